What follows belongs to an exercise in optimizing a design on an open flow for small area, a short achievable clock period and few clock cycles per item; a production flow would make more cautious choices.
Where RTL was checked, it was by simulation tests only, not by an equivalence proof against the original.
The runs stand in the order in which they began. Some may have run side by side, so a run need not build on the results above it, and the first need not be the original design.
The series may have gaps, and a smaller design here may also do less where the tests do not look.
No functional check of the RTL was part of runs 1 to 5, 8, 16 and 18.

$ cat run.sh
#!/bin/bash
# synth_recipe.tcl (not shown) runs the flow's synth.tcl, then flattens the netlist and writes it again
# the make line also repeats each setting of config.mk as NAME=value (left out here)
make -C /OpenROAD-flow-scripts/flow DESIGN_CONFIG=/design/flow/config.mk WORK_HOME=/design/flow/orfs CLKGATE_MAP_FILE= SYNTH_SCRIPT=/design/flow/synth_recipe.tcl finish
$ cat config.mk
export PLATFORM = sky130hd
export DESIGN_NAME = marching_squares_cell_classifier_unit
export DESIGN_NICKNAME = marching_squares_cell_classifier_unit
export VERILOG_FILES = /design/flow/design.v
export SDC_FILE = /design/flow/constraint.sdc
export NUM_CORES = 4
export LEC_CHECK = 0
export ABC_CLOCK_PERIOD_IN_PS = 2500
export CAP_MARGIN = 20
export CORE_MARGIN = 2
export CORE_UTILIZATION = 50
export SETUP_SLACK_MARGIN = 5
export SLEW_MARGIN = 20
export SYNTH_MEMORY_MAX_BITS = 16384
$ cat constraint.sdc
create_clock -name core_clock -period 8.0 [get_ports {clk}]
set_input_delay 1.6000 -clock core_clock [delete_from_list [all_inputs] [get_ports {clk}]]
set_output_delay 1.6000 -clock core_clock [all_outputs]
set_load 0.01 [all_outputs]
$ cat design.v
package mscc_pkg;
  localparam int MAX_WIDTH  = 256;
  localparam int MAX_HEIGHT = 1024;
  localparam int MAX_LEVELS = 8;
  localparam int COL_W  = $clog2(MAX_WIDTH);
  localparam int ROW_W  = $clog2(MAX_HEIGHT);
  localparam int LVL_W  = 3;
  localparam int LCNT_W = 4;
  localparam int RW_W   = 11;
  localparam int THR_W  = 64;
  localparam int GRAY_W = 8;
  localparam int SUM_W  = 10;
  localparam int PROD_W = 20;
  localparam logic [SUM_W-1:0] GRAY_RECIP = SUM_W'(683);
  localparam int               GRAY_SHIFT = 11;
  localparam logic [LCNT_W-1:0] LEVEL_COUNT_RST = LCNT_W'(1);
  localparam logic [RW_W-1:0]   ROW_WIDTH_RST   = RW_W'(MAX_WIDTH);
  localparam logic [3:0] CODE_ALL_ABOVE = 4'hF;
  localparam logic [3:0] CODE_UNIFORM   = 4'h0;
  typedef enum logic [1:0] {
    CFG_LEVEL_COUNT = 2'd0,
    CFG_THRESHOLDS  = 2'd1,
    CFG_ROW_WIDTH   = 2'd2
  } cfg_idx_t;
endpackage
import mscc_pkg::*;
module marching_squares_cell_classifier_unit (
  input  logic                clk,
  input  logic                rst_n,
  input  logic                cfg_we,
  input  logic [1:0]          cfg_index,
  input  logic [THR_W-1:0]    cfg_data,
  input  logic                in_valid,
  output logic                in_ready,
  input  logic [7:0]          in_red,
  input  logic [7:0]          in_green,
  input  logic [7:0]          in_blue,
  input  logic                in_frame_start,
  output logic                out_valid,
  input  logic                out_ready,
  output logic [9:0]          out_cell_x,
  output logic [9:0]          out_cell_y,
  output logic [2:0]          out_level,
  output logic [3:0]          out_case_code,
  output logic                out_last
);
  logic [LCNT_W-1:0] level_count_r;
  logic [THR_W-1:0]  thresholds_r;
  logic [RW_W-1:0]   row_width_r;
  always_ff @(posedge clk) begin
    if (!rst_n) begin
      level_count_r <= LEVEL_COUNT_RST;
      thresholds_r  <= '0;
      row_width_r   <= ROW_WIDTH_RST;
    end else if (cfg_we) begin
      case (cfg_index)
        CFG_LEVEL_COUNT: level_count_r <= cfg_data[LCNT_W-1:0];
        CFG_THRESHOLDS:  thresholds_r  <= cfg_data;
        CFG_ROW_WIDTH:   row_width_r   <= cfg_data[RW_W-1:0];
        default: ;
      endcase
    end
  end
  logic [RW_W-1:0]   width_eff;
  logic [LCNT_W-1:0] levels_eff;
  logic [COL_W-1:0]  wm1_r;      
  logic [COL_W-1:0]  lbsel_r;    
  logic [LVL_W-1:0]  lvl_last_r;
  logic              lvl_one_r;
  always_comb begin
    width_eff = row_width_r;
    if (row_width_r < RW_W'(2)) begin
      width_eff = RW_W'(2);
    end else if (row_width_r > RW_W'(MAX_WIDTH)) begin
      width_eff = RW_W'(MAX_WIDTH);
    end
  end
  always_comb begin
    levels_eff = level_count_r;
    if (level_count_r == '0) begin
      levels_eff = LCNT_W'(1);
    end else if (level_count_r > LCNT_W'(MAX_LEVELS)) begin
      levels_eff = LCNT_W'(MAX_LEVELS);
    end
  end
  always_ff @(posedge clk) begin
    wm1_r      <= COL_W'(width_eff - RW_W'(1));
    lbsel_r    <= COL_W'(width_eff - RW_W'(2));
    lvl_last_r <= LVL_W'(levels_eff - LCNT_W'(1));
    lvl_one_r  <= (levels_eff == LCNT_W'(1));
  end
  logic d_cell_r;      
  logic last_r;        
  logic skid_valid_r;
  logic adv;
  logic fire;
  assign fire     = d_cell_r && !skid_valid_r;
  assign adv      = !d_cell_r || (!skid_valid_r && last_r);
  assign in_ready = !d_cell_r || (!skid_valid_r && last_r);
  logic       a_valid_r;
  logic       a_fs_r;
  logic [7:0] a_red_r, a_green_r, a_blue_r;
  always_ff @(posedge clk) begin
    if (!rst_n) begin
      a_valid_r <= 1'b0;
    end else if (adv) begin
      a_valid_r <= in_valid;
    end
  end
  always_ff @(posedge clk) begin
    if (adv) begin
      a_fs_r    <= in_frame_start;
      a_red_r   <= in_red;
      a_green_r <= in_green;
      a_blue_r  <= in_blue;
    end
  end
  logic             b_valid_r;
  logic             b_fs_r;
  logic [SUM_W-1:0] b_sum_r;
  always_ff @(posedge clk) begin
    if (!rst_n) begin
      b_valid_r <= 1'b0;
    end else if (adv) begin
      b_valid_r <= a_valid_r;
    end
  end
  always_ff @(posedge clk) begin
    if (adv) begin
      b_fs_r  <= a_fs_r;
      b_sum_r <= SUM_W'(a_red_r) + SUM_W'(a_green_r) + SUM_W'(a_blue_r);
    end
  end
  logic              c_valid_r;
  logic              c_fs_r;
  logic [GRAY_W-1:0] c_gray_r;
  logic [PROD_W-1:0] b_prod;
  assign b_prod = PROD_W'(b_sum_r) * PROD_W'(GRAY_RECIP);
  always_ff @(posedge clk) begin
    if (!rst_n) begin
      c_valid_r <= 1'b0;
    end else if (adv) begin
      c_valid_r <= b_valid_r;
    end
  end
  always_ff @(posedge clk) begin
    if (adv) begin
      c_fs_r   <= b_fs_r;
      c_gray_r <= b_prod[GRAY_SHIFT +: GRAY_W];
    end
  end
  logic [COL_W-1:0] col_r;
  logic [ROW_W-1:0] row_r;
  logic [COL_W-1:0] x_cur;
  logic [ROW_W-1:0] y_cur;
  logic             x_end;
  logic             push;
  assign push = adv && c_valid_r;
  always_comb begin
    x_cur = c_fs_r ? '0 : col_r;
    y_cur = c_fs_r ? '0 : row_r;
    if (x_cur > wm1_r) begin
      x_cur = '0;
    end
    x_end = (x_cur == wm1_r);
  end
  always_ff @(posedge clk) begin
    if (!rst_n) begin
      col_r <= '0;
      row_r <= '0;
    end else if (push) begin
      col_r <= x_end ? '0 : x_cur + COL_W'(1);
      row_r <= x_end ? y_cur + ROW_W'(1) : y_cur;
    end
  end
  logic [GRAY_W-1:0] lb_f1_r, lb_f2_r;
  logic [GRAY_W-1:0] seg0 [1];
  logic [GRAY_W-1:0] seg1 [2];
  logic [GRAY_W-1:0] seg2 [4];
  logic [GRAY_W-1:0] seg3 [8];
  logic [GRAY_W-1:0] seg4 [16];
  logic [GRAY_W-1:0] seg5 [32];
  logic [GRAY_W-1:0] seg6 [64];
  logic [GRAY_W-1:0] seg7 [128];
  logic [GRAY_W-1:0] m0, m1, m2, m3, m4, m5, m6, m7;
  assign m0 = lbsel_r[0] ? seg0[0]   : lb_f1_r;
  assign m1 = lbsel_r[1] ? seg1[1]   : m0;
  assign m2 = lbsel_r[2] ? seg2[3]   : m1;
  assign m3 = lbsel_r[3] ? seg3[7]   : m2;
  assign m4 = lbsel_r[4] ? seg4[15]  : lb_f2_r;
  assign m5 = lbsel_r[5] ? seg5[31]  : m4;
  assign m6 = lbsel_r[6] ? seg6[63]  : m5;
  assign m7 = lbsel_r[7] ? seg7[127] : m6;
  always_ff @(posedge clk) begin
    if (push) begin
      lb_f1_r <= c_gray_r;
      seg0[0] <= lb_f1_r;
      for (int i = 1; i < 2; i++)   seg1[i] <= seg1[i-1];
      seg1[0] <= m0;
      for (int i = 1; i < 4; i++)   seg2[i] <= seg2[i-1];
      seg2[0] <= m1;
      for (int i = 1; i < 8; i++)   seg3[i] <= seg3[i-1];
      seg3[0] <= m2;
      lb_f2_r <= m3;
      for (int i = 1; i < 16; i++)  seg4[i] <= seg4[i-1];
      seg4[0] <= lb_f2_r;
      for (int i = 1; i < 32; i++)  seg5[i] <= seg5[i-1];
      seg5[0] <= m4;
      for (int i = 1; i < 64; i++)  seg6[i] <= seg6[i-1];
      seg6[0] <= m5;
      for (int i = 1; i < 128; i++) seg7[i] <= seg7[i-1];
      seg7[0] <= m6;
    end
  end
  logic [GRAY_W-1:0] d_ul_r, d_ll_r, d_ur_r, d_lr_r;
  logic [COL_W-1:0]  d_cx_r;
  logic [ROW_W-1:0]  d_cy_r;
  logic [LVL_W-1:0]  d_lvl_r;
  logic [GRAY_W-1:0] d_thr_r;
  logic [LVL_W-1:0]  lvl_nxt;
  always_ff @(posedge clk) begin
    if (push) begin
      d_ul_r <= d_ur_r;
      d_ll_r <= d_lr_r;
      d_ur_r <= m7;
      d_lr_r <= c_gray_r;
      d_cx_r <= x_cur - COL_W'(1);
      d_cy_r <= y_cur - ROW_W'(1);
    end
  end
  always_comb begin
    lvl_nxt = d_lvl_r;
    if (adv) begin
      lvl_nxt = '0;
    end else if (fire) begin
      lvl_nxt = d_lvl_r + LVL_W'(1);
    end
  end
  always_ff @(posedge clk) begin
    if (!rst_n) begin
      d_cell_r <= 1'b0;
    end else if (adv) begin
      d_cell_r <= c_valid_r && (x_cur != '0) && (y_cur != '0);
    end
  end
  always_ff @(posedge clk) begin
    d_lvl_r <= lvl_nxt;
    d_thr_r <= thresholds_r[lvl_nxt*GRAY_W +: GRAY_W];
    if (adv) begin
      last_r <= lvl_one_r;
    end else if (fire) begin
      last_r <= (d_lvl_r + LVL_W'(1)) == lvl_last_r;
    end
  end
  logic [3:0] code_raw;
  logic [3:0] code;
  assign code_raw = {d_ul_r > d_thr_r, d_ll_r > d_thr_r, d_ur_r > d_thr_r, d_lr_r > d_thr_r};
  assign code     = (code_raw == CODE_ALL_ABOVE) ? CODE_UNIFORM : code_raw;
  logic              out_valid_r;
  logic [COL_W-1:0]  out_cx_r;
  logic [ROW_W-1:0]  out_cy_r;
  logic [2:0]        out_level_r;
  logic [3:0]        out_code_r;
  logic              out_last_r;
  logic [COL_W-1:0]  sk_cx_r;
  logic [ROW_W-1:0]  sk_cy_r;
  logic [2:0]        sk_level_r;
  logic [3:0]        sk_code_r;
  logic              sk_last_r;
  logic              out_free;
  assign out_free = !out_valid_r || out_ready;
  always_ff @(posedge clk) begin
    if (!rst_n) begin
      out_valid_r  <= 1'b0;
      skid_valid_r <= 1'b0;
    end else if (out_free) begin
      out_valid_r  <= skid_valid_r || fire;
      skid_valid_r <= 1'b0;
    end else if (fire) begin
      skid_valid_r <= 1'b1;
    end
  end
  always_ff @(posedge clk) begin
    if (out_free) begin
      if (skid_valid_r) begin
        out_cx_r    <= sk_cx_r;
        out_cy_r    <= sk_cy_r;
        out_level_r <= sk_level_r;
        out_code_r  <= sk_code_r;
        out_last_r  <= sk_last_r;
      end else begin
        out_cx_r    <= d_cx_r;
        out_cy_r    <= d_cy_r;
        out_level_r <= d_lvl_r;
        out_code_r  <= code;
        out_last_r  <= last_r;
      end
    end
  end
  always_ff @(posedge clk) begin
    if (!out_free && !skid_valid_r) begin
      sk_cx_r    <= d_cx_r;
      sk_cy_r    <= d_cy_r;
      sk_level_r <= d_lvl_r;
      sk_code_r  <= code;
      sk_last_r  <= last_r;
    end
  end
  assign out_valid     = out_valid_r;
  assign out_cell_x    = 10'(out_cx_r);
  assign out_cell_y    = out_cy_r;
  assign out_level     = out_level_r;
  assign out_case_code = out_code_r;
  assign out_last      = out_last_r;
endmodule
==> reports/metrics.json, run 1 <==
{
  "yosys": {
    "synth_area_leader_cell": "edfxtp_1",
    "syn-instance-count": 3423,
    "synth_area_leaders": "edfxtp_1, dfxtp_1, ha_1, mux2_2, nand2_1",
    "syn_avg_cell_area_um2": 22.3,
    "synth_common_cells": "edfxtp_1, nand2_1, dfxtp_1",
    "synth_enable_flop_cells": 2188,
    "syn_area_mm2": 0.0762,
    "post-synth-top-area-fraction_pct": 86.3,
    "yosys.cell_types.count": 74,
    "most_used_standard_cell_by_instance_count_after_synthesis": "edfxtp_1",
    "async_flop_share_pct": 0,
    "synth_sequential_area_ratio_pct": 89.8,
    "synthFlopType": "edfxtp_1",
    "synth.ff_latch_count": 2322,
    "yosysWarningCount": 9
  },
  "critical_path": {
    "worst-r2r-cell-count": 18,
    "r2r_setup_slack_ns": 3.58,
    "regToRegStartpoint": "b_sum_r[5]$_DFFE_PN_",
    "regToRegEndpoint": "c_gray_r[6]$_DFFE_PN_",
    "worst_path_largest_cell_delay_ns": 0.51,
    "cp_slowest_cell": "fa_1",
    "crit_arrival_ns": 4.97,
    "worst-setup-path-type": "register to register",
    "cp_cell_sequence": "buf_6 -> ha_4 -> ha_4 -> inv_2 -> fa_1 -> inv_1 -> fa_1 -> inv_1 -> fa_1 -> inv_2 -> ha_4 -> a211oi_2 -> nor2_2 -> o41ai_4 -> o21ai_2 -> or2_4 -> a21oi_4 -> xnor2_1",
    "end_kind": "register",
    "worstPathBufferInverterCount": 5,
    "critPathLaunchType": "register",
    "critical-path-top-delay-family": "adder cells",
    "worst-endpoint-required_ns": 8.55,
    "crit_fanout": 3
  },
  "global_routing": {
    "first_global_vias": 29200,
    "grt_pass1_wl_mm": 176,
    "total_congestion_overflow_after_global_routing": 0,
    "antenna_found_initial": 1,
    "globalRouteTotalUtil_pct": 14.8,
    "pin_count_of_the_biggest_net_entering_global_routing": 203
  },
  "placement": {
    "placement.io_buffers": 123,
    "routabilityCongestion": 0.787,
    "dp_hpwl_mm": 61.6
  },
  "route": {
    "routed-via-count": 30700,
    "average_wire_per_cell_in_the_routed_design_um": 19.5,
    "remaining_drc_errors": 0,
    "postRouteAntennaNets": 0,
    "drt_first_iter_violations": 2780,
    "routed_wirelength_mm": 117,
    "viasPerCell": 5.09,
    "first_pass_iters": 6
  },
  "hold_path": {
    "hold_path_depth": 0,
    "hold_path_end": "seg5[6][6]$_DFFE_PP_",
    "timing.hold.worst.class": "register to register",
    "hold_path_startpoint": "seg5[5][6]$_DFFE_PP_"
  },
  "clock_tree": {
    "tritoncts_clock_tree": "built",
    "cts-root-buf": "clkbuf_16",
    "cts_made_buffers": 215,
    "cts.htree.levels": 4,
    "ctsHoldBuffers": 0,
    "clk_pin_slew_worst_paths_ns": 0.06,
    "worstSkewPairLatency_ns": 0.81,
    "clock_tree.buffer_depth": 3,
    "cts.sinks": 2322
  },
  "timing": {
    "final.setup.tns_ns": 0,
    "maxSlewViolCount": 0,
    "clock_skew_ns": 0.0541,
    "finalWorstPathRequiredPeriod_ns": 4.42,
    "layout_worst_path_cycle_share_pct": 55.2,
    "setup_viol_count_final": 0,
    "hold_violations": 0,
    "max_slew_margin_pct": 32.3,
    "least_margin_pin_slew_ns": 1.01,
    "max_freq_ghz": 0.226,
    "rsz0062_at_grt": "yes"
  },
  "floorplanning": {
    "die_height_um": 394,
    "placeableCoreArea_mm2": 0.152,
    "ios": 126,
    "rows": 143,
    "design.die.area_mm2": 0.155,
    "start_util_pct": 50.3,
    "floorplan.die.width_um": 394
  },
  "layout": {
    "layout-drive-gt1-share_pct": 16.8,
    "antenna_cells": 0,
    "design.final.nets": 4055,
    "syn2layout_area_growth_pct": 16.8
  },
  "run": {
    "drv_cap": 0
  },
  "status": {
    "result_of_the_run": "complete, no violations"
  }
}
[worst max path at each step]
stage	cells after the start	end	slack, ns	from
finish	18	c_gray_r[6]$_DFFE_PN_	3.58	b_sum_r[5]$_DFFE_PN_
global route	18	c_gray_r[6]$_DFFE_PN_	3.41	b_sum_r[5]$_DFFE_PN_
CTS	18	c_gray_r[6]$_DFFE_PN_	3.56	b_sum_r[5]$_DFFE_PN_
detailed placement	17	c_gray_r[6]$_DFFE_PN_	2.73	b_sum_r[5]$_DFFE_PN_
global placement	17	c_gray_r[6]$_DFFE_PN_	2.76	b_sum_r[5]$_DFFE_PN_
floorplan	4	d_cx_r[0]$_DFFE_PP_	2.45	last_r$_DFFE_PP_
[layout by cell type (no fill, tap or decap), types with 52 or more instances in the layout]
cell type and n:
a21oi_1 106, buf_4 63, clkbuf_1 53, clkbuf_16 223, clkdlybuf4s50_1 95, dfxtp_1 128
edfxtp_1 2188, ha_1 89, inv_1 100, mux2_2 84, nand2_1 177, nor2_1 52
[timing repair]
item                                     CTS  global route
pin swaps                                 53            64
gates cloned                               7             5
resized for setup                        242            97
setup buffers                             47            31
endpoints found under the setup margin  1796           900
[flip-flops by register name, indices dropped and copies added, names as in the netlist, 11 cells and up]
| register | flops |
|---|---|
| row_width_r | 11 |
| seg5 | 256 |
| seg1 | 16 |
| seg6 | 512 |
| seg7 | 1024 |
| thresholds_r | 64 |
| seg2 | 32 |
| seg3 | 64 |
| seg4 | 128 |
[worst register-to-register path: cells and delay by family (launching register included)]
family | cells | cell delay, ns
fa+ha+maj | 6 | 2.16
compound gates | 4 | 0.86
flops | 1 | 0.40
simple gates | 2 | 0.36
buf+inv | 5 | 0.32
xor+xnor | 1 | 0.08
[cell type report]
class / count / area (um^2)
clock buffers: 275 / 5710
clock inverters: 131 / 1410
fillers: 10900 / 62600
inverters: 109 / 464
multi-input cells: 935 / 8010
flip-flops and latches: 2322 / 68400
well taps: 2030 / 2540
repair buffers: 229 / 2420
repair inverters: 1 / 16.3
[metrics by stage]
stage / worst slack [ns] / utilization (%) / area [um^2] / hold slack (ns) / cells
2_1_floorplan: 2.45 / - / 76200 / 0.400 / 3424
5_1_grt: 3.41 / 58.7 / 89000 / 0.377 / 6032
3_3_place_gp: 2.76 / 52.8 / 80000 / 0.401 / 5536
3_5_place_dp: 2.73 / 52.8 / 80000 / 0.405 / 5536
4_1_cts: 3.56 / 58.2 / 88100 / 0.353 / 5996
6_report: 3.58 / 58.7 / 89000 / 0.369 / 6032
[per-layer routing]
layer  routed length [um]  up-vias  track usage [%]
li1                     -    14100                -
met1                58700    15700             23.7
met2                49400      676             19.7
met3                 6190      217             3.56
met4                 3190        0             4.96
met5                    0        -                0
[logic make-up after synthesis]
logic type                 synth area share [%]
other                                   0.00492
xor gates and xnor gates                  0.437
buffers and inverters                     0.882
AOI/OAI and AO/OA                          1.76
and+or+nand+nor                            2.34
DFF                                        89.8
muxes                                      2.10
adders and majority gates                  2.69
Power of run 1 is not shown: the default activity estimate is doubtful for this run.
==> run 2, diff against run 1 <==
--- a/design.v
+++ b/design.v
@@ -64,6 +64,7 @@
   logic [RW_W-1:0]   width_eff;
   logic [LCNT_W-1:0] levels_eff;
   logic [COL_W-1:0]  wm1_r;      
+  logic [COL_W-1:0]  wm2_r;      
   logic [COL_W-1:0]  lbsel_r;    
   logic [LVL_W-1:0]  lvl_last_r;
   logic              lvl_one_r;
@@ -85,18 +86,63 @@
   end
   always_ff @(posedge clk) begin
     wm1_r      <= COL_W'(width_eff - RW_W'(1));
+    wm2_r      <= COL_W'(width_eff - RW_W'(2));
     lbsel_r    <= COL_W'(width_eff - RW_W'(2));
     lvl_last_r <= LVL_W'(levels_eff - LCNT_W'(1));
     lvl_one_r  <= (levels_eff == LCNT_W'(1));
   end
+  logic [LVL_W-1:0] d_lvl_r;
   logic d_cell_r;      
   logic last_r;        
   logic skid_valid_r;
+  logic out_valid_r;
+  logic adv_r;
+  logic push_r;
   logic adv;
   logic fire;
+  logic out_free;
+  logic d_cell_n, last_n, skid_valid_n, out_valid_n, c_valid_n;
+  logic c_valid_r, b_valid_r;
+  logic c_cell;
+  assign adv      = adv_r;
   assign fire     = d_cell_r && !skid_valid_r;
-  assign adv      = !d_cell_r || (!skid_valid_r && last_r);
-  assign in_ready = !d_cell_r || (!skid_valid_r && last_r);
+  assign out_free = !out_valid_r || out_ready;
+  assign in_ready = adv_r;
+  always_comb begin
+    d_cell_n     = d_cell_r;
+    last_n       = last_r;
+    skid_valid_n = skid_valid_r;
+    out_valid_n  = out_valid_r;
+    c_valid_n    = c_valid_r;
+    if (adv) begin
+      d_cell_n  = c_cell;
+      last_n    = lvl_one_r;
+      c_valid_n = b_valid_r;
+    end else if (fire) begin
+      last_n    = (d_lvl_r + LVL_W'(1)) == lvl_last_r;
+    end
+    if (out_free) begin
+      out_valid_n  = skid_valid_r || fire;
+      skid_valid_n = 1'b0;
+    end else if (fire) begin
+      skid_valid_n = 1'b1;
+    end
+    if (!rst_n) begin
+      d_cell_n     = 1'b0;
+      skid_valid_n = 1'b0;
+      out_valid_n  = 1'b0;
+      c_valid_n    = 1'b0;
+    end
+  end
+  always_ff @(posedge clk) begin
+    d_cell_r     <= d_cell_n;
+    last_r       <= last_n;
+    skid_valid_r <= skid_valid_n;
+    out_valid_r  <= out_valid_n;
+    c_valid_r    <= c_valid_n;
+    adv_r        <= !d_cell_n || (!skid_valid_n && last_n);
+    push_r       <= c_valid_n && (!d_cell_n || (!skid_valid_n && last_n));
+  end
   logic       a_valid_r;
   logic       a_fs_r;
   logic [7:0] a_red_r, a_green_r, a_blue_r;
@@ -115,7 +161,6 @@
       a_blue_r  <= in_blue;
     end
   end
-  logic             b_valid_r;
   logic             b_fs_r;
   logic [SUM_W-1:0] b_sum_r;
   always_ff @(posedge clk) begin
@@ -131,46 +176,84 @@
       b_sum_r <= SUM_W'(a_red_r) + SUM_W'(a_green_r) + SUM_W'(a_blue_r);
     end
   end
-  logic              c_valid_r;
   logic              c_fs_r;
   logic [GRAY_W-1:0] c_gray_r;
-  logic [PROD_W-1:0] b_prod;
-  assign b_prod = PROD_W'(b_sum_r) * PROD_W'(GRAY_RECIP);
-  always_ff @(posedge clk) begin
-    if (!rst_n) begin
-      c_valid_r <= 1'b0;
-    end else if (adv) begin
-      c_valid_r <= b_valid_r;
+  logic [GRAY_W-1:0] b_gray;
+  logic [2:0]        dg [5];
+  logic [2:0]        rm [10];
+  logic [2:0]        dg21;
+  function automatic logic [2:0] m3add(input logic [2:0] a, input logic [2:0] b);
+    m3add[0] = (a[0] & b[0]) | (a[1] & b[2]) | (a[2] & b[1]);
+    m3add[1] = (a[0] & b[1]) | (a[1] & b[0]) | (a[2] & b[2]);
+    m3add[2] = (a[0] & b[2]) | (a[1] & b[1]) | (a[2] & b[0]);
+  endfunction
+  function automatic logic [2:0] m3sub(input logic b, input logic [2:0] a);
+    m3sub = b ? {a[2], a[0], a[1]} : {a[1], a[2], a[0]};
+  endfunction
+  always_comb begin
+    for (int k = 0; k < 5; k++) begin
+      dg[k][0] = (b_sum_r[2*k+1] == b_sum_r[2*k]);
+      dg[k][1] = !b_sum_r[2*k+1] && b_sum_r[2*k];
+      dg[k][2] = b_sum_r[2*k+1] && !b_sum_r[2*k];
+    end
+    dg21  = m3add(dg[2], dg[1]);
+    rm[9] = {1'b0, b_sum_r[9], !b_sum_r[9]};
+    rm[8] = dg[4];
+    rm[6] = m3add(dg[4], dg[3]);
+    rm[4] = m3add(rm[6], dg[2]);
+    rm[2] = m3add(rm[6], dg21);
+    rm[0] = 3'b001;
+    rm[7] = m3sub(b_sum_r[7], rm[8]);
+    rm[5] = m3sub(b_sum_r[5], rm[6]);
+    rm[3] = m3sub(b_sum_r[3], rm[4]);
+    rm[1] = m3sub(b_sum_r[1], rm[2]);
+    for (int i = 0; i < GRAY_W; i++) begin
+      b_gray[i] = rm[i+1][2] || (rm[i+1][1] && b_sum_r[i]);
     end
   end
   always_ff @(posedge clk) begin
     if (adv) begin
       c_fs_r   <= b_fs_r;
-      c_gray_r <= b_prod[GRAY_SHIFT +: GRAY_W];
+      c_gray_r <= b_gray;
     end
   end
   logic [COL_W-1:0] col_r;
   logic [ROW_W-1:0] row_r;
+  logic             end_r;
+  logic             over_r;
+  logic             colnz_r;
+  logic             rownz_r;
   logic [COL_W-1:0] x_cur;
   logic [ROW_W-1:0] y_cur;
+  logic             x_zero;
   logic             x_end;
   logic             push;
-  assign push = adv && c_valid_r;
-  always_comb begin
-    x_cur = c_fs_r ? '0 : col_r;
-    y_cur = c_fs_r ? '0 : row_r;
-    if (x_cur > wm1_r) begin
-      x_cur = '0;
-    end
-    x_end = (x_cur == wm1_r);
-  end
+  logic [ROW_W-1:0] y_inc;
+  assign push   = adv && c_valid_r;
+  assign x_zero = c_fs_r || over_r;
+  assign x_cur  = x_zero ? '0 : col_r;
+  assign y_cur  = c_fs_r ? '0 : row_r;
+  assign x_end  = x_zero ? 1'b0 : end_r;
+  assign y_inc  = y_cur + ROW_W'(1);
+  assign c_cell = c_valid_r && !x_zero && colnz_r && !c_fs_r && rownz_r;
   always_ff @(posedge clk) begin
     if (!rst_n) begin
-      col_r <= '0;
-      row_r <= '0;
+      col_r   <= '0;
+      row_r   <= '0;
+      colnz_r <= 1'b0;
+      rownz_r <= 1'b0;
+      end_r   <= 1'b0;
+      over_r  <= 1'b0;
     end else if (push) begin
-      col_r <= x_end ? '0 : x_cur + COL_W'(1);
-      row_r <= x_end ? y_cur + ROW_W'(1) : y_cur;
+      col_r   <= x_end ? '0 : x_cur + COL_W'(1);
+      row_r   <= x_end ? y_inc : y_cur;
+      colnz_r <= !x_end;
+      rownz_r <= x_end ? (y_cur != ROW_W'(MAX_HEIGHT - 1)) : !c_fs_r && rownz_r;
+      end_r   <= !x_end && (x_zero ? (wm1_r == COL_W'(1)) : (col_r == wm2_r));
+      over_r  <= 1'b0;
+    end else begin
+      end_r   <= (col_r == wm1_r);
+      over_r  <= (col_r > wm1_r);
     end
   end
   logic [GRAY_W-1:0] lb_f1_r, lb_f2_r;
@@ -192,7 +275,7 @@
   assign m6 = lbsel_r[6] ? seg6[63]  : m5;
   assign m7 = lbsel_r[7] ? seg7[127] : m6;
   always_ff @(posedge clk) begin
-    if (push) begin
+    if (push_r) begin
       lb_f1_r <= c_gray_r;
       seg0[0] <= lb_f1_r;
       for (int i = 1; i < 2; i++)   seg1[i] <= seg1[i-1];
@@ -215,7 +298,6 @@
   logic [GRAY_W-1:0] d_ul_r, d_ll_r, d_ur_r, d_lr_r;
   logic [COL_W-1:0]  d_cx_r;
   logic [ROW_W-1:0]  d_cy_r;
-  logic [LVL_W-1:0]  d_lvl_r;
   logic [GRAY_W-1:0] d_thr_r;
   logic [LVL_W-1:0]  lvl_nxt;
   always_ff @(posedge clk) begin
@@ -224,8 +306,8 @@
       d_ll_r <= d_lr_r;
       d_ur_r <= m7;
       d_lr_r <= c_gray_r;
-      d_cx_r <= x_cur - COL_W'(1);
-      d_cy_r <= y_cur - ROW_W'(1);
+      d_cx_r <= x_cur;
+      d_cy_r <= y_cur;
     end
   end
   always_comb begin
@@ -237,49 +319,27 @@
     end
   end
   always_ff @(posedge clk) begin
-    if (!rst_n) begin
-      d_cell_r <= 1'b0;
-    end else if (adv) begin
-      d_cell_r <= c_valid_r && (x_cur != '0) && (y_cur != '0);
-    end
-  end
-  always_ff @(posedge clk) begin
     d_lvl_r <= lvl_nxt;
     d_thr_r <= thresholds_r[lvl_nxt*GRAY_W +: GRAY_W];
-    if (adv) begin
-      last_r <= lvl_one_r;
-    end else if (fire) begin
-      last_r <= (d_lvl_r + LVL_W'(1)) == lvl_last_r;
-    end
   end
   logic [3:0] code_raw;
   logic [3:0] code;
   assign code_raw = {d_ul_r > d_thr_r, d_ll_r > d_thr_r, d_ur_r > d_thr_r, d_lr_r > d_thr_r};
   assign code     = (code_raw == CODE_ALL_ABOVE) ? CODE_UNIFORM : code_raw;
-  logic              out_valid_r;
   logic [COL_W-1:0]  out_cx_r;
   logic [ROW_W-1:0]  out_cy_r;
   logic [2:0]        out_level_r;
   logic [3:0]        out_code_r;
   logic              out_last_r;
+  logic [COL_W-1:0]  res_cx;
+  logic [ROW_W-1:0]  res_cy;
+  assign res_cx = d_cx_r - COL_W'(1);
+  assign res_cy = d_cy_r - ROW_W'(1);
   logic [COL_W-1:0]  sk_cx_r;
   logic [ROW_W-1:0]  sk_cy_r;
   logic [2:0]        sk_level_r;
   logic [3:0]        sk_code_r;
   logic              sk_last_r;
-  logic              out_free;
-  assign out_free = !out_valid_r || out_ready;
-  always_ff @(posedge clk) begin
-    if (!rst_n) begin
-      out_valid_r  <= 1'b0;
-      skid_valid_r <= 1'b0;
-    end else if (out_free) begin
-      out_valid_r  <= skid_valid_r || fire;
-      skid_valid_r <= 1'b0;
-    end else if (fire) begin
-      skid_valid_r <= 1'b1;
-    end
-  end
   always_ff @(posedge clk) begin
     if (out_free) begin
       if (skid_valid_r) begin
@@ -289,8 +349,8 @@
         out_code_r  <= sk_code_r;
         out_last_r  <= sk_last_r;
       end else begin
-        out_cx_r    <= d_cx_r;
-        out_cy_r    <= d_cy_r;
+        out_cx_r    <= res_cx;
+        out_cy_r    <= res_cy;
         out_level_r <= d_lvl_r;
         out_code_r  <= code;
         out_last_r  <= last_r;
@@ -298,9 +358,9 @@
     end
   end
   always_ff @(posedge clk) begin
-    if (!out_free && !skid_valid_r) begin
-      sk_cx_r    <= d_cx_r;
-      sk_cy_r    <= d_cy_r;
+    if (!skid_valid_r) begin
+      sk_cx_r    <= res_cx;
+      sk_cy_r    <= res_cy;
       sk_level_r <= d_lvl_r;
       sk_code_r  <= code;
       sk_last_r  <= last_r;
--- a/config.mk
+++ b/config.mk
@@ -8,7 +8,8 @@
 export ABC_CLOCK_PERIOD_IN_PS = 2500
 export CAP_MARGIN = 20
 export CORE_MARGIN = 2
-export CORE_UTILIZATION = 50
-export SETUP_SLACK_MARGIN = 5
+export CORE_UTILIZATION = 55
+export CTS_BUF_LIST = sky130_fd_sc_hd__clkbuf_8
+export CTS_CLUSTER_SIZE = 20
 export SLEW_MARGIN = 20
 export SYNTH_MEMORY_MAX_BITS = 16384
==> run 2 against run 1 <==
  * Count of clock-buffer cells in the layout increased by 120
  * Via count fell by 0.59%
  * Utilization rose by 4.4 points
  * Design area shrank 3.7%
  * Maximum frequency grew 19%
  * Die area shrank 9.9%
  * Critical endpoint is now in_ready
==> reports/metrics.json, run 2 <==
{
  "yosys": {
    "yosys.cell_types.count": 73,
    "synthFlopType": "edfxtp_1",
    "largest_family_of_logic_cells_by_synthesized_area": "compound AO/OA/AOI/OAI gates",
    "share_of_cell_area_taken_by_muxes_after_synthesis_pct": 1.40,
    "synth.ff_latch_count": 2344,
    "synth_area_leaders": "edfxtp_1, dfxtp_1, ha_1, mux2_2, nand2_1",
    "synth_sequential_area_ratio_pct": 91.1,
    "post-synth-top-area-fraction_pct": 86.7,
    "async_flop_share_pct": 0,
    "yosysWarningCount": 11,
    "syn_area_mm2": 0.0754,
    "synthesized_area_fraction_occupied_by_xor_and_xnor_cells_pct": 0.533,
    "synthAdderAreaFrac_pct": 1.32,
    "synth_enable_flop_cells": 2177,
    "synth_common_cells": "edfxtp_1, nand2_1, dfxtp_1",
    "syn_avg_cell_area_um2": 22.6,
    "synth_area_leader_cell": "edfxtp_1",
    "most_used_standard_cell_by_instance_count_after_synthesis": "edfxtp_1",
    "syn-instance-count": 3334,
    "synth_compound_gate_area_share_pct": 2.59,
    "synth-simple-area-share_pct": 2.34
  },
  "route": {
    "average_wire_per_cell_in_the_routed_design_um": 19.2,
    "remaining_drc_errors": 0,
    "first_pass_iters": 6,
    "postRouteAntennaNets": 0,
    "viasPerCell": 5.22,
    "routed-via-count": 30500,
    "routed_wirelength_mm": 112,
    "drt_first_iter_violations": 2894
  },
  "timing": {
    "rsz0062_at_grt": "no",
    "least_margin_pin_slew_ns": 1.12,
    "clock_skew_ns": 0.0792,
    "hold_violations": 0,
    "max_freq_ghz": 0.269,
    "layout_worst_path_cycle_share_pct": 46.5,
    "finalWorstPathRequiredPeriod_ns": 3.72,
    "maxSlewViolCount": 0,
    "max_slew_margin_pct": 25.5,
    "final.setup.tns_ns": 0,
    "setup_viol_count_final": 0
  },
  "clock_tree": {
    "cts.htree.levels": 5,
    "post_cts_buffers": 0,
    "tritoncts_clock_tree": "built",
    "post_cts_resized": 0,
    "cts.sinks": 2344,
    "cts-root-buf": "clkbuf_8",
    "clock_tree.buffer_depth": 4,
    "ctsHoldBuffers": 0,
    "cts_made_buffers": 371,
    "worstSkewPairLatency_ns": 1.02,
    "clk_pin_slew_worst_paths_ns": 0.06
  },
  "placement": {
    "placement.io_buffers": 123,
    "dp_hpwl_mm": 58.4,
    "post_place_instance_area_mm2": 0.0789,
    "routabilityCongestion": 0.788
  },
  "critical_path": {
    "crit_arrival_ns": 2.12,
    "critPathLaunchType": "register",
    "regToRegEndpoint": "d_thr_r[0]$_DFF_P_",
    "regToRegStartpoint": "d_cell_r$_DFF_P_",
    "worst-setup-path-type": "register to output pin",
    "timing.critical_path.depth": 1,
    "cp_cell_sequence": "clkdlybuf4s50_1",
    "worstPathBufferInverterCount": 1,
    "critical_path.startpoint": "adv_r$_DFF_P_",
    "worst-r2r-cell-count": 7,
    "setup.worst_path.end": "in_ready",
    "worst_path_largest_cell_delay_ns": 0.61,
    "end_kind": "output pin",
    "r2r_setup_slack_ns": 4.62,
    "critical-path-top-delay-family": "buffers and inverters",
    "worst-endpoint-required_ns": 6.40,
    "cp_slowest_cell": "clkdlybuf4s50_1",
    "crit_fanout": 14
  },
  "global_routing": {
    "total_congestion_overflow_after_global_routing": 0,
    "antenna_found_initial": 12,
    "pin_count_of_the_biggest_net_entering_global_routing": 205,
    "grt_pass1_wl_mm": 174,
    "globalRouteTotalUtil_pct": 15.9,
    "first_global_vias": 30900
  },
  "layout": {
    "finalInstanceArea_mm2": 0.0857,
    "register_bank_with_the_most_flops": "seg7",
    "largest_register_ffs": 1024,
    "design.final.nets": 3961,
    "biggestRegsByFlops": "seg7: 1024 flops, seg6: 512 flops, seg5: 256 flops",
    "layout-drive-gt1-share_pct": 14.1,
    "final_common_cell": "edfxtp_1",
    "syn2layout_area_growth_pct": 13.6,
    "most_used_cells_in_the_layout_excluding_fill_and_tap_cells": "edfxtp_1, clkbuf_8, nand2_1"
  },
  "floorplanning": {
    "ios": 126,
    "floorplan.die.width_um": 374,
    "placeableCoreArea_mm2": 0.136,
    "design.die.area_mm2": 0.140,
    "die_height_um": 374,
    "start_util_pct": 55.5,
    "rows": 135
  },
  "status": {
    "result_of_the_run": "complete, no violations"
  },
  "hold_path": {
    "timing.hold.worst.class": "register to register"
  },
  "run": {
    "drv_cap": 0
  }
}
-- run 2: routing by layer --
layer	track usage (%)	vias up	part of all wire, %
met5	0	-	0.020
met4	6.28	4	2.4
met3	4.76	225	6.6
met2	20.9	883	41
met1	25.1	15400	50
li1	-	14000	-
-- run 2: stage by stage --
stage / worst slack, ns / std cells / util [%] / hold slack, ns
final: 4.28 / 5853 / 63.1 / 0.378
after global routing: 4.16 / 5852 / 63.1 / 0.381
after CTS: 4.16 / 5847 / 63.1 / 0.366
after detailed placement: 4.46 / 5198 / 58.1 / 0.405
after global placement: 4.55 / 5198 / 58.1 / 0.401
after floorplan: -6.86 / 3335 / - / 0.400
-- run 2: worst min-delay path by stage --
stage                    startpoint              endpoint  slack, ns  cells past startpoint
2_1_floorplan      a_fs_r$_DFFE_PP_      b_fs_r$_DFFE_PP_       0.40                      0
3_3_place_gp   seg7[0][7]$_DFFE_PP_  seg7[1][7]$_DFFE_PP_       0.40                      0
3_5_place_dp   seg3[6][4]$_DFFE_PP_  seg3[7][4]$_DFFE_PP_       0.40                      0
4_1_cts        seg7[3][3]$_DFFE_PP_  seg7[4][3]$_DFFE_PP_       0.37                      0
5_1_grt        seg7[3][7]$_DFFE_PP_  seg7[4][7]$_DFFE_PP_       0.38                      0
6_report       seg7[3][3]$_DFFE_PP_  seg7[4][3]$_DFFE_PP_       0.38                      0
-- run 2: logic make-up after synthesis --
logic type / Yosys count
flops: 2344
simple gates: 376
compound gates: 272
buf+inv: 125
mux: 97
fa+ha+maj: 74
xor+xnor: 45
other cells: 1
-- run 2: area by class of cell --
cell class | instances | area [um^2]
antenna | 5 | 12.5
inverter | 59 | 223
clock buffer | 395 | 5440
clock inverter | 254 | 1320
multi-input combinational | 866 | 6190
fill | 9190 | 50100
sequential | 2344 | 68700
tap | 1781 | 2230
timing repair buffer | 149 | 1540
-- run 2: worst register-to-register path, delay by kind of cell (launching register included) --
family	cells	cell delay (ns)
buffers and inverters	2	0.76
AO/OA/AOI/OAI	1	0.78
flip-flops	1	0.52
AND/OR/NAND/NOR	2	0.60
multiplexers	2	0.53
Power of run 2 is not shown: the default activity estimate is doubtful for this run.
==> run 3, diff against run 2 <==
--- a/config.mk
+++ b/config.mk
@@ -11,5 +11,6 @@
 export CORE_UTILIZATION = 55
 export CTS_BUF_LIST = sky130_fd_sc_hd__clkbuf_8
 export CTS_CLUSTER_SIZE = 20
+export SETUP_SLACK_MARGIN = 5
 export SLEW_MARGIN = 20
 export SYNTH_MEMORY_MAX_BITS = 16384
==> run 3 against run 2 <==
  * Critical path depth is the same
  * Highest routed layer unchanged
  * Setup slack better by 0.51 ns
  * Design area about the same
  * Critical path type unchanged
  * Final cell count hardly changed
  * Worst hold slack got worse by 0.0030 ns
  * Global-route usage about the same
==> reports/metrics.json, run 3 <==
{
  "timing": {
    "maxSlewViolCount": 0,
    "clock_skew_ns": 0.0697,
    "setup_viol_count_final": 0,
    "final.setup.tns_ns": 0,
    "finalWorstPathRequiredPeriod_ns": 3.21,
    "rsz0062_at_grt": "yes",
    "max_slew_margin_pct": 25.9,
    "hold_violations": 0,
    "max_freq_ghz": 0.311,
    "worst_slack_ns": 4.79,
    "least_margin_pin_slew_ns": 1.11,
    "layout_worst_path_cycle_share_pct": 40.1
  },
  "critical_path": {
    "cp_cell_sequence": "buf_2",
    "critical_path.startpoint": "out_last_r$_DFFE_PP_",
    "cp_slowest_cell": "edfxtp_1",
    "crit_fanout": 1,
    "worstPathBufferInverterCount": 1,
    "critPathLaunchType": "register",
    "worst-endpoint-required_ns": 6.40,
    "crit_arrival_ns": 1.61,
    "end_kind": "output pin",
    "regToRegStartpoint": "d_cell_r$_DFF_P_",
    "worst-setup-path-type": "register to output pin",
    "worst_path_largest_cell_delay_ns": 0.45,
    "critical-path-top-delay-family": "flip-flops"
  },
  "run": {
    "drv_cap": 0
  },
  "clock_tree": {
    "cts_made_buffers": 371,
    "clk_pin_slew_worst_paths_ns": 0.06,
    "ctsHoldBuffers": 0,
    "cts.htree.levels": 5,
    "cts-root-buf": "clkbuf_8",
    "clock_tree.buffer_depth": 4,
    "cts.sinks": 2344,
    "tritoncts_clock_tree": "built",
    "worstSkewPairLatency_ns": 1.02
  },
  "layout": {
    "largest_register_ffs": 1024,
    "ff_latch_area_mm2": 0.0687,
    "multiInputGateArea_mm2": 0.00622,
    "most_used_cells_in_the_layout_excluding_fill_and_tap_cells": "edfxtp_1, clkbuf_8, nand2_1",
    "register_bank_with_the_most_flops": "seg7",
    "design.final.nets": 3963,
    "final_common_cell": "edfxtp_1",
    "finish.utilization_pct": 63.1,
    "layout-drive-gt1-share_pct": 15.0,
    "syn2layout_area_growth_pct": 13.6,
    "post_layout_nonfiller_instances": 5856,
    "biggestRegsByFlops": "seg7: 1024 flops, seg6: 512 flops, seg5: 256 flops",
    "nFillCells": 9202
  },
  "yosys": {
    "yosys.cell_types.count": 73,
    "synth_enable_flop_cells": 2177,
    "synth.ff_latch_count": 2344,
    "yosysWarningCount": 11,
    "async_flop_share_pct": 0,
    "syn_avg_cell_area_um2": 22.6,
    "synth_area_leader_cell": "edfxtp_1",
    "synth_area_leaders": "edfxtp_1, dfxtp_1, ha_1, mux2_2, nand2_1",
    "most_used_standard_cell_by_instance_count_after_synthesis": "edfxtp_1",
    "syn-instance-count": 3334,
    "post-synth-top-area-fraction_pct": 86.7,
    "syn_area_mm2": 0.0754,
    "synthFlopType": "edfxtp_1",
    "synth_sequential_area_ratio_pct": 91.1,
    "synth_common_cells": "edfxtp_1, nand2_1, dfxtp_1"
  },
  "floorplanning": {
    "design.die.area_mm2": 0.140,
    "ios": 126,
    "rows": 135,
    "start_util_pct": 55.5,
    "placeableCoreArea_mm2": 0.136,
    "die_height_um": 374,
    "floorplan.die.width_um": 374
  },
  "placement": {
    "place.detailed.instances": 5198,
    "dpl_worst_slack_ns": 4.46,
    "placement.io_buffers": 123,
    "routabilityCongestion": 0.788,
    "dp_hpwl_mm": 58.4
  },
  "global_routing": {
    "total_congestion_overflow_after_global_routing": 0,
    "grt_pass1_wl_mm": 174,
    "pin_count_of_the_biggest_net_entering_global_routing": 205,
    "antenna_found_initial": 13,
    "first_global_vias": 30900,
    "globalRouteTotalUtil_pct": 16.0
  },
  "route": {
    "postRouteAntennaNets": 0,
    "viasPerCell": 5.24,
    "routed-via-count": 30700,
    "drt_first_iter_violations": 2787,
    "first_pass_iters": 6,
    "routed_wirelength_mm": 113,
    "remaining_drc_errors": 0,
    "average_wire_per_cell_in_the_routed_design_um": 19.3
  },
  "hold_path": {
    "hold_path_startpoint": "seg7[31][4]$_DFFE_PP_",
    "timing.hold.worst.class": "register to register"
  },
  "status": {
    "result_of_the_run": "complete, no violations"
  }
}
## run 3: cell counts after synthesis
No cell type changed its count.
## run 3: kinds of logic (layout without fill, tap and decap cells)
family	after synthesis	after routing	share of synthesized area, %
compound gates	272	272	2.59
xor+xnor	45	45	0.533
fa+ha+maj	74	74	1.32
buf+inv	125	859	0.684
flops	2344	2344	91.1
mux	97	97	1.40
other cells	1	8	0.00497
simple gates	376	376	2.34
## run 3: final timing paths
| check | cells after the start | slack, ns | endpoint |
|---|---|---|---|
| worst max-delay path | 1 | 4.79 | out_last |
| worst min-delay path | 0 | 0.37 | seg7[32][4]$_DFFE_PP_ |
| worst max register to register | 7 | 5.19 | d_thr_r[4]$_DFF_P_ |
| worst min register to register | 0 | 0.37 | seg7[32][4]$_DFFE_PP_ |
## run 3: per-stage QoR
step,hold slack [ns],area (um^2)
3_3_place_gp,0.401,78900
2_1_floorplan,0.400,75400
3_5_place_dp,0.405,78900
4_1_cts,0.366,85500
6_report,0.375,85700
5_1_grt,0.381,85700
## run 3: repair_timing
action	4_1_cts	5_1_grt
setup endpoints to repair	123	495
setup buffers	1	1
pin swaps	0	0
gates resized for setup	125	12
## run 3: routing by layer
layer	vias up	share of wire, %	GRT usage, %
met1	15400	50	25.2
met2	978	41	20.9
met4	6	2.5	6.33
li1	14000	-	-
met5	-	0.030	0
met3	244	6.7	4.86
## run 3: cell type report
class	instances	area share, %
antenna	6	0.0175
timing repair buffer	151	1.73
multi-input combinational	866	7.27
clock inverter	254	1.54
inverter	59	0.264
sequential	2344	80.2
tap	1781	2.60
clock buffer	395	6.35
Power of run 3 is not shown: the default activity estimate is doubtful for this run.
==> run 4, diff against run 3 <==
--- a/design.v
+++ b/design.v
@@ -44,66 +44,72 @@
   output logic [3:0]          out_case_code,
   output logic                out_last
 );
-  logic [LCNT_W-1:0] level_count_r;
   logic [THR_W-1:0]  thresholds_r;
-  logic [RW_W-1:0]   row_width_r;
+  logic [LVL_W-1:0]  lvl_last_r;    
+  logic              lvl_one_r;     
+  logic [COL_W-1:0]  wm1_r;         
+  logic [COL_W-1:0]  wm2_r;         
+  logic [RW_W-1:0]   cfg_w;
+  logic [LCNT_W-1:0] cfg_l;
+  logic [COL_W-1:0]  cfg_wm1;
+  logic [COL_W-1:0]  cfg_wm2;
+  logic [LVL_W-1:0]  cfg_lvl_last;
+  assign cfg_w = cfg_data[RW_W-1:0];
+  assign cfg_l = cfg_data[LCNT_W-1:0];
+  always_comb begin
+    if (cfg_w < RW_W'(2)) begin
+      cfg_wm1 = COL_W'(1);
+      cfg_wm2 = COL_W'(0);
+    end else if (cfg_w > RW_W'(MAX_WIDTH)) begin
+      cfg_wm1 = COL_W'(MAX_WIDTH - 1);
+      cfg_wm2 = COL_W'(MAX_WIDTH - 2);
+    end else begin
+      cfg_wm1 = COL_W'(cfg_w - RW_W'(1));
+      cfg_wm2 = COL_W'(cfg_w - RW_W'(2));
+    end
+    if (cfg_l == '0) begin
+      cfg_lvl_last = '0;
+    end else if (cfg_l > LCNT_W'(MAX_LEVELS)) begin
+      cfg_lvl_last = LVL_W'(MAX_LEVELS - 1);
+    end else begin
+      cfg_lvl_last = LVL_W'(cfg_l - LCNT_W'(1));
+    end
+  end
   always_ff @(posedge clk) begin
     if (!rst_n) begin
-      level_count_r <= LEVEL_COUNT_RST;
-      thresholds_r  <= '0;
-      row_width_r   <= ROW_WIDTH_RST;
+      lvl_last_r   <= '0;
+      lvl_one_r    <= 1'b1;
+      thresholds_r <= '0;
+      wm1_r        <= COL_W'(MAX_WIDTH - 1);
+      wm2_r        <= COL_W'(MAX_WIDTH - 2);
     end else if (cfg_we) begin
       case (cfg_index)
-        CFG_LEVEL_COUNT: level_count_r <= cfg_data[LCNT_W-1:0];
-        CFG_THRESHOLDS:  thresholds_r  <= cfg_data;
-        CFG_ROW_WIDTH:   row_width_r   <= cfg_data[RW_W-1:0];
+        CFG_LEVEL_COUNT: begin
+          lvl_last_r <= cfg_lvl_last;
+          lvl_one_r  <= (cfg_lvl_last == '0);
+        end
+        CFG_THRESHOLDS:  thresholds_r <= cfg_data;
+        CFG_ROW_WIDTH: begin
+          wm1_r <= cfg_wm1;
+          wm2_r <= cfg_wm2;
+        end
         default: ;
       endcase
     end
   end
-  logic [RW_W-1:0]   width_eff;
-  logic [LCNT_W-1:0] levels_eff;
-  logic [COL_W-1:0]  wm1_r;      
-  logic [COL_W-1:0]  wm2_r;      
-  logic [COL_W-1:0]  lbsel_r;    
-  logic [LVL_W-1:0]  lvl_last_r;
-  logic              lvl_one_r;
-  always_comb begin
-    width_eff = row_width_r;
-    if (row_width_r < RW_W'(2)) begin
-      width_eff = RW_W'(2);
-    end else if (row_width_r > RW_W'(MAX_WIDTH)) begin
-      width_eff = RW_W'(MAX_WIDTH);
-    end
-  end
-  always_comb begin
-    levels_eff = level_count_r;
-    if (level_count_r == '0) begin
-      levels_eff = LCNT_W'(1);
-    end else if (level_count_r > LCNT_W'(MAX_LEVELS)) begin
-      levels_eff = LCNT_W'(MAX_LEVELS);
-    end
-  end
-  always_ff @(posedge clk) begin
-    wm1_r      <= COL_W'(width_eff - RW_W'(1));
-    wm2_r      <= COL_W'(width_eff - RW_W'(2));
-    lbsel_r    <= COL_W'(width_eff - RW_W'(2));
-    lvl_last_r <= LVL_W'(levels_eff - LCNT_W'(1));
-    lvl_one_r  <= (levels_eff == LCNT_W'(1));
-  end
   logic [LVL_W-1:0] d_lvl_r;
   logic d_cell_r;      
   logic last_r;        
   logic skid_valid_r;
   logic out_valid_r;
-  logic adv_r;
-  logic push_r;
+  logic b_valid_r;
+  logic adv_r;         
+  logic push_r;        
   logic adv;
   logic fire;
   logic out_free;
-  logic d_cell_n, last_n, skid_valid_n, out_valid_n, c_valid_n;
-  logic c_valid_r, b_valid_r;
-  logic c_cell;
+  logic b_cell;
+  logic d_cell_n, last_n, skid_valid_n, out_valid_n, b_valid_n, adv_n;
   assign adv      = adv_r;
   assign fire     = d_cell_r && !skid_valid_r;
   assign out_free = !out_valid_r || out_ready;
@@ -113,11 +119,11 @@
     last_n       = last_r;
     skid_valid_n = skid_valid_r;
     out_valid_n  = out_valid_r;
-    c_valid_n    = c_valid_r;
+    b_valid_n    = b_valid_r;
     if (adv) begin
-      d_cell_n  = c_cell;
+      d_cell_n  = b_cell;
       last_n    = lvl_one_r;
-      c_valid_n = b_valid_r;
+      b_valid_n = in_valid;
     end else if (fire) begin
       last_n    = (d_lvl_r + LVL_W'(1)) == lvl_last_r;
     end
@@ -131,53 +137,27 @@
       d_cell_n     = 1'b0;
       skid_valid_n = 1'b0;
       out_valid_n  = 1'b0;
-      c_valid_n    = 1'b0;
+      b_valid_n    = 1'b0;
     end
+    adv_n = !d_cell_n || (!skid_valid_n && last_n);
   end
   always_ff @(posedge clk) begin
     d_cell_r     <= d_cell_n;
     last_r       <= last_n;
     skid_valid_r <= skid_valid_n;
     out_valid_r  <= out_valid_n;
-    c_valid_r    <= c_valid_n;
-    adv_r        <= !d_cell_n || (!skid_valid_n && last_n);
-    push_r       <= c_valid_n && (!d_cell_n || (!skid_valid_n && last_n));
-  end
-  logic       a_valid_r;
-  logic       a_fs_r;
-  logic [7:0] a_red_r, a_green_r, a_blue_r;
-  always_ff @(posedge clk) begin
-    if (!rst_n) begin
-      a_valid_r <= 1'b0;
-    end else if (adv) begin
-      a_valid_r <= in_valid;
-    end
-  end
-  always_ff @(posedge clk) begin
-    if (adv) begin
-      a_fs_r    <= in_frame_start;
-      a_red_r   <= in_red;
-      a_green_r <= in_green;
-      a_blue_r  <= in_blue;
-    end
+    b_valid_r    <= b_valid_n;
+    adv_r        <= adv_n;
+    push_r       <= adv_n && b_valid_n;
   end
   logic             b_fs_r;
   logic [SUM_W-1:0] b_sum_r;
   always_ff @(posedge clk) begin
-    if (!rst_n) begin
-      b_valid_r <= 1'b0;
-    end else if (adv) begin
-      b_valid_r <= a_valid_r;
-    end
-  end
-  always_ff @(posedge clk) begin
     if (adv) begin
-      b_fs_r  <= a_fs_r;
-      b_sum_r <= SUM_W'(a_red_r) + SUM_W'(a_green_r) + SUM_W'(a_blue_r);
+      b_fs_r  <= in_frame_start;
+      b_sum_r <= SUM_W'(in_red) + SUM_W'(in_green) + SUM_W'(in_blue);
     end
   end
-  logic              c_fs_r;
-  logic [GRAY_W-1:0] c_gray_r;
   logic [GRAY_W-1:0] b_gray;
   logic [2:0]        dg [5];
   logic [2:0]        rm [10];
@@ -211,12 +191,6 @@
       b_gray[i] = rm[i+1][2] || (rm[i+1][1] && b_sum_r[i]);
     end
   end
-  always_ff @(posedge clk) begin
-    if (adv) begin
-      c_fs_r   <= b_fs_r;
-      c_gray_r <= b_gray;
-    end
-  end
   logic [COL_W-1:0] col_r;
   logic [ROW_W-1:0] row_r;
   logic             end_r;
@@ -229,13 +203,13 @@
   logic             x_end;
   logic             push;
   logic [ROW_W-1:0] y_inc;
-  assign push   = adv && c_valid_r;
-  assign x_zero = c_fs_r || over_r;
+  assign push   = adv && b_valid_r;
+  assign x_zero = b_fs_r || over_r;
   assign x_cur  = x_zero ? '0 : col_r;
-  assign y_cur  = c_fs_r ? '0 : row_r;
+  assign y_cur  = b_fs_r ? '0 : row_r;
   assign x_end  = x_zero ? 1'b0 : end_r;
   assign y_inc  = y_cur + ROW_W'(1);
-  assign c_cell = c_valid_r && !x_zero && colnz_r && !c_fs_r && rownz_r;
+  assign b_cell = b_valid_r && !x_zero && colnz_r && !b_fs_r && rownz_r;
   always_ff @(posedge clk) begin
     if (!rst_n) begin
       col_r   <= '0;
@@ -248,7 +222,7 @@
       col_r   <= x_end ? '0 : x_cur + COL_W'(1);
       row_r   <= x_end ? y_inc : y_cur;
       colnz_r <= !x_end;
-      rownz_r <= x_end ? (y_cur != ROW_W'(MAX_HEIGHT - 1)) : !c_fs_r && rownz_r;
+      rownz_r <= x_end ? (y_cur != ROW_W'(MAX_HEIGHT - 1)) : !b_fs_r && rownz_r;
       end_r   <= !x_end && (x_zero ? (wm1_r == COL_W'(1)) : (col_r == wm2_r));
       over_r  <= 1'b0;
     end else begin
@@ -256,7 +230,8 @@
       over_r  <= (col_r > wm1_r);
     end
   end
-  logic [GRAY_W-1:0] lb_f1_r, lb_f2_r;
+  logic [GRAY_W-1:0] d_ul_r, d_ll_r, d_ur_r, d_lr_r;
+  logic [GRAY_W-1:0] lb_f2_r;
   logic [GRAY_W-1:0] seg0 [1];
   logic [GRAY_W-1:0] seg1 [2];
   logic [GRAY_W-1:0] seg2 [4];
@@ -266,18 +241,17 @@
   logic [GRAY_W-1:0] seg6 [64];
   logic [GRAY_W-1:0] seg7 [128];
   logic [GRAY_W-1:0] m0, m1, m2, m3, m4, m5, m6, m7;
-  assign m0 = lbsel_r[0] ? seg0[0]   : lb_f1_r;
-  assign m1 = lbsel_r[1] ? seg1[1]   : m0;
-  assign m2 = lbsel_r[2] ? seg2[3]   : m1;
-  assign m3 = lbsel_r[3] ? seg3[7]   : m2;
-  assign m4 = lbsel_r[4] ? seg4[15]  : lb_f2_r;
-  assign m5 = lbsel_r[5] ? seg5[31]  : m4;
-  assign m6 = lbsel_r[6] ? seg6[63]  : m5;
-  assign m7 = lbsel_r[7] ? seg7[127] : m6;
+  assign m0 = wm2_r[0] ? seg0[0]   : d_lr_r;
+  assign m1 = wm2_r[1] ? seg1[1]   : m0;
+  assign m2 = wm2_r[2] ? seg2[3]   : m1;
+  assign m3 = wm2_r[3] ? seg3[7]   : m2;
+  assign m4 = wm2_r[4] ? seg4[15]  : lb_f2_r;
+  assign m5 = wm2_r[5] ? seg5[31]  : m4;
+  assign m6 = wm2_r[6] ? seg6[63]  : m5;
+  assign m7 = wm2_r[7] ? seg7[127] : m6;
   always_ff @(posedge clk) begin
     if (push_r) begin
-      lb_f1_r <= c_gray_r;
-      seg0[0] <= lb_f1_r;
+      seg0[0] <= d_lr_r;
       for (int i = 1; i < 2; i++)   seg1[i] <= seg1[i-1];
       seg1[0] <= m0;
       for (int i = 1; i < 4; i++)   seg2[i] <= seg2[i-1];
@@ -295,9 +269,8 @@
       seg7[0] <= m6;
     end
   end
-  logic [GRAY_W-1:0] d_ul_r, d_ll_r, d_ur_r, d_lr_r;
-  logic [COL_W-1:0]  d_cx_r;
-  logic [ROW_W-1:0]  d_cy_r;
+  logic [COL_W-1:0]  d_x_r;
+  logic [ROW_W-1:0]  d_y_r;
   logic [GRAY_W-1:0] d_thr_r;
   logic [LVL_W-1:0]  lvl_nxt;
   always_ff @(posedge clk) begin
@@ -305,9 +278,9 @@
       d_ul_r <= d_ur_r;
       d_ll_r <= d_lr_r;
       d_ur_r <= m7;
-      d_lr_r <= c_gray_r;
-      d_cx_r <= x_cur;
-      d_cy_r <= y_cur;
+      d_lr_r <= b_gray;
+      d_x_r  <= x_cur;
+      d_y_r  <= y_cur;
     end
   end
   always_comb begin
@@ -322,19 +295,19 @@
     d_lvl_r <= lvl_nxt;
     d_thr_r <= thresholds_r[lvl_nxt*GRAY_W +: GRAY_W];
   end
-  logic [3:0] code_raw;
-  logic [3:0] code;
+  logic [3:0]        code_raw;
+  logic [3:0]        code;
+  logic [COL_W-1:0]  res_cx;
+  logic [ROW_W-1:0]  res_cy;
   assign code_raw = {d_ul_r > d_thr_r, d_ll_r > d_thr_r, d_ur_r > d_thr_r, d_lr_r > d_thr_r};
   assign code     = (code_raw == CODE_ALL_ABOVE) ? CODE_UNIFORM : code_raw;
+  assign res_cx   = d_x_r - COL_W'(1);
+  assign res_cy   = d_y_r - ROW_W'(1);
   logic [COL_W-1:0]  out_cx_r;
   logic [ROW_W-1:0]  out_cy_r;
   logic [2:0]        out_level_r;
   logic [3:0]        out_code_r;
   logic              out_last_r;
-  logic [COL_W-1:0]  res_cx;
-  logic [ROW_W-1:0]  res_cy;
-  assign res_cx = d_cx_r - COL_W'(1);
-  assign res_cy = d_cy_r - ROW_W'(1);
   logic [COL_W-1:0]  sk_cx_r;
   logic [ROW_W-1:0]  sk_cy_r;
   logic [2:0]        sk_level_r;
--- a/config.mk
+++ b/config.mk
@@ -8,9 +8,10 @@
 export ABC_CLOCK_PERIOD_IN_PS = 2500
 export CAP_MARGIN = 20
 export CORE_MARGIN = 2
-export CORE_UTILIZATION = 55
-export CTS_BUF_LIST = sky130_fd_sc_hd__clkbuf_8
-export CTS_CLUSTER_SIZE = 20
+export CORE_UTILIZATION = 62
+export CTS_BUF_LIST = sky130_fd_sc_hd__clkbuf_16
+export CTS_CLUSTER_DIAMETER = 60
+export CTS_CLUSTER_SIZE = 24
 export SETUP_SLACK_MARGIN = 5
 export SLEW_MARGIN = 20
 export SYNTH_MEMORY_MAX_BITS = 16384
==> run 4 against run 3 <==
  * Still clean
  * Final cell count is 13% lower
  * Utilization is 5.9 points higher
  * Maximum frequency is 5.0% higher
  * First-iteration DRC count is 0.29% lower
  * Die area is 13% lower
  * Largest cell class unchanged
==> reports/metrics.json, run 4 <==
{
  "placement": {
    "dpl_worst_slack_ns": 3.62,
    "routabilityCongestion": 0.821,
    "placement.io_buffers": 123,
    "dp_hpwl_mm": 53.3,
    "post_place_instance_area_mm2": 0.0767
  },
  "critical_path": {
    "worst-setup-path-type": "input pin to register",
    "crit_fanout": 2,
    "crit_arrival_ns": 3.52,
    "regToRegEndpoint": "d_thr_r[2]$_DFF_P_",
    "regToRegStartpoint": "d_lvl_r[0]$_DFF_P_",
    "worst-r2r-cell-count": 6,
    "r2r_setup_slack_ns": 5.13,
    "worst-endpoint-required_ns": 8.46,
    "end_kind": "register",
    "cp_cell_sequence": "buf_6 -> fa_1 -> ha_2 -> fa_2 -> a21o_1 -> a21oi_2 -> o21bai_1 -> a21oi_2 -> nand2b_4 -> a21boi_2",
    "critPathLaunchType": "input pin",
    "worst_path_largest_cell_delay_ns": 0.47,
    "timing.critical_path.mode_cell": "a21oi_2",
    "cp_slowest_cell": "fa_1"
  },
  "clock_tree": {
    "worstSkewPairLatency_ns": 0.73,
    "cts.sinks": 2285,
    "cts-root-buf": "clkbuf_16",
    "cts_made_buffers": 136,
    "cts.htree.levels": 4,
    "clk_pin_slew_worst_paths_ns": 0.08,
    "tritoncts_clock_tree": "built",
    "clock_tree.buffer_depth": 3
  },
  "route": {
    "routed_wirelength_mm": 100,
    "remaining_drc_errors": 0,
    "postRouteAntennaNets": 0,
    "viasPerCell": 5.52,
    "drt_first_iter_violations": 2779,
    "average_wire_per_cell_in_the_routed_design_um": 19.7,
    "routed-via-count": 28100,
    "first_pass_iters": 7
  },
  "floorplanning": {
    "ios": 126,
    "floorplan.die.width_um": 348,
    "placeableCoreArea_mm2": 0.118,
    "rows": 126,
    "die_height_um": 348,
    "design.die.area_mm2": 0.121,
    "start_util_pct": 62.4
  },
  "timing": {
    "hold_violations": 0,
    "max_freq_ghz": 0.327,
    "finalWorstPathRequiredPeriod_ns": 3.06,
    "setup_viol_count_final": 0,
    "maxSlewViolCount": 0,
    "layout_worst_path_cycle_share_pct": 38.2,
    "worst_slack_ns": 4.94,
    "hold_slack_ns": 0.407,
    "clock_skew_ns": 0.0239,
    "least_margin_pin_slew_ns": 1.08,
    "max_slew_margin_pct": 28.0,
    "rsz0062_at_grt": "yes",
    "final.setup.tns_ns": 0
  },
  "layout": {
    "most_used_cells_in_the_layout_excluding_fill_and_tap_cells": "edfxtp_1, nand2_1, dfxtp_1",
    "register_bank_with_the_most_flops": "seg7",
    "design.final.nets": 3634,
    "layout-drive-gt1-share_pct": 10.2,
    "largest_register_ffs": 1024,
    "biggestRegsByFlops": "seg7: 1024 flops, seg6: 512 flops, seg5: 256 flops",
    "finalInstanceArea_mm2": 0.0814,
    "final_common_cell": "edfxtp_1",
    "syn2layout_area_growth_pct": 10.6
  },
  "yosys": {
    "yosysWarningCount": 11,
    "synth_common_cells": "edfxtp_1, nand2_1, dfxtp_1",
    "synthFlopType": "edfxtp_1",
    "syn-instance-count": 3233,
    "syn_area_mm2": 0.0736,
    "syn_avg_cell_area_um2": 22.8,
    "async_flop_share_pct": 0,
    "synth_area_leader_cell": "edfxtp_1",
    "post-synth-top-area-fraction_pct": 87.2,
    "synth_sequential_area_ratio_pct": 91.2,
    "synth_enable_flop_cells": 2135,
    "most_used_standard_cell_by_instance_count_after_synthesis": "edfxtp_1",
    "synth.ff_latch_count": 2285,
    "synth_area_leaders": "edfxtp_1, dfxtp_1, ha_1, nand2_1, mux2_2",
    "yosys.cell_types.count": 67
  },
  "status": {
    "result_of_the_run": "complete, no violations"
  },
  "hold_path": {
    "hold_path_startpoint": "seg7[17][1]$_DFFE_PP_",
    "hold_path_end": "seg7[18][1]$_DFFE_PP_",
    "hold_path_depth": 0,
    "timing.hold.worst.class": "register to register"
  },
  "run": {
    "drv_cap": 0
  },
  "global_routing": {
    "pin_count_of_the_biggest_net_entering_global_routing": 216,
    "grt_pass1_wl_mm": 156,
    "total_congestion_overflow_after_global_routing": 0,
    "globalRouteTotalUtil_pct": 16.4,
    "antenna_found_initial": 4,
    "first_global_vias": 27100
  }
}
run 4: cell types whose count changed after synthesis, moves of 14 or more:
cell      delta
a211oi_1    -29
edfxtp_1    -42
dfxtp_1     -17
o21a_1      -25
nand2_1     +14
nor2b_1     -16
run 4: how the worst max path moves through the flow:
stage / start / end / slack [ns] / depth (start not counted)
final: in_blue[1] / b_sum_r[9]$_DFFE_PP_ / 4.94 / 10
after global routing: in_blue[1] / b_sum_r[9]$_DFFE_PP_ / 4.90 / 10
after CTS: adv_r$_DFF_P_ / in_ready / 4.82 / 2
after detailed placement: in_red[1] / b_sum_r[9]$_DFFE_PP_ / 3.62 / 10
after global placement: in_red[1] / b_sum_r[9]$_DFFE_PP_ / 3.65 / 10
after floorplan: push_r$_DFF_P_ / lb_f2_r[0]$_DFFE_PP_ / -6.80 / 0
run 4: routing by layer:
metal	global-route usage (%)	share of wire, %
met4	4.86	2.2
met5	0	0.013
met1	26.7	50
met2	23.3	44
met3	2.81	3.5
run 4: what timing repair did:
item	4_1_cts	5_1_grt
setup endpoints to repair	53	31
gates resized for setup	138	22
cloned	1	0
setup buffers	8	1
hold buffers	0	0
pin swaps	14	11
run 4: cell type report:
cell class | count | area (um^2)
Sequential cell | 2285 | 67100
Timing Repair Buffer | 152 | 1490
Inverter | 56 | 211
Fill cell | 7229 | 36500
Antenna cell | 1 | 2.50
Tap cell | 1536 | 1920
Clock buffer | 140 | 3500
Clock inverter | 94 | 1100
Multi-Input combinational cell | 834 | 6020
run 4: worst max-delay path, delay by kind of cell:
family / cells / cell delay, ns
buffers and inverters: 1 / 0.09
AND/OR/NAND/NOR: 1 / 0.15
adder cells (fa/ha/maj): 3 / 1.01
AO/OA/AOI/OAI: 5 / 0.65
run 4: per-stage QoR:
stage	std cells	utilization, %
2_1_floorplan	3234	-
3_3_place_gp	4853	65.1
3_5_place_dp	4853	65.1
4_1_cts	5096	69.0
5_1_grt	5097	69.0
6_report	5098	69.0
run 4: cell families after synthesis:
kind of cell | Yosys count | synth area share (%)
compound gates | 235 | 2.29
xor+xnor | 52 | 0.619
fa+ha+maj | 73 | 1.33
buf+inv | 115 | 0.658
flops | 2285 | 91.2
mux | 103 | 1.52
other cells | 1 | 0.00510
simple gates | 369 | 2.33
Power of run 4 is not shown: the default activity estimate is doubtful for this run.
==> run 5, diff against run 4 <==
--- a/config.mk
+++ b/config.mk
@@ -10,8 +10,8 @@
 export CORE_MARGIN = 2
 export CORE_UTILIZATION = 62
 export CTS_BUF_LIST = sky130_fd_sc_hd__clkbuf_16
-export CTS_CLUSTER_DIAMETER = 60
-export CTS_CLUSTER_SIZE = 24
+export CTS_CLUSTER_DIAMETER = 45
+export CTS_CLUSTER_SIZE = 30
 export SETUP_SLACK_MARGIN = 5
 export SLEW_MARGIN = 20
 export SYNTH_MEMORY_MAX_BITS = 16384
==> run 5 against run 4 <==
  * Count of clock-buffer cells in the layout up 43
  * Still clean on timing, DRC and antenna
  * Worst hold slack worse by 0.0069 ns
  * Design area up 2.1%
  * Critical path depth unchanged
  * Routed wire length up 2.0%
  * Flip-flop and latch count unchanged
  * Sequential share of layout area down 1.7 points
==> reports/metrics.json, run 5 <==
{
  "placement": {
    "dp_hpwl_mm": 53.3,
    "routabilityCongestion": 0.821,
    "placement.io_buffers": 123
  },
  "global_routing": {
    "pin_count_of_the_biggest_net_entering_global_routing": 216,
    "first_global_vias": 27600,
    "total_congestion_overflow_after_global_routing": 0,
    "globalRouteTotalUtil_pct": 16.8,
    "antenna_found_initial": 1,
    "grt_pass1_wl_mm": 158
  },
  "layout": {
    "largest_register_ffs": 1024,
    "most_used_cells_in_the_layout_excluding_fill_and_tap_cells": "edfxtp_1, nand2_1, clkbuf_16",
    "biggestRegsByFlops": "seg7: 1024 flops, seg6: 512 flops, seg5: 256 flops",
    "final_common_cell": "edfxtp_1",
    "syn2layout_area_growth_pct": 13.0,
    "layout-drive-gt1-share_pct": 12.9,
    "antenna_cells": 0,
    "register_bank_with_the_most_flops": "seg7",
    "design.final.nets": 3675
  },
  "route": {
    "drt_first_iter_violations": 2808,
    "routed-via-count": 28400,
    "first_pass_iters": 6,
    "routed_wirelength_mm": 102,
    "postRouteAntennaNets": 0,
    "average_wire_per_cell_in_the_routed_design_um": 19.7,
    "remaining_drc_errors": 0,
    "viasPerCell": 5.47
  },
  "yosys": {
    "post-synth-top-area-fraction_pct": 87.2,
    "syn-instance-count": 3233,
    "synth_enable_flop_cells": 2135,
    "syn_area_mm2": 0.0736,
    "synth_area_leader_cell": "edfxtp_1",
    "yosysWarningCount": 11,
    "synthFlopType": "edfxtp_1",
    "synth_area_leaders": "edfxtp_1, dfxtp_1, ha_1, nand2_1, mux2_2",
    "most_used_standard_cell_by_instance_count_after_synthesis": "edfxtp_1",
    "synth_common_cells": "edfxtp_1, nand2_1, dfxtp_1",
    "syn_avg_cell_area_um2": 22.8,
    "synth.ff_latch_count": 2285,
    "synth_sequential_area_ratio_pct": 91.2,
    "async_flop_share_pct": 0,
    "yosys.cell_types.count": 67
  },
  "critical_path": {
    "critPathLaunchType": "input pin",
    "worstPathBufferInverterCount": 1,
    "crit_arrival_ns": 3.52,
    "worst-setup-path-type": "input pin to register",
    "cp_cell_sequence": "buf_6 -> fa_1 -> ha_2 -> fa_2 -> a21o_1 -> a21oi_2 -> o21bai_1 -> a21oi_2 -> nand2b_4 -> a21boi_2",
    "cp_slowest_cell": "fa_1",
    "worst-r2r-cell-count": 6,
    "crit_fanout": 2,
    "timing.critical_path.depth": 10,
    "worst-endpoint-required_ns": 8.52,
    "end_kind": "register",
    "timing.critical_path.mode_cell": "a21oi_2",
    "critical-path-top-delay-family": "adder cells",
    "worst_path_largest_cell_delay_ns": 0.47
  },
  "timing": {
    "layout_worst_path_cycle_share_pct": 37.5,
    "setup_viol_count_final": 0,
    "final.setup.tns_ns": 0,
    "rsz0062_at_grt": "yes",
    "finalWorstPathRequiredPeriod_ns": 3.00,
    "maxSlewViolCount": 0,
    "least_margin_pin_slew_ns": 1.11,
    "hold_violations": 0,
    "max_slew_margin_pct": 25.8,
    "max_freq_ghz": 0.333,
    "clock_skew_ns": 0.0368
  },
  "floorplanning": {
    "ios": 126,
    "rows": 126,
    "floorplan.die.width_um": 348,
    "start_util_pct": 62.4,
    "placeableCoreArea_mm2": 0.118,
    "die_height_um": 348,
    "design.die.area_mm2": 0.121
  },
  "status": {
    "result_of_the_run": "complete, no violations"
  },
  "clock_tree": {
    "cts.sinks": 2285,
    "clk_pin_slew_worst_paths_ns": 0.09,
    "ctsHoldBuffers": 0,
    "clock_tree.buffer_depth": 3,
    "tritoncts_clock_tree": "built",
    "cts_made_buffers": 175,
    "cts.htree.levels": 4,
    "worstSkewPairLatency_ns": 0.80,
    "cts-root-buf": "clkbuf_16"
  },
  "hold_path": {
    "hold_path_depth": 0,
    "timing.hold.worst.class": "register to register"
  },
  "run": {
    "drv_cap": 0
  }
}
[run 5: layout make-up]
class                      instances  area [um^2]
fill                            7076        34800
clock buffer                     183         4580
tap                             1536         1920
timing repair buffer             154         1530
sequential                      2285        67100
multi-input combinational        834         6020
clock inverter                   144         1690
inverter                          56          211
[run 5: worst reg2reg max path: stages, from the launching register on]
cell	delay, ns
dfxtp_1	0.65
ha_1	0.34
xor2_1	0.44
nand3_1	0.16
a21oi_1	0.68
a22o_1	0.32
a221oi_1	0.09
[run 5: kinds of logic after synthesis]
group	after synthesis	synth area share, %
DFF	2285	91.2
and+or+nand+nor	369	2.33
AOI/OAI and AO/OA	235	2.29
buffers and inverters	115	0.658
muxes	103	1.52
adders and majority gates	73	1.33
xor gates and xnor gates	52	0.619
other	1	0.00510
[run 5: worst paths after layout]
kind / startpoint / end / slack, ns
hold reg to reg: seg5[18][1]$_DFFE_PP_ / seg5[19][1]$_DFFE_PP_ / 0.40
setup reg to reg: d_lvl_r[0]$_DFF_P_ / d_thr_r[2]$_DFF_P_ / 5.15
hold / removal: seg5[18][1]$_DFFE_PP_ / seg5[19][1]$_DFFE_PP_ / 0.40
setup / recovery: in_red[1] / b_sum_r[9]$_DFFE_PP_ / 5.00
[run 5: what timing repair did]
item	CTS	global route
setup endpoints to repair	50	30
resized for setup	141	25
pin swaps	12	11
cloned	1	0
endpoints found under the hold margin	0	0
setup buffers	10	1
[run 5: stage by stage]
stage          util (%)  cells  hold slack (ns)  setup WS, ns  area [um^2]
2_1_floorplan         -   3234            0.400         -6.80        73600
3_3_place_gp       65.1   4853            0.401          3.65        76700
3_5_place_dp       65.1   4853            0.405          3.62        76700
4_1_cts            70.4   5191            0.401          4.96        83000
5_1_grt            70.5   5192            0.411          4.95        83100
6_report           70.5   5192            0.400          5.00        83100
[run 5: layer usage]
layer | part of all wire (%) | track usage (%) | wire [um]
met5 | 0 | 0 | 0
met2 | 44 | 23.5 | 44700
met1 | 50 | 27.2 | 51700
met3 | 3.7 | 3.23 | 3750
met4 | 2.3 | 5.59 | 2330
Power of run 5 is not shown: the default activity estimate is doubtful for this run.
==> run 6, diff against run 5 <==
--- a/design.v
+++ b/design.v
@@ -105,6 +105,7 @@
   logic b_valid_r;
   logic adv_r;         
   logic push_r;        
+  logic in_ready_r;    
   logic adv;
   logic fire;
   logic out_free;
@@ -113,7 +114,7 @@
   assign adv      = adv_r;
   assign fire     = d_cell_r && !skid_valid_r;
   assign out_free = !out_valid_r || out_ready;
-  assign in_ready = adv_r;
+  assign in_ready = in_ready_r;
   always_comb begin
     d_cell_n     = d_cell_r;
     last_n       = last_r;
@@ -123,7 +124,7 @@
     if (adv) begin
       d_cell_n  = b_cell;
       last_n    = lvl_one_r;
-      b_valid_n = in_valid;
+      b_valid_n = in_valid && in_ready_r;
     end else if (fire) begin
       last_n    = (d_lvl_r + LVL_W'(1)) == lvl_last_r;
     end
@@ -148,14 +149,19 @@
     out_valid_r  <= out_valid_n;
     b_valid_r    <= b_valid_n;
     adv_r        <= adv_n;
+    in_ready_r   <= rst_n && adv_n;
     push_r       <= adv_n && b_valid_n;
   end
   logic             b_fs_r;
   logic [SUM_W-1:0] b_sum_r;
+  logic [7:0]       csa_s;     
+  logic [7:0]       csa_c;     
+  assign csa_s = in_red ^ in_green ^ in_blue;
+  assign csa_c = (in_red & in_green) | (in_red & in_blue) | (in_green & in_blue);
   always_ff @(posedge clk) begin
     if (adv) begin
       b_fs_r  <= in_frame_start;
-      b_sum_r <= SUM_W'(in_red) + SUM_W'(in_green) + SUM_W'(in_blue);
+      b_sum_r <= SUM_W'(csa_s) + SUM_W'({csa_c, 1'b0});
     end
   end
   logic [GRAY_W-1:0] b_gray;
@@ -191,43 +197,39 @@
       b_gray[i] = rm[i+1][2] || (rm[i+1][1] && b_sum_r[i]);
     end
   end
-  logic [COL_W-1:0] col_r;
-  logic [ROW_W-1:0] row_r;
+  logic [COL_W-1:0] cm_r;
+  logic [ROW_W-1:0] rm_r;
   logic             end_r;
   logic             over_r;
-  logic             colnz_r;
-  logic             rownz_r;
+  logic [COL_W-1:0] x_m1;
+  logic [ROW_W-1:0] y_m1;
   logic [COL_W-1:0] x_cur;
   logic [ROW_W-1:0] y_cur;
   logic             x_zero;
   logic             x_end;
   logic             push;
-  logic [ROW_W-1:0] y_inc;
   assign push   = adv && b_valid_r;
   assign x_zero = b_fs_r || over_r;
-  assign x_cur  = x_zero ? '0 : col_r;
-  assign y_cur  = b_fs_r ? '0 : row_r;
+  assign x_m1   = x_zero ? '1 : cm_r;
+  assign y_m1   = b_fs_r ? '1 : rm_r;
+  assign x_cur  = x_zero ? '0 : cm_r + COL_W'(1);
+  assign y_cur  = b_fs_r ? '0 : rm_r + ROW_W'(1);
   assign x_end  = x_zero ? 1'b0 : end_r;
-  assign y_inc  = y_cur + ROW_W'(1);
-  assign b_cell = b_valid_r && !x_zero && colnz_r && !b_fs_r && rownz_r;
+  assign b_cell = b_valid_r && (x_m1 != '1) && (y_m1 != '1);
   always_ff @(posedge clk) begin
     if (!rst_n) begin
-      col_r   <= '0;
-      row_r   <= '0;
-      colnz_r <= 1'b0;
-      rownz_r <= 1'b0;
-      end_r   <= 1'b0;
-      over_r  <= 1'b0;
+      cm_r   <= '1;
+      rm_r   <= '1;
+      end_r  <= 1'b0;
+      over_r <= 1'b0;
     end else if (push) begin
-      col_r   <= x_end ? '0 : x_cur + COL_W'(1);
-      row_r   <= x_end ? y_inc : y_cur;
-      colnz_r <= !x_end;
-      rownz_r <= x_end ? (y_cur != ROW_W'(MAX_HEIGHT - 1)) : !b_fs_r && rownz_r;
-      end_r   <= !x_end && (x_zero ? (wm1_r == COL_W'(1)) : (col_r == wm2_r));
-      over_r  <= 1'b0;
+      cm_r   <= x_end ? '1 : x_cur;
+      rm_r   <= x_end ? y_cur : y_m1;
+      end_r  <= !x_end && (x_zero ? (wm1_r == COL_W'(1)) : (cm_r == wm2_r - COL_W'(1)));
+      over_r <= 1'b0;
     end else begin
-      end_r   <= (col_r == wm1_r);
-      over_r  <= (col_r > wm1_r);
+      end_r  <= (cm_r == wm2_r);
+      over_r <= (cm_r != '1) && (cm_r >= wm1_r);
     end
   end
   logic [GRAY_W-1:0] d_ul_r, d_ll_r, d_ur_r, d_lr_r;
@@ -279,8 +281,8 @@
       d_ll_r <= d_lr_r;
       d_ur_r <= m7;
       d_lr_r <= b_gray;
-      d_x_r  <= x_cur;
-      d_y_r  <= y_cur;
+      d_x_r  <= x_m1;
+      d_y_r  <= y_m1;
     end
   end
   always_comb begin
@@ -301,8 +303,8 @@
   logic [ROW_W-1:0]  res_cy;
   assign code_raw = {d_ul_r > d_thr_r, d_ll_r > d_thr_r, d_ur_r > d_thr_r, d_lr_r > d_thr_r};
   assign code     = (code_raw == CODE_ALL_ABOVE) ? CODE_UNIFORM : code_raw;
-  assign res_cx   = d_x_r - COL_W'(1);
-  assign res_cy   = d_y_r - ROW_W'(1);
+  assign res_cx   = d_x_r;
+  assign res_cy   = d_y_r;
   logic [COL_W-1:0]  out_cx_r;
   logic [ROW_W-1:0]  out_cy_r;
   logic [2:0]        out_level_r;
--- a/config.mk
+++ b/config.mk
@@ -10,8 +10,8 @@
 export CORE_MARGIN = 2
 export CORE_UTILIZATION = 62
 export CTS_BUF_LIST = sky130_fd_sc_hd__clkbuf_16
-export CTS_CLUSTER_DIAMETER = 45
-export CTS_CLUSTER_SIZE = 30
+export CTS_CLUSTER_DIAMETER = 60
+export CTS_CLUSTER_SIZE = 24
 export SETUP_SLACK_MARGIN = 5
 export SLEW_MARGIN = 20
 export SYNTH_MEMORY_MAX_BITS = 16384
==> run 6 against run 5 <==
  * Non-clock buffer count grew 6
  * Synthesized area grew 0.31%
  * Setup slack lost 0.045 ns
  * Maximum frequency shrank 1.5%
  * Global-route usage is essentially flat
  * Sequential share of layout area grew 1.6 points
  * Synthesized cell count grew 0.84%
  * Via count grew 0.63%
  * Register-to-register slack is essentially flat
==> reports/metrics.json, run 6 <==
{
  "timing": {
    "max_slew_margin_pct": 25.6,
    "setup_viol_count_final": 0,
    "finalWorstPathRequiredPeriod_ns": 3.05,
    "clock_skew_ns": 0.0298,
    "least_margin_pin_slew_ns": 1.12,
    "maxSlewViolCount": 0,
    "hold_violations": 0,
    "layout_worst_path_cycle_share_pct": 38.1,
    "final.setup.tns_ns": 0,
    "max_freq_ghz": 0.328,
    "rsz0062_at_grt": "yes"
  },
  "hold_path": {
    "timing.hold.worst.class": "register to register"
  },
  "floorplanning": {
    "start_util_pct": 62.5,
    "rows": 126,
    "die_height_um": 349,
    "design.die.area_mm2": 0.122,
    "placeableCoreArea_mm2": 0.118,
    "ios": 126,
    "floorplan.die.width_um": 349
  },
  "route": {
    "routed-via-count": 28600,
    "viasPerCell": 5.60,
    "drt_first_iter_violations": 2701,
    "postRouteAntennaNets": 0,
    "average_wire_per_cell_in_the_routed_design_um": 20.2,
    "remaining_drc_errors": 0,
    "first_pass_iters": 5,
    "routed_wirelength_mm": 103
  },
  "critical_path": {
    "setup.worst_path.end": "b_sum_r[9]$_DFFE_PP_",
    "r2r_setup_slack_ns": 5.16,
    "critical_path.startpoint": "in_blue[1]",
    "end_kind": "register",
    "worst-r2r-cell-count": 2,
    "regToRegEndpoint": "seg6[62][5]$_DFFE_PP_",
    "crit_fanout": 3,
    "regToRegStartpoint": "push_r$_DFF_P_",
    "worst-endpoint-required_ns": 8.51,
    "crit_arrival_ns": 3.55,
    "critPathLaunchType": "input pin",
    "worst-setup-path-type": "input pin to register"
  },
  "yosys": {
    "syn_avg_cell_area_um2": 22.6,
    "synth_area_leaders": "edfxtp_1, dfxtp_1, mux2_2, ha_1, nand2_1",
    "most_used_standard_cell_by_instance_count_after_synthesis": "edfxtp_1",
    "yosysWarningCount": 11,
    "synth.ff_latch_count": 2284,
    "post-synth-top-area-fraction_pct": 86.9,
    "yosys.cell_types.count": 76,
    "synth_enable_flop_cells": 2135,
    "syn-instance-count": 3260,
    "synth_common_cells": "edfxtp_1, nand2_1, dfxtp_1",
    "syn_area_mm2": 0.0738,
    "synth_sequential_area_ratio_pct": 90.9,
    "async_flop_share_pct": 0,
    "synth_area_leader_cell": "edfxtp_1",
    "synthFlopType": "edfxtp_1"
  },
  "global_routing": {
    "pin_count_of_the_biggest_net_entering_global_routing": 220,
    "first_global_vias": 27300,
    "antenna_found_initial": 2,
    "grt_pass1_wl_mm": 158,
    "total_congestion_overflow_after_global_routing": 0,
    "globalRouteTotalUtil_pct": 16.8
  },
  "run": {
    "drv_cap": 0
  },
  "layout": {
    "nFillCells": 7196,
    "largest_register_ffs": 1024,
    "design.final.nets": 3658,
    "biggestRegsByFlops": "seg7: 1024 flops, seg6: 512 flops, seg5: 256 flops",
    "final_common_cell": "edfxtp_1",
    "syn2layout_area_growth_pct": 10.4,
    "layout-drive-gt1-share_pct": 10.8,
    "antenna_cells": 0,
    "register_bank_with_the_most_flops": "seg7",
    "most_used_cells_in_the_layout_excluding_fill_and_tap_cells": "edfxtp_1, nand2_1, dfxtp_1"
  },
  "status": {
    "result_of_the_run": "complete, no violations"
  },
  "clock_tree": {
    "tritoncts_clock_tree": "built",
    "worstSkewPairLatency_ns": 0.74,
    "cts.htree.levels": 4,
    "cts_made_buffers": 135,
    "clk_pin_slew_worst_paths_ns": 0.09,
    "clock_tree.buffer_depth": 3,
    "cts-root-buf": "clkbuf_16",
    "cts.sinks": 2284
  },
  "placement": {
    "placement.io_buffers": 123,
    "routabilityCongestion": 0.816,
    "dp_hpwl_mm": 53.9
  }
}
-- run 6: cell families after synthesis --
family	count (synthesis)	synth area share (%)
flops	2284	90.9
fa+ha+maj	72	1.31
buf+inv	124	0.683
mux	99	1.51
simple gates	351	2.23
other cells	1	0.00508
compound gates	294	2.88
xor+xnor	35	0.434
-- run 6: timing repair --
item	4_1_cts	5_1_grt
setup buffers	8	3
hold buffers	0	0
endpoints found under the setup margin	655	217
gates resized for setup	135	27
pin swaps	15	12
cloned	1	0
-- run 6: routing by layer --
metal / vias up / GRT usage (%) / share of wire (%) / wire length (um)
li1: 13200 / - / - / -
met1: 14700 / 27.7 / 51 / 52300
met2: 576 / 23.4 / 43 / 44200
met3: 173 / 3.00 / 4.5 / 4630
met4: 0 / 5.00 / 2.2 / 2240
met5: - / 0 / 0 / 0
-- run 6: worst min path at each step --
stage / from / end / slack, ns / cells past startpoint
floorplan: seg1[0][0]$_DFFE_PP_ / seg1[1][0]$_DFFE_PP_ / 0.40 / 0
global placement: seg6[21][1]$_DFFE_PP_ / seg6[22][1]$_DFFE_PP_ / 0.40 / 0
detailed placement: seg3[1][4]$_DFFE_PP_ / seg3[2][4]$_DFFE_PP_ / 0.40 / 0
CTS: seg5[27][0]$_DFFE_PP_ / seg5[28][0]$_DFFE_PP_ / 0.40 / 0
global route: seg5[27][0]$_DFFE_PP_ / seg5[28][0]$_DFFE_PP_ / 0.41 / 0
finish: seg5[27][0]$_DFFE_PP_ / seg5[28][0]$_DFFE_PP_ / 0.40 / 0
-- run 6: cell type report --
type,count,area [um^2],share of cell area (%)
Multi-Input combinational cell,854,6280,7.71
Tap cell,1536,1920,2.36
Clock inverter,82,920,1.13
Clock buffer,139,3480,4.27
Inverter,55,210,0.258
Sequential cell,2284,67100,82.4
Timing Repair Buffer,160,1570,1.92
-- run 6: per-stage QoR --
stage                     hold WS (ns)  setup WS (ns)  cell area [um^2]  util, %  instances
after CTS                        0.399           4.99             81400     68.9       5105
after floorplan                  0.400          -6.80             73800        -       3261
after global routing             0.408           4.94             81500     69.0       5110
after detailed placement         0.405           3.67             76900     65.1       4875
after global placement           0.402           3.69             76900     65.1       4875
final                            0.399           4.95             81500     69.0       5110
-- run 6: critical path, stage by stage --
cell	delay [ns]
buf_6	0.09
fa_1	0.47
ha_2	0.21
fa_2	0.38
a21o_1	0.20
a21oi_2	0.20
o21a_1	0.18
nor2_2	0.05
o21a_1	0.17
Testbench counts for the RTL of run 6, summed over its fixed seeds: cycles 89,986, results 87,749.
Power of run 6 is not shown: the default activity estimate is doubtful for this run.
==> run 7, diff against run 6 <==
--- a/config.mk
+++ b/config.mk
@@ -10,8 +10,8 @@
 export CORE_MARGIN = 2
 export CORE_UTILIZATION = 62
 export CTS_BUF_LIST = sky130_fd_sc_hd__clkbuf_16
-export CTS_CLUSTER_DIAMETER = 60
-export CTS_CLUSTER_SIZE = 24
+export CTS_CLUSTER_DIAMETER = 75
+export CTS_CLUSTER_SIZE = 30
 export SETUP_SLACK_MARGIN = 5
 export SLEW_MARGIN = 20
 export SYNTH_MEMORY_MAX_BITS = 16384
==> run 7 against run 6 <==
  * Routed wire length is 1.1% lower
  * Via count is 1.0% lower
  * Count of clock-buffer cells in the layout is 42 lower
  * Final cell count is 1.4% lower
  * Design area is 1.8% lower
  * Maximum frequency is 1.3% lower
  * Register-to-register slack better by 0.04 ns
  * Synthesized cell count stayed put
  * Die area stayed put
  * Critical path depth stayed put
  * Synthesized area stayed put
  * Sequential share of layout area is 1.5 points higher
==> reports/metrics.json, run 7 <==
{
  "floorplanning": {
    "placeableCoreArea_mm2": 0.118,
    "design.die.area_mm2": 0.122,
    "floorplan.die.width_um": 349,
    "ios": 126,
    "start_util_pct": 62.5,
    "die_height_um": 349,
    "rows": 126
  },
  "route": {
    "average_wire_per_cell_in_the_routed_design_um": 20.3,
    "routed-via-count": 28300,
    "remaining_drc_errors": 0,
    "drt_first_iter_violations": 2913,
    "viasPerCell": 5.62,
    "routed_wirelength_mm": 102,
    "postRouteAntennaNets": 0,
    "first_pass_iters": 5
  },
  "critical_path": {
    "r2r_setup_slack_ns": 5.20,
    "critical_path.startpoint": "in_red[1]",
    "setup.worst_path.end": "b_sum_r[9]$_DFFE_PP_",
    "crit_fanout": 3,
    "regToRegStartpoint": "d_lvl_r[1]$_DFF_P_",
    "worst-r2r-cell-count": 6,
    "worst-setup-path-type": "input pin to register",
    "crit_arrival_ns": 3.57,
    "worst-endpoint-required_ns": 8.48,
    "regToRegEndpoint": "d_thr_r[4]$_DFF_P_",
    "end_kind": "register",
    "critPathLaunchType": "input pin"
  },
  "clock_tree": {
    "clock_tree.buffer_depth": 3,
    "cts_made_buffers": 96,
    "clk_pin_slew_worst_paths_ns": 0.10,
    "cts-root-buf": "clkbuf_16",
    "cts.htree.levels": 3,
    "worstSkewPairLatency_ns": 0.73,
    "cts.sinks": 2284,
    "tritoncts_clock_tree": "built"
  },
  "yosys": {
    "synthFlopType": "edfxtp_1",
    "syn_area_mm2": 0.0738,
    "synth_area_leader_cell": "edfxtp_1",
    "async_flop_share_pct": 0,
    "synth.ff_latch_count": 2284,
    "yosysWarningCount": 11,
    "synth_enable_flop_cells": 2135,
    "post-synth-top-area-fraction_pct": 86.9,
    "syn_avg_cell_area_um2": 22.6,
    "synth_common_cells": "edfxtp_1, nand2_1, dfxtp_1",
    "syn-instance-count": 3260,
    "synth_area_leaders": "edfxtp_1, dfxtp_1, mux2_2, ha_1, nand2_1",
    "synth_sequential_area_ratio_pct": 90.9,
    "yosys.cell_types.count": 76,
    "most_used_standard_cell_by_instance_count_after_synthesis": "edfxtp_1"
  },
  "global_routing": {
    "grtUsageMet1_pct": 27.6,
    "antenna_found_initial": 2,
    "global_route.usage.met2_pct": 23.3,
    "met3_usage_pct": 2.61,
    "pin_count_of_the_biggest_net_entering_global_routing": 220,
    "globalRouteTotalUtil_pct": 16.6,
    "grt_busiest_layer": "met1",
    "grt_pass1_wl_mm": 157,
    "total_congestion_overflow_after_global_routing": 0,
    "first_global_vias": 26900
  },
  "timing": {
    "max_slew_margin_pct": 27.7,
    "hold_violations": 0,
    "layout_worst_path_cycle_share_pct": 38.6,
    "clock_skew_ns": 0.0353,
    "max_freq_ghz": 0.324,
    "finalWorstPathRequiredPeriod_ns": 3.09,
    "final.setup.tns_ns": 0,
    "maxSlewViolCount": 0,
    "least_margin_pin_slew_ns": 1.08,
    "rsz0062_at_grt": "yes",
    "setup_viol_count_final": 0
  },
  "layout": {
    "antenna_cells": 0,
    "design.final.nets": 3616,
    "ff_latch_area_mm2": 0.0671,
    "syn2layout_area_growth_pct": 8.44,
    "multiInputGateArea_mm2": 0.00628,
    "biggestRegsByFlops": "seg7: 1024 flops, seg6: 512 flops, seg5: 256 flops",
    "register_bank_with_the_most_flops": "seg7",
    "layout-drive-gt1-share_pct": 8.94,
    "nFillCells": 7344,
    "final_common_cell": "edfxtp_1",
    "largest_register_ffs": 1024,
    "most_used_cells_in_the_layout_excluding_fill_and_tap_cells": "edfxtp_1, nand2_1, dfxtp_1"
  },
  "run": {
    "drv_cap": 0
  },
  "placement": {
    "placement.io_buffers": 123,
    "dp_hpwl_mm": 53.9,
    "routabilityCongestion": 0.816
  },
  "status": {
    "result_of_the_run": "complete, no violations"
  },
  "hold_path": {
    "timing.hold.worst.class": "register to register"
  }
}
-- run 7: cell count changes in the layout (fill, tap and decap cells not counted), sizes merged --
cell and change:
clkinvlp -5, clkinv -27, dlymetal6s2s +1, inv +13, clkdlybuf4s15 -1, bufinv -10, buf -6, clkdlybuf4s50 -1
clkbuf -38
-- run 7: logic make-up after synthesis --
| group | count (synthesis) | share of synthesized area, % |
|---|---|---|
| adder cells (fa/ha/maj) | 72 | 1.31 |
| buffers and inverters | 124 | 0.683 |
| other | 1 | 0.00508 |
| XOR/XNOR | 35 | 0.434 |
| AO/OA/AOI/OAI | 294 | 2.88 |
| multiplexers | 99 | 1.51 |
| AND/OR/NAND/NOR | 351 | 2.23 |
| flip-flops | 2284 | 90.9 |
-- run 7: timing repair --
item / in CTS / in global routing
endpoints found under the setup margin: 656 / 192
pin swaps: 15 / 12
setup buffers: 8 / 2
hold buffers: 0 / 0
gates resized for setup: 126 / 30
cloned: 1 / 0
-- run 7: per-layer routing --
layer  wire (um)  vias to the layer above
li1            -                    13000
met1       52100                    14600
met2       43800                      507
met3        3970                      142
met4        2330                        0
met5           0                        -
-- run 7: worst min path at each step --
| stage | from | to | depth (start not counted) |
|---|---|---|---|
| 5_1_grt | seg7[28][7]$_DFFE_PP_ | seg7[29][7]$_DFFE_PP_ | 0 |
| 6_report | seg7[35][7]$_DFFE_PP_ | seg7[36][7]$_DFFE_PP_ | 0 |
| 2_1_floorplan | seg1[0][0]$_DFFE_PP_ | seg1[1][0]$_DFFE_PP_ | 0 |
| 3_3_place_gp | seg6[21][1]$_DFFE_PP_ | seg6[22][1]$_DFFE_PP_ | 0 |
| 3_5_place_dp | seg3[1][4]$_DFFE_PP_ | seg3[2][4]$_DFFE_PP_ | 0 |
| 4_1_cts | seg7[35][7]$_DFFE_PP_ | seg7[36][7]$_DFFE_PP_ | 0 |
-- run 7: final cells by class --
type	count	share of cell area, %
sequential	2284	83.9
multi-input combinational	854	7.85
clock buffer	97	3.03
tap	1536	2.40
timing repair buffer	157	1.86
clock inverter	53	0.723
inverter	55	0.263
-- run 7: critical path, cell delays in order --
cell and delay [ns]:
buf_6 0.09, fa_1 0.47, ha_2 0.21, fa_2 0.38, a21o_1 0.20, a21oi_2 0.20
o21a_1 0.18, nor2_2 0.05, o21a_1 0.17
-- run 7: metrics by stage --
step / area, um^2 / utilization (%) / worst slack (ns) / cells / hold slack, ns
CTS: 80000 / 67.7 / 5.00 / 5034 / 0.406
global placement: 76900 / 65.1 / 3.69 / 4875 / 0.402
finish: 80000 / 67.8 / 4.91 / 5036 / 0.410
floorplan: 73800 / - / -6.80 / 3261 / 0.400
global route: 80000 / 67.8 / 4.94 / 5036 / 0.413
detailed placement: 76900 / 65.1 / 3.67 / 4875 / 0.405
Power of run 7 is not shown: the default activity estimate is doubtful for this run.
==> run 8, diff against run 7 <==
--- a/design.v
+++ b/design.v
@@ -47,6 +47,7 @@
   logic [THR_W-1:0]  thresholds_r;
   logic [LVL_W-1:0]  lvl_last_r;    
   logic              lvl_one_r;     
+  logic [RW_W-1:0]   row_width_r;
   logic [COL_W-1:0]  wm1_r;         
   logic [COL_W-1:0]  wm2_r;         
   logic [RW_W-1:0]   cfg_w;
@@ -54,7 +55,7 @@
   logic [COL_W-1:0]  cfg_wm1;
   logic [COL_W-1:0]  cfg_wm2;
   logic [LVL_W-1:0]  cfg_lvl_last;
-  assign cfg_w = cfg_data[RW_W-1:0];
+  assign cfg_w = row_width_r;
   assign cfg_l = cfg_data[LCNT_W-1:0];
   always_comb begin
     if (cfg_w < RW_W'(2)) begin
@@ -80,8 +81,7 @@
       lvl_last_r   <= '0;
       lvl_one_r    <= 1'b1;
       thresholds_r <= '0;
-      wm1_r        <= COL_W'(MAX_WIDTH - 1);
-      wm2_r        <= COL_W'(MAX_WIDTH - 2);
+      row_width_r  <= ROW_WIDTH_RST;
     end else if (cfg_we) begin
       case (cfg_index)
         CFG_LEVEL_COUNT: begin
@@ -89,14 +89,15 @@
           lvl_one_r  <= (cfg_lvl_last == '0);
         end
         CFG_THRESHOLDS:  thresholds_r <= cfg_data;
-        CFG_ROW_WIDTH: begin
-          wm1_r <= cfg_wm1;
-          wm2_r <= cfg_wm2;
-        end
+        CFG_ROW_WIDTH:   row_width_r  <= cfg_data[RW_W-1:0];
         default: ;
       endcase
     end
   end
+  always_ff @(posedge clk) begin
+    wm1_r <= cfg_wm1;
+    wm2_r <= cfg_wm2;
+  end
   logic [LVL_W-1:0] d_lvl_r;
   logic d_cell_r;      
   logic last_r;        
@@ -152,22 +153,6 @@
     in_ready_r   <= rst_n && adv_n;
     push_r       <= adv_n && b_valid_n;
   end
-  logic             b_fs_r;
-  logic [SUM_W-1:0] b_sum_r;
-  logic [7:0]       csa_s;     
-  logic [7:0]       csa_c;     
-  assign csa_s = in_red ^ in_green ^ in_blue;
-  assign csa_c = (in_red & in_green) | (in_red & in_blue) | (in_green & in_blue);
-  always_ff @(posedge clk) begin
-    if (adv) begin
-      b_fs_r  <= in_frame_start;
-      b_sum_r <= SUM_W'(csa_s) + SUM_W'({csa_c, 1'b0});
-    end
-  end
-  logic [GRAY_W-1:0] b_gray;
-  logic [2:0]        dg [5];
-  logic [2:0]        rm [10];
-  logic [2:0]        dg21;
   function automatic logic [2:0] m3add(input logic [2:0] a, input logic [2:0] b);
     m3add[0] = (a[0] & b[0]) | (a[1] & b[2]) | (a[2] & b[1]);
     m3add[1] = (a[0] & b[1]) | (a[1] & b[0]) | (a[2] & b[2]);
@@ -176,27 +161,66 @@
   function automatic logic [2:0] m3sub(input logic b, input logic [2:0] a);
     m3sub = b ? {a[2], a[0], a[1]} : {a[1], a[2], a[0]};
   endfunction
-  always_comb begin
-    for (int k = 0; k < 5; k++) begin
-      dg[k][0] = (b_sum_r[2*k+1] == b_sum_r[2*k]);
-      dg[k][1] = !b_sum_r[2*k+1] && b_sum_r[2*k];
-      dg[k][2] = b_sum_r[2*k+1] && !b_sum_r[2*k];
-    end
-    dg21  = m3add(dg[2], dg[1]);
-    rm[9] = {1'b0, b_sum_r[9], !b_sum_r[9]};
-    rm[8] = dg[4];
-    rm[6] = m3add(dg[4], dg[3]);
-    rm[4] = m3add(rm[6], dg[2]);
-    rm[2] = m3add(rm[6], dg21);
-    rm[0] = 3'b001;
-    rm[7] = m3sub(b_sum_r[7], rm[8]);
-    rm[5] = m3sub(b_sum_r[5], rm[6]);
-    rm[3] = m3sub(b_sum_r[3], rm[4]);
-    rm[1] = m3sub(b_sum_r[1], rm[2]);
-    for (int i = 0; i < GRAY_W; i++) begin
-      b_gray[i] = rm[i+1][2] || (rm[i+1][1] && b_sum_r[i]);
+  function automatic logic [2:0] m3dig(input logic h, input logic l);
+    m3dig = {h & !l, !h & l, h == l};
+  endfunction
+  function automatic logic [8:0] div3(input logic [7:0] c);
+    logic [2:0] r6, r4, r2, r0, r7, r5, r3, r1;
+    r6 = m3dig(c[7], c[6]);
+    r4 = m3add(r6, m3dig(c[5], c[4]));
+    r2 = m3add(r4, m3dig(c[3], c[2]));
+    r0 = m3add(r4, m3add(m3dig(c[3], c[2]), m3dig(c[1], c[0])));
+    r7 = {1'b0, c[7], !c[7]};
+    r5 = m3sub(c[5], r6);
+    r3 = m3sub(c[3], r4);
+    r1 = m3sub(c[1], r2);
+    div3[6] = r7[2] | (r7[1] & c[6]);
+    div3[5] = r6[2] | (r6[1] & c[5]);
+    div3[4] = r5[2] | (r5[1] & c[4]);
+    div3[3] = r4[2] | (r4[1] & c[3]);
+    div3[2] = r3[2] | (r3[1] & c[2]);
+    div3[1] = r2[2] | (r2[1] & c[1]);
+    div3[0] = r1[2] | (r1[1] & c[0]);
+    div3[8:7] = r0[2:1];
+  endfunction
+  logic [8:0] dv_r, dv_g, dv_b;
+  assign dv_r = div3(in_red);
+  assign dv_g = div3(in_green);
+  assign dv_b = div3(in_blue);
+  logic       b_fs_r;
+  logic [6:0] b_qr_r, b_qg_r, b_qb_r;
+  logic [1:0] b_mr_r, b_mg_r, b_mb_r;    
+  always_ff @(posedge clk) begin
+    if (adv) begin
+      b_fs_r <= in_frame_start;
+      b_qr_r <= dv_r[6:0];
+      b_qg_r <= dv_g[6:0];
+      b_qb_r <= dv_b[6:0];
+      b_mr_r <= dv_r[8:7];
+      b_mg_r <= dv_g[8:7];
+      b_mb_r <= dv_b[8:7];
     end
   end
+  logic [1:0] b_k;
+  logic [GRAY_W-1:0] b_gray;
+  logic two_r, two_g, two_b, one_r, one_g, one_b;
+  always_comb begin
+    two_r = b_mr_r[1];
+    two_g = b_mg_r[1];
+    two_b = b_mb_r[1];
+    one_r = b_mr_r[0];
+    one_g = b_mg_r[0];
+    one_b = b_mb_r[0];
+    b_k[1] = two_r & two_g & two_b;
+    b_k[0] = (one_r & one_g & one_b)
+           | (two_r & !two_g & !two_b & (one_g | one_b))
+           | (!two_r & two_g & !two_b & (one_r | one_b))
+           | (!two_r & !two_g & two_b & (one_r | one_g))
+           | (two_r & two_g & !two_b)
+           | (two_r & !two_g & two_b)
+           | (!two_r & two_g & two_b);
+  end
+  assign b_gray = GRAY_W'(b_qr_r) + GRAY_W'(b_qg_r) + GRAY_W'(b_qb_r) + GRAY_W'(b_k);
   logic [COL_W-1:0] cm_r;
   logic [ROW_W-1:0] rm_r;
   logic             end_r;
==> run 8 against run 7 <==
  * Count of clock-buffer cells in the layout is 5 higher
  * Routed wire length grew 6.1%
  * Synthesized area grew 1.8%
  * Critical path depth fell by 8
  * Synthesized cell count increased by 3.5%
  * Utilization up 0.32 points
  * Final cell count grew 4.2%
  * First-iteration DRC count is 6.1% higher
  * Worst hold slack gained 0.0026 ns
  * Design area up 2.1%
  * Register-to-register slack lost 0.15 ns
  * Sequential share of layout area is 0.81 points lower
  * Critical path type is now register to output pin
  * Critical endpoint is now out_case_code[3]
  * Largest cell class unchanged
==> reports/metrics.json, run 8 <==
{
  "floorplanning": {
    "rows": 127,
    "placeableCoreArea_mm2": 0.120,
    "die_height_um": 352,
    "floorplan.die.width_um": 352,
    "ios": 126,
    "start_util_pct": 62.6,
    "design.die.area_mm2": 0.124
  },
  "yosys": {
    "yosys.cell_types.count": 66,
    "synth_enable_flop_cells": 2152,
    "syn_area_mm2": 0.0751,
    "syn-instance-count": 3375,
    "synth_common_cells": "edfxtp_1, nand2_1, dfxtp_1",
    "synth_sequential_area_ratio_pct": 90.3,
    "synth_area_leaders": "edfxtp_1, dfxtp_1, ha_1, nand2_1, mux2_2",
    "synth.ff_latch_count": 2312,
    "most_used_standard_cell_by_instance_count_after_synthesis": "edfxtp_1",
    "async_flop_share_pct": 0,
    "synthFlopType": "edfxtp_1",
    "post-synth-top-area-fraction_pct": 86.0,
    "synth_area_leader_cell": "edfxtp_1",
    "yosysWarningCount": 9,
    "syn_avg_cell_area_um2": 22.3
  },
  "placement": {
    "placement.io_buffers": 123,
    "dpl_worst_slack_ns": 3.84,
    "routabilityCongestion": 0.843,
    "dp_hpwl_mm": 59.4
  },
  "clock_tree": {
    "worstSkewPairLatency_ns": 0.71,
    "clock_tree.buffer_depth": 3,
    "cts.htree.levels": 3,
    "cts.sinks": 2312,
    "cts-root-buf": "clkbuf_16",
    "clk_pin_slew_worst_paths_ns": 0.11,
    "tritoncts_clock_tree": "built",
    "ctsHoldBuffers": 0,
    "cts_made_buffers": 98
  },
  "critical_path": {
    "critical-path-top-delay-family": "flip-flops",
    "worst-r2r-cell-count": 11,
    "worst-endpoint-required_ns": 6.40,
    "worstPathBufferInverterCount": 1,
    "worst-setup-path-type": "register to output pin",
    "cp_cell_sequence": "buf_2",
    "worst_path_largest_cell_delay_ns": 0.56,
    "timing.critical_path.depth": 1,
    "cp_slowest_cell": "edfxtp_1",
    "end_kind": "output pin",
    "crit_arrival_ns": 1.46,
    "crit_fanout": 1,
    "critPathLaunchType": "register"
  },
  "layout": {
    "most_used_cells_in_the_layout_excluding_fill_and_tap_cells": "edfxtp_1, nand2_1, dfxtp_1",
    "nFillCells": 7492,
    "biggestRegsByFlops": "seg7: 1024 flops, seg6: 512 flops, seg5: 256 flops",
    "largest_register_ffs": 1024,
    "register_bank_with_the_most_flops": "seg7",
    "finish.utilization_pct": 68.1,
    "syn2layout_area_growth_pct": 8.73,
    "antenna_cells": 0,
    "design.final.nets": 3766,
    "layout-drive-gt1-share_pct": 8.26,
    "final_common_cell": "edfxtp_1"
  },
  "hold_path": {
    "timing.hold.worst.class": "register to register",
    "hold_path_depth": 0
  },
  "timing": {
    "max_freq_ghz": 0.327,
    "hold_violations": 0,
    "setup_viol_count_final": 0,
    "layout_worst_path_cycle_share_pct": 38.2,
    "maxSlewViolCount": 0,
    "clock_skew_ns": 0.0259,
    "worst_slack_ns": 4.94,
    "final.setup.tns_ns": 0,
    "max_slew_margin_pct": 26.3,
    "rsz0062_at_grt": "yes",
    "finalWorstPathRequiredPeriod_ns": 3.06,
    "hold_slack_ns": 0.412,
    "least_margin_pin_slew_ns": 1.10
  },
  "status": {
    "result_of_the_run": "complete, no violations"
  },
  "global_routing": {
    "grt_pass1_wl_mm": 166,
    "antenna_found_initial": 13,
    "pin_count_of_the_biggest_net_entering_global_routing": 216,
    "globalRouteTotalUtil_pct": 17.2,
    "total_congestion_overflow_after_global_routing": 0,
    "first_global_vias": 28100
  },
  "route": {
    "routed_wirelength_mm": 108,
    "remaining_drc_errors": 0,
    "postRouteAntennaNets": 0,
    "drt_first_iter_violations": 3092,
    "viasPerCell": 5.66,
    "routed-via-count": 29700,
    "average_wire_per_cell_in_the_routed_design_um": 20.7,
    "first_pass_iters": 8
  },
  "run": {
    "drv_cap": 0
  }
}
run 8: cell types whose count changed after synthesis, moves of 17 or more:
cell / before / now
a21oi_1: 34 / 56
edfxtp_1: 2135 / 2152
ha_1: 63 / 87
inv_1: 51 / 74
mux2_1: 13 / 32
mux2_2: 74 / 52
nand2_1: 182 / 206
nor2_1: 35 / 17
o21ai_1: 6 / 28
run 8: final cells by class:
| type | instances | area (um^2) | area share, % |
|---|---|---|---|
| Tap cell | 1612 | 2020 | 2.47 |
| Clock inverter | 57 | 541 | 0.662 |
| Inverter | 78 | 298 | 0.365 |
| Timing Repair Buffer | 161 | 1570 | 1.92 |
| Sequential cell | 2312 | 67800 | 83.1 |
| Multi-Input combinational cell | 923 | 6860 | 8.40 |
| Clock buffer | 102 | 2550 | 3.13 |
run 8: worst paths after layout:
kind	start	end	slack (ns)
min reg2reg	seg3[6][6]$_DFFE_PP_	seg3[7][6]$_DFFE_PP_	0.41
min	seg3[6][6]$_DFFE_PP_	seg3[7][6]$_DFFE_PP_	0.41
max	out_code_r[3]$_DFFE_PP_	out_case_code[3]	4.94
max reg2reg	b_qr_r[1]$_DFFE_PP_	d_lr_r[7]$_DFFE_PP_	5.05
run 8: cell families after synthesis:
kind of cell | synth area share (%)
mux | 1.57
fa+ha+maj | 1.69
buf+inv | 0.741
simple gates | 2.31
xor+xnor | 0.408
flops | 90.3
other cells | 0.00499
compound gates | 2.98
run 8: stage by stage:
stage / cell area (um^2) / cells
2_1_floorplan: 75100 / 3376
3_5_place_dp: 78400 / 5069
4_1_cts: 81600 / 5239
3_3_place_gp: 78400 / 5068
6_report: 81700 / 5245
5_1_grt: 81700 / 5245
run 8: layer usage:
layer  share of wire (%)  GRT usage (%)  up-vias
met5                   0              0        -
met4                 2.5           4.29        0
met3                 4.1           2.43      190
met2                  42           23.8      708
met1                  51           29.1    15300
li1                    -              -    13500
run 8: repair_timing:
action                     in CTS  in global routing
setup endpoints to repair      39                824
setup buffers                  11                  6
pin swaps                      12                 16
cloned                          0                  0
gates resized for setup       110                 23
Power of run 8 is not shown: the default activity estimate is doubtful for this run.
==> run 9, diff against run 8 <==
--- a/design.v
+++ b/design.v
@@ -221,39 +221,35 @@
            | (!two_r & two_g & two_b);
   end
   assign b_gray = GRAY_W'(b_qr_r) + GRAY_W'(b_qg_r) + GRAY_W'(b_qb_r) + GRAY_W'(b_k);
-  logic [COL_W-1:0] cm_r;
-  logic [ROW_W-1:0] rm_r;
-  logic             end_r;
-  logic             over_r;
+  logic [COL_W-1:0] d_x_r;
+  logic [ROW_W-1:0] d_y_r;
+  logic             start_r;
+  logic             x_first;
+  logic             x_end;
+  logic             x_over;
+  logic             y_first;
   logic [COL_W-1:0] x_m1;
   logic [ROW_W-1:0] y_m1;
-  logic [COL_W-1:0] x_cur;
-  logic [ROW_W-1:0] y_cur;
-  logic             x_zero;
-  logic             x_end;
   logic             push;
-  assign push   = adv && b_valid_r;
-  assign x_zero = b_fs_r || over_r;
-  assign x_m1   = x_zero ? '1 : cm_r;
-  assign y_m1   = b_fs_r ? '1 : rm_r;
-  assign x_cur  = x_zero ? '0 : cm_r + COL_W'(1);
-  assign y_cur  = b_fs_r ? '0 : rm_r + ROW_W'(1);
-  assign x_end  = x_zero ? 1'b0 : end_r;
-  assign b_cell = b_valid_r && (x_m1 != '1) && (y_m1 != '1);
+  assign push    = adv && b_valid_r;
+  assign y_first = b_fs_r || start_r;
+  assign x_end   = (d_x_r == wm2_r) && (d_x_r != '1);
+  assign x_over  = (d_x_r >= wm1_r) && (d_x_r != '1);
+  assign x_first = y_first || x_end || x_over;
+  assign x_m1    = x_first ? '1 : d_x_r + COL_W'(1);
+  assign y_m1    = y_first ? '1 : (x_end ? d_y_r + ROW_W'(1) : d_y_r);
+  assign b_cell  = b_valid_r && !x_first && !y_first && (y_m1 != '1);
   always_ff @(posedge clk) begin
     if (!rst_n) begin
-      cm_r   <= '1;
-      rm_r   <= '1;
-      end_r  <= 1'b0;
-      over_r <= 1'b0;
+      start_r <= 1'b1;
     end else if (push) begin
-      cm_r   <= x_end ? '1 : x_cur;
-      rm_r   <= x_end ? y_cur : y_m1;
-      end_r  <= !x_end && (x_zero ? (wm1_r == COL_W'(1)) : (cm_r == wm2_r - COL_W'(1)));
-      over_r <= 1'b0;
-    end else begin
-      end_r  <= (cm_r == wm2_r);
-      over_r <= (cm_r != '1) && (cm_r >= wm1_r);
+      start_r <= 1'b0;
+    end
+  end
+  always_ff @(posedge clk) begin
+    if (push) begin
+      d_x_r <= x_m1;
+      d_y_r <= y_m1;
     end
   end
   logic [GRAY_W-1:0] d_ul_r, d_ll_r, d_ur_r, d_lr_r;
@@ -295,8 +291,6 @@
       seg7[0] <= m6;
     end
   end
-  logic [COL_W-1:0]  d_x_r;
-  logic [ROW_W-1:0]  d_y_r;
   logic [GRAY_W-1:0] d_thr_r;
   logic [LVL_W-1:0]  lvl_nxt;
   always_ff @(posedge clk) begin
@@ -305,8 +299,6 @@
       d_ll_r <= d_lr_r;
       d_ur_r <= m7;
       d_lr_r <= b_gray;
-      d_x_r  <= x_m1;
-      d_y_r  <= y_m1;
     end
   end
   always_comb begin
==> run 9 against run 8 <==
  * Still clean on timing, DRC and antenna
  * Design area shrank 0.92%
  * Final cell count decreased by 2.3%
  * Setup slack gained 0.0079 ns
  * Clock skew up 0.0016 ns
  * Maximum frequency increased by 0.26%
  * Critical endpoint is now d_lr_r[7]$_DFFE_PP_
==> reports/metrics.json, run 9 <==
{
  "layout": {
    "final_common_cell": "edfxtp_1",
    "syn2layout_area_growth_pct": 8.83,
    "biggestRegsByFlops": "seg7: 1024 flops, seg6: 512 flops, seg5: 256 flops",
    "largest_register_ffs": 1024,
    "finish.utilization_pct": 67.7,
    "finalInstanceArea_mm2": 0.0809,
    "layout-drive-gt1-share_pct": 9.97,
    "register_bank_with_the_most_flops": "seg7",
    "most_used_cells_in_the_layout_excluding_fill_and_tap_cells": "edfxtp_1, nand2_1, dfxtp_1",
    "design.final.nets": 3638
  },
  "timing": {
    "hold_slack_ns": 0.411,
    "maxSlewViolCount": 0,
    "setup_viol_count_final": 0,
    "final.setup.tns_ns": 0,
    "least_margin_pin_slew_ns": 1.08,
    "clock_skew_ns": 0.0275,
    "layout_worst_path_cycle_share_pct": 38.1,
    "finalWorstPathRequiredPeriod_ns": 3.05,
    "max_slew_margin_pct": 28.1,
    "rsz0062_at_grt": "yes",
    "hold_violations": 0,
    "max_freq_ghz": 0.328
  },
  "yosys": {
    "syn_avg_cell_area_um2": 23.0,
    "synth_sequential_area_ratio_pct": 90.7,
    "async_flop_share_pct": 0,
    "synth_area_leader_cell": "edfxtp_1",
    "syn-instance-count": 3233,
    "synth_common_cells": "edfxtp_1, nand2_1, dfxtp_1",
    "most_used_standard_cell_by_instance_count_after_synthesis": "edfxtp_1",
    "largest_family_of_logic_cells_by_synthesized_area": "compound AO/OA/AOI/OAI gates",
    "synth_enable_flop_cells": 2152,
    "synthAdderAreaFrac_pct": 1.69,
    "synth.ff_latch_count": 2293,
    "synthesized_area_fraction_occupied_by_xor_and_xnor_cells_pct": 0.579,
    "yosys.cell_types.count": 67,
    "synth-simple-area-share_pct": 2.04,
    "syn_area_mm2": 0.0744,
    "synth_compound_gate_area_share_pct": 2.13,
    "synthFlopType": "edfxtp_1",
    "post-synth-top-area-fraction_pct": 86.9,
    "synth_area_leaders": "edfxtp_1, dfxtp_1, ha_1, mux2_2, nand2_1",
    "yosysWarningCount": 9,
    "share_of_cell_area_taken_by_muxes_after_synthesis_pct": 2.12
  },
  "placement": {
    "post_place_instance_area_mm2": 0.0776,
    "routabilityCongestion": 0.817,
    "placement.io_buffers": 123,
    "dp_hpwl_mm": 57.3
  },
  "critical_path": {
    "end_kind": "register",
    "worst-setup-path-type": "register to register",
    "critPathLaunchType": "register",
    "worst_path_largest_cell_delay_ns": 0.57,
    "critical-path-top-delay-family": "adder cells",
    "worstPathBufferInverterCount": 2,
    "cp_cell_sequence": "fa_1 -> fa_1 -> ha_2 -> inv_2 -> fa_2 -> inv_2 -> a21oi_2 -> o21bai_1 -> a21o_1 -> a21oi_2 -> xnor2_1",
    "crit_arrival_ns": 3.50,
    "worst-endpoint-required_ns": 8.45,
    "crit_fanout": 2,
    "cp_slowest_cell": "fa_1"
  },
  "route": {
    "remaining_drc_errors": 0,
    "first_pass_iters": 5,
    "postRouteAntennaNets": 0,
    "average_wire_per_cell_in_the_routed_design_um": 20.0,
    "routed-via-count": 28100,
    "drt_first_iter_violations": 3067,
    "viasPerCell": 5.48,
    "routed_wirelength_mm": 102
  },
  "hold_path": {
    "timing.hold.worst.class": "register to register"
  },
  "clock_tree": {
    "cts.sinks": 2293,
    "clk_pin_slew_worst_paths_ns": 0.11,
    "cts_made_buffers": 96,
    "cts-root-buf": "clkbuf_16",
    "tritoncts_clock_tree": "built",
    "cts.htree.levels": 3,
    "clock_tree.buffer_depth": 3,
    "worstSkewPairLatency_ns": 0.70
  },
  "run": {
    "drv_cap": 0
  },
  "floorplanning": {
    "start_util_pct": 62.2,
    "design.die.area_mm2": 0.123,
    "rows": 127,
    "placeableCoreArea_mm2": 0.119,
    "floorplan.die.width_um": 350,
    "die_height_um": 350,
    "ios": 126
  },
  "global_routing": {
    "globalRouteTotalUtil_pct": 16.5,
    "pin_count_of_the_biggest_net_entering_global_routing": 207,
    "first_global_vias": 26900,
    "grt_pass1_wl_mm": 155,
    "antenna_found_initial": 9,
    "total_congestion_overflow_after_global_routing": 0
  },
  "status": {
    "result_of_the_run": "complete, no violations"
  }
}
==> run 9: kinds of logic after synthesis <==
family / Yosys count
flops: 2293
simple gates: 319
compound gates: 224
mux: 137
buf+inv: 123
fa+ha+maj: 95
xor+xnor: 41
other cells: 1
==> run 9: routing by layer <==
layer / track usage [%] / wire, um / up-vias
li1: - / - / 13000
met1: 28.3 / 53100 / 14400
met2: 22.3 / 42200 / 560
met3: 2.66 / 5310 / 119
met4: 4.31 / 1820 / 0
met5: 0 / 0 / -
==> run 9: final cells by class <==
type / count / area, um^2
Antenna cell: 4 / 10.0
Clock buffer: 97 / 2430
Clock inverter: 64 / 578
Fill cell: 7518 / 38600
Inverter: 72 / 270
Multi-Input combinational cell: 818 / 6530
Sequential cell: 2293 / 67500
Tap cell: 1612 / 2020
Timing Repair Buffer: 166 / 1630
==> run 9: metrics by stage <==
| stage | worst slack (ns) | instances |
|---|---|---|
| after global routing | 4.81 | 5122 |
| final | 4.95 | 5126 |
| after detailed placement | 3.81 | 4945 |
| after global placement | 3.89 | 4945 |
| after floorplan | -6.80 | 3234 |
| after CTS | 4.77 | 5113 |
==> run 9: final timing paths <==
path	startpoint	end	slack, ns	cells after the start
worst max-delay path	b_qg_r[0]$_DFFE_PP_	d_lr_r[7]$_DFFE_PP_	4.95	11
worst min-delay path	seg7[45][4]$_DFFE_PP_	seg7[46][4]$_DFFE_PP_	0.41	0
worst max register to register	b_qg_r[0]$_DFFE_PP_	d_lr_r[7]$_DFFE_PP_	4.95	11
worst min register to register	seg7[45][4]$_DFFE_PP_	seg7[46][4]$_DFFE_PP_	0.41	0
==> run 9: timing repair <==
item                       CTS  global route
setup endpoints to repair   46           179
setup buffers                7             8
resized for setup           99            26
hold buffers                 0             0
pin swaps                   15             8
hold endpoints to repair     0             0
Testbench counts for the RTL of run 9, summed over its fixed seeds: cycles 89,986, results 87,749.
Power of run 9 is not shown: the default activity estimate is doubtful for this run.
==> run 10, diff against run 9 <==
--- a/design.v
+++ b/design.v
@@ -220,7 +220,10 @@
            | (two_r & !two_g & two_b)
            | (!two_r & two_g & two_b);
   end
-  assign b_gray = GRAY_W'(b_qr_r) + GRAY_W'(b_qg_r) + GRAY_W'(b_qb_r) + GRAY_W'(b_k);
+  logic [6:0] q_s, q_c;
+  assign q_s    = b_qr_r ^ b_qg_r ^ b_qb_r;
+  assign q_c    = (b_qr_r & b_qg_r) | (b_qr_r & b_qb_r) | (b_qg_r & b_qb_r);
+  assign b_gray = GRAY_W'(q_s) + {q_c, b_k[0] | b_k[1]} + GRAY_W'(b_k[1]);
   logic [COL_W-1:0] d_x_r;
   logic [ROW_W-1:0] d_y_r;
   logic             start_r;
==> run 10 against run 9 <==
  * Non-clock buffer count shrank 9
  * Flip-flop and latch count is the same
  * Design area shrank 0.15%
  * Setup slack lost 0.043 ns
  * Die area shrank 0.29%
  * Critical path depth shrank 10
  * Worst hold slack lost 0.0025 ns
  * First-iteration DRC count shrank 1.6%
  * Global-route usage is essentially flat
  * Synthesized area shrank 0.29%
  * Clock skew grew 0.0052 ns
  * Critical path type is now register to output pin
  * Largest cell class unchanged
==> reports/metrics.json, run 10 <==
{
  "status": {
    "result_of_the_run": "complete, no violations"
  },
  "placement": {
    "placement.io_buffers": 123,
    "dp_hpwl_mm": 56.7,
    "routabilityCongestion": 0.790
  },
  "global_routing": {
    "antenna_found_initial": 1,
    "pin_count_of_the_biggest_net_entering_global_routing": 221,
    "first_global_vias": 26600,
    "total_congestion_overflow_after_global_routing": 0,
    "grt_pass1_wl_mm": 155,
    "global_route.usage.met2_pct": 22.2,
    "grtUsageMet1_pct": 28.0,
    "met3_usage_pct": 2.90,
    "globalRouteTotalUtil_pct": 16.5,
    "grt_busiest_layer": "met1"
  },
  "timing": {
    "hold_violations": 0,
    "layout_worst_path_cycle_share_pct": 38.7,
    "finalWorstPathRequiredPeriod_ns": 3.09,
    "final.setup.tns_ns": 0,
    "setup_viol_count_final": 0,
    "least_margin_pin_slew_ns": 1.07,
    "maxSlewViolCount": 0,
    "hold_slack_ns": 0.408,
    "rsz0062_at_grt": "yes",
    "max_slew_margin_pct": 28.5,
    "clock_skew_ns": 0.0326,
    "max_freq_ghz": 0.323
  },
  "yosys": {
    "synth_area_leaders": "edfxtp_1, dfxtp_1, ha_1, mux2_2, nand2_1",
    "synth.ff_latch_count": 2293,
    "synth_enable_flop_cells": 2152,
    "most_used_standard_cell_by_instance_count_after_synthesis": "edfxtp_1",
    "synth_area_leader_cell": "edfxtp_1",
    "synth_common_cells": "edfxtp_1, nand2_1, dfxtp_1",
    "post-synth-top-area-fraction_pct": 87.2,
    "syn-instance-count": 3245,
    "async_flop_share_pct": 0,
    "syn_avg_cell_area_um2": 22.8,
    "yosysWarningCount": 9,
    "syn_area_mm2": 0.0741,
    "yosys.cell_types.count": 70,
    "synth_sequential_area_ratio_pct": 91.0,
    "synthFlopType": "edfxtp_1"
  },
  "clock_tree": {
    "clock_tree.buffer_depth": 3,
    "cts.sinks": 2293,
    "worstSkewPairLatency_ns": 0.72,
    "cts.htree.levels": 3,
    "tritoncts_clock_tree": "built",
    "clk_pin_slew_worst_paths_ns": 0.11,
    "cts-root-buf": "clkbuf_16",
    "ctsHoldBuffers": 0,
    "cts_made_buffers": 98
  },
  "critical_path": {
    "worst_path_largest_cell_delay_ns": 0.57,
    "cp_cell_sequence": "buf_2",
    "worst-setup-path-type": "register to output pin",
    "critical-path-top-delay-family": "flip-flops",
    "crit_arrival_ns": 1.49,
    "crit_fanout": 1,
    "worstPathBufferInverterCount": 1,
    "worst-endpoint-required_ns": 6.40,
    "cp_slowest_cell": "edfxtp_1",
    "end_kind": "output pin",
    "critPathLaunchType": "register"
  },
  "layout": {
    "register_bank_with_the_most_flops": "seg7",
    "biggestRegsByFlops": "seg7: 1024 flops, seg6: 512 flops, seg5: 256 flops",
    "layout-drive-gt1-share_pct": 9.75,
    "most_used_cells_in_the_layout_excluding_fill_and_tap_cells": "edfxtp_1, nand2_1, dfxtp_1",
    "largest_register_ffs": 1024,
    "antenna_cells": 0,
    "final_common_cell": "edfxtp_1",
    "design.final.nets": 3637,
    "syn2layout_area_growth_pct": 8.99
  },
  "route": {
    "postRouteAntennaNets": 0,
    "first_pass_iters": 7,
    "average_wire_per_cell_in_the_routed_design_um": 20.0,
    "routed-via-count": 28300,
    "remaining_drc_errors": 0,
    "viasPerCell": 5.53,
    "routed_wirelength_mm": 102,
    "drt_first_iter_violations": 3018
  },
  "floorplanning": {
    "start_util_pct": 62.6,
    "placeableCoreArea_mm2": 0.118,
    "design.die.area_mm2": 0.122,
    "rows": 126,
    "floorplan.die.width_um": 350,
    "die_height_um": 350,
    "ios": 126
  },
  "hold_path": {
    "timing.hold.worst.class": "register to register"
  },
  "run": {
    "drv_cap": 0
  }
}
==> run 10: cell types whose count changed after synthesis, moves of 4 or more <==
cell / previous run / this run
a21boi_0: 66 / 1
a21o_1: 9 / 16
a21oi_1: 36 / 107
ha_1: 86 / 80
nand2_1: 194 / 198
nand3_1: 17 / 11
nor2_1: 20 / 38
nor2b_1: 12 / 4
o21a_1: 11 / 7
or2_2: 6 / 2
xnor2_2: 7 / 0
xor2_1: 19 / 27
==> run 10: logic make-up (layout without fill, tap and decap cells) <==
family / after synthesis / in the layout / share of synthesized area (%)
AND/OR/NAND/NOR: 319 / 319 / 1.94
other: 1 / 2 / 0.00506
multiplexers: 133 / 133 / 2.07
flip-flops: 2293 / 2293 / 91.0
adder cells (fa/ha/maj): 90 / 90 / 1.59
AO/OA/AOI/OAI: 245 / 245 / 2.14
XOR/XNOR: 44 / 44 / 0.540
buffers and inverters: 120 / 383 / 0.741
==> run 10: timing repair <==
action,4_1_cts,5_1_grt
setup buffers,8,1
endpoints found under the setup margin,211,769
cloned,0,0
resized for setup,143,29
pin swaps,8,4
==> run 10: cell type report <==
type,count,area (um^2)
Sequential cell,2293,67500
Fill cell,7318,37600
Multi-Input combinational cell,833,6320
Clock buffer,101,2530
Tap cell,1600,2000
Timing Repair Buffer,157,1590
Clock inverter,55,644
Inverter,70,264
==> run 10: per-layer routing <==
layer	wire length, um	share of wire [%]
met1	52600	52
met2	42600	42
met3	4400	4.3
met4	2530	2.5
met5	0	0
==> run 10: path summary, 6_finish.rpt <==
check                                            from                    end  slack (ns)  depth (start not counted)
worst max register to register    b_qg_r[0]$_DFFE_PP_    d_lr_r[7]$_DFFE_PP_        5.18                          8
worst min register to register  seg7[45][1]$_DFFE_PP_  seg7[46][1]$_DFFE_PP_        0.41                          0
worst min-delay path            seg7[45][1]$_DFFE_PP_  seg7[46][1]$_DFFE_PP_        0.41                          0
worst max-delay path            out_cx_r[5]$_DFFE_PP_          out_cell_x[5]        4.91                          1
==> run 10: worst register-to-register path: cells and delay by family (launching register included) <==
kind | cells | cell delay [ns]
fa+ha+maj | 2 | 0.99
compound gates | 5 | 0.91
xor+xnor | 1 | 0.16
flops | 1 | 0.52
==> run 10: metrics by stage <==
stage / setup slack, ns / std cells / util, % / instance area (um^2)
6_report: 4.91 / 5109 / 68.2 / 80800
5_1_grt: 4.82 / 5109 / 68.2 / 80800
4_1_cts: 4.86 / 5108 / 68.1 / 80700
3_5_place_dp: 3.94 / 4944 / 65.4 / 77400
3_3_place_gp: 3.92 / 4942 / 65.4 / 77400
2_1_floorplan: -6.80 / 3246 / - / 74100
Testbench counts for the RTL of run 10, summed over its fixed seeds: cycles 89,986, results 87,749.
Power of run 10 is not shown: the default activity estimate is doubtful for this run.
==> run 11, diff against run 10 <==
--- a/config.mk
+++ b/config.mk
@@ -5,6 +5,7 @@
 export SDC_FILE = /design/flow/constraint.sdc
 export NUM_CORES = 4
 export LEC_CHECK = 0
+export ABC_AREA = 1
 export ABC_CLOCK_PERIOD_IN_PS = 2500
 export CAP_MARGIN = 20
 export CORE_MARGIN = 2
==> run 11 against run 10 <==
  * Design area down 0.40%
  * First-iteration DRC count up 7.1%
  * Synthesized cell count up 11%
  * Critical endpoint is now out_cell_x[4]
  * Final cell count up 6.0%
  * Sequential share of layout area up 0.34 points
  * Via count up 5.9%
==> reports/metrics.json, run 11 <==
{
  "status": {
    "result_of_the_run": "complete, no violations"
  },
  "critical_path": {
    "r2r_setup_slack_ns": 5.18,
    "worstPathBufferInverterCount": 1,
    "end_kind": "output pin",
    "worst-endpoint-required_ns": 6.40,
    "critical-path-top-delay-family": "flip-flops",
    "worst-r2r-cell-count": 12,
    "regToRegEndpoint": "d_thr_r[2]$_DFF_P_",
    "cp_slowest_cell": "edfxtp_1",
    "worst_path_largest_cell_delay_ns": 0.52,
    "regToRegStartpoint": "skid_valid_r$_DFF_P_",
    "crit_arrival_ns": 1.44,
    "worst-setup-path-type": "register to output pin",
    "crit_fanout": 1,
    "critPathLaunchType": "register",
    "cp_cell_sequence": "buf_2"
  },
  "timing": {
    "hold_violations": 0,
    "final.setup.tns_ns": 0,
    "max_freq_ghz": 0.329,
    "finalWorstPathRequiredPeriod_ns": 3.04,
    "setup_viol_count_final": 0,
    "rsz0062_at_grt": "yes",
    "clock_skew_ns": 0.0243,
    "maxSlewViolCount": 0,
    "layout_worst_path_cycle_share_pct": 38.0,
    "worst_slack_ns": 4.96,
    "least_margin_pin_slew_ns": 1.10,
    "max_slew_margin_pct": 26.6
  },
  "layout": {
    "nFillCells": 7430,
    "largest_register_ffs": 1024,
    "register_bank_with_the_most_flops": "seg7",
    "syn2layout_area_growth_pct": 8.61,
    "layout-drive-gt1-share_pct": 6.16,
    "final_common_cell": "edfxtp_1",
    "multiInputGateArea_mm2": 0.00592,
    "most_used_cells_in_the_layout_excluding_fill_and_tap_cells": "edfxtp_1, nand2_1, nor2_1",
    "finish.utilization_pct": 68.1,
    "ff_latch_area_mm2": 0.0675,
    "post_layout_nonfiller_instances": 5415,
    "design.final.nets": 4007,
    "biggestRegsByFlops": "seg7: 1024 flops, seg6: 512 flops, seg5: 256 flops"
  },
  "clock_tree": {
    "worstSkewPairLatency_ns": 0.72,
    "cts_made_buffers": 97,
    "cts-root-buf": "clkbuf_16",
    "cts.sinks": 2293,
    "clock_tree.buffer_depth": 3,
    "tritoncts_clock_tree": "built",
    "clk_pin_slew_worst_paths_ns": 0.11,
    "cts.htree.levels": 3,
    "ctsHoldBuffers": 0
  },
  "run": {
    "drv_cap": 0
  },
  "placement": {
    "place.detailed.instances": 5250,
    "dp_hpwl_mm": 62.3,
    "dpl_worst_slack_ns": 4.10,
    "routabilityCongestion": 0.837,
    "placement.io_buffers": 123
  },
  "floorplanning": {
    "rows": 126,
    "placeableCoreArea_mm2": 0.118,
    "design.die.area_mm2": 0.122,
    "die_height_um": 350,
    "start_util_pct": 62.7,
    "floorplan.die.width_um": 350,
    "ios": 126
  },
  "yosys": {
    "share_of_cell_area_taken_by_muxes_after_synthesis_pct": 0,
    "synth_compound_gate_area_share_pct": 2.21,
    "post-synth-top-area-fraction_pct": 87.2,
    "syn_avg_cell_area_um2": 20.5,
    "yosys.cell_types.count": 40,
    "synthAdderAreaFrac_pct": 1.57,
    "synth_common_cells": "edfxtp_1, nand2_1, nor2_1",
    "synth_sequential_area_ratio_pct": 91.0,
    "largest_family_of_logic_cells_by_synthesized_area": "simple AND/OR/NAND/NOR gates",
    "synth-simple-area-share_pct": 3.94,
    "synth.ff_latch_count": 2293,
    "synthFlopType": "edfxtp_1",
    "async_flop_share_pct": 0,
    "syn_area_mm2": 0.0741,
    "synth_enable_flop_cells": 2152,
    "yosysWarningCount": 9,
    "synthesized_area_fraction_occupied_by_xor_and_xnor_cells_pct": 0.213,
    "syn-instance-count": 3616,
    "most_used_standard_cell_by_instance_count_after_synthesis": "edfxtp_1",
    "synth_area_leader_cell": "edfxtp_1",
    "synth_area_leaders": "edfxtp_1, dfxtp_1, nand2_1, nor2_1, ha_1"
  },
  "global_routing": {
    "globalRouteTotalUtil_pct": 17.8,
    "grt_pass1_wl_mm": 167,
    "first_global_vias": 28600,
    "pin_count_of_the_biggest_net_entering_global_routing": 213,
    "total_congestion_overflow_after_global_routing": 0,
    "antenna_found_initial": 3
  },
  "route": {
    "viasPerCell": 5.53,
    "average_wire_per_cell_in_the_routed_design_um": 20.3,
    "first_pass_iters": 6,
    "postRouteAntennaNets": 0,
    "drt_first_iter_violations": 3232,
    "remaining_drc_errors": 0,
    "routed_wirelength_mm": 110,
    "routed-via-count": 29900
  },
  "hold_path": {
    "hold_path_depth": 0,
    "hold_path_startpoint": "seg7[69][3]$_DFFE_PP_",
    "timing.hold.worst.class": "register to register",
    "hold_path_end": "seg7[70][3]$_DFFE_PP_"
  }
}
run 11: changes by cell type after synthesis, moves of 40 or more:
| cell | change |
|---|---|
| nor2_1 | +229 |
| nand2_1 | +159 |
| o21ai_0 | +118 |
| mux2_2 | -83 |
| inv_1 | +64 |
| nand3_1 | +60 |
| a21oi_1 | -48 |
| mux2i_1 | -42 |
| a31oi_1 | +40 |
run 11: through the flow:
step	area [um^2]	hold WS (ns)
4_1_cts	80300	0.403
6_report	80500	0.404
2_1_floorplan	74100	0.400
3_3_place_gp	77300	0.401
5_1_grt	80500	0.408
3_5_place_dp	77300	0.405
run 11: cells by family after synthesis:
kind of cell | after synthesis
AO/OA/AOI/OAI | 294
adder cells (fa/ha/maj) | 88
buffers and inverters | 193
flip-flops | 2293
other | 1
AND/OR/NAND/NOR | 729
XOR/XNOR | 18
run 11: timing repair:
action,in CTS,in global routing
endpoints found under the setup margin,169,450
gates cloned,1,0
gates resized for setup,123,16
endpoints found under the hold margin,0,0
setup buffers,3,6
run 11: worst max path at each step:
stage,depth (start not counted),endpoint,start
after global placement,8,thresholds_r[57]$_SDFFE_PN0P_,cfg_index[0]
final,1,out_cell_x[4],out_cx_r[4]$_DFFE_PP_
after floorplan,0,lb_f2_r[0]$_DFFE_PP_,push_r$_DFF_P_
after detailed placement,11,d_thr_r[3]$_DFF_P_,skid_valid_r$_DFF_P_
after global routing,1,out_cell_x[4],out_cx_r[4]$_DFFE_PP_
after CTS,1,out_cell_x[4],out_cx_r[4]$_DFFE_PP_
run 11: routing by layer:
metal / GRT usage [%] / up-vias / wire length, um
met3: 2.78 / 161 / 5430
met2: 24.8 / 689 / 46500
met5: 0 / - / 0
met4: 4.50 / 0 / 2350
li1: - / 13900 / -
met1: 30.1 / 15200 / 55600
run 11: area by class of cell:
cell class	count	share of cell area, %
Clock inverter	53	0.661
Sequential cell	2293	83.8
Tap cell	1536	2.39
Inverter	141	0.670
Timing Repair Buffer	158	1.95
Antenna cell	1	0.00311
Clock buffer	101	3.14
Timing Repair inverter	1	0.00933
Multi-Input combinational cell	1131	7.35
Power of run 11 is not shown: the default activity estimate is doubtful for this run.
==> run 12, diff against run 11 <==
--- a/design.v
+++ b/design.v
@@ -220,10 +220,7 @@
            | (two_r & !two_g & two_b)
            | (!two_r & two_g & two_b);
   end
-  logic [6:0] q_s, q_c;
-  assign q_s    = b_qr_r ^ b_qg_r ^ b_qb_r;
-  assign q_c    = (b_qr_r & b_qg_r) | (b_qr_r & b_qb_r) | (b_qg_r & b_qb_r);
-  assign b_gray = GRAY_W'(q_s) + {q_c, b_k[0] | b_k[1]} + GRAY_W'(b_k[1]);
+  assign b_gray = GRAY_W'(b_qr_r) + GRAY_W'(b_qg_r) + GRAY_W'(b_qb_r) + GRAY_W'(b_k);
   logic [COL_W-1:0] d_x_r;
   logic [ROW_W-1:0] d_y_r;
   logic             start_r;
==> run 12 against run 11 <==
  * Global-route usage down 0.25 points
  * Count of clock-buffer cells in the layout up 1
  * Sequential share of layout area down 0.27 points
  * Critical path type unchanged
  * Via count up 1.2%
  * Highest routed layer is now met5
  * Still clean
  * Largest cell class unchanged
  * Synthesized cell count up 0.86%
==> reports/metrics.json, run 12 <==
{
  "status": {
    "result_of_the_run": "complete, no violations"
  },
  "yosys": {
    "synth_sequential_area_ratio_pct": 90.8,
    "synth_enable_flop_cells": 2152,
    "synth_common_cells": "edfxtp_1, nand2_1, nor2_1",
    "syn_area_mm2": 0.0743,
    "synth_area_leader_cell": "edfxtp_1",
    "synth.ff_latch_count": 2293,
    "syn-instance-count": 3647,
    "post-synth-top-area-fraction_pct": 87.0,
    "async_flop_share_pct": 0,
    "syn_avg_cell_area_um2": 20.4,
    "synth_area_leaders": "edfxtp_1, dfxtp_1, nand2_1, ha_1, nor2_1",
    "most_used_standard_cell_by_instance_count_after_synthesis": "edfxtp_1",
    "synthFlopType": "edfxtp_1",
    "yosys.cell_types.count": 45,
    "yosysWarningCount": 9
  },
  "layout": {
    "layout-drive-gt1-share_pct": 6.24,
    "finish.utilization_pct": 68.2,
    "finalInstanceArea_mm2": 0.0807,
    "register_bank_with_the_most_flops": "seg7",
    "largest_register_ffs": 1024,
    "most_used_cells_in_the_layout_excluding_fill_and_tap_cells": "edfxtp_1, nand2_1, nor2_1",
    "syn2layout_area_growth_pct": 8.72,
    "post_layout_nonfiller_instances": 5513,
    "design.final.nets": 4042,
    "nFillCells": 7480,
    "biggestRegsByFlops": "seg7: 1024 flops, seg6: 512 flops, seg5: 256 flops",
    "final_common_cell": "edfxtp_1"
  },
  "route": {
    "routed-via-count": 30300,
    "detailroute.wirelength.met3_mm": 6.46,
    "remaining_drc_errors": 0,
    "viasPerCell": 5.50,
    "drt_first_iter_violations": 3230,
    "routed_wirelength_mm": 108,
    "met2_wirelength_mm": 45.1,
    "postRouteAntennaNets": 0,
    "average_wire_per_cell_in_the_routed_design_um": 19.7,
    "m1WireLength_mm": 54.0,
    "first_pass_iters": 6,
    "highest-signal-layer": "met5"
  },
  "floorplanning": {
    "placeableCoreArea_mm2": 0.118,
    "floorplan.die.width_um": 350,
    "start_util_pct": 62.7,
    "design.die.area_mm2": 0.123,
    "ios": 126,
    "die_height_um": 350,
    "rows": 126
  },
  "timing": {
    "finalWorstPathRequiredPeriod_ns": 3.00,
    "rsz0062_at_grt": "yes",
    "clock_skew_ns": 0.0226,
    "maxSlewViolCount": 0,
    "least_margin_pin_slew_ns": 1.13,
    "final.setup.tns_ns": 0,
    "max_freq_ghz": 0.333,
    "setup_viol_count_final": 0,
    "layout_worst_path_cycle_share_pct": 37.5,
    "hold_violations": 0,
    "max_slew_margin_pct": 24.2
  },
  "global_routing": {
    "grt_pass1_wl_mm": 165,
    "antenna_found_initial": 14,
    "total_congestion_overflow_after_global_routing": 0,
    "pin_count_of_the_biggest_net_entering_global_routing": 219,
    "first_global_vias": 28700,
    "globalRouteTotalUtil_pct": 17.6
  },
  "clock_tree": {
    "cts.htree.levels": 3,
    "cts-root-buf": "clkbuf_16",
    "clk_pin_slew_worst_paths_ns": 0.11,
    "cts_made_buffers": 98,
    "worstSkewPairLatency_ns": 0.72,
    "clock_tree.buffer_depth": 3,
    "cts.sinks": 2293,
    "tritoncts_clock_tree": "built"
  },
  "placement": {
    "routabilityCongestion": 0.841,
    "placement.io_buffers": 123,
    "post_place_instance_area_mm2": 0.0775,
    "dp_hpwl_mm": 61.8,
    "place.detailed.instances": 5342
  },
  "hold_path": {
    "hold_path_end": "seg7[65][4]$_DFFE_PP_",
    "hold_path_depth": 0,
    "timing.hold.worst.class": "register to register",
    "hold_path_startpoint": "seg7[64][4]$_DFFE_PP_"
  },
  "critical_path": {
    "critical-path-top-delay-family": "flip-flops",
    "worstPathBufferInverterCount": 1,
    "cp_slowest_cell": "edfxtp_1",
    "regToRegEndpoint": "d_lr_r[7]$_DFFE_PP_",
    "crit_arrival_ns": 1.40,
    "critPathLaunchType": "register",
    "r2r_setup_slack_ns": 5.06,
    "worst_path_largest_cell_delay_ns": 0.49,
    "cp_cell_sequence": "buf_2",
    "regToRegStartpoint": "b_qg_r[1]$_DFFE_PP_",
    "crit_fanout": 1,
    "worst-endpoint-required_ns": 6.40,
    "end_kind": "output pin",
    "worst-setup-path-type": "register to output pin",
    "worst-r2r-cell-count": 10
  },
  "run": {
    "drv_cap": 0
  }
}
-- run 12: cell types whose count changed after synthesis, moves of 5 or more --
| cell | previous run | this run |
|---|---|---|
| ha_1 | 80 | 86 |
| a21oi_1 | 59 | 52 |
| nand2_1 | 357 | 380 |
| a22o_1 | 6 | 1 |
| nand4_1 | 14 | 6 |
| nand3_1 | 71 | 77 |
-- run 12: how the worst max path moves through the flow --
stage | from | end | slack (ns) | cells past startpoint
after floorplan | push_r$_DFF_P_ | lb_f2_r[0]$_DFFE_PP_ | -6.80 | 0
after global placement | cfg_index[0] | thresholds_r[63]$_SDFFE_PN0P_ | 4.05 | 8
after detailed placement | cfg_index[0] | thresholds_r[7]$_SDFFE_PN0P_ | 3.96 | 8
after CTS | out_level_r[2]$_DFFE_PP_ | out_level[2] | 4.92 | 1
after global routing | b_qg_r[1]$_DFFE_PP_ | d_lr_r[7]$_DFFE_PP_ | 4.91 | 10
final | out_level_r[2]$_DFFE_PP_ | out_level[2] | 5.00 | 1
-- run 12: what timing repair did --
| item | in CTS | in global routing |
|---|---|---|
| pin swaps | 5 | 1 |
| gates cloned | 1 | 0 |
| setup buffers | 5 | 3 |
| hold buffers | 0 | 0 |
| endpoints found under the setup margin | 168 | 331 |
| resized for setup | 115 | 23 |
-- run 12: through the flow --
stage,worst slack [ns],hold WS [ns]
final,5.00,0.410
after global routing,4.91,0.416
after CTS,4.92,0.415
after detailed placement,3.96,0.405
after global placement,4.05,0.401
after floorplan,-6.80,0.400
-- run 12: cell families (layout without fill, tap and decap cells) --
logic type / after synthesis / in the layout / synth area share [%]
AOI/OAI and AO/OA: 279 / 279 / 2.07
buffers and inverters: 197 / 458 / 1.07
and+or+nand+nor: 761 / 761 / 4.10
muxes: 1 / 1 / 0.0152
xor gates and xnor gates: 20 / 20 / 0.236
other: 1 / 6 / 0.00505
adders and majority gates: 95 / 95 / 1.69
DFF: 2293 / 2293 / 90.8
-- run 12: final cells by class --
class,count,area (um^2),share of cell area [%]
Timing Repair Buffer,154,1480,1.83
Clock inverter,56,607,0.752
Antenna cell,4,10.0,0.0124
Inverter,145,558,0.691
Clock buffer,102,2550,3.16
Sequential cell,2293,67500,83.6
Multi-Input combinational cell,1158,6060,7.51
Tap cell,1600,2000,2.48
Timing Repair inverter,1,7.51,0.00930
-- run 12: per-layer routing --
| layer | vias up | global-route usage [%] |
|---|---|---|
| li1 | 14000 | - |
| met1 | 15400 | 29.2 |
| met2 | 714 | 24.2 |
| met3 | 176 | 3.20 |
| met4 | 8 | 5.27 |
| met5 | - | 0 |
Testbench counts for the RTL of run 12, summed over its fixed seeds: cycles 89,986, results 87,749.
Power of run 12 is not shown: the default activity estimate is doubtful for this run.
==> run 13, diff against run 12 <==
--- a/design.v
+++ b/design.v
@@ -220,7 +220,10 @@
            | (two_r & !two_g & two_b)
            | (!two_r & two_g & two_b);
   end
-  assign b_gray = GRAY_W'(b_qr_r) + GRAY_W'(b_qg_r) + GRAY_W'(b_qb_r) + GRAY_W'(b_k);
+  logic [6:0] q_s, q_c;
+  assign q_s    = b_qr_r ^ b_qg_r ^ b_qb_r;
+  assign q_c    = (b_qr_r & b_qg_r) | (b_qr_r & b_qb_r) | (b_qg_r & b_qb_r);
+  assign b_gray = GRAY_W'(q_s) + {q_c, b_k[0] | b_k[1]} + GRAY_W'(b_k[1]);
   logic [COL_W-1:0] d_x_r;
   logic [ROW_W-1:0] d_y_r;
   logic             start_r;
--- a/config.mk
+++ b/config.mk
@@ -13,6 +13,7 @@
 export CTS_BUF_LIST = sky130_fd_sc_hd__clkbuf_16
 export CTS_CLUSTER_DIAMETER = 75
 export CTS_CLUSTER_SIZE = 30
+export PLACE_DENSITY = 0.7
 export SETUP_SLACK_MARGIN = 5
 export SLEW_MARGIN = 20
 export SYNTH_MEMORY_MAX_BITS = 16384
==> run 13 against run 12 <==
  * Still clean
  * Via count fell by 2.0%
  * Register-to-register slack improved by 0.17 ns
  * Sequential share of layout area rose by 0.61 points
  * Flip-flop and latch count did not move
  * First-iteration DRC count rose by 2.7%
  * Worst hold slack got worse by 0.0061 ns
  * Maximum frequency fell by 1.9%
  * Critical path depth did not move
  * Non-clock buffer count fell by 4
==> reports/metrics.json, run 13 <==
{
  "critical_path": {
    "worst_path_largest_cell_delay_ns": 0.56,
    "cp_cell_sequence": "buf_6",
    "crit_fanout": 1,
    "critical-path-top-delay-family": "flip-flops",
    "crit_arrival_ns": 1.46,
    "worst-endpoint-required_ns": 6.40,
    "worst-r2r-cell-count": 12,
    "worst-setup-path-type": "register to output pin",
    "critPathLaunchType": "register",
    "worstPathBufferInverterCount": 1,
    "end_kind": "output pin",
    "cp_slowest_cell": "edfxtp_1",
    "timing.critical_path.depth": 1
  },
  "layout": {
    "syn2layout_area_growth_pct": 8.17,
    "final_common_cell": "edfxtp_1",
    "biggestRegsByFlops": "seg7: 1024 flops, seg6: 512 flops, seg5: 256 flops",
    "post_layout_nonfiller_instances": 5409,
    "largest_register_ffs": 1024,
    "most_used_cells_in_the_layout_excluding_fill_and_tap_cells": "edfxtp_1, nand2_1, nor2_1",
    "register_bank_with_the_most_flops": "seg7",
    "nFillCells": 7355,
    "layout-drive-gt1-share_pct": 5.61,
    "design.final.nets": 3996
  },
  "clock_tree": {
    "clk_pin_slew_worst_paths_ns": 0.11,
    "cts.htree.levels": 3,
    "tritoncts_clock_tree": "built",
    "clock_tree.buffer_depth": 3,
    "cts.sinks": 2293,
    "cts_made_buffers": 94,
    "cts-root-buf": "clkbuf_16",
    "worstSkewPairLatency_ns": 0.70
  },
  "timing": {
    "worst_slack_ns": 4.94,
    "finalWorstPathRequiredPeriod_ns": 3.06,
    "clock_skew_ns": 0.0239,
    "rsz0062_at_grt": "yes",
    "layout_worst_path_cycle_share_pct": 38.2,
    "final.setup.tns_ns": 0,
    "setup_viol_count_final": 0,
    "maxSlewViolCount": 0,
    "max_slew_margin_pct": 28.5,
    "least_margin_pin_slew_ns": 1.07,
    "max_freq_ghz": 0.327,
    "hold_violations": 0
  },
  "run": {
    "drv_cap": 0
  },
  "yosys": {
    "most_used_standard_cell_by_instance_count_after_synthesis": "edfxtp_1",
    "yosys.cell_types.count": 40,
    "async_flop_share_pct": 0,
    "yosysWarningCount": 9,
    "synth.ff_latch_count": 2293,
    "syn_area_mm2": 0.0741,
    "synth_enable_flop_cells": 2152,
    "synthFlopType": "edfxtp_1",
    "synth_area_leader_cell": "edfxtp_1",
    "syn_avg_cell_area_um2": 20.5,
    "syn-instance-count": 3616,
    "post-synth-top-area-fraction_pct": 87.2,
    "synth_sequential_area_ratio_pct": 91.0,
    "synth_area_leaders": "edfxtp_1, dfxtp_1, nand2_1, nor2_1, ha_1",
    "synth_common_cells": "edfxtp_1, nand2_1, nor2_1"
  },
  "route": {
    "drt_first_iter_violations": 3317,
    "average_wire_per_cell_in_the_routed_design_um": 19.8,
    "postRouteAntennaNets": 0,
    "viasPerCell": 5.49,
    "first_pass_iters": 5,
    "routed_wirelength_mm": 107,
    "remaining_drc_errors": 0,
    "routed-via-count": 29700
  },
  "global_routing": {
    "grt_pass1_wl_mm": 159,
    "globalRouteTotalUtil_pct": 17.2,
    "pin_count_of_the_biggest_net_entering_global_routing": 201,
    "total_congestion_overflow_after_global_routing": 0,
    "antenna_found_initial": 11,
    "first_global_vias": 27200
  },
  "status": {
    "result_of_the_run": "complete, no violations"
  },
  "hold_path": {
    "hold_path_depth": 0,
    "timing.hold.worst.class": "register to register"
  },
  "floorplanning": {
    "ios": 126,
    "design.die.area_mm2": 0.122,
    "floorplan.die.width_um": 350,
    "start_util_pct": 62.7,
    "rows": 126,
    "die_height_um": 350,
    "placeableCoreArea_mm2": 0.118
  },
  "placement": {
    "placement.io_buffers": 123,
    "routabilityCongestion": 0.809,
    "place.detailed.instances": 5248,
    "dp_hpwl_mm": 62.4,
    "dpl_worst_slack_ns": 4.16
  }
}
-- run 13: repair_timing --
item | in CTS | in global routing
endpoints found under the setup margin | 96 | 348
setup buffers | 0 | 3
hold endpoints to repair | 0 | 0
gates resized for setup | 110 | 16
gates cloned | 1 | 0
pin swaps | 0 | 0
hold buffers | 0 | 0
-- run 13: worst paths after layout --
| path | start | to | slack, ns |
|---|---|---|---|
| worst max-delay path | out_code_r[1]$_DFFE_PP_ | out_case_code[1] | 4.94 |
| worst min-delay path | seg3[2][5]$_DFFE_PP_ | seg3[3][5]$_DFFE_PP_ | 0.40 |
| worst max register to register | b_mb_r[1]$_DFFE_PP_ | d_lr_r[7]$_DFFE_PP_ | 5.23 |
| worst min register to register | seg3[2][5]$_DFFE_PP_ | seg3[3][5]$_DFFE_PP_ | 0.40 |
-- run 13: cell type report --
cell class	instances	area, um^2	area share [%]
antenna	3	7.51	0.00937
multi-input combinational	1131	5910	7.37
tap	1536	1920	2.40
clock inverter	59	462	0.576
clock buffer	95	2380	2.97
inverter	141	541	0.674
timing repair inverter	1	7.51	0.00937
timing repair buffer	150	1470	1.84
sequential	2293	67500	84.2
-- run 13: layer usage --
metal,global-route usage [%],routed length [um]
met2,23.8,44800
met5,0,13
met1,28.4,52200
met3,3.65,7430
met4,4.33,2440
-- run 13: cells by family after synthesis --
kind of cell / Yosys count / share of synthesized area [%]
flip-flops: 2293 / 91.0
AND/OR/NAND/NOR: 729 / 3.94
AO/OA/AOI/OAI: 294 / 2.21
buffers and inverters: 193 / 1.05
adder cells (fa/ha/maj): 88 / 1.57
XOR/XNOR: 18 / 0.213
other: 1 / 0.00506
-- run 13: through the flow --
| step | area, um^2 | hold slack, ns | utilization, % |
|---|---|---|---|
| 3_3_place_gp | 77300 | 0.400 | 65.4 |
| 5_1_grt | 80100 | 0.403 | 67.8 |
| 2_1_floorplan | 74100 | 0.400 | - |
| 3_5_place_dp | 77300 | 0.405 | 65.4 |
| 6_report | 80200 | 0.404 | 67.8 |
| 4_1_cts | 80100 | 0.405 | 67.7 |
Testbench counts for the RTL of run 13, summed over its fixed seeds: cycles 89,986, results 87,749.
Power of run 13 is not shown: the default activity estimate is doubtful for this run.
==> run 14, diff against run 13 <==
--- a/config.mk
+++ b/config.mk
@@ -9,11 +9,10 @@
 export ABC_CLOCK_PERIOD_IN_PS = 2500
 export CAP_MARGIN = 20
 export CORE_MARGIN = 2
-export CORE_UTILIZATION = 62
+export CORE_UTILIZATION = 58
 export CTS_BUF_LIST = sky130_fd_sc_hd__clkbuf_16
 export CTS_CLUSTER_DIAMETER = 75
 export CTS_CLUSTER_SIZE = 30
-export PLACE_DENSITY = 0.7
 export SETUP_SLACK_MARGIN = 5
 export SLEW_MARGIN = 20
 export SYNTH_MEMORY_MAX_BITS = 16384
==> run 14 against run 13 <==
  * Setup slack got worse by 0.027 ns
  * Non-clock buffer count increased by 6
  * Clock skew is 0.0088 ns higher
  * Utilization down 4.0 points
  * Highest routed layer is now met4
  * Largest cell class unchanged
  * Sequential share of layout area down 1.0 points
  * Maximum frequency fell by 0.88%
  * Worst hold slack lost 0.0060 ns
  * Routed wire length up 6.0%
  * Final cell count increased by 3.0%
  * Die area rose by 6.8%
  * Flip-flop and latch count is the same
==> reports/metrics.json, run 14 <==
{
  "clock_tree": {
    "cts_made_buffers": 105,
    "clk_pin_slew_worst_paths_ns": 0.10,
    "worstSkewPairLatency_ns": 0.74,
    "cts.htree.levels": 3,
    "cts.sinks": 2293,
    "clock_tree.buffer_depth": 3,
    "ctsHoldBuffers": 0,
    "cts-root-buf": "clkbuf_16",
    "tritoncts_clock_tree": "built"
  },
  "route": {
    "remaining_drc_errors": 0,
    "average_wire_per_cell_in_the_routed_design_um": 20.3,
    "first_pass_iters": 5,
    "viasPerCell": 5.43,
    "postRouteAntennaNets": 0,
    "routed-via-count": 30300,
    "drt_first_iter_violations": 3149,
    "routed_wirelength_mm": 113
  },
  "timing": {
    "least_margin_pin_slew_ns": 1.11,
    "max_slew_margin_pct": 25.9,
    "finalWorstPathRequiredPeriod_ns": 3.08,
    "setup_viol_count_final": 0,
    "clock_skew_ns": 0.0327,
    "maxSlewViolCount": 0,
    "worst_slack_ns": 4.92,
    "max_freq_ghz": 0.324,
    "final.setup.tns_ns": 0,
    "rsz0062_at_grt": "yes",
    "layout_worst_path_cycle_share_pct": 38.5,
    "hold_violations": 0
  },
  "yosys": {
    "synth_common_cells": "edfxtp_1, nand2_1, nor2_1",
    "synth_sequential_area_ratio_pct": 91.0,
    "synth_area_leader_cell": "edfxtp_1",
    "synth_area_leaders": "edfxtp_1, dfxtp_1, nand2_1, nor2_1, ha_1",
    "synth_enable_flop_cells": 2152,
    "syn_area_mm2": 0.0741,
    "synth.ff_latch_count": 2293,
    "async_flop_share_pct": 0,
    "post-synth-top-area-fraction_pct": 87.2,
    "most_used_standard_cell_by_instance_count_after_synthesis": "edfxtp_1",
    "yosys.cell_types.count": 40,
    "synthFlopType": "edfxtp_1",
    "syn-instance-count": 3616,
    "yosysWarningCount": 9,
    "syn_avg_cell_area_um2": 20.5
  },
  "critical_path": {
    "cp_cell_sequence": "buf_2",
    "timing.critical_path.depth": 1,
    "crit_fanout": 1,
    "worst-r2r-cell-count": 8,
    "worst-setup-path-type": "register to output pin",
    "critPathLaunchType": "register",
    "worst-endpoint-required_ns": 6.40,
    "critical-path-top-delay-family": "flip-flops",
    "worstPathBufferInverterCount": 1,
    "crit_arrival_ns": 1.48,
    "end_kind": "output pin",
    "cp_slowest_cell": "edfxtp_1",
    "worst_path_largest_cell_delay_ns": 0.55
  },
  "layout": {
    "largest_register_ffs": 1024,
    "biggestRegsByFlops": "seg7: 1024 flops, seg6: 512 flops, seg5: 256 flops",
    "design.final.nets": 4012,
    "register_bank_with_the_most_flops": "seg7",
    "finalInstanceArea_mm2": 0.0811,
    "finish.utilization_pct": 63.8,
    "layout-drive-gt1-share_pct": 6.86,
    "syn2layout_area_growth_pct": 9.50,
    "most_used_cells_in_the_layout_excluding_fill_and_tap_cells": "edfxtp_1, nand2_1, nor2_1",
    "final_common_cell": "edfxtp_1"
  },
  "floorplanning": {
    "start_util_pct": 58.3,
    "placeableCoreArea_mm2": 0.127,
    "rows": 131,
    "design.die.area_mm2": 0.131,
    "die_height_um": 361,
    "floorplan.die.width_um": 361,
    "ios": 126
  },
  "global_routing": {
    "antenna_found_initial": 10,
    "globalRouteTotalUtil_pct": 17.0,
    "first_global_vias": 29100,
    "pin_count_of_the_biggest_net_entering_global_routing": 223,
    "grt_pass1_wl_mm": 171,
    "total_congestion_overflow_after_global_routing": 0
  },
  "placement": {
    "post_place_instance_area_mm2": 0.0775,
    "routabilityCongestion": 0.821,
    "dp_hpwl_mm": 63.3,
    "placement.io_buffers": 123,
    "dpl_worst_slack_ns": 3.84
  },
  "hold_path": {
    "timing.hold.worst.class": "register to register",
    "hold_path_depth": 0
  },
  "status": {
    "result_of_the_run": "complete, no violations"
  },
  "run": {
    "drv_cap": 0
  }
}
## run 14: cell counts after synthesis
Identical to the previous run, type by type.
## run 14: per-stage QoR
step	instances	hold WS [ns]
floorplan	3617	0.400
global placement	5379	0.401
detailed placement	5379	0.405
CTS	5564	0.399
global route	5568	0.399
finish	5570	0.398
## run 14: area by class of cell
| type | count | area (um^2) |
|---|---|---|
| Sequential cell | 2293 | 67500 |
| Fill cell | 8675 | 46100 |
| Multi-Input combinational cell | 1131 | 5970 |
| Clock buffer | 110 | 2750 |
| Tap cell | 1662 | 2080 |
| Timing Repair Buffer | 156 | 1520 |
| Clock inverter | 75 | 822 |
| Inverter | 141 | 541 |
| Antenna cell | 2 | 5.00 |
## run 14: final timing paths
check | from | to | slack [ns]
max | out_code_r[2]$_DFFE_PP_ | out_case_code[2] | 4.92
min | seg7[123][4]$_DFFE_PP_ | seg7[124][4]$_DFFE_PP_ | 0.40
max reg2reg | b_qg_r[0]$_DFFE_PP_ | d_lr_r[6]$_DFFE_PP_ | 5.16
min reg2reg | seg7[123][4]$_DFFE_PP_ | seg7[124][4]$_DFFE_PP_ | 0.40
## run 14: routing by layer
layer  vias to the layer above  GRT usage (%)  share of wire [%]
met1                     15500           27.3                 49
met4                         0           4.43                2.5
li1                      14000              -                  -
met5                         -              0                  0
met2                       630           24.6                 44
met3                       171           2.70                4.5
## run 14: repair_timing
action,4_1_cts,5_1_grt
pin swaps,0,1
resized for setup,114,20
setup buffers,0,3
cloned,0,1
endpoints found under the setup margin,206,1016
hold endpoints to repair,0,0
## run 14: cells by family after synthesis
family / share of synthesized area, %
fa+ha+maj: 1.57
simple gates: 3.94
buf+inv: 1.05
xor+xnor: 0.213
other cells: 0.00506
flops: 91.0
compound gates: 2.21
Power of run 14 is not shown: the default activity estimate is doubtful for this run.
==> run 15, diff against run 14 <==
--- a/config.mk
+++ b/config.mk
@@ -9,7 +9,7 @@
 export ABC_CLOCK_PERIOD_IN_PS = 2500
 export CAP_MARGIN = 20
 export CORE_MARGIN = 2
-export CORE_UTILIZATION = 58
+export CORE_UTILIZATION = 66
 export CTS_BUF_LIST = sky130_fd_sc_hd__clkbuf_16
 export CTS_CLUSTER_DIAMETER = 75
 export CTS_CLUSTER_SIZE = 30
==> run 15 against run 14 <==
  * Design area decreased by 0.86%
  * Global-route usage increased by 3.8 points
  * Flip-flop and latch count unchanged
  * Worst hold slack improved by 0.018 ns
  * Count of clock-buffer cells in the layout decreased by 9
  * Maximum frequency increased by 1.7%
  * Final cell count decreased by 3.7%
  * Utilization increased by 8.7 points
  * Routed wire length increased by 5.7%
  * Synthesized cell count unchanged
==> reports/metrics.json, run 15 <==
{
  "status": {
    "result_of_the_run": "complete, no violations"
  },
  "clock_tree": {
    "cts.htree.levels": 3,
    "cts-root-buf": "clkbuf_16",
    "worstSkewPairLatency_ns": 0.71,
    "cts.sinks": 2293,
    "clk_pin_slew_worst_paths_ns": 0.10,
    "tritoncts_clock_tree": "built",
    "ctsHoldBuffers": 0,
    "cts_made_buffers": 98,
    "clock_tree.buffer_depth": 3
  },
  "floorplanning": {
    "design.die.area_mm2": 0.115,
    "ios": 126,
    "rows": 122,
    "placeableCoreArea_mm2": 0.111,
    "floorplan.die.width_um": 339,
    "die_height_um": 339,
    "start_util_pct": 66.8
  },
  "global_routing": {
    "grt_pass1_wl_mm": 181,
    "globalRouteTotalUtil_pct": 20.7,
    "total_congestion_overflow_after_global_routing": 0,
    "first_global_vias": 29800,
    "pin_count_of_the_biggest_net_entering_global_routing": 201,
    "antenna_found_initial": 5
  },
  "layout": {
    "syn2layout_area_growth_pct": 8.56,
    "post_layout_nonfiller_instances": 5366,
    "biggestRegsByFlops": "seg7: 1024 flops, seg6: 512 flops, seg5: 256 flops",
    "largest_register_ffs": 1024,
    "register_bank_with_the_most_flops": "seg7",
    "antenna_cells": 0,
    "multiInputGateArea_mm2": 0.00593,
    "design.final.nets": 4002,
    "most_used_cells_in_the_layout_excluding_fill_and_tap_cells": "edfxtp_1, nand2_1, nor2_1",
    "nFillCells": 6437,
    "final_common_cell": "edfxtp_1",
    "ff_latch_area_mm2": 0.0675,
    "layout-drive-gt1-share_pct": 6.16
  },
  "critical_path": {
    "end_kind": "output pin",
    "worstPathBufferInverterCount": 1,
    "cp_slowest_cell": "edfxtp_1",
    "worst-setup-path-type": "register to output pin",
    "critical-path-top-delay-family": "flip-flops",
    "r2r_setup_slack_ns": 5.16,
    "crit_arrival_ns": 1.43,
    "worst-endpoint-required_ns": 6.40,
    "critPathLaunchType": "register",
    "crit_fanout": 1,
    "cp_cell_sequence": "buf_2",
    "worst_path_largest_cell_delay_ns": 0.53
  },
  "yosys": {
    "synth_common_cells": "edfxtp_1, nand2_1, nor2_1",
    "yosysWarningCount": 9,
    "synth_area_leaders": "edfxtp_1, dfxtp_1, nand2_1, nor2_1, ha_1",
    "syn_avg_cell_area_um2": 20.5,
    "synth_sequential_area_ratio_pct": 91.0,
    "async_flop_share_pct": 0,
    "synthFlopType": "edfxtp_1",
    "syn_area_mm2": 0.0741,
    "post-synth-top-area-fraction_pct": 87.2,
    "synth.ff_latch_count": 2293,
    "synth_enable_flop_cells": 2152,
    "yosys.cell_types.count": 40,
    "syn-instance-count": 3616,
    "synth_area_leader_cell": "edfxtp_1",
    "most_used_standard_cell_by_instance_count_after_synthesis": "edfxtp_1"
  },
  "placement": {
    "place.detailed.instances": 5202,
    "routabilityCongestion": 0.861,
    "placement.io_buffers": 123,
    "dp_hpwl_mm": 63.8
  },
  "timing": {
    "maxSlewViolCount": 0,
    "clock_skew_ns": 0.0277,
    "hold_violations": 0,
    "final.setup.tns_ns": 0,
    "max_slew_margin_pct": 25.6,
    "hold_slack_ns": 0.416,
    "max_freq_ghz": 0.330,
    "least_margin_pin_slew_ns": 1.12,
    "setup_viol_count_final": 0,
    "rsz0062_at_grt": "yes",
    "layout_worst_path_cycle_share_pct": 37.9,
    "finalWorstPathRequiredPeriod_ns": 3.03
  },
  "route": {
    "remaining_drc_errors": 0,
    "routed-via-count": 30500,
    "routed_wirelength_mm": 120,
    "average_wire_per_cell_in_the_routed_design_um": 22.3,
    "viasPerCell": 5.68,
    "drt_first_iter_violations": 3417,
    "postRouteAntennaNets": 0,
    "first_pass_iters": 6
  },
  "hold_path": {
    "timing.hold.worst.class": "register to register"
  },
  "run": {
    "drv_cap": 0
  }
}
-- run 15: cell counts after synthesis --
No cell type changed its count.
-- run 15: timing repair --
| item | 4_1_cts | 5_1_grt |
|---|---|---|
| setup endpoints to repair | 40 | 82 |
| resized for setup | 113 | 19 |
| setup buffers | 2 | 1 |
| pin swaps | 1 | 0 |
-- run 15: worst reg2reg max path: stages, from the launching register on --
cell and delay [ns]:
edfxtp_1 0.43, or2_2 0.31, o21ai_0 0.17, nand4_1 0.14
fa_1 0.43, a21oi_2 0.20, o21bai_1 0.12, a21oi_2 0.17
o21bai_1 0.12, a21oi_2 0.19, nor2_1 0.06, nor2_1 0.11
xnor2_1 0.19
-- run 15: per-stage QoR --
stage                     utilization (%)  setup slack (ns)  area [um^2]
after detailed placement             69.6              4.14        77300
final                                72.5              4.97        80400
after global routing                 72.5              4.90        80400
after global placement               69.6              4.22        77200
after CTS                            72.4              4.90        80300
after floorplan                         -             -6.80        74100
-- run 15: worst paths after layout --
check / end / from / depth (start not counted)
worst max-delay path: out_case_code[1] / out_code_r[1]$_DFFE_PP_ / 1
worst min-delay path: seg5[3][3]$_DFFE_PP_ / seg5[2][3]$_DFFE_PP_ / 0
worst max register to register: d_lr_r[7]$_DFFE_PP_ / b_mb_r[1]$_DFFE_PP_ / 12
worst min register to register: seg5[3][3]$_DFFE_PP_ / seg5[2][3]$_DFFE_PP_ / 0
-- run 15: kinds of logic after synthesis --
| group | Yosys count | share of synthesized area [%] |
|---|---|---|
| AO/OA/AOI/OAI | 294 | 2.21 |
| XOR/XNOR | 18 | 0.213 |
| adder cells (fa/ha/maj) | 88 | 1.57 |
| buffers and inverters | 193 | 1.05 |
| flip-flops | 2293 | 91.0 |
| other | 1 | 0.00506 |
| AND/OR/NAND/NOR | 729 | 3.94 |
-- run 15: cell type report --
type	count	area share [%]
inverters	141	0.670
repair buffers	153	1.87
clock inverters	59	0.770
flip-flops and latches	2293	83.9
well taps	1488	2.31
clock buffers	101	3.14
multi-input cells	1131	7.37
-- run 15: routing by layer --
| metal | wire (um) | GRT usage [%] | vias up | share of wire [%] |
|---|---|---|---|---|
| met2 | 56000 | 32.2 | 930 | 47 |
| met5 | 0 | 0 | - | 0 |
| met1 | 55200 | 32.7 | 15500 | 46 |
| li1 | - | - | 13900 | - |
| met3 | 6500 | 2.64 | 155 | 5.4 |
| met4 | 2140 | 4.16 | 0 | 1.8 |
Power of run 15 is not shown: the default activity estimate is doubtful for this run.
==> run 16, diff against run 15 <==
--- a/design.v
+++ b/design.v
@@ -227,6 +227,8 @@
   logic [COL_W-1:0] d_x_r;
   logic [ROW_W-1:0] d_y_r;
   logic             start_r;
+  logic             end_r;     
+  logic             over_r;    
   logic             x_first;
   logic             x_end;
   logic             x_over;
@@ -236,8 +238,8 @@
   logic             push;
   assign push    = adv && b_valid_r;
   assign y_first = b_fs_r || start_r;
-  assign x_end   = (d_x_r == wm2_r) && (d_x_r != '1);
-  assign x_over  = (d_x_r >= wm1_r) && (d_x_r != '1);
+  assign x_end   = end_r;
+  assign x_over  = over_r;
   assign x_first = y_first || x_end || x_over;
   assign x_m1    = x_first ? '1 : d_x_r + COL_W'(1);
   assign y_m1    = y_first ? '1 : (x_end ? d_y_r + ROW_W'(1) : d_y_r);
@@ -255,6 +257,15 @@
       d_y_r <= y_m1;
     end
   end
+  always_ff @(posedge clk) begin
+    if (push) begin
+      end_r  <= !x_first && (d_x_r + COL_W'(1) == wm2_r);
+      over_r <= 1'b0;
+    end else begin
+      end_r  <= (d_x_r == wm2_r) && (d_x_r != '1);
+      over_r <= (d_x_r >= wm1_r) && (d_x_r != '1);
+    end
+  end
   logic [GRAY_W-1:0] d_ul_r, d_ll_r, d_ur_r, d_lr_r;
   logic [GRAY_W-1:0] lb_f2_r;
   logic [GRAY_W-1:0] seg0 [1];
--- a/config.mk
+++ b/config.mk
@@ -9,7 +9,7 @@
 export ABC_CLOCK_PERIOD_IN_PS = 2500
 export CAP_MARGIN = 20
 export CORE_MARGIN = 2
-export CORE_UTILIZATION = 66
+export CORE_UTILIZATION = 62
 export CTS_BUF_LIST = sky130_fd_sc_hd__clkbuf_16
 export CTS_CLUSTER_DIAMETER = 75
 export CTS_CLUSTER_SIZE = 30
==> run 16 against run 15 <==
  * Register-to-register slack improved by 0.02 ns
  * Final cell count rose by 1.7%
  * Maximum frequency fell by 0.23%
  * Critical path type unchanged
  * Highest routed layer unchanged
  * Still clean on timing, DRC and antenna
  * First-iteration DRC count fell by 9.5%
  * Critical path depth did not move
  * Non-clock buffer count fell by 3
  * Count of clock-buffer cells in the layout did not move
  * Synthesized cell count fell by 0.61%
  * Die area rose by 6.5%
==> reports/metrics.json, run 16 <==
{
  "critical_path": {
    "worst-setup-path-type": "register to output pin",
    "worstPathBufferInverterCount": 1,
    "crit_fanout": 1,
    "cp_slowest_cell": "edfxtp_1",
    "end_kind": "output pin",
    "cp_cell_sequence": "buf_2",
    "worst-endpoint-required_ns": 6.40,
    "crit_arrival_ns": 1.44,
    "critical-path-top-delay-family": "flip-flops",
    "worst_path_largest_cell_delay_ns": 0.53,
    "critPathLaunchType": "register"
  },
  "yosys": {
    "syn_avg_cell_area_um2": 20.6,
    "synth_enable_flop_cells": 2152,
    "synth_area_leaders": "edfxtp_1, dfxtp_1, nand2_1, ha_1, nor2_1",
    "post-synth-top-area-fraction_pct": 87.1,
    "syn-instance-count": 3594,
    "yosys.cell_types.count": 47,
    "synth.ff_latch_count": 2295,
    "synth_sequential_area_ratio_pct": 91.0,
    "synth_area_leader_cell": "edfxtp_1",
    "async_flop_share_pct": 0,
    "synth_common_cells": "edfxtp_1, nand2_1, nor2_1",
    "yosysWarningCount": 9,
    "synthFlopType": "edfxtp_1",
    "syn_area_mm2": 0.0742,
    "most_used_standard_cell_by_instance_count_after_synthesis": "edfxtp_1"
  },
  "floorplanning": {
    "die_height_um": 350,
    "start_util_pct": 62.7,
    "design.die.area_mm2": 0.122,
    "ios": 126,
    "rows": 126,
    "placeableCoreArea_mm2": 0.118,
    "floorplan.die.width_um": 350
  },
  "global_routing": {
    "total_congestion_overflow_after_global_routing": 0,
    "grt_pass1_wl_mm": 165,
    "pin_count_of_the_biggest_net_entering_global_routing": 209,
    "first_global_vias": 28500,
    "globalRouteTotalUtil_pct": 17.6,
    "antenna_found_initial": 4
  },
  "route": {
    "routed_wirelength_mm": 109,
    "first_pass_iters": 6,
    "remaining_drc_errors": 0,
    "average_wire_per_cell_in_the_routed_design_um": 20.0,
    "routed-via-count": 29800,
    "postRouteAntennaNets": 0,
    "drt_first_iter_violations": 3093,
    "viasPerCell": 5.46
  },
  "timing": {
    "hold_violations": 0,
    "rsz0062_at_grt": "yes",
    "max_freq_ghz": 0.329,
    "clock_skew_ns": 0.0193,
    "setup_viol_count_final": 0,
    "final.setup.tns_ns": 0,
    "least_margin_pin_slew_ns": 1.06,
    "maxSlewViolCount": 0,
    "layout_worst_path_cycle_share_pct": 38.0,
    "max_slew_margin_pct": 29.1,
    "finalWorstPathRequiredPeriod_ns": 3.04
  },
  "clock_tree": {
    "cts_made_buffers": 96,
    "cts-root-buf": "clkbuf_16",
    "tritoncts_clock_tree": "built",
    "clk_pin_slew_worst_paths_ns": 0.11,
    "cts.sinks": 2295,
    "ctsHoldBuffers": 0,
    "worstSkewPairLatency_ns": 0.71,
    "cts.htree.levels": 3,
    "clock_tree.buffer_depth": 3
  },
  "layout": {
    "largest_register_ffs": 1024,
    "final_common_cell": "edfxtp_1",
    "register_bank_with_the_most_flops": "seg7",
    "syn2layout_area_growth_pct": 8.63,
    "design.final.nets": 3976,
    "biggestRegsByFlops": "seg7: 1024 flops, seg6: 512 flops, seg5: 256 flops",
    "most_used_cells_in_the_layout_excluding_fill_and_tap_cells": "edfxtp_1, nand2_1, nor2_1",
    "layout-drive-gt1-share_pct": 5.86
  },
  "placement": {
    "routabilityCongestion": 0.826,
    "placement.io_buffers": 123,
    "dp_hpwl_mm": 63.1
  },
  "hold_path": {
    "timing.hold.worst.class": "register to register"
  },
  "status": {
    "result_of_the_run": "complete, no violations"
  },
  "run": {
    "drv_cap": 0
  }
}
## run 16: cell count changes after synthesis, moves of 4 or more
cell | before | now
nand2_1 | 357 | 335
a211oi_1 | 1 | 5
o21ai_0 | 149 | 154
o21a_1 | 4 | 0
a22o_1 | 6 | 1
a31oi_1 | 46 | 40
o221ai_1 | 7 | 3
mux2_2 | 0 | 13
nor2_1 | 267 | 249
clkinv_1 | 1 | 5
## run 16: worst register-to-register path, delay by kind of cell, from the launching register on
kind,cells,cell delay [ns]
buffers and inverters,2,1.51
flip-flops,1,0.81
## run 16: through the flow
step                std cells  hold WS, ns  utilization [%]  instance area (um^2)  worst slack (ns)
finish                   5459        0.411             68.1                 80600              4.96
CTS                      5455        0.411             68.1                 80600              4.87
floorplan                3595        0.400                -                 74200             -6.80
global placement         5289        0.401             65.4                 77500              3.90
detailed placement       5290        0.405             65.5                 77500              3.81
global route             5458        0.410             68.1                 80600              4.89
## run 16: path summary, 6_finish.rpt
kind	startpoint	to	slack [ns]	cells after the start
worst min-delay path	seg5[21][4]$_DFFE_PP_	seg5[22][4]$_DFFE_PP_	0.41	0
worst max register to register	push_r$_DFF_P_	seg7[20][2]$_DFFE_PP_	5.18	2
worst max-delay path	out_cx_r[1]$_DFFE_PP_	out_cell_x[1]	4.96	1
worst min register to register	seg5[21][4]$_DFFE_PP_	seg5[22][4]$_DFFE_PP_	0.41	0
## run 16: cells by family after synthesis
logic type,count (synthesis),share of synthesized area (%)
xor+xnor,24,0.283
fa+ha+maj,89,1.58
mux,13,0.197
other cells,1,0.00505
flops,2295,91.0
simple gates,689,3.79
buf+inv,194,1.05
compound gates,289,2.14
## run 16: final cells by class
cell class | instances | area [um^2]
repair buffers | 150 | 1490
clock buffers | 101 | 2530
fillers | 7506 | 37800
inverters | 142 | 542
diodes | 1 | 2.50
flip-flops and latches | 2295 | 67500
well taps | 1600 | 2000
clock inverters | 64 | 592
multi-input cells | 1106 | 5950
## run 16: metal layers
layer | global-route usage [%] | routed length (um)
met5 | 0 | 0
met4 | 5.01 | 2980
met3 | 2.45 | 4640
met2 | 25.7 | 47900
met1 | 28.3 | 53700
## run 16: what timing repair did
item	4_1_cts	5_1_grt
setup endpoints to repair	93	295
setup buffers	0	1
pin swaps	0	1
gates cloned	0	1
resized for setup	99	15
Power of run 16 is not shown: the default activity estimate is doubtful for this run.
==> run 17, diff against run 16 <==
--- a/design.v
+++ b/design.v
@@ -227,8 +227,6 @@
   logic [COL_W-1:0] d_x_r;
   logic [ROW_W-1:0] d_y_r;
   logic             start_r;
-  logic             end_r;     
-  logic             over_r;    
   logic             x_first;
   logic             x_end;
   logic             x_over;
@@ -238,8 +236,8 @@
   logic             push;
   assign push    = adv && b_valid_r;
   assign y_first = b_fs_r || start_r;
-  assign x_end   = end_r;
-  assign x_over  = over_r;
+  assign x_end   = (d_x_r == wm2_r) && (d_x_r != '1);
+  assign x_over  = (d_x_r >= wm1_r) && (d_x_r != '1);
   assign x_first = y_first || x_end || x_over;
   assign x_m1    = x_first ? '1 : d_x_r + COL_W'(1);
   assign y_m1    = y_first ? '1 : (x_end ? d_y_r + ROW_W'(1) : d_y_r);
@@ -257,15 +255,6 @@
       d_y_r <= y_m1;
     end
   end
-  always_ff @(posedge clk) begin
-    if (push) begin
-      end_r  <= !x_first && (d_x_r + COL_W'(1) == wm2_r);
-      over_r <= 1'b0;
-    end else begin
-      end_r  <= (d_x_r == wm2_r) && (d_x_r != '1);
-      over_r <= (d_x_r >= wm1_r) && (d_x_r != '1);
-    end
-  end
   logic [GRAY_W-1:0] d_ul_r, d_ll_r, d_ur_r, d_lr_r;
   logic [GRAY_W-1:0] lb_f2_r;
   logic [GRAY_W-1:0] seg0 [1];
==> flow/run.sh (new file) <==
#!/bin/bash
set -o pipefail
export BUFFER_PORTS_ARGS="-buffer_cell sky130_fd_sc_hd__buf_2"
cp standard.sh standard.sh.log
bash standard.sh > standard_run.log 2>&1
==> standard.sh (new file) <==
#!/bin/bash
# synth_recipe.tcl (not shown) runs the flow's synth.tcl, then flattens the netlist and writes it again
# the make line also repeats each setting of config.mk as NAME=value (left out here)
make -C /OpenROAD-flow-scripts/flow DESIGN_CONFIG=/design/flow/config.mk WORK_HOME=/design/flow/orfs CLKGATE_MAP_FILE= SYNTH_SCRIPT=/design/flow/synth_recipe.tcl "${@:-finish}"
removed: run.sh
==> run 17 against run 16 <==
  * Synthesized cell count up 0.61%
  * Highest routed layer unchanged
  * Largest cell class unchanged
  * Maximum frequency is 3.5% higher
  * Critical path depth unchanged
  * Synthesized area is 0.13% lower
  * Die area shrank 0.13%
  * Count of clock-buffer cells in the layout did not move
  * Design area fell by 0.86%
  * Via count up 1.4%
==> reports/metrics.json, run 17 <==
{
  "timing": {
    "maxSlewViolCount": 0,
    "least_margin_pin_slew_ns": 1.03,
    "max_freq_ghz": 0.340,
    "clock_skew_ns": 0.0260,
    "layout_worst_path_cycle_share_pct": 36.7,
    "setup_viol_count_final": 0,
    "finalWorstPathRequiredPeriod_ns": 2.94,
    "final.setup.tns_ns": 0,
    "rsz0062_at_grt": "yes",
    "hold_violations": 0,
    "max_slew_margin_pct": 31.3
  },
  "yosys": {
    "synth_area_leader_cell": "edfxtp_1",
    "syn_area_mm2": 0.0741,
    "synthAdderAreaFrac_pct": 1.57,
    "synth_enable_flop_cells": 2152,
    "synth_sequential_area_ratio_pct": 91.0,
    "most_used_standard_cell_by_instance_count_after_synthesis": "edfxtp_1",
    "synth-simple-area-share_pct": 3.94,
    "synth_compound_gate_area_share_pct": 2.21,
    "synth.ff_latch_count": 2293,
    "synthFlopType": "edfxtp_1",
    "async_flop_share_pct": 0,
    "post-synth-top-area-fraction_pct": 87.2,
    "largest_family_of_logic_cells_by_synthesized_area": "simple AND/OR/NAND/NOR gates",
    "yosysWarningCount": 9,
    "yosys.cell_types.count": 40,
    "synth_common_cells": "edfxtp_1, nand2_1, nor2_1",
    "synth_area_leaders": "edfxtp_1, dfxtp_1, nand2_1, nor2_1, ha_1",
    "syn_avg_cell_area_um2": 20.5,
    "syn-instance-count": 3616,
    "synthesized_area_fraction_occupied_by_xor_and_xnor_cells_pct": 0.213,
    "share_of_cell_area_taken_by_muxes_after_synthesis_pct": 0
  },
  "global_routing": {
    "globalRouteTotalUtil_pct": 17.6,
    "grtUsageMet1_pct": 29.2,
    "grt_pass1_wl_mm": 166,
    "grt_busiest_layer": "met1",
    "first_global_vias": 28600,
    "total_congestion_overflow_after_global_routing": 0,
    "antenna_found_initial": 5,
    "met3_usage_pct": 3.08,
    "global_route.usage.met2_pct": 24.8,
    "pin_count_of_the_biggest_net_entering_global_routing": 205
  },
  "critical_path": {
    "worst_path_largest_cell_delay_ns": 0.47,
    "regToRegEndpoint": "d_thr_r[2]$_DFF_P_",
    "regToRegStartpoint": "skid_valid_r$_DFF_P_",
    "worst-r2r-cell-count": 11,
    "worst-endpoint-required_ns": 6.40,
    "cp_cell_sequence": "buf_6",
    "cp_slowest_cell": "edfxtp_1",
    "end_kind": "output pin",
    "critical-path-top-delay-family": "flip-flops",
    "timing.critical_path.depth": 1,
    "critical_path.startpoint": "out_code_r[2]$_DFFE_PP_",
    "critPathLaunchType": "register",
    "worstPathBufferInverterCount": 1,
    "setup.worst_path.end": "out_case_code[2]",
    "crit_arrival_ns": 1.34,
    "crit_fanout": 1,
    "worst-setup-path-type": "register to output pin",
    "r2r_setup_slack_ns": 5.21
  },
  "run": {
    "drv_cap": 0
  },
  "route": {
    "remaining_drc_errors": 0,
    "average_wire_per_cell_in_the_routed_design_um": 20.2,
    "viasPerCell": 5.58,
    "first_pass_iters": 5,
    "postRouteAntennaNets": 0,
    "routed_wirelength_mm": 109,
    "routed-via-count": 30200,
    "drt_first_iter_violations": 3228
  },
  "floorplanning": {
    "floorplan.die.width_um": 350,
    "placeableCoreArea_mm2": 0.118,
    "start_util_pct": 62.7,
    "die_height_um": 350,
    "rows": 126,
    "design.die.area_mm2": 0.122,
    "ios": 126
  },
  "clock_tree": {
    "tritoncts_clock_tree": "built",
    "cts_made_buffers": 97,
    "cts-root-buf": "clkbuf_16",
    "clk_pin_slew_worst_paths_ns": 0.10,
    "cts.sinks": 2293,
    "worstSkewPairLatency_ns": 0.72,
    "cts.htree.levels": 3,
    "ctsHoldBuffers": 0,
    "clock_tree.buffer_depth": 3
  },
  "layout": {
    "finish.utilization_pct": 67.6,
    "biggestRegsByFlops": "seg7: 1024 flops, seg6: 512 flops, seg5: 256 flops",
    "layout-drive-gt1-share_pct": 8.42,
    "final_common_cell": "edfxtp_1",
    "finalInstanceArea_mm2": 0.0799,
    "syn2layout_area_growth_pct": 7.84,
    "largest_register_ffs": 1024,
    "most_used_cells_in_the_layout_excluding_fill_and_tap_cells": "edfxtp_1, nand2_1, nor2_1",
    "nFillCells": 7547,
    "design.final.nets": 3999,
    "register_bank_with_the_most_flops": "seg7"
  },
  "placement": {
    "dp_hpwl_mm": 62.0,
    "routabilityCongestion": 0.847,
    "post_place_instance_area_mm2": 0.0767,
    "placement.io_buffers": 123
  },
  "hold_path": {
    "timing.hold.worst.class": "register to register"
  },
  "status": {
    "result_of_the_run": "complete, no violations"
  }
}
-- run 17: metal layers --
layer / up-vias / part of all wire, %
met5: - / 0
met4: 0 / 2.0
met3: 140 / 5.3
met2: 688 / 43
met1: 15400 / 50
li1: 13900 / -
-- run 17: through the flow --
stage               std cells  setup slack (ns)  hold WS, ns
detailed placement       5246              4.31        0.405
finish                   5412              5.06        0.405
global placement         5246              4.35        0.400
floorplan                3617             -6.80        0.400
global route             5410              4.98        0.426
CTS                      5405              4.99        0.415
-- run 17: cells by family (layout without fill, tap and decap cells) --
| group | count (synthesis) | after routing |
|---|---|---|
| flops | 2293 | 2293 |
| other cells | 1 | 4 |
| buf+inv | 193 | 450 |
| compound gates | 294 | 294 |
| fa+ha+maj | 88 | 88 |
| simple gates | 729 | 729 |
| xor+xnor | 18 | 18 |
-- run 17: repair_timing --
action                                  in CTS  in global routing
endpoints found under the setup margin      94               1298
endpoints found under the hold margin        0                  0
gates resized for setup                     12                 16
setup buffers                                0                  5
gates cloned                                 1                  0
-- run 17: how the worst min path moves through the flow --
stage / from / endpoint / slack, ns / cells after the start
final: seg7[60][5]$_DFFE_PP_ / seg7[61][5]$_DFFE_PP_ / 0.41 / 0
after global routing: seg6[22][6]$_DFFE_PP_ / seg6[23][6]$_DFFE_PP_ / 0.43 / 0
after CTS: seg7[65][7]$_DFFE_PP_ / seg7[66][7]$_DFFE_PP_ / 0.42 / 0
after detailed placement: seg2[1][5]$_DFFE_PP_ / seg2[2][5]$_DFFE_PP_ / 0.40 / 0
after global placement: seg2[0][1]$_DFFE_PP_ / seg2[1][1]$_DFFE_PP_ / 0.40 / 0
after floorplan: seg1[0][0]$_DFFE_PP_ / seg1[1][0]$_DFFE_PP_ / 0.40 / 0
-- run 17: final cells by class --
type	instances	area (um^2)	area share [%]
flip-flops and latches	2293	67500	84.4
multi-input cells	1131	5900	7.38
clock buffers	101	2530	3.16
well taps	1536	1920	2.41
repair buffers	150	1000	1.26
clock inverters	57	544	0.681
inverters	141	541	0.676
repair inverters	1	7.51	0.00939
diodes	2	5.00	0.00626
Testbench counts for the RTL of run 17, summed over its fixed seeds: cycles 89,986, results 87,749.
Power of run 17 is not shown: the default activity estimate is doubtful for this run.
==> run 18, diff against run 17 <==
--- a/design.v
+++ b/design.v
@@ -227,6 +227,8 @@
   logic [COL_W-1:0] d_x_r;
   logic [ROW_W-1:0] d_y_r;
   logic             start_r;
+  logic             end_r;     
+  logic             over_r;    
   logic             x_first;
   logic             x_end;
   logic             x_over;
@@ -236,8 +238,8 @@
   logic             push;
   assign push    = adv && b_valid_r;
   assign y_first = b_fs_r || start_r;
-  assign x_end   = (d_x_r == wm2_r) && (d_x_r != '1);
-  assign x_over  = (d_x_r >= wm1_r) && (d_x_r != '1);
+  assign x_end   = end_r;
+  assign x_over  = over_r;
   assign x_first = y_first || x_end || x_over;
   assign x_m1    = x_first ? '1 : d_x_r + COL_W'(1);
   assign y_m1    = y_first ? '1 : (x_end ? d_y_r + ROW_W'(1) : d_y_r);
@@ -255,6 +257,15 @@
       d_y_r <= y_m1;
     end
   end
+  always_ff @(posedge clk) begin
+    if (push) begin
+      end_r  <= !x_first && (d_x_r + COL_W'(1) == wm2_r);
+      over_r <= 1'b0;
+    end else begin
+      end_r  <= (d_x_r == wm2_r) && (d_x_r != '1);
+      over_r <= (d_x_r >= wm1_r) && (d_x_r != '1);
+    end
+  end
   logic [GRAY_W-1:0] d_ul_r, d_ll_r, d_ur_r, d_lr_r;
   logic [GRAY_W-1:0] lb_f2_r;
   logic [GRAY_W-1:0] seg0 [1];
==> run 18 against run 17 <==
  * Maximum frequency decreased by 2.6%
  * Count of clock-buffer cells in the layout unchanged
  * Die area increased by 0.13%
  * Critical path depth unchanged
  * Design area increased by 0.27%
  * Setup slack got worse by 0.078 ns
  * Critical path type unchanged
  * Final cell count increased by 0.72%
  * Routed wire length decreased by 1.0%
  * Global-route usage decreased by 0.14 points
==> reports/metrics.json, run 18 <==
{
  "floorplanning": {
    "floorplan.die.width_um": 350,
    "die_height_um": 350,
    "start_util_pct": 62.7,
    "rows": 126,
    "design.die.area_mm2": 0.122,
    "placeableCoreArea_mm2": 0.118,
    "ios": 126
  },
  "critical_path": {
    "worst-endpoint-required_ns": 6.40,
    "critPathLaunchType": "register",
    "end_kind": "output pin",
    "worst-setup-path-type": "register to output pin",
    "crit_arrival_ns": 1.42,
    "crit_fanout": 1,
    "critical-path-top-delay-family": "flip-flops",
    "cp_cell_sequence": "buf_2",
    "worstPathBufferInverterCount": 1,
    "worst_path_largest_cell_delay_ns": 0.52,
    "cp_slowest_cell": "edfxtp_1"
  },
  "route": {
    "routed-via-count": 29700,
    "remaining_drc_errors": 0,
    "first_pass_iters": 5,
    "postRouteAntennaNets": 0,
    "routed_wirelength_mm": 108,
    "average_wire_per_cell_in_the_routed_design_um": 19.8,
    "viasPerCell": 5.44,
    "drt_first_iter_violations": 3004
  },
  "clock_tree": {
    "clock_tree.buffer_depth": 3,
    "cts-root-buf": "clkbuf_16",
    "ctsHoldBuffers": 0,
    "cts_made_buffers": 96,
    "cts.htree.levels": 3,
    "clk_pin_slew_worst_paths_ns": 0.10,
    "tritoncts_clock_tree": "built",
    "cts.sinks": 2295,
    "worstSkewPairLatency_ns": 0.70
  },
  "global_routing": {
    "grt_pass1_wl_mm": 164,
    "antenna_found_initial": 3,
    "globalRouteTotalUtil_pct": 17.5,
    "total_congestion_overflow_after_global_routing": 0,
    "pin_count_of_the_biggest_net_entering_global_routing": 225,
    "first_global_vias": 28300
  },
  "layout": {
    "nFillCells": 7534,
    "final_common_cell": "edfxtp_1",
    "biggestRegsByFlops": "seg7: 1024 flops, seg6: 512 flops, seg5: 256 flops",
    "design.final.nets": 3972,
    "multiInputGateArea_mm2": 0.00595,
    "ff_latch_area_mm2": 0.0675,
    "register_bank_with_the_most_flops": "seg7",
    "most_used_cells_in_the_layout_excluding_fill_and_tap_cells": "edfxtp_1, nand2_1, nor2_1",
    "layout-drive-gt1-share_pct": 8.36,
    "largest_register_ffs": 1024,
    "syn2layout_area_growth_pct": 7.99
  },
  "yosys": {
    "most_used_standard_cell_by_instance_count_after_synthesis": "edfxtp_1",
    "syn-instance-count": 3594,
    "synthFlopType": "edfxtp_1",
    "synth.ff_latch_count": 2295,
    "synth_sequential_area_ratio_pct": 91.0,
    "async_flop_share_pct": 0,
    "post-synth-top-area-fraction_pct": 87.1,
    "synth_enable_flop_cells": 2152,
    "syn_area_mm2": 0.0742,
    "synth_area_leader_cell": "edfxtp_1",
    "syn_avg_cell_area_um2": 20.6,
    "synth_area_leaders": "edfxtp_1, dfxtp_1, nand2_1, ha_1, nor2_1",
    "yosys.cell_types.count": 47,
    "synth_common_cells": "edfxtp_1, nand2_1, nor2_1",
    "yosysWarningCount": 9
  },
  "timing": {
    "least_margin_pin_slew_ns": 1.08,
    "rsz0062_at_grt": "yes",
    "final.setup.tns_ns": 0,
    "clock_skew_ns": 0.0225,
    "finalWorstPathRequiredPeriod_ns": 3.02,
    "max_freq_ghz": 0.332,
    "setup_viol_count_final": 0,
    "max_slew_margin_pct": 27.9,
    "maxSlewViolCount": 0,
    "layout_worst_path_cycle_share_pct": 37.7,
    "hold_violations": 0
  },
  "placement": {
    "routabilityCongestion": 0.829,
    "placement.io_buffers": 123,
    "dp_hpwl_mm": 61.7
  },
  "status": {
    "result_of_the_run": "complete, no violations"
  },
  "hold_path": {
    "timing.hold.worst.class": "register to register"
  },
  "run": {
    "drv_cap": 0
  }
}
run 18: cell type report:
| type | count | area share, % |
|---|---|---|
| antenna | 1 | 0.00312 |
| multi-input combinational | 1106 | 7.42 |
| clock buffer | 101 | 3.15 |
| timing repair buffer | 146 | 1.30 |
| inverter | 142 | 0.673 |
| clock inverter | 60 | 0.707 |
| sequential | 2295 | 84.2 |
| tap | 1600 | 2.50 |
run 18: final timing paths:
| kind | from | to | slack (ns) | depth (start not counted) |
|---|---|---|---|---|
| setup reg to reg | push_r$_DFF_P_ | seg7[53][0]$_DFFE_PP_ | 5.22 | 3 |
| hold / removal | seg7[125][0]$_DFFE_PP_ | seg7[126][0]$_DFFE_PP_ | 0.41 | 0 |
| setup / recovery | out_code_r[1]$_DFFE_PP_ | out_case_code[1] | 4.98 | 1 |
| hold reg to reg | seg7[125][0]$_DFFE_PP_ | seg7[126][0]$_DFFE_PP_ | 0.41 | 0 |
run 18: metal layers:
metal  global-route usage (%)  part of all wire [%]
met4                     4.54                   2.5
met3                     2.76                   4.2
met1                     28.1                    50
met5                        0                0.0083
met2                     25.5                    44
run 18: logic make-up (layout without fill, tap and decap cells):
logic type	after synthesis	count (layout)	share of synthesized area [%]
compound gates	289	289	2.14
xor+xnor	24	24	0.283
fa+ha+maj	89	89	1.58
buf+inv	194	449	1.05
flops	2295	2295	91.0
mux	13	13	0.197
other cells	1	3	0.00505
simple gates	689	689	3.79
run 18: what timing repair did:
action / CTS / global route
endpoints found under the setup margin: 157 / 379
gates resized for setup: 6 / 7
setup buffers: 0 / 1
run 18: metrics by stage:
| step | worst slack (ns) | hold WS (ns) | std cells | utilization, % | cell area, um^2 |
|---|---|---|---|---|---|
| after detailed placement | 3.89 | 0.405 | 5285 | 64.9 | 76900 |
| after global placement | 3.89 | 0.400 | 5284 | 64.9 | 76800 |
| final | 4.98 | 0.414 | 5451 | 67.7 | 80100 |
| after floorplan | -6.80 | 0.400 | 3595 | - | 74200 |
| after global routing | 4.92 | 0.409 | 5450 | 67.7 | 80100 |
| after CTS | 4.90 | 0.408 | 5446 | 67.6 | 80000 |
Power of run 18 is not shown: the default activity estimate is doubtful for this run.

separate check: timing with driven ports:
No port has a modelled driver above. Below, the same layouts with a new extraction and two added sets of constraints. Step 1: set_driving_cell puts a clkbuf_16 on clk and a buf_2 on each other input, an assumption about the parent block. Step 2 moves the port delays by t, midway between the first and last clock arrival at a register: inputs arrive t later, outputs are due t later. That takes back most of the time a late clock gives input paths. a / b / c = ideal ports / drivers / drivers and shift; a / b = the first two.
| run | t (ns) | slack for setup (ns) | slew at the worst register clock pin (ns) | worst slew at a driven data input, ns |
|---|---|---|---|---|
| run 1 | 0.866 | 3.584 / 3.584 / 3.584 | 0.06 / 0.06 | 0.06 |
| run 2 | 1.056 | 4.279 / 4.200 / 4.572 | 0.07 / 0.07 | 0.15 |
| run 3 | 1.052 | 4.789 / 4.710 / 4.598 | 0.07 / 0.07 | 0.14 |
| run 4 | 0.788 | 4.942 / 4.950 / 4.190 | 0.09 / 0.09 | 0.10 |
| run 5 | 0.850 | 4.998 / 4.966 / 4.187 | 0.09 / 0.09 | 0.12 |
| run 6 | 0.800 | 4.953 / 4.981 / 4.191 | 0.09 / 0.09 | 0.05 |
| run 7 | 0.790 | 4.915 / 4.946 / 4.155 | 0.11 / 0.11 | 0.05 |
| run 8 | 0.768 | 4.941 / 4.865 / 4.331 | 0.11 / 0.11 | 0.14 |
| run 9 | 0.766 | 4.949 / 4.938 / 4.311 | 0.11 / 0.11 | 0.09 |
| run 10 | 0.774 | 4.905 / 4.836 / 4.291 | 0.11 / 0.11 | 0.10 |
| run 11 | 0.778 | 4.957 / 4.888 / 4.313 | 0.11 / 0.11 | 0.12 |
| run 12 | 0.786 | 5.000 / 4.923 / 4.376 | 0.11 / 0.11 | 0.11 |
| run 13 | 0.766 | 4.943 / 4.870 / 4.393 | 0.11 / 0.11 | 0.11 |
| run 14 | 0.794 | 4.916 / 4.842 / 4.282 | 0.11 / 0.11 | 0.09 |
| run 15 | 0.778 | 4.967 / 4.891 / 4.302 | 0.11 / 0.11 | 0.10 |
| run 16 | 0.772 | 4.960 / 4.890 / 4.362 | 0.11 / 0.11 | 0.09 |
| run 17 | 0.779 | 5.062 / 4.986 / 4.427 | 0.11 / 0.11 | 0.10 |
| run 18 | 0.762 | 4.985 / 4.916 / 4.439 | 0.11 / 0.11 | 0.11 |
After both steps setup and hold are still met in every run listed. The setup slack of run 5, which loses most, moves by -0.032 ns with the drivers and by -0.811 ns with both steps.
